Background: an optimization exercise with open tools, aiming at small area. Do not read the settings as production practice.
At most, simulation tests tie the RTL to the original design; equivalence was not proved.
Order is by start time. A run may have started before the one above it ended, and the first run may already hold edits.
The series may have gaps, and a smaller design here may also do less where the tests do not look.
For run 1, only the layout was checked, not whether the RTL still works.
Power and IR drop assume default switching activity.

File: run.sh
#!/bin/bash
# synth_recipe.tcl (not shown) runs the flow's synth.tcl, then flattens the netlist and writes it again
# the make line also repeats each setting of config.mk as NAME=value (left out here)
make -C /OpenROAD-flow-scripts/flow DESIGN_CONFIG=/design/flow/config.mk WORK_HOME=/design/flow/orfs CLKGATE_MAP_FILE= SYNTH_SCRIPT=/design/flow/synth_recipe.tcl finish
File: config.mk
export PLATFORM = sky130hd
export DESIGN_NAME = key_extract_reli_tx
export DESIGN_NICKNAME = key_extract_reli_tx
export VERILOG_FILES = /design/flow/design.v
export SDC_FILE = /design/flow/constraint.sdc
export NUM_CORES = 4
export LEC_CHECK = 0
export CAP_MARGIN = 20
export CORE_MARGIN = 2
export CORE_UTILIZATION = 40
export SLEW_MARGIN = 20
File: constraint.sdc
create_clock -name core_clock -period 4.0 [get_ports {clk}]
set_input_delay 0.8000 -clock core_clock [delete_from_list [all_inputs] [get_ports {clk}]]
set_output_delay 0.8000 -clock core_clock [all_outputs]
set_load 0.01 [all_outputs]
File: design.v
package key_extract_reli_tx_pkg;
   localparam int PROP_DAT_BIT   = 0;
   localparam int PROP_NACK_BIT  = 1;
   localparam int PROP_LOCAL_BIT = 2;
   localparam int PROP_WIDTH     = 3;
   localparam int DEF_DST_IP_NO         = 104;
   localparam int DEF_SRC_IP_NO         = 0;
   localparam int DEF_IP_WIDTH          = 128;
   localparam int DEF_RSIP_INDEX_NO     = 241;
   localparam int DEF_RSIP_INDEX_WIDTH  = 5;
   localparam int DEF_PKT_PROPERTY_NO   = 246;
   typedef enum logic [1:0] {
      KEY_TYPE_MISS = 2'd0,
      KEY_TYPE_DAT  = 2'd1,
      KEY_TYPE_NACK = 2'd2
   } key_type_e;
   typedef enum logic [1:0] {
      SKID_EMPTY = 2'd0,
      SKID_ONE   = 2'd1,
      SKID_FULL  = 2'd2
   } skid_state_e;
   function automatic logic [1:0] classify(input logic [key_extract_reli_tx_pkg::PROP_WIDTH-1:0] prop);
      if (prop[key_extract_reli_tx_pkg::PROP_DAT_BIT] && prop[key_extract_reli_tx_pkg::PROP_LOCAL_BIT]) begin
         classify = key_extract_reli_tx_pkg::KEY_TYPE_DAT;
      end else if (prop[key_extract_reli_tx_pkg::PROP_NACK_BIT] && prop[key_extract_reli_tx_pkg::PROP_LOCAL_BIT]) begin
         classify = key_extract_reli_tx_pkg::KEY_TYPE_NACK;
      end else begin
         classify = key_extract_reli_tx_pkg::KEY_TYPE_MISS;
      end
   endfunction
endpackage
module reli_tx_skid_buf
#(
   parameter int DATA_WIDTH = 8
) (
   input  logic                  clk,
   input  logic                  rst,
   input  logic [DATA_WIDTH-1:0] in_data,
   input  logic                  in_valid,
   output logic                  in_ready,
   output logic [DATA_WIDTH-1:0] out_data,
   output logic                  out_valid,
   input  logic                  out_ready
);
   logic [1:0]           state, state_next;
   logic [DATA_WIDTH-1:0] out_q, skid_q;
   logic                  push, pop;
   logic                  load_out_in, load_out_skid, load_skid;
   assign in_ready  = (state != key_extract_reli_tx_pkg::SKID_FULL) && !rst;
   assign out_valid = (state != key_extract_reli_tx_pkg::SKID_EMPTY);
   assign out_data  = out_q;
   assign push      = in_valid && in_ready;
   assign pop       = out_valid && out_ready;
   always_comb begin
      state_next    = state;
      load_out_in   = 1'b0;
      load_out_skid = 1'b0;
      load_skid     = 1'b0;
      case (state)
         key_extract_reli_tx_pkg::SKID_EMPTY: begin
            if (push) begin
               state_next  = key_extract_reli_tx_pkg::SKID_ONE;
               load_out_in = 1'b1;
            end
         end
         key_extract_reli_tx_pkg::SKID_ONE: begin
            if (push && pop) begin
               load_out_in = 1'b1;
            end else if (push) begin
               state_next = key_extract_reli_tx_pkg::SKID_FULL;
               load_skid  = 1'b1;
            end else if (pop) begin
               state_next = key_extract_reli_tx_pkg::SKID_EMPTY;
            end
         end
         key_extract_reli_tx_pkg::SKID_FULL: begin
            if (pop) begin
               state_next    = key_extract_reli_tx_pkg::SKID_ONE;
               load_out_skid = 1'b1;
            end
         end
         default: state_next = key_extract_reli_tx_pkg::SKID_EMPTY;
      endcase
   end
   always_ff @(posedge clk) begin
      if (rst) begin
         state <= key_extract_reli_tx_pkg::SKID_EMPTY;
      end else begin
         state <= state_next;
      end
   end
   always_ff @(posedge clk) begin
      if (rst) begin
         out_q  <= '0;
         skid_q <= '0;
      end else begin
         if (load_out_in) begin
            out_q <= in_data;
         end else if (load_out_skid) begin
            out_q <= skid_q;
         end
         if (load_skid) begin
            skid_q <= in_data;
         end
      end
   end
endmodule
module key_extract_reli_tx
#(
   parameter int PKT_METADATA_WIDTH = 274,
   parameter int KEY_WIDTH          = 133,
   parameter int DST_IP_NO          = key_extract_reli_tx_pkg::DEF_DST_IP_NO,
   parameter int SRC_IP_NO          = key_extract_reli_tx_pkg::DEF_SRC_IP_NO,
   parameter int IP_WIDTH           = key_extract_reli_tx_pkg::DEF_IP_WIDTH,
   parameter int RSIP_INDEX_NO      = key_extract_reli_tx_pkg::DEF_RSIP_INDEX_NO,
   parameter int RSIP_INDEX_WIDTH   = key_extract_reli_tx_pkg::DEF_RSIP_INDEX_WIDTH,
   parameter int PKT_PROPERTY_NO    = key_extract_reli_tx_pkg::DEF_PKT_PROPERTY_NO,
   parameter int NACK_USE_SRC       = 1,
   parameter int FORWARD_MISS       = 1,
   parameter int CNT_WIDTH          = 16
) (
   input  logic                          clk,
   input  logic                          rst,
   input  logic [PKT_METADATA_WIDTH-1:0] s_pkt_metadata_info,
   input  logic                          s_pkt_metadata_valid,
   output logic                          s_pkt_metadata_ready,
   output logic [KEY_WIDTH-1:0]          m_key_info,
   output logic [1:0]                    m_key_type,
   output logic [PKT_METADATA_WIDTH-1:0] m_key_metadata,
   output logic                          m_key_valid,
   input  logic                          m_key_ready,
   input  logic                          stat_clr,
   output logic [CNT_WIDTH-1:0]          stat_dat_cnt,
   output logic [CNT_WIDTH-1:0]          stat_nack_cnt,
   output logic [CNT_WIDTH-1:0]          stat_miss_cnt
);
   localparam int PAYLOAD_WIDTH = 2 + KEY_WIDTH + PKT_METADATA_WIDTH;
   logic [key_extract_reli_tx_pkg::PROP_WIDTH-1:0]       prop;
   logic [RSIP_INDEX_WIDTH-1:0] rsip_index;
   logic [IP_WIDTH-1:0]         dst_ip, src_ip;
   logic [1:0]                   beat_type;
   logic [KEY_WIDTH-1:0]        beat_key;
   logic                        emit, accept;
   logic [PAYLOAD_WIDTH-1:0]    in_payload, out_payload;
   assign prop       = s_pkt_metadata_info[PKT_PROPERTY_NO +: key_extract_reli_tx_pkg::PROP_WIDTH];
   assign rsip_index = s_pkt_metadata_info[RSIP_INDEX_NO +: RSIP_INDEX_WIDTH];
   assign dst_ip     = s_pkt_metadata_info[DST_IP_NO +: IP_WIDTH];
   assign src_ip     = s_pkt_metadata_info[SRC_IP_NO +: IP_WIDTH];
   always_comb begin
      beat_type = key_extract_reli_tx_pkg::classify(prop);
      beat_key  = '0;
      case (beat_type)
         key_extract_reli_tx_pkg::KEY_TYPE_DAT: begin
            beat_key[IP_WIDTH-1:0]                   = dst_ip;
            beat_key[IP_WIDTH +: RSIP_INDEX_WIDTH]   = rsip_index;
         end
         key_extract_reli_tx_pkg::KEY_TYPE_NACK: begin
            beat_key[IP_WIDTH-1:0]                   = (NACK_USE_SRC != 0) ? src_ip : dst_ip;
            beat_key[IP_WIDTH +: RSIP_INDEX_WIDTH]   = rsip_index;
         end
         default: beat_key = '0;
      endcase
   end
   assign emit       = (beat_type != key_extract_reli_tx_pkg::KEY_TYPE_MISS) || (FORWARD_MISS != 0);
   assign accept     = s_pkt_metadata_valid && s_pkt_metadata_ready;
   assign in_payload = {beat_type, beat_key, s_pkt_metadata_info};
   reli_tx_skid_buf #(
      .DATA_WIDTH (PAYLOAD_WIDTH)
   ) u_skid_buf (
      .clk       (clk),
      .rst       (rst),
      .in_data   (in_payload),
      .in_valid  (s_pkt_metadata_valid && emit),
      .in_ready  (s_pkt_metadata_ready),
      .out_data  (out_payload),
      .out_valid (m_key_valid),
      .out_ready (m_key_ready)
   );
   assign m_key_type     = out_payload[PAYLOAD_WIDTH-1 -: 2];
   assign m_key_info     = out_payload[PKT_METADATA_WIDTH +: KEY_WIDTH];
   assign m_key_metadata = out_payload[PKT_METADATA_WIDTH-1:0];
   always_ff @(posedge clk) begin
      if (rst || stat_clr) begin
         stat_dat_cnt  <= '0;
         stat_nack_cnt <= '0;
         stat_miss_cnt <= '0;
      end else if (accept) begin
         case (beat_type)
            key_extract_reli_tx_pkg::KEY_TYPE_DAT:  stat_dat_cnt  <= stat_dat_cnt + CNT_WIDTH'(1);
            key_extract_reli_tx_pkg::KEY_TYPE_NACK: stat_nack_cnt <= stat_nack_cnt + CNT_WIDTH'(1);
            default:       stat_miss_cnt <= stat_miss_cnt + CNT_WIDTH'(1);
         endcase
      end
   end
endmodule
==> impl_metrics.env, run 1 <==
export IMPL_status="timing/DRC/antenna clean"
export IMPL_synth_top_area_cell="dfxtp_1"
export IMPL_viasPerCell=5.69
export IMPL_post_cts_setup_buffers=0
export IMPL_gr_usage_all_layers_pct=27.7
export IMPL_fin_area_mm2=0.0457
export IMPL_crit_family="flip-flops"
export IMPL_synth_flop_cell="dfxtp_1"
export IMPL_cp_arrival_ns=2.07
export IMPL_worst_ep_required_time_ns=3.20
export IMPL_crit_chain="nor2b_1, nor2_1, clkdlybuf4s50_1"
export IMPL_wl_per_cell_um=21.9
export IMPL_critPathBufInv=1
export IMPL_final_antenna_net_count=0
export IMPL_clock_sinks=868
export IMPL_cts_made_buffers=95
export IMPL_grt_max_degree=222
export IMPL_synth_area_top_cells="dfxtp_1 51%, nand2_1 13%, a21oi_1 7.9%, a221oi_1 6.6%, a22oi_1 5.0%"
export IMPL_start_kind="flip-flop"
export IMPL_crit_path_top_delay_cell="dfxtp_1"
export IMPL_io_buffers=737
export IMPL_syn_area_mm2=0.0342
export IMPL_pwr_share_seq_pct=44.3
export IMPL_ys_ff_latch=868
export IMPL_cts_max_level=3
export IMPL_detail_route_first_pass_iterations=6
export IMPL_syn_avg_cell_area_um2=8.26
export IMPL_synth_top_cell_area_share_pct=50.8
export IMPL_ir_drop_uv=355
export IMPL_grt_pass1_vias=30100
export IMPL_num_vias=33400
export IMPL_p_clk_share_pct=44.8
export IMPL_crit_type="reg -> out"
export IMPL_yosysWarnings=2
export IMPL_drive_above_1_share_pct=5.29
export IMPL_clock_fmax_mhz=349
export IMPL_route_detailed_drc=0
export IMPL_async_flop_share_pct=0
export IMPL_fillers=7981
export IMPL_p_leak_nw=14.8
export IMPL_initial_utilization_pct=40.3
export IMPL_drt_total_wl_mm=128
export IMPL_grt_antenna_before_repair=20
export IMPL_synthesis_nets=4418
export IMPL_dp_hpwl_mm=82.8
export IMPL_clk_pin_slew_ns=0.06
export IMPL_syn_inst=4136
export IMPL_cts_tree="done"
export IMPL_dr_first_iter_drc_count=2841
export IMPL_yosysSeqAreaShare_pct=50.8
export IMPL_hold_viol=0
export IMPL_internal_power_w=0.0155
export IMPL_coreArea_mm2=0.0849
export IMPL_combPwrFrac_pct=11.0
export IMPL_setup_worst_path_end_class="output pin"
export IMPL_skew_ns=0.0291
export IMPL_hold_class="reg -> reg"
export IMPL_tightest_slew_ns=1.10
export IMPL_dieArea_mm2=0.0878
export IMPL_p_sw_w=0.00521
export IMPL_tns_ns=0
export IMPL_clock_path_buffers=3
export IMPL_synthDistinctLibCells=45
export IMPL_hold_buffers=0
export IMPL_period_share_pct=71.6
export IMPL_row_count=107
export IMPL_p_per_area_mw_per_mm2=453
export IMPL_cts_resized=0
export IMPL_grt_setup_unrepaired="no"
export IMPL_fin_crit_ns=2.87
export IMPL_die_w_um=296
export IMPL_synthToLayoutAreaGrowth_pct=33.8
export IMPL_overflow=0
export IMPL_placed_area_mm2=0.0424
export IMPL_cpPeakStageDelay_ns=0.53
export IMPL_slew_violations=0
export IMPL_setup_viol=0
export IMPL_pin_count=738
export IMPL_synth_edf_count=0
export IMPL_grt_pass1_wl_mm=190
export IMPL_cp_max_fo=9
export IMPL_switching_share_pct=25.2
export IMPL_maxSlewHeadroom_pct=27.0
export IMPL_drv_cap=0
export IMPL_final_nets=4913
export IMPL_clock_root_buffer="clkbuf_16"
export IMPL_gp_congestion=0.823
export IMPL_clk_latency_ns=0.67
export IMPL_fp_dieH_um=296
sequential cells by signal, summed over array words and instances (netlist names):
register           count
stat_miss_cnt         16
u_skid_buf.state       2
stat_dat_cnt          16
u_skid_buf.skid_q    409
u_skid_buf.out_q     409
stat_nack_cnt         16
metal layers:
metal / vias to the layer above / share of wire (%) / global-route usage [%]
met3: 224 / 8.0 / 7.23
met1: 16100 / 41 / 35.8
met5: - / 0.068 / 0
li1: 15800 / - / -
met4: 14 / 3.7 / 10.8
met2: 1176 / 47 / 44.2
cell families after synthesis:
kind of cell | count (synthesis) | share of synthesized area (%)
compound gates | 1247 | 25.0
xor+xnor | 12 | 0.308
fa+ha+maj | 3 | 0.110
buf+inv | 422 | 4.95
flops | 868 | 50.8
mux | 5 | 0.146
simple gates | 1579 | 18.7
final cells by class:
cell class                      instances  area [um2]  share of cell area [%]
Clock inverter                         35         485                    1.06
Clock buffer                          137        2810                    6.14
Timing Repair Buffer                  811        8390                    18.3
Antenna cell                           16        40.0                  0.0875
Sequential cell                       868       17400                    38.0
Inverter                                9        33.8                  0.0739
Tap cell                             1144        1430                    3.13
Multi-Input combinational cell       2846       15200                    33.2
layout by cell type, fill, tap and decap left out, types with 16 or more instances in the layout:
cell / n
nand2_1: 1146
dfxtp_1: 868
clkdlybuf4s50_1: 736
a21oi_1: 542
a221oi_1: 256
a22oi_1: 229
nor2_1: 195
a311oi_1: 174
nor3_1: 134
clkbuf_16: 96
buf_4: 38
buf_12: 36
clkbuf_8: 25
nand3_1: 23
clkinv_2: 20
or3_1: 17
diode_2: 16
o21ai_0: 16
or4_1: 16
clkbuf_1: 16
cells in the mapped netlist, types with 2 or more instances:
library cell	instances
nor2_1	195
xnor2_1	9
a221oi_1	256
nor3_1	134
buf_6	4
or3_1	18
mux2i_1	5
nor2b_1	4
o311ai_0	2
o41ai_1	2
inv_1	9
buf_2	59
or4_4	2
nand3_1	24
dfxtp_1	868
buf_1	9
nand2b_1	2
xor2_1	3
nor4_1	4
a311oi_1	174
a31oi_1	2
and4_1	5
a22oi_1	229
or2_2	4
and3b_1	2
nand2_1	1147
nand4_1	9
ha_1	3
a21oi_1	542
o31ai_1	15
clkbuf_1	340
a221o_1	5
or4_1	16
and3_1	8
o21ai_0	16
per-stage QoR:
stage	total power (W)	worst slack (ns)	hold WS [ns]	util, %	instances
floorplan	0.0103	1.39	0.427	-	4136
global placement	0.0116	0.791	0.435	50.0	5678
detailed placement	0.0116	0.770	0.441	50.0	5678
CTS	0.0209	1.12	0.450	53.8	5850
global route	0.0214	1.06	0.466	53.9	5859
finish	0.0207	1.13	0.446	53.9	5866
power groups by stage:
stage          logic (W)  registers (W)  clock network [W]
4_1_cts          0.00227        0.00917            0.00943
5_1_grt          0.00244        0.00920            0.00977
6_report         0.00227        0.00917            0.00927
2_1_floorplan   0.000852        0.00941                  0
3_5_place_dp     0.00227        0.00936                  0
3_3_place_gp     0.00226        0.00935                  0
worst paths after layout:
check        slack, ns                                start                                  end  cells after the start
min reg2reg       0.45  u_skid_buf.skid_q[405]$_SDFFE_PP0P_  u_skid_buf.skid_q[405]$_SDFFE_PP0P_                      2
min               0.45  u_skid_buf.skid_q[405]$_SDFFE_PP0P_  u_skid_buf.skid_q[405]$_SDFFE_PP0P_                      2
max               1.13     u_skid_buf.state[1]$_SDFFE_PP0P_                 s_pkt_metadata_ready                      3
max reg2reg       1.66     u_skid_buf.state[1]$_SDFFE_PP0P_   u_skid_buf.out_q[341]$_SDFFE_PP0P_                      6
worst min-delay path, cell delays in order, from the launching register on:
cell and delay, ns:
dfxtp_1 0.30, nand2_1 0.05, a21oi_1 0.05
==> run 2: changes to the inputs <==
==> design.v (replaced) <==
package key_extract_reli_tx_pkg;
   localparam int PROP_DAT_BIT   = 0;
   localparam int PROP_NACK_BIT  = 1;
   localparam int PROP_LOCAL_BIT = 2;
   localparam int PROP_WIDTH     = 3;
   localparam int DEF_DST_IP_NO         = 104;
   localparam int DEF_SRC_IP_NO         = 0;
   localparam int DEF_IP_WIDTH          = 128;
   localparam int DEF_RSIP_INDEX_NO     = 241;
   localparam int DEF_RSIP_INDEX_WIDTH  = 5;
   localparam int DEF_PKT_PROPERTY_NO   = 246;
   typedef enum logic [1:0] {
      KEY_TYPE_MISS = 2'd0,
      KEY_TYPE_DAT  = 2'd1,
      KEY_TYPE_NACK = 2'd2
   } key_type_e;
   typedef enum logic [1:0] {
      SKID_EMPTY = 2'd0,
      SKID_ONE   = 2'd1,
      SKID_FULL  = 2'd2
   } skid_state_e;
   function automatic logic [1:0] classify(input logic [key_extract_reli_tx_pkg::PROP_WIDTH-1:0] prop);
      if (prop[key_extract_reli_tx_pkg::PROP_DAT_BIT] && prop[key_extract_reli_tx_pkg::PROP_LOCAL_BIT]) begin
         classify = key_extract_reli_tx_pkg::KEY_TYPE_DAT;
      end else if (prop[key_extract_reli_tx_pkg::PROP_NACK_BIT] && prop[key_extract_reli_tx_pkg::PROP_LOCAL_BIT]) begin
         classify = key_extract_reli_tx_pkg::KEY_TYPE_NACK;
      end else begin
         classify = key_extract_reli_tx_pkg::KEY_TYPE_MISS;
      end
   endfunction
endpackage
module reli_tx_skid_buf
#(
   parameter int DATA_WIDTH = 8
) (
   input  logic                  clk,
   input  logic                  rst,
   input  logic [DATA_WIDTH-1:0] in_data,
   input  logic                  in_valid,
   output logic                  in_ready,
   output logic [DATA_WIDTH-1:0] out_data,
   output logic                  out_valid,
   input  logic                  out_ready
);
   logic                  full_q, valid_q;
   logic [DATA_WIDTH-1:0] out_q, skid_q;
   logic                  push, pop;
   logic                  sel_in, sel_skid, sel_hold;
   assign in_ready  = !full_q && !rst;
   assign out_valid = valid_q;
   assign out_data  = out_q;
   assign push      = in_valid && in_ready;
   assign pop       = valid_q && out_ready;
   assign sel_in   = !full_q && (out_ready || !valid_q);
   assign sel_skid = full_q && out_ready;
   assign sel_hold = valid_q && !out_ready;
   always_ff @(posedge clk) begin
      if (rst) begin
         valid_q <= 1'b0;
         full_q  <= 1'b0;
      end else begin
         valid_q <= push || full_q || (valid_q && !out_ready);
         full_q  <= (full_q && !out_ready) || (valid_q && !full_q && push && !out_ready);
      end
   end
   always_ff @(posedge clk) begin
      out_q <= ({DATA_WIDTH{sel_in}}   & in_data)
             | ({DATA_WIDTH{sel_skid}} & skid_q)
             | ({DATA_WIDTH{sel_hold}} & out_q);
      if (!full_q) begin
         skid_q <= in_data;
      end
   end
endmodule
module key_extract_reli_tx
#(
   parameter int PKT_METADATA_WIDTH = 274,
   parameter int KEY_WIDTH          = 133,
   parameter int DST_IP_NO          = key_extract_reli_tx_pkg::DEF_DST_IP_NO,
   parameter int SRC_IP_NO          = key_extract_reli_tx_pkg::DEF_SRC_IP_NO,
   parameter int IP_WIDTH           = key_extract_reli_tx_pkg::DEF_IP_WIDTH,
   parameter int RSIP_INDEX_NO      = key_extract_reli_tx_pkg::DEF_RSIP_INDEX_NO,
   parameter int RSIP_INDEX_WIDTH   = key_extract_reli_tx_pkg::DEF_RSIP_INDEX_WIDTH,
   parameter int PKT_PROPERTY_NO    = key_extract_reli_tx_pkg::DEF_PKT_PROPERTY_NO,
   parameter int NACK_USE_SRC       = 1,
   parameter int FORWARD_MISS       = 1,
   parameter int CNT_WIDTH          = 16
) (
   input  logic                          clk,
   input  logic                          rst,
   input  logic [PKT_METADATA_WIDTH-1:0] s_pkt_metadata_info,
   input  logic                          s_pkt_metadata_valid,
   output logic                          s_pkt_metadata_ready,
   output logic [KEY_WIDTH-1:0]          m_key_info,
   output logic [1:0]                    m_key_type,
   output logic [PKT_METADATA_WIDTH-1:0] m_key_metadata,
   output logic                          m_key_valid,
   input  logic                          m_key_ready,
   input  logic                          stat_clr,
   output logic [CNT_WIDTH-1:0]          stat_dat_cnt,
   output logic [CNT_WIDTH-1:0]          stat_nack_cnt,
   output logic [CNT_WIDTH-1:0]          stat_miss_cnt
);
   logic [key_extract_reli_tx_pkg::PROP_WIDTH-1:0] in_prop, out_prop;
   logic [1:0]                  in_type, out_type;
   logic [KEY_WIDTH-1:0]        out_key;
   logic                        emit, accept;
   logic [PKT_METADATA_WIDTH-1:0] out_meta;
   assign in_prop = s_pkt_metadata_info[PKT_PROPERTY_NO +: key_extract_reli_tx_pkg::PROP_WIDTH];
   assign in_type = key_extract_reli_tx_pkg::classify(in_prop);
   assign emit   = (in_type != key_extract_reli_tx_pkg::KEY_TYPE_MISS) || (FORWARD_MISS != 0);
   assign accept = s_pkt_metadata_valid && s_pkt_metadata_ready;
   reli_tx_skid_buf #(
      .DATA_WIDTH (PKT_METADATA_WIDTH)
   ) u_skid_buf (
      .clk       (clk),
      .rst       (rst),
      .in_data   (s_pkt_metadata_info),
      .in_valid  (s_pkt_metadata_valid && emit),
      .in_ready  (s_pkt_metadata_ready),
      .out_data  (out_meta),
      .out_valid (m_key_valid),
      .out_ready (m_key_ready)
   );
   assign out_prop = out_meta[PKT_PROPERTY_NO +: key_extract_reli_tx_pkg::PROP_WIDTH];
   assign out_type = key_extract_reli_tx_pkg::classify(out_prop);
   always_comb begin
      out_key = '0;
      case (out_type)
         key_extract_reli_tx_pkg::KEY_TYPE_DAT: begin
            out_key[IP_WIDTH-1:0]                 = out_meta[DST_IP_NO +: IP_WIDTH];
            out_key[IP_WIDTH +: RSIP_INDEX_WIDTH] = out_meta[RSIP_INDEX_NO +: RSIP_INDEX_WIDTH];
         end
         key_extract_reli_tx_pkg::KEY_TYPE_NACK: begin
            out_key[IP_WIDTH-1:0]                 = (NACK_USE_SRC != 0) ? out_meta[SRC_IP_NO +: IP_WIDTH]
                                                                        : out_meta[DST_IP_NO +: IP_WIDTH];
            out_key[IP_WIDTH +: RSIP_INDEX_WIDTH] = out_meta[RSIP_INDEX_NO +: RSIP_INDEX_WIDTH];
         end
         default: out_key = '0;
      endcase
   end
   assign m_key_type     = out_type;
   assign m_key_info     = out_key;
   assign m_key_metadata = out_meta;
   always_ff @(posedge clk) begin
      if (rst || stat_clr) begin
         stat_dat_cnt  <= '0;
         stat_nack_cnt <= '0;
         stat_miss_cnt <= '0;
      end else if (accept) begin
         case (in_type)
            key_extract_reli_tx_pkg::KEY_TYPE_DAT:  stat_dat_cnt  <= stat_dat_cnt + CNT_WIDTH'(1);
            key_extract_reli_tx_pkg::KEY_TYPE_NACK: stat_nack_cnt <= stat_nack_cnt + CNT_WIDTH'(1);
            default:       stat_miss_cnt <= stat_miss_cnt + CNT_WIDTH'(1);
         endcase
      end
   end
endmodule
==> impl_metrics.env, run 2 <==
export IMPL_hold_class="reg -> reg"
export IMPL_clock_fmax_mhz=284
export IMPL_pin_count=738
export IMPL_start_kind="flip-flop"
export IMPL_slew_violations=0
export IMPL_instances_no_fill=3069
export IMPL_synth_compound_area_share_pct=19.3
export IMPL_multi_input_area_mm2=0.00523
export IMPL_r2r_slack_ns=1.91
export IMPL_cp_arrival_ns=2.71
export IMPL_cts_resized=0
export IMPL_overflow=0
export IMPL_async_flop_share_pct=0
export IMPL_post_cts_setup_buffers=0
export IMPL_final_common_cell="clkdlybuf4s50_1"
export IMPL_grt_pass1_vias=16900
export IMPL_fp_dieH_um=236
export IMPL_skew_ns=0.0171
export IMPL_fin_crit_ns=3.51
export IMPL_p_per_area_mw_per_mm2=473
export IMPL_synth_top_cell_area_share_pct=38.3
export IMPL_ir_drop_uv=330
export IMPL_hold_buffers=0
export IMPL_post_synth_and_or_nand_nor_area_fraction_pct=3.72
export IMPL_grt_setup_unrepaired="no"
export IMPL_wl_per_cell_um=26.2
export IMPL_grt_pass1_wl_mm=115
export IMPL_p_leak_nw=12.5
export IMPL_viasPerCell=5.71
export IMPL_largestRegisters="u_skid_buf.out_q x274, u_skid_buf.skid_q x274"
export IMPL_clock_path_buffers=3
export IMPL_gr_usage_all_layers_pct=27.6
export IMPL_dieArea_mm2=0.0556
export IMPL_cts_made_buffers=61
export IMPL_status="timing/DRC/antenna clean"
export IMPL_clk_latency_ns=0.62
export IMPL_gp_congestion=0.866
export IMPL_worst_ep_required_time_ns=3.20
export IMPL_synthMuxAreaShare_pct=0.0932
export IMPL_hold_viol=0
export IMPL_initial_utilization_pct=40.6
export IMPL_grt_antenna_before_repair=24
export IMPL_syn_inst=1631
export IMPL_dr_first_iter_drc_count=2324
export IMPL_ys_ff_latch=598
export IMPL_period_share_pct=87.9
export IMPL_clock_sinks=598
export IMPL_syn_avg_cell_area_um2=13.2
export IMPL_synth_area_top_cells="edfxtp_1 38%, dfxtp_1 30%, a222oi_1 13%, a22o_1 5.2%, inv_1 4.9%"
export IMPL_syn_area_mm2=0.0215
export IMPL_place_inst=2946
export IMPL_seq_area_mm2=0.0147
export IMPL_detail_route_first_pass_iterations=12
export IMPL_num_vias=17500
export IMPL_synth_top_area_cell="edfxtp_1"
export IMPL_route_detailed_drc=0
export IMPL_synthToLayoutAreaGrowth_pct=46.8
export IMPL_final_nets=2603
export IMPL_tightest_slew_ns=0.776
export IMPL_drive_above_1_share_pct=5.65
export IMPL_synth_comb_area_leader="compound AO/OA/AOI/OAI gates"
export IMPL_synthAdderAreaFrac_pct=0.175
export IMPL_yosysWarnings=2
export IMPL_maxSlewHeadroom_pct=48.2
export IMPL_synthDistinctLibCells=48
export IMPL_cp_max_fo=65
export IMPL_io_buffers=737
export IMPL_die_w_um=236
export IMPL_row_count=84
export IMPL_yosysSeqAreaShare_pct=68.5
export IMPL_crit_type="reg -> out"
export IMPL_cts_max_level=2
export IMPL_clock_root_buffer="clkbuf_16"
export IMPL_grt_max_degree=146
export IMPL_final_antenna_net_count=0
export IMPL_synth_flop_cell="dfxtp_1"
export IMPL_synth_common_cells="324 x dfxtp_1, 282 x inv_1, 274 x a222oi_1, 274 x edfxtp_1, 128 x a22o_1"
export IMPL_synth_edf_count=274
export IMPL_drt_total_wl_mm=80.4
export IMPL_placed_area_mm2=0.0296
export IMPL_final_core_util_pct=59.6
export IMPL_setup_worst_path_end_class="output pin"
export IMPL_clk_pin_slew_ns=0.06
export IMPL_coreArea_mm2=0.0529
export IMPL_fillers=4297
export IMPL_cts_tree="done"
export IMPL_synthXorXnorAreaFrac_pct=0.938
export IMPL_final_cell_mix="737 x clkdlybuf4s50_1, 323 x dfxtp_1, 281 x inv_1, 274 x a222oi_1, 274 x edfxtp_1"
export IMPL_synth_most_common_cell="dfxtp_1"
export IMPL_setup_viol=0
export IMPL_synthesis_nets=1913
export IMPL_fin_area_mm2=0.0315
export IMPL_dp_hpwl_mm=57.7
export IMPL_drv_cap=0
## run 2: routing by layer
| metal | routed length [um] | vias up | GRT usage, % |
|---|---|---|---|
| met5 | 172 | - | 0 |
| met4 | 1890 | 26 | 7.45 |
| met3 | 7210 | 130 | 7.93 |
| met2 | 40000 | 903 | 47.7 |
| met1 | 31100 | 8652 | 33.8 |
| li1 | - | 7801 | - |
## run 2: final timing paths
| kind | start | end | depth (start not counted) |
|---|---|---|---|
| hold / removal | u_skid_buf.skid_q[65]$_DFFE_PN_ | u_skid_buf.out_q[65]$_DFF_P_ | 2 |
| setup reg to reg | u_skid_buf.full_q$_SDFF_PP0_ | u_skid_buf.skid_q[82]$_DFFE_PN_ | 2 |
| hold reg to reg | u_skid_buf.skid_q[65]$_DFFE_PN_ | u_skid_buf.out_q[65]$_DFF_P_ | 2 |
| setup / recovery | u_skid_buf.out_q[248]$_DFF_P_ | m_key_info[115] | 5 |
## run 2: through the flow
step	TNS, ns	worst slack, ns	total power, W	hold WS (ns)
after global routing	0	0.393	0.0154	0.460
after floorplan	-247.08	-0.902	0.00803	0.426
after detailed placement	0	1.07	0.00953	0.433
final	0	0.485	0.0149	0.441
after CTS	0	0.492	0.0150	0.433
after global placement	0	1.07	0.00948	0.427
## run 2: area by class of cell
cell class,count,share of cell area [%]
flip-flops and latches,598,46.7
repair buffers,758,24.4
well taps,688,2.73
multi-input cells,620,16.6
clock buffers,82,5.35
clock inverters,33,0.806
inverters,282,3.37
diodes,8,0.0635
## run 2: kinds of logic after synthesis
family                     Yosys count
muxes                                2
and+or+nand+nor                    143
AOI/OAI and AO/OA                  449
DFF                                598
adders and majority gates            3
buffers and inverters              413
xor gates and xnor gates            23
## run 2: power breakdown
part           internal (W)  leakage, nW  switching, W  total (W)
Sequential          0.00687         5.60      0.000415    0.00728
Clock               0.00314        0.967       0.00237    0.00552
Combinational       0.00123         5.92      0.000897    0.00212
Total                0.0112         12.5       0.00369     0.0149
## run 2: worst max-delay path, cell delays in order (launching register included)
cell,delay (ns)
dfxtp_1,0.42
nand2_1,0.13
nor2_4,0.37
buf_12,0.30
a22o_1,0.19
clkdlybuf4s50_1,0.57
==> run 3: changes to the inputs <==
==> flow/run.sh (new file) <==
#!/bin/bash
set -euo pipefail
export BUFFER_PORTS_ARGS="-buffer_cell sky130_fd_sc_hd__buf_1"
export CTS_ARGS="-sink_clustering_enable -repair_clock_nets -dont_use_dummy_load"
bash standard.sh > flow_make.log 2>&1
==> standard.sh (new file) <==
#!/bin/bash
# synth_recipe.tcl (not shown) runs the flow's synth.tcl, then flattens the netlist and writes it again
# the make line also repeats each setting of config.mk as NAME=value (left out here)
make -C /OpenROAD-flow-scripts/flow DESIGN_CONFIG=/design/flow/config.mk WORK_HOME=/design/flow/orfs CLKGATE_MAP_FILE= SYNTH_SCRIPT=/design/flow/synth_recipe.tcl "${@:-finish}"
removed: run.sh
==> impl_metrics.env, run 3 <==
export IMPL_status="timing/DRC/antenna clean"
export IMPL_drt_total_wl_mm=71.6
export IMPL_worst_ep_required_time_ns=3.20
export IMPL_hold_viol=0
export IMPL_crit_path_top_delay_cell="dfxtp_1"
export IMPL_synthDistinctLibCells=48
export IMPL_grt_setup_unrepaired="no"
export IMPL_syn_avg_cell_area_um2=13.2
export IMPL_yosysSeqAreaShare_pct=68.5
export IMPL_clk_latency_ns=0.61
export IMPL_coreArea_mm2=0.0529
export IMPL_hold_buffers=0
export IMPL_drv_cap=0
export IMPL_ys_ff_latch=598
export IMPL_overflow=0
export IMPL_die_w_um=236
export IMPL_grt_pass1_vias=16600
export IMPL_tightest_slew_ns=0.917
export IMPL_synth_most_common_cell="dfxtp_1"
export IMPL_crit_type="reg -> out"
export IMPL_synth_common_cells="324 x dfxtp_1, 282 x inv_1, 274 x a222oi_1, 274 x edfxtp_1, 128 x a22o_1"
export IMPL_dr_first_iter_drc_count=2508
export IMPL_cpPeakStageDelay_ns=0.44
export IMPL_fin_crit_ns=3.03
export IMPL_largestRegisters="u_skid_buf.out_q x274, u_skid_buf.skid_q x274"
export IMPL_final_common_cell="buf_1"
export IMPL_hold_class="in -> reg"
export IMPL_initial_utilization_pct=40.6
export IMPL_p_leak_nw=10.4
export IMPL_gp_congestion=0.862
export IMPL_syn_area_mm2=0.0215
export IMPL_clock_path_buffers=3
export IMPL_async_flop_share_pct=0
export IMPL_start_kind="flip-flop"
export IMPL_clock_fmax_mhz=330
export IMPL_r2r_slack_ns=1.74
export IMPL_synthToLayoutAreaGrowth_pct=23.4
export IMPL_row_count=84
export IMPL_p_sw_w=0.00335
export IMPL_clock_root_buffer="clkbuf_16"
export IMPL_grt_antenna_before_repair=25
export IMPL_p_clk_share_pct=35.1
export IMPL_ir_drop_uv=355
export IMPL_drive_above_1_share_pct=4.27
export IMPL_fin_area_mm2=0.0265
export IMPL_route_detailed_drc=0
export IMPL_tns_ns=0
export IMPL_m1WireLength_mm=27.4
export IMPL_wl_per_cell_um=23.7
export IMPL_synthesis_nets=1913
export IMPL_place_inst=2948
export IMPL_clk_pin_slew_ns=0.06
export IMPL_setup_viol=0
export IMPL_maxUsedRoutingLayer="met5"
export IMPL_instances_no_fill=3023
export IMPL_yosysWarnings=2
export IMPL_detail_route_first_pass_iterations=12
export IMPL_crit_chain="and2_4, buf_12, a22o_1, buf_1"
export IMPL_combPwrFrac_pct=10.8
export IMPL_critPathBufInv=2
export IMPL_internal_power_w=0.0100
export IMPL_crit_family="buffers and inverters"
export IMPL_grt_pass1_wl_mm=104
export IMPL_pwr_share_seq_pct=54.1
export IMPL_setup_worst_path_end_class="output pin"
export IMPL_skew_ns=0.0275
export IMPL_final_nets=2604
export IMPL_synth_top_area_cell="edfxtp_1"
export IMPL_syn_inst=1631
export IMPL_cp_arrival_ns=2.23
export IMPL_final_antenna_net_count=0
export IMPL_slew_violations=0
export IMPL_p_per_area_mw_per_mm2=505
export IMPL_num_vias=17400
export IMPL_grt_max_degree=130
export IMPL_period_share_pct=75.9
export IMPL_switching_share_pct=25.0
export IMPL_viasPerCell=5.77
export IMPL_synth_edf_count=274
export IMPL_final_cell_mix="737 x buf_1, 323 x dfxtp_1, 281 x inv_1, 274 x a222oi_1, 274 x edfxtp_1"
export IMPL_gr_usage_all_layers_pct=24.3
export IMPL_dp_hpwl_mm=50.6
export IMPL_clock_sinks=598
export IMPL_io_buffers=737
export IMPL_cts_max_level=2
export IMPL_pin_count=738
export IMPL_synth_area_top_cells="edfxtp_1 38%, dfxtp_1 30%, a222oi_1 13%, a22o_1 5.2%, inv_1 4.9%"
export IMPL_power_w=0.0134
export IMPL_fp_dieH_um=236
export IMPL_synth_top_cell_area_share_pct=38.3
export IMPL_wl_met2_mm=34.6
export IMPL_wl_met3_mm=6.70
export IMPL_synth_flop_cell="dfxtp_1"
export IMPL_cts_resized=0
export IMPL_cts_tree="done"
export IMPL_dieArea_mm2=0.0556
export IMPL_placed_area_mm2=0.0250
export IMPL_post_cts_setup_buffers=0
export IMPL_cts_made_buffers=60
export IMPL_cp_max_fo=56
export IMPL_maxSlewHeadroom_pct=38.9
[run 3: worst paths after layout]
kind | startpoint | endpoint | cells past startpoint
min reg2reg | u_skid_buf.skid_q[91]$_DFFE_PN_ | u_skid_buf.out_q[91]$_DFF_P_ | 2
max reg2reg | u_skid_buf.full_q$_SDFF_PP0_ | u_skid_buf.skid_q[106]$_DFFE_PN_ | 2
max | u_skid_buf.out_q[246]$_DFF_P_ | m_key_info[122] | 4
min | s_pkt_metadata_info[11] | u_skid_buf.skid_q[11]$_DFFE_PN_ | 1
[run 3: cells by family after synthesis]
| group | synth area share (%) |
|---|---|
| AOI/OAI and AO/OA | 19.3 |
| muxes | 0.0932 |
| adders and majority gates | 0.175 |
| buffers and inverters | 7.25 |
| xor gates and xnor gates | 0.938 |
| and+or+nand+nor | 3.72 |
| DFF | 68.5 |
[run 3: final cells by class]
type / count / area, um2
Antenna cell: 15 / 37.5
Sequential cell: 598 / 14700
Fill cell: 4776 / 26400
Clock buffer: 60 / 1500
Timing Repair Buffer: 760 / 3100
Multi-Input combinational cell: 620 / 5230
Tap cell: 688 / 861
Inverter: 282 / 1060
[run 3: per-layer routing]
| layer | vias to the layer above | track usage, % |
|---|---|---|
| met1 | 8522 | 29.6 |
| met5 | - | 0 |
| li1 | 7764 | - |
| met4 | 12 | 10.3 |
| met2 | 981 | 40.3 |
| met3 | 166 | 6.89 |
[run 3: power by group through the flow]
| stage | clock network [W] | registers (W) | logic, W |
|---|---|---|---|
| after global routing | 0.00502 | 0.00728 | 0.00157 |
| after CTS | 0.00481 | 0.00724 | 0.00145 |
| after global placement | 0 | 0.00734 | 0.00142 |
| final | 0.00469 | 0.00725 | 0.00145 |
| after detailed placement | 0 | 0.00737 | 0.00145 |
| after floorplan | 0 | 0.00735 | 0.000679 |
[run 3: stage by stage]
stage / util [%] / worst slack (ns) / hold slack, ns
CTS: 50.1 / 0.944 / 0.349
global placement: 47.2 / 1.23 / 0.427
floorplan: - / -0.902 / 0.426
global route: 50.1 / 0.790 / 0.372
finish: 50.1 / 0.966 / 0.390
detailed placement: 47.2 / 1.15 / 0.433
==> run 4: changes to the inputs <==
==> flow/run.sh (replaced) <==
#!/bin/bash
set -euo pipefail
export BUFFER_PORTS_ARGS="-buffer_cell sky130_fd_sc_hd__buf_1"
export CTS_ARGS="-sink_clustering_enable -repair_clock_nets -dont_use_dummy_load -buf_list sky130_fd_sc_hd__clkbuf_16 -sink_clustering_size 60 -sink_clustering_max_diameter 150"
bash standard.sh > flow_make.log 2>&1
--- a/config.mk
+++ b/config.mk
@@ -8,4 +8,4 @@
 export CAP_MARGIN = 20
 export CORE_MARGIN = 2
-export CORE_UTILIZATION = 40
+export CORE_UTILIZATION = 65
 export SLEW_MARGIN = 20
==> impl_metrics.env, run 4 <==
export IMPL_status="stopped before the end"
export IMPL_failing_step="I/O pin placement"
export IMPL_error="[ERROR PPL-0024] Number of IO pins (738) exceeds maximum number of available positions (666). Increase the die perimeter from 743.06um to 1003.68um."
export IMPL_synthXorXnorAreaFrac_pct=0.938
export IMPL_initial_utilization_pct=66.0
export IMPL_fp_dieH_um=186
export IMPL_yosysWarnings=2
export IMPL_synth_most_common_cell="dfxtp_1"
export IMPL_synthDistinctLibCells=48
export IMPL_synth_common_cells="324 x dfxtp_1, 282 x inv_1, 274 x a222oi_1, 274 x edfxtp_1, 128 x a22o_1"
export IMPL_syn_inst=1631
export IMPL_yosysSeqAreaShare_pct=68.5
export IMPL_synthAdderAreaFrac_pct=0.175
export IMPL_synth_area_top_cells="edfxtp_1 38%, dfxtp_1 30%, a222oi_1 13%, a22o_1 5.2%, inv_1 4.9%"
export IMPL_syn_area_mm2=0.0215
export IMPL_post_synth_and_or_nand_nor_area_fraction_pct=3.72
export IMPL_die_w_um=186
export IMPL_async_flop_share_pct=0
export IMPL_synth_top_cell_area_share_pct=38.3
export IMPL_synthMuxAreaShare_pct=0.0932
export IMPL_synthesis_nets=1913
export IMPL_synth_top_area_cell="edfxtp_1"
export IMPL_syn_avg_cell_area_um2=13.2
export IMPL_synth_comb_area_leader="compound AO/OA/AOI/OAI gates"
export IMPL_synth_compound_area_share_pct=19.3
export IMPL_row_count=66
export IMPL_synth_flop_cell="dfxtp_1"
export IMPL_ys_ff_latch=598
export IMPL_synth_edf_count=274
run 4: logic make-up after synthesis:
family | count (synthesis)
XOR/XNOR | 23
AND/OR/NAND/NOR | 143
multiplexers | 2
adder cells (fa/ha/maj) | 3
buffers and inverters | 413
flip-flops | 598
AO/OA/AOI/OAI | 449
==> run 5: changes to the inputs <==
==> flow/run.sh (replaced) <==
#!/bin/bash
set -euo pipefail
export BUFFER_PORTS_ARGS="-buffer_cell sky130_fd_sc_hd__buf_1"
export CTS_ARGS="-sink_clustering_enable -repair_clock_nets -dont_use_dummy_load -buf_list sky130_fd_sc_hd__clkbuf_16 -sink_clustering_size 30 -sink_clustering_max_diameter 60"
bash standard.sh > flow_make.log 2>&1
--- a/config.mk
+++ b/config.mk
@@ -8,4 +8,4 @@
 export CAP_MARGIN = 20
 export CORE_MARGIN = 2
-export CORE_UTILIZATION = 65
+export CORE_UTILIZATION = 40
 export SLEW_MARGIN = 20
==> impl_metrics.env, run 5 <==
export IMPL_status="timing/DRC/antenna clean"
export IMPL_start_kind="flip-flop"
export IMPL_die_w_um=236
export IMPL_cp_arrival_ns=2.21
export IMPL_synth_top_cell_area_share_pct=38.3
export IMPL_synth_top_area_cell="edfxtp_1"
export IMPL_initial_utilization_pct=40.6
export IMPL_synth_flop_cell="dfxtp_1"
export IMPL_synth_most_common_cell="dfxtp_1"
export IMPL_period_share_pct=75.2
export IMPL_crit_path_top_delay_cell="buf_4"
export IMPL_final_core_util_pct=49.2
export IMPL_hold_class="reg -> reg"
export IMPL_setup_viol=0
export IMPL_synth_edf_count=274
export IMPL_critPathBufInv=2
export IMPL_num_vias=17300
export IMPL_maxSlewHeadroom_pct=39.7
export IMPL_dieArea_mm2=0.0556
export IMPL_slew_violations=0
export IMPL_cts_max_level=2
export IMPL_yosysWarnings=2
export IMPL_io_buffers=737
export IMPL_clk_latency_ns=0.57
export IMPL_clock_root_buffer="clkbuf_16"
export IMPL_dr_first_iter_drc_count=2605
export IMPL_cts_resized=0
export IMPL_cts_made_buffers=40
export IMPL_clock_fmax_mhz=332
export IMPL_cts_tree="done"
export IMPL_grt_setup_unrepaired="no"
export IMPL_row_count=84
export IMPL_detail_route_first_pass_iterations=10
export IMPL_p_per_area_mw_per_mm2=476
export IMPL_fp_dieH_um=236
export IMPL_post_cts_setup_buffers=0
export IMPL_grt_max_degree=130
export IMPL_final_common_cell="buf_1"
export IMPL_gr_usage_all_layers_pct=24.2
export IMPL_synthesis_nets=1913
export IMPL_drv_cap=0
export IMPL_wl_per_cell_um=23.7
export IMPL_cp_max_fo=53
export IMPL_synth_common_cells="324 x dfxtp_1, 282 x inv_1, 274 x a222oi_1, 274 x edfxtp_1, 128 x a22o_1"
export IMPL_crit_family="buffers and inverters"
export IMPL_power_w=0.0124
export IMPL_synthToLayoutAreaGrowth_pct=21.1
export IMPL_final_antenna_net_count=0
export IMPL_hold_viol=0
export IMPL_final_cell_mix="737 x buf_1, 323 x dfxtp_1, 281 x inv_1, 274 x a222oi_1, 274 x edfxtp_1"
export IMPL_crit_chain="nand2_1, nor2_4, buf_4, a22o_1, buf_1"
export IMPL_drt_total_wl_mm=71.3
export IMPL_largestRegisters="u_skid_buf.out_q x274, u_skid_buf.skid_q x274"
export IMPL_worst_ep_required_time_ns=3.20
export IMPL_synth_area_top_cells="edfxtp_1 38%, dfxtp_1 30%, a222oi_1 13%, a22o_1 5.2%, inv_1 4.9%"
export IMPL_gp_congestion=0.862
export IMPL_clock_sinks=598
export IMPL_setup_worst_path_end_class="output pin"
export IMPL_async_flop_share_pct=0
export IMPL_syn_area_mm2=0.0215
export IMPL_ir_drop_uv=337
export IMPL_hold_buffers=0
export IMPL_dp_hpwl_mm=50.6
export IMPL_viasPerCell=5.78
export IMPL_tightest_slew_ns=0.904
export IMPL_grt_pass1_vias=16400
export IMPL_grt_antenna_before_repair=26
export IMPL_route_detailed_drc=0
export IMPL_p_leak_nw=10.1
export IMPL_syn_inst=1631
export IMPL_cpPeakStageDelay_ns=0.49
export IMPL_syn_avg_cell_area_um2=13.2
export IMPL_skew_ns=0.0535
export IMPL_overflow=0
export IMPL_final_nets=2584
export IMPL_ys_ff_latch=598
export IMPL_grt_pass1_wl_mm=104
export IMPL_drive_above_1_share_pct=3.43
export IMPL_synthDistinctLibCells=48
export IMPL_crit_type="reg -> out"
export IMPL_clk_pin_slew_ns=0.11
export IMPL_fin_crit_ns=3.01
export IMPL_pin_count=738
export IMPL_coreArea_mm2=0.0529
export IMPL_clock_path_buffers=3
export IMPL_r2r_slack_ns=1.75
export IMPL_yosysSeqAreaShare_pct=68.5
-- run 5: cell counts after synthesis --
No cell type changed its count.
-- run 5: routing by layer --
| layer | routed length (um) | GRT usage, % | vias to the layer above |
|---|---|---|---|
| met5 | 80 | 0 | - |
| met4 | 2700 | 10.5 | 12 |
| met3 | 6750 | 6.38 | 146 |
| met2 | 34600 | 40.1 | 959 |
| met1 | 27100 | 29.7 | 8503 |
| li1 | - | - | 7726 |
-- run 5: report_power, final --
part	leakage, nW	internal, W	switching (W)
combinational	4.02	0.000558	0.000889
sequential	5.60	0.00686	0.000379
clock	0.493	0.00177	0.00193
total	10.1	0.00919	0.00319
-- run 5: cell families after synthesis --
group / after synthesis / share of synthesized area (%)
xor gates and xnor gates: 23 / 0.938
muxes: 2 / 0.0932
adders and majority gates: 3 / 0.175
and+or+nand+nor: 143 / 3.72
buffers and inverters: 413 / 7.25
AOI/OAI and AO/OA: 449 / 19.3
DFF: 598 / 68.5
-- run 5: final cells by class --
cell class | count | area (um2)
multi-input cells | 620 | 5230
repair buffers | 760 | 3100
well taps | 688 | 861
inverters | 282 | 1060
fillers | 4827 | 26900
flip-flops and latches | 598 | 14700
clock buffers | 40 | 1000
diodes | 15 | 37.5
-- run 5: through the flow --
stage	hold slack, ns	instances	worst slack (ns)	setup TNS, ns	cell area [um2]
after global placement	0.427	2948	1.23	0	25000
final	0.386	3003	0.992	0	26000
after global routing	0.371	3003	0.836	0	26000
after floorplan	0.426	1631	-0.902	-247.08	21500
after CTS	0.361	2988	0.979	0	26000
after detailed placement	0.433	2948	1.15	0	25000
-- run 5: worst min-delay path, stage by stage (launching register included) --
cell,delay [ns]
edfxtp_1,0.31
a222oi_1,0.06
inv_1,0.05
-- run 5: path summary, 6_finish.rpt --
check,startpoint,endpoint,cells past startpoint
setup / recovery,u_skid_buf.out_q[248]$_DFF_P_,m_key_info[8],5
hold / removal,u_skid_buf.skid_q[91]$_DFFE_PN_,u_skid_buf.out_q[91]$_DFF_P_,2
setup reg to reg,u_skid_buf.full_q$_SDFF_PP0_,u_skid_buf.skid_q[206]$_DFFE_PN_,2
hold reg to reg,u_skid_buf.skid_q[91]$_DFFE_PN_,u_skid_buf.out_q[91]$_DFF_P_,2
==> run 6: changes to the inputs <==
==> flow/run.sh (replaced) <==
#!/bin/bash
set -euo pipefail
export BUFFER_PORTS_ARGS="-buffer_cell sky130_fd_sc_hd__buf_1"
export CTS_ARGS="-sink_clustering_enable -repair_clock_nets -dont_use_dummy_load -buf_list sky130_fd_sc_hd__clkbuf_8 -sink_clustering_size 16 -sink_clustering_max_diameter 50"
bash standard.sh > flow_make.log 2>&1
==> impl_metrics.env, run 6 <==
export IMPL_synth_top_area_cell="edfxtp_1"
export IMPL_p_leak_nw=10.0
export IMPL_dr_first_iter_drc_count=2435
export IMPL_synth_flop_cell="dfxtp_1"
export IMPL_fp_dieH_um=236
export IMPL_gr_usage_all_layers_pct=24.2
export IMPL_synth_top_cell_area_share_pct=38.3
export IMPL_dieArea_mm2=0.0556
export IMPL_clock_sinks=598
export IMPL_fillers=4850
export IMPL_cts_tree="done"
export IMPL_num_vias=17400
export IMPL_drt_total_wl_mm=71.4
export IMPL_viasPerCell=5.75
export IMPL_grt_antenna_before_repair=25
export IMPL_instances_no_fill=3020
export IMPL_setup_viol=0
export IMPL_route_detailed_drc=0
export IMPL_maxSlewHeadroom_pct=39.5
export IMPL_cp_max_fo=53
export IMPL_dp_hpwl_mm=50.6
export IMPL_cts_resized=0
export IMPL_overflow=0
export IMPL_clock_path_buffers=3
export IMPL_synthToLayoutAreaGrowth_pct=20.0
export IMPL_synthesis_nets=1913
export IMPL_yosysWarnings=2
export IMPL_period_share_pct=78.0
export IMPL_row_count=84
export IMPL_hold_viol=0
export IMPL_async_flop_share_pct=0
export IMPL_grt_setup_unrepaired="no"
export IMPL_cp_arrival_ns=2.32
export IMPL_tightest_slew_ns=0.908
export IMPL_cts_max_level=2
export IMPL_place_ws_ns=1.15
export IMPL_clk_pin_slew_ns=0.10
export IMPL_grt_pass1_vias=16500
export IMPL_syn_area_mm2=0.0215
export IMPL_hold_class="in -> reg"
export IMPL_io_buffers=737
export IMPL_syn_avg_cell_area_um2=13.2
export IMPL_die_w_um=236
export IMPL_syn_inst=1631
export IMPL_cts_made_buffers=55
export IMPL_wl_per_cell_um=23.7
export IMPL_start_kind="flip-flop"
export IMPL_synth_most_common_cell="dfxtp_1"
export IMPL_gp_congestion=0.862
export IMPL_detail_route_first_pass_iterations=11
export IMPL_drive_above_1_share_pct=4.06
export IMPL_clk_latency_ns=0.66
export IMPL_grt_max_degree=130
export IMPL_final_nets=2599
export IMPL_status="timing/DRC/antenna clean"
export IMPL_coreArea_mm2=0.0529
export IMPL_synth_common_cells="324 x dfxtp_1, 282 x inv_1, 274 x a222oi_1, 274 x edfxtp_1, 128 x a22o_1"
export IMPL_p_per_area_mw_per_mm2=458
export IMPL_synthDistinctLibCells=48
export IMPL_fin_crit_ns=3.12
export IMPL_worst_ep_required_time_ns=3.20
export IMPL_slew_violations=0
export IMPL_setup_worst_path_end_class="output pin"
export IMPL_final_common_cell="buf_1"
export IMPL_largestRegisters="u_skid_buf.out_q x274, u_skid_buf.skid_q x274"
export IMPL_post_cts_setup_buffers=0
export IMPL_initial_utilization_pct=40.6
export IMPL_synth_area_top_cells="edfxtp_1 38%, dfxtp_1 30%, a222oi_1 13%, a22o_1 5.2%, inv_1 4.9%"
export IMPL_crit_type="reg -> out"
export IMPL_place_inst=2948
export IMPL_hold_buffers=0
export IMPL_synth_edf_count=274
export IMPL_drv_cap=0
export IMPL_grt_pass1_wl_mm=104
export IMPL_skew_ns=0.0487
export IMPL_fin_ws_ns=0.881
export IMPL_ys_ff_latch=598
export IMPL_pin_count=738
export IMPL_final_cell_mix="737 x buf_1, 323 x dfxtp_1, 281 x inv_1, 274 x a222oi_1, 274 x edfxtp_1"
export IMPL_clock_fmax_mhz=321
export IMPL_ir_drop_uv=292
export IMPL_yosysSeqAreaShare_pct=68.5
export IMPL_final_antenna_net_count=0
export IMPL_clock_root_buffer="clkbuf_8"
[run 6: logic make-up (layout without fill, tap and decap cells)]
group / after synthesis / count (layout) / share of synthesized area, %
DFF: 598 / 598 / 68.5
AOI/OAI and AO/OA: 449 / 449 / 19.3
buffers and inverters: 413 / 1097 / 7.25
and+or+nand+nor: 143 / 143 / 3.72
xor gates and xnor gates: 23 / 23 / 0.938
adders and majority gates: 3 / 3 / 0.175
muxes: 2 / 2 / 0.0932
other: 0 / 17 / 0
[run 6: through the flow]
step / hold slack [ns] / TNS [ns] / instance area, um2 / power, W / util [%]
3_3_place_gp: 0.427 / 0 / 25000 / 0.00876 / 47.2
4_1_cts: 0.270 / 0 / 25700 / 0.0119 / 48.7
2_1_floorplan: 0.426 / -247.08 / 21500 / 0.00803 / -
5_1_grt: 0.295 / 0 / 25800 / 0.0123 / 48.7
3_5_place_dp: 0.433 / 0 / 25000 / 0.00881 / 47.2
6_report: 0.329 / 0 / 25800 / 0.0118 / 48.7
[run 6: final timing paths]
| path | slack [ns] | depth (start not counted) | to | startpoint |
|---|---|---|---|---|
| min reg2reg | 0.39 | 2 | u_skid_buf.out_q[82]$_DFF_P_ | u_skid_buf.skid_q[82]$_DFFE_PN_ |
| max | 0.88 | 5 | m_key_info[8] | u_skid_buf.out_q[248]$_DFF_P_ |
| min | 0.33 | 1 | u_skid_buf.skid_q[133]$_DFFE_PN_ | s_pkt_metadata_info[133] |
| max reg2reg | 1.76 | 2 | u_skid_buf.skid_q[233]$_DFFE_PN_ | u_skid_buf.full_q$_SDFF_PP0_ |
[run 6: layer usage]
layer	wire length, um	global-route usage, %
met3	6930	6.33
met1	27200	29.9
met5	63	0
met4	2670	10.5
met2	34600	40.1
[run 6: power breakdown]
group          internal, W  total, W  switching (W)
Clock              0.00122   0.00311        0.00189
Sequential         0.00686   0.00724       0.000377
Combinational     0.000558   0.00145       0.000890
[run 6: area by class of cell]
type / instances / area (um2) / area share, %
flip-flops and latches: 598 / 14700 / 57.1
repair buffers: 760 / 3100 / 12.0
multi-input cells: 620 / 5230 / 20.3
inverters: 282 / 1060 / 4.12
diodes: 17 / 42.5 / 0.165
well taps: 688 / 861 / 3.34
clock buffers: 55 / 757 / 2.94
[run 6: worst max-delay path, stage by stage (launching register included)]
cell     delay (ns)
dfxtp_1        0.43
nand2_1        0.13
nor2_4         0.13
buf_4          0.51
a22o_1         0.23
buf_1          0.24
==> run 7: changes to the inputs <==
--- a/config.mk
+++ b/config.mk
@@ -7,5 +7,6 @@
 export LEC_CHECK = 0
 export CAP_MARGIN = 20
+export CORE_ASPECT_RATIO = 2
 export CORE_MARGIN = 2
-export CORE_UTILIZATION = 40
+export CORE_UTILIZATION = 55
 export SLEW_MARGIN = 20
==> impl_metrics.env, run 7 <==
export IMPL_status="stopped before the end"
export IMPL_failing_step="I/O pin placement"
export IMPL_error="[ERROR PPL-0024] Number of IO pins (738) exceeds maximum number of available positions (718). Increase the die perimeter from 854.35um to 1003.68um."
export IMPL_fp_dieH_um=283
export IMPL_synth_top_area_cell="edfxtp_1"
export IMPL_synth_most_common_cell="dfxtp_1"
export IMPL_synth_common_cells="324 x dfxtp_1, 282 x inv_1, 274 x a222oi_1, 274 x edfxtp_1, 128 x a22o_1"
export IMPL_yosysSeqAreaShare_pct=68.5
export IMPL_syn_avg_cell_area_um2=13.2
export IMPL_synth_area_top_cells="edfxtp_1 38%, dfxtp_1 30%, a222oi_1 13%, a22o_1 5.2%, inv_1 4.9%"
export IMPL_yosysWarnings=2
export IMPL_ys_ff_latch=598
export IMPL_synthDistinctLibCells=48
export IMPL_row_count=102
export IMPL_synth_edf_count=274
export IMPL_synth_flop_cell="dfxtp_1"
export IMPL_syn_inst=1631
export IMPL_synth_top_cell_area_share_pct=38.3
export IMPL_synthesis_nets=1913
export IMPL_syn_area_mm2=0.0215
export IMPL_initial_utilization_pct=55.5
export IMPL_die_w_um=144
export IMPL_async_flop_share_pct=0
==> run 7: cell counts after synthesis <==
Identical to the previous run, type by type.
==> run 7: cells by family after synthesis <==
| logic type | synth area share, % |
|---|---|
| AOI/OAI and AO/OA | 19.3 |
| xor gates and xnor gates | 0.938 |
| adders and majority gates | 0.175 |
| buffers and inverters | 7.25 |
| DFF | 68.5 |
| muxes | 0.0932 |
| and+or+nand+nor | 3.72 |
==> run 8: changes to the inputs <==
==> flow/run.sh (replaced) <==
#!/bin/bash
set -euo pipefail
export BUFFER_PORTS_ARGS="-buffer_cell sky130_fd_sc_hd__buf_1"
export CTS_ARGS="-sink_clustering_enable -repair_clock_nets -dont_use_dummy_load -buf_list sky130_fd_sc_hd__clkbuf_8 -sink_clustering_size 22 -sink_clustering_max_diameter 45"
bash standard.sh > flow_make.log 2>&1
--- a/config.mk
+++ b/config.mk
@@ -7,6 +7,5 @@
 export LEC_CHECK = 0
 export CAP_MARGIN = 20
-export CORE_ASPECT_RATIO = 2
 export CORE_MARGIN = 2
-export CORE_UTILIZATION = 55
+export CORE_UTILIZATION = 40
 export SLEW_MARGIN = 20
==> impl_metrics.env, run 8 <==
export IMPL_status="timing/DRC/antenna clean"
export IMPL_skew_ns=0.0668
export IMPL_clk_latency_ns=0.65
export IMPL_final_common_cell="buf_1"
export IMPL_tightest_slew_ns=0.916
export IMPL_cts_resized=0
export IMPL_holdWs_ns=0.349
export IMPL_synthToLayoutAreaGrowth_pct=20.8
export IMPL_clock_fmax_mhz=320
export IMPL_rr_endpoint="u_skid_buf.skid_q[236]$_DFFE_PN_"
export IMPL_overflow=0
export IMPL_final_nets=2611
export IMPL_r2r_slack_ns=1.72
export IMPL_clk_pin_slew_ns=0.09
export IMPL_grt_max_degree=130
export IMPL_synth_top_cell_area_share_pct=38.3
export IMPL_io_buffers=737
export IMPL_gr_usage_all_layers_pct=24.5
export IMPL_dp_hpwl_mm=50.6
export IMPL_ir_drop_uv=265
export IMPL_crit_family="buffers and inverters"
export IMPL_synthDistinctLibCells=48
export IMPL_initial_utilization_pct=40.6
export IMPL_viasPerCell=5.78
export IMPL_crit_chain="and2_4, buf_12, a22o_1, buf_1"
export IMPL_clock_sinks=598
export IMPL_synth_edf_count=274
export IMPL_synth_common_cells="324 x dfxtp_1, 282 x inv_1, 274 x a222oi_1, 274 x edfxtp_1, 128 x a22o_1"
export IMPL_fin_crit_ns=3.13
export IMPL_final_antenna_net_count=0
export IMPL_num_vias=17500
export IMPL_yosysSeqAreaShare_pct=68.5
export IMPL_fillers=4820
export IMPL_critPathBufInv=2
export IMPL_drt_total_wl_mm=71.9
export IMPL_fp_dieH_um=236
export IMPL_synth_flop_cell="dfxtp_1"
export IMPL_hold_viol=0
export IMPL_syn_inst=1631
export IMPL_largestRegisters="u_skid_buf.out_q x274, u_skid_buf.skid_q x274"
export IMPL_syn_area_mm2=0.0215
export IMPL_synth_comb_area_leader="compound AO/OA/AOI/OAI gates"
export IMPL_p_leak_nw=10.1
export IMPL_coreArea_mm2=0.0529
export IMPL_setup_viol=0
export IMPL_grt_antenna_before_repair=26
export IMPL_yosysWarnings=2
export IMPL_p_per_area_mw_per_mm2=469
export IMPL_start_kind="flip-flop"
export IMPL_path_depth=4
export IMPL_die_w_um=236
export IMPL_synthAdderAreaFrac_pct=0.175
export IMPL_cts_max_level=3
export IMPL_r2r_start="u_skid_buf.full_q$_SDFF_PP0_"
export IMPL_ys_ff_latch=598
export IMPL_cp_max_fo=56
export IMPL_synth_area_top_cells="edfxtp_1 38%, dfxtp_1 30%, a222oi_1 13%, a22o_1 5.2%, inv_1 4.9%"
export IMPL_route_detailed_drc=0
export IMPL_final_core_util_pct=49.1
export IMPL_hold_class="in -> reg"
export IMPL_maxSlewHeadroom_pct=38.9
export IMPL_cp_arrival_ns=2.33
export IMPL_row_count=84
export IMPL_gp_congestion=0.862
export IMPL_dr_first_iter_drc_count=2494
export IMPL_async_flop_share_pct=0
export IMPL_post_cts_setup_buffers=0
export IMPL_critPathLaunch="u_skid_buf.out_q[246]$_DFF_P_"
export IMPL_setup_worst_path_end_class="output pin"
export IMPL_grt_pass1_vias=16600
export IMPL_period_share_pct=78.1
export IMPL_grt_pass1_wl_mm=104
export IMPL_final_cell_mix="737 x buf_1, 323 x dfxtp_1, 281 x inv_1, 274 x a222oi_1, 274 x edfxtp_1"
export IMPL_hold_buffers=0
export IMPL_grt_setup_unrepaired="no"
export IMPL_crit_path_top_delay_cell="dfxtp_1"
export IMPL_dieArea_mm2=0.0556
export IMPL_cts_made_buffers=67
export IMPL_synthXorXnorAreaFrac_pct=0.938
export IMPL_clock_root_buffer="clkbuf_8"
export IMPL_synth_top_area_cell="edfxtp_1"
export IMPL_cpPeakStageDelay_ns=0.45
export IMPL_synth_most_common_cell="dfxtp_1"
export IMPL_cts_tree="done"
export IMPL_pin_count=738
export IMPL_worst_ep_required_time_ns=3.20
export IMPL_synth_compound_area_share_pct=19.3
export IMPL_drv_cap=0
export IMPL_synthMuxAreaShare_pct=0.0932
export IMPL_post_synth_and_or_nand_nor_area_fraction_pct=3.72
export IMPL_detail_route_first_pass_iterations=9
export IMPL_wl_per_cell_um=23.7
export IMPL_clock_path_buffers=3
export IMPL_synthesis_nets=1913
export IMPL_endpoint="m_key_info[122]"
export IMPL_drive_above_1_share_pct=4.56
export IMPL_reg2regPathDepth=2
export IMPL_syn_avg_cell_area_um2=13.2
export IMPL_crit_type="reg -> out"
export IMPL_slew_violations=0
run 8: cell counts after synthesis:
Identical to the previous run, type by type.
run 8: cell type report:
cell class                      count  area, um2  area share (%)
Tap cell                          688        861            3.32
Inverter                          282       1060            4.10
Sequential cell                   598      14700            56.7
Timing Repair Buffer              760       3100            12.0
Multi-Input combinational cell    620       5230            20.2
Antenna cell                       16       40.0           0.154
Clock buffer                       67        922            3.56
run 8: logic make-up after synthesis:
family                     Yosys count
AOI/OAI and AO/OA                  449
xor gates and xnor gates            23
adders and majority gates            3
buffers and inverters              413
DFF                                598
muxes                                2
and+or+nand+nor                    143
run 8: worst min path at each step:
stage,from,to,cells past startpoint
detailed placement,u_skid_buf.skid_q[36]$_DFFE_PN_,u_skid_buf.out_q[36]$_DFF_P_,2
floorplan,u_skid_buf.skid_q[0]$_DFFE_PN_,u_skid_buf.out_q[0]$_DFF_P_,2
finish,s_pkt_metadata_info[139],u_skid_buf.skid_q[139]$_DFFE_PN_,1
CTS,s_pkt_metadata_info[139],u_skid_buf.skid_q[139]$_DFFE_PN_,1
global placement,u_skid_buf.skid_q[166]$_DFFE_PN_,u_skid_buf.out_q[166]$_DFF_P_,2
global route,s_pkt_metadata_info[29],u_skid_buf.skid_q[29]$_DFFE_PN_,1
run 8: metrics by stage:
step           total power, W  cell area [um2]  worst slack [ns]  cells  TNS [ns]
4_1_cts                0.0123            25900             0.862   3015         0
2_1_floorplan         0.00803            21500            -0.902   1631   -247.08
3_5_place_dp          0.00881            25000              1.15   2948         0
3_3_place_gp          0.00876            25000              1.23   2948         0
6_report               0.0122            25900             0.875   3031         0
5_1_grt                0.0126            25900             0.749   3031         0
run 8: power breakdown:
| group | internal (W) | switching [W] |
|---|---|---|
| sequential | 0.00686 | 0.000378 |
| clock | 0.00149 | 0.00198 |
| combinational | 0.000558 | 0.000891 |
run 8: routing by layer:
| metal | GRT usage, % | vias up | wire length (um) | share of wire [%] |
|---|---|---|---|---|
| li1 | - | 7749 | - | - |
| met5 | 0 | - | 64 | 0.089 |
| met4 | 11.3 | 10 | 2750 | 3.8 |
| met3 | 6.97 | 161 | 6720 | 9.4 |
| met2 | 40.3 | 1005 | 34600 | 48 |
| met1 | 29.8 | 8584 | 27800 | 39 |
==> run 9: changes to the inputs <==
==> flow/run.sh (replaced) <==
#!/bin/bash
set -euo pipefail
export BUFFER_PORTS_ARGS="-buffer_cell sky130_fd_sc_hd__buf_1"
export CTS_ARGS="-sink_clustering_enable -repair_clock_nets -dont_use_dummy_load -buf_list sky130_fd_sc_hd__clkbuf_8 -sink_clustering_size 20 -sink_clustering_max_diameter 50"
bash standard.sh > flow_make.log 2>&1
--- a/config.mk
+++ b/config.mk
@@ -7,5 +7,6 @@
 export LEC_CHECK = 0
 export CAP_MARGIN = 20
+export CORE_ASPECT_RATIO = 0.5
 export CORE_MARGIN = 2
-export CORE_UTILIZATION = 40
+export CORE_UTILIZATION = 55
 export SLEW_MARGIN = 20
==> impl_metrics.env, run 9 <==
export IMPL_dieArea_mm2=0.0407
export IMPL_cp_arrival_ns=2.41
export IMPL_detail_route_first_pass_iterations=9
export IMPL_setup_viol=0
export IMPL_clock_sinks=598
export IMPL_p_leak_nw=9.85
export IMPL_row_count=51
export IMPL_yosysSeqAreaShare_pct=68.5
export IMPL_ys_ff_latch=598
export IMPL_synth_area_top_cells="edfxtp_1 38%, dfxtp_1 30%, a222oi_1 13%, a22o_1 5.2%, inv_1 4.9%"
export IMPL_clock_fmax_mhz=311
export IMPL_rr_endpoint="u_skid_buf.out_q[42]$_DFF_P_"
export IMPL_synthesis_nets=1913
export IMPL_crit_path_top_delay_cell="buf_4"
export IMPL_pin_count=738
export IMPL_route_detailed_drc=0
export IMPL_syn_avg_cell_area_um2=13.2
export IMPL_num_vias=17100
export IMPL_synth_most_common_cell="dfxtp_1"
export IMPL_whs_path_depth=1
export IMPL_synth_top_cell_area_share_pct=38.3
export IMPL_cts_tree="done"
export IMPL_cp_max_fo=45
export IMPL_coreArea_mm2=0.0387
export IMPL_syn_area_mm2=0.0215
export IMPL_cts_made_buffers=37
export IMPL_initial_utilization_pct=55.5
export IMPL_worst_ep_required_time_ns=3.20
export IMPL_final_antenna_net_count=0
export IMPL_gr_usage_all_layers_pct=30.5
export IMPL_cpPeakStageDelay_ns=0.48
export IMPL_synthToLayoutAreaGrowth_pct=17.6
export IMPL_largestRegisters="u_skid_buf.out_q x274, u_skid_buf.skid_q x274"
export IMPL_dr_first_iter_drc_count=2794
export IMPL_r2r_start="u_skid_buf.valid_q$_SDFF_PP0_"
export IMPL_min_to="u_skid_buf.skid_q[227]$_DFFE_PN_"
export IMPL_clock_path_buffers=3
export IMPL_ir_drop_uv=315
export IMPL_synthDistinctLibCells=48
export IMPL_gp_congestion=0.925
export IMPL_final_nets=2578
export IMPL_viasPerCell=6.02
export IMPL_fp_dieH_um=144
export IMPL_reg2regPathDepth=5
export IMPL_synth_top_area_cell="edfxtp_1"
export IMPL_yosysWarnings=2
export IMPL_hold_class="in -> reg"
export IMPL_cts_max_level=2
export IMPL_dp_hpwl_mm=46.6
export IMPL_slew_violations=0
export IMPL_power_w=0.0113
export IMPL_syn_inst=1631
export IMPL_crit_family="buffers and inverters"
export IMPL_cts_resized=0
export IMPL_grt_pass1_vias=15000
export IMPL_drt_total_wl_mm=66.8
export IMPL_period_share_pct=80.4
export IMPL_crit_chain="and2_4, buf_4, a22o_1, buf_1"
export IMPL_clk_pin_slew_ns=0.12
export IMPL_final_cell_mix="737 x buf_1, 323 x dfxtp_1, 281 x inv_1, 274 x a222oi_1, 274 x edfxtp_1"
export IMPL_synth_flop_cell="dfxtp_1"
export IMPL_post_cts_setup_buffers=0
export IMPL_synth_edf_count=274
export IMPL_grt_antenna_before_repair=9
export IMPL_status="timing/DRC/antenna clean"
export IMPL_r2r_slack_ns=1.80
export IMPL_clk_latency_ns=0.60
export IMPL_start_kind="flip-flop"
export IMPL_fin_crit_ns=3.21
export IMPL_clock_root_buffer="clkbuf_8"
export IMPL_maxSlewHeadroom_pct=34.5
export IMPL_critPathBufInv=2
export IMPL_crit_type="reg -> out"
export IMPL_overflow=0
export IMPL_die_w_um=283
export IMPL_grt_setup_unrepaired="no"
export IMPL_min_delay_start="s_pkt_metadata_info[227]"
export IMPL_grt_max_degree=186
export IMPL_tightest_slew_ns=0.983
export IMPL_grt_pass1_wl_mm=94.7
export IMPL_synth_common_cells="324 x dfxtp_1, 282 x inv_1, 274 x a222oi_1, 274 x edfxtp_1, 128 x a22o_1"
export IMPL_p_per_area_mw_per_mm2=446
export IMPL_skew_ns=0.0493
export IMPL_hold_buffers=0
export IMPL_hold_viol=0
export IMPL_setup_worst_path_end_class="output pin"
export IMPL_wl_per_cell_um=23.6
export IMPL_drv_cap=0
export IMPL_io_buffers=737
export IMPL_async_flop_share_pct=0
export IMPL_final_common_cell="buf_1"
export IMPL_drive_above_1_share_pct=3.18
export IMPL_holdWs_ns=0.396
==> run 9: cell count changes in the layout (fill, tap and decap cells not counted) <==
cell,change
diode_2,-5
buf_4,-1
buf_12,-2
clkbuf_8,-30
==> run 9: metal layers <==
layer,vias up,share of wire (%),global-route usage [%]
met1,8435,41,41.9
met2,831,48,48.7
met4,4,2.9,10.2
met3,126,8.0,6.41
met5,-,0.040,0
li1,7679,-,-
==> run 9: final cells by class <==
cell class	instances	area, um2
antenna	11	27.5
fill	3169	13400
timing repair buffer	757	3050
clock buffer	37	509
inverter	282	1060
multi-input combinational	620	5230
sequential	598	14700
tap	530	663
==> run 9: report_power, final <==
group	internal, W	switching [W]
Clock	0.000843	0.00177
Sequential	0.00686	0.000354
Combinational	0.000550	0.000891
==> run 9: logic make-up (layout without fill, tap and decap cells) <==
| kind of cell | count (synthesis) | count (layout) | share of synthesized area, % |
|---|---|---|---|
| mux | 2 | 2 | 0.0932 |
| flops | 598 | 598 | 68.5 |
| xor+xnor | 23 | 23 | 0.938 |
| buf+inv | 413 | 1076 | 7.25 |
| fa+ha+maj | 3 | 3 | 0.175 |
| compound gates | 449 | 449 | 19.3 |
| simple gates | 143 | 143 | 3.72 |
| other cells | 0 | 11 | 0 |
==> run 9: metrics by stage <==
stage / std cells / TNS [ns] / util (%) / cell area (um2) / worst slack (ns)
after global routing: 2828 / 0 / 65.3 / 25200 / 0.636
after floorplan: 1631 / -247.08 / - / 21500 / -0.902
after global placement: 2787 / 0 / 63.9 / 24700 / 1.35
final: 2835 / 0 / 65.3 / 25300 / 0.785
after detailed placement: 2787 / 0 / 63.9 / 24700 / 1.32
after CTS: 2824 / 0 / 65.3 / 25200 / 0.773
==> run 9: how the worst max path moves through the flow <==
stage                                        from                             end  slack [ns]  cells after the start
finish              u_skid_buf.out_q[246]$_DFF_P_                 m_key_info[114]        0.79                      4
global route        u_skid_buf.out_q[246]$_DFF_P_                 m_key_info[114]        0.64                      4
CTS                 u_skid_buf.out_q[246]$_DFF_P_                 m_key_info[114]        0.77                      4
detailed placement                    m_key_ready    u_skid_buf.out_q[42]$_DFF_P_        1.32                      6
global placement                      m_key_ready   u_skid_buf.out_q[146]$_DFF_P_        1.35                      6
floorplan            u_skid_buf.full_q$_SDFF_PP0_  u_skid_buf.skid_q[0]$_DFFE_PN_       -0.90                      2
==> run 10: changes to the inputs <==
==> flow/run.sh (replaced) <==
#!/bin/bash
set -euo pipefail
export BUFFER_PORTS_ARGS="-buffer_cell sky130_fd_sc_hd__buf_1"
export CTS_ARGS="-sink_clustering_enable -repair_clock_nets -dont_use_dummy_load -buf_list sky130_fd_sc_hd__clkbuf_4 -sink_clustering_size 10 -sink_clustering_max_diameter 40"
bash standard.sh > flow_make.log 2>&1
--- a/config.mk
+++ b/config.mk
@@ -7,6 +7,5 @@
 export LEC_CHECK = 0
 export CAP_MARGIN = 20
-export CORE_ASPECT_RATIO = 0.5
 export CORE_MARGIN = 2
-export CORE_UTILIZATION = 55
+export CORE_UTILIZATION = 40
 export SLEW_MARGIN = 20
==> impl_metrics.env, run 10 <==
export IMPL_status="timing/DRC/antenna clean"
export IMPL_syn_inst=1631
export IMPL_synth_top_cell_area_share_pct=38.3
export IMPL_synthDistinctLibCells=48
export IMPL_start_kind="flip-flop"
export IMPL_die_w_um=236
export IMPL_clock_fmax_mhz=306
export IMPL_synth_most_common_cell="dfxtp_1"
export IMPL_grt_antenna_before_repair=27
export IMPL_synth_edf_count=274
export IMPL_hold_buffers=0
export IMPL_drt_total_wl_mm=71.9
export IMPL_skew_ns=0.102
export IMPL_hold_class="in -> reg"
export IMPL_coreArea_mm2=0.0529
export IMPL_p_per_area_mw_per_mm2=452
export IMPL_tightest_slew_ns=0.904
export IMPL_clock_path_buffers=3
export IMPL_syn_area_mm2=0.0215
export IMPL_grt_max_degree=130
export IMPL_fp_dieH_um=236
export IMPL_worst_ep_required_time_ns=3.20
export IMPL_instances_no_fill=3052
export IMPL_row_count=84
export IMPL_power_w=0.0116
export IMPL_place_inst=2948
export IMPL_synthesis_nets=1913
export IMPL_ir_drop_uv=254
export IMPL_clock_root_buffer="clkbuf_4"
export IMPL_clk_pin_slew_ns=0.10
export IMPL_io_buffers=737
export IMPL_yosysWarnings=2
export IMPL_cp_max_fo=53
export IMPL_clk_latency_ns=0.86
export IMPL_grt_setup_unrepaired="no"
export IMPL_fin_crit_ns=3.26
export IMPL_final_common_cell="buf_1"
export IMPL_synth_top_area_cell="edfxtp_1"
export IMPL_synth_common_cells="324 x dfxtp_1, 282 x inv_1, 274 x a222oi_1, 274 x edfxtp_1, 128 x a22o_1"
export IMPL_cts_made_buffers=87
export IMPL_fin_ws_ns=0.737
export IMPL_dieArea_mm2=0.0556
export IMPL_cp_arrival_ns=2.46
export IMPL_hold_viol=0
export IMPL_largestRegisters="u_skid_buf.out_q x274, u_skid_buf.skid_q x274"
export IMPL_post_cts_setup_buffers=0
export IMPL_overflow=0
export IMPL_final_nets=2631
export IMPL_dp_hpwl_mm=50.6
export IMPL_ys_ff_latch=598
export IMPL_slew_violations=0
export IMPL_crit_type="reg -> out"
export IMPL_synth_flop_cell="dfxtp_1"
export IMPL_dr_first_iter_drc_count=2523
export IMPL_cts_max_level=3
export IMPL_period_share_pct=81.6
export IMPL_synth_area_top_cells="edfxtp_1 38%, dfxtp_1 30%, a222oi_1 13%, a22o_1 5.2%, inv_1 4.9%"
export IMPL_async_flop_share_pct=0
export IMPL_viasPerCell=5.74
export IMPL_clock_sinks=598
export IMPL_place_ws_ns=1.15
export IMPL_synthToLayoutAreaGrowth_pct=19.5
export IMPL_wl_per_cell_um=23.5
export IMPL_final_antenna_net_count=0
export IMPL_syn_avg_cell_area_um2=13.2
export IMPL_grt_pass1_vias=16700
export IMPL_gr_usage_all_layers_pct=24.5
export IMPL_maxSlewHeadroom_pct=39.7
export IMPL_drive_above_1_share_pct=5.37
export IMPL_detail_route_first_pass_iterations=10
export IMPL_p_leak_nw=10.0
export IMPL_drv_cap=0
export IMPL_num_vias=17500
export IMPL_initial_utilization_pct=40.6
export IMPL_pin_count=738
export IMPL_cts_tree="done"
export IMPL_cts_resized=0
export IMPL_final_cell_mix="737 x buf_1, 323 x dfxtp_1, 281 x inv_1, 274 x a222oi_1, 274 x edfxtp_1"
export IMPL_setup_viol=0
export IMPL_yosysSeqAreaShare_pct=68.5
export IMPL_grt_pass1_wl_mm=105
export IMPL_route_detailed_drc=0
export IMPL_gp_congestion=0.862
export IMPL_setup_worst_path_end_class="output pin"
## run 10: cells by family (layout without fill, tap and decap cells)
group | count (synthesis) | in the layout | share of synthesized area [%]
compound gates | 449 | 449 | 19.3
xor+xnor | 23 | 23 | 0.938
fa+ha+maj | 3 | 3 | 0.175
buf+inv | 413 | 1129 | 7.25
flops | 598 | 598 | 68.5
mux | 2 | 2 | 0.0932
other cells | 0 | 17 | 0
simple gates | 143 | 143 | 3.72
## run 10: power by group
| part | switching [W] | total [W] | internal (W) | leakage (nW) |
|---|---|---|---|---|
| combinational | 0.000889 | 0.00145 | 0.000558 | 4.02 |
| clock | 0.00192 | 0.00291 | 0.000997 | 0.400 |
| sequential | 0.000378 | 0.00724 | 0.00686 | 5.60 |
| total | 0.00318 | 0.0116 | 0.00841 | 10.0 |
## run 10: final cells by class
class / instances / area, um2
fill: 4883 / 27200
sequential: 598 / 14700
multi-input combinational: 620 / 5230
timing repair buffer: 760 / 3100
inverter: 282 / 1060
tap: 688 / 861
clock buffer: 87 / 653
antenna: 17 / 42.5
## run 10: worst max-delay path: stages, from the launching register on
cell,delay [ns]
dfxtp_1,0.43
nand2_1,0.13
nor2_4,0.13
buf_4,0.50
a22o_1,0.23
buf_1,0.23
## run 10: metal layers
metal	vias up	global-route usage, %	wire length, um	part of all wire (%)
li1	7828	-	-	-
met4	10	11.4	2640	3.7
met3	154	6.89	7120	9.9
met5	-	0	68	0.095
met1	8496	29.8	27300	38
met2	1020	40.3	34800	48
## run 10: path summary, 6_finish.rpt
| kind | slack (ns) | end | start | cells after the start |
|---|---|---|---|---|
| worst max-delay path | 0.74 | m_key_info[8] | u_skid_buf.out_q[248]$_DFF_P_ | 5 |
| worst min-delay path | 0.14 | u_skid_buf.skid_q[139]$_DFFE_PN_ | s_pkt_metadata_info[139] | 1 |
| worst max register to register | 1.74 | u_skid_buf.skid_q[110]$_DFFE_PN_ | u_skid_buf.full_q$_SDFF_PP0_ | 2 |
| worst min register to register | 0.35 | u_skid_buf.out_q[120]$_DFF_P_ | u_skid_buf.skid_q[120]$_DFFE_PN_ | 2 |
## run 10: through the flow
step / hold slack, ns / TNS, ns / utilization (%) / instance area, um2
after floorplan: 0.426 / -247.08 / - / 21500
after global placement: 0.427 / 0 / 47.2 / 25000
after detailed placement: 0.433 / 0 / 47.2 / 25000
after CTS: 0.0304 / 0 / 48.5 / 25600
after global routing: 0.0813 / 0 / 48.5 / 25700
final: 0.143 / 0 / 48.6 / 25700
==> run 11: changes to the inputs <==
--- a/config.mk
+++ b/config.mk
@@ -7,5 +7,6 @@
 export LEC_CHECK = 0
 export CAP_MARGIN = 20
+export CORE_ASPECT_RATIO = 0.5
 export CORE_MARGIN = 2
-export CORE_UTILIZATION = 40
+export CORE_UTILIZATION = 55
 export SLEW_MARGIN = 20
==> impl_metrics.env, run 11 <==
export IMPL_slew_violations=0
export IMPL_clk_pin_slew_ns=0.12
export IMPL_clk_latency_ns=0.75
export IMPL_cts_max_level=3
export IMPL_async_flop_share_pct=0
export IMPL_clock_sinks=598
export IMPL_clock_root_buffer="clkbuf_4"
export IMPL_setup_viol=0
export IMPL_grt_pass1_vias=15300
export IMPL_io_buffers=737
export IMPL_wl_per_cell_um=23.4
export IMPL_cp_max_fo=45
export IMPL_hold_class="in -> reg"
export IMPL_maxSlewHeadroom_pct=34.8
export IMPL_synthDistinctLibCells=48
export IMPL_synthesis_nets=1913
export IMPL_final_core_util_pct=65.4
export IMPL_synth_flop_cell="dfxtp_1"
export IMPL_period_share_pct=84.4
export IMPL_route_detailed_drc=0
export IMPL_synth_top_area_cell="edfxtp_1"
export IMPL_grt_pass1_wl_mm=95.7
export IMPL_yosysSeqAreaShare_pct=68.5
export IMPL_synthToLayoutAreaGrowth_pct=17.7
export IMPL_post_cts_setup_buffers=0
export IMPL_fp_dieH_um=144
export IMPL_cpPeakStageDelay_ns=0.48
export IMPL_final_nets=2610
export IMPL_multi_input_area_mm2=0.00523
export IMPL_synth_most_common_cell="dfxtp_1"
export IMPL_pin_count=738
export IMPL_crit_type="reg -> out"
export IMPL_final_antenna_net_count=0
export IMPL_cp_arrival_ns=2.58
export IMPL_setup_worst_path_end_class="output pin"
export IMPL_p_leak_nw=9.90
export IMPL_fin_crit_ns=3.38
export IMPL_skew_ns=0.0438
export IMPL_power_w=0.0113
export IMPL_syn_avg_cell_area_um2=13.2
export IMPL_cts_tree="done"
export IMPL_coreArea_mm2=0.0387
export IMPL_syn_inst=1631
export IMPL_clock_path_buffers=3
export IMPL_synth_edf_count=274
export IMPL_hold_buffers=0
export IMPL_drv_cap=0
export IMPL_syn_area_mm2=0.0215
export IMPL_seq_area_mm2=0.0147
export IMPL_grt_setup_unrepaired="no"
export IMPL_grt_max_degree=186
export IMPL_cts_made_buffers=69
export IMPL_synth_top_cell_area_share_pct=38.3
export IMPL_dr_first_iter_drc_count=2922
export IMPL_detail_route_first_pass_iterations=13
export IMPL_dieArea_mm2=0.0407
export IMPL_initial_utilization_pct=55.5
export IMPL_gp_congestion=0.925
export IMPL_synth_common_cells="324 x dfxtp_1, 282 x inv_1, 274 x a222oi_1, 274 x edfxtp_1, 128 x a22o_1"
export IMPL_drt_total_wl_mm=67.2
export IMPL_overflow=0
export IMPL_viasPerCell=6.03
export IMPL_tightest_slew_ns=0.978
export IMPL_final_common_cell="buf_1"
export IMPL_grt_antenna_before_repair=10
export IMPL_ys_ff_latch=598
export IMPL_crit_path_top_delay_cell="buf_4"
export IMPL_fillers=3176
export IMPL_yosysWarnings=2
export IMPL_status="timing/DRC/antenna clean"
export IMPL_dp_hpwl_mm=46.6
export IMPL_final_cell_mix="737 x buf_1, 323 x dfxtp_1, 281 x inv_1, 274 x a222oi_1, 274 x edfxtp_1"
export IMPL_die_w_um=283
export IMPL_hold_viol=0
export IMPL_cts_resized=0
export IMPL_start_kind="flip-flop"
export IMPL_gr_usage_all_layers_pct=30.9
export IMPL_largestRegisters="u_skid_buf.out_q x274, u_skid_buf.skid_q x274"
export IMPL_crit_chain="and2_4, buf_4, a22o_1, buf_1"
export IMPL_worst_ep_required_time_ns=3.20
export IMPL_row_count=51
export IMPL_num_vias=17300
export IMPL_synth_area_top_cells="edfxtp_1 38%, dfxtp_1 30%, a222oi_1 13%, a22o_1 5.2%, inv_1 4.9%"
export IMPL_p_per_area_mw_per_mm2=447
export IMPL_drive_above_1_share_pct=4.51
export IMPL_clock_fmax_mhz=296
export IMPL_ir_drop_uv=245
[run 11: cell type report]
cell class,instances,area share [%]
antenna,12,0.119
clock buffer,69,2.05
sequential,598,58.2
timing repair buffer,757,12.1
multi-input combinational,620,20.7
inverter,282,4.20
tap,530,2.62
[run 11: critical path, delay by kind of cell (launching register included)]
kind | cells | cell delay (ns)
compound gates | 1 | 0.22
buf+inv | 2 | 0.74
flops | 1 | 0.45
simple gates | 1 | 0.37
[run 11: path summary, 6_finish.rpt]
kind / from / end / slack, ns / depth (start not counted)
setup reg to reg: u_skid_buf.valid_q$_SDFF_PP0_ / u_skid_buf.out_q[42]$_DFF_P_ / 1.76 / 5
hold / removal: s_pkt_metadata_info[262] / u_skid_buf.skid_q[262]$_DFFE_PN_ / 0.25 / 1
hold reg to reg: u_skid_buf.skid_q[165]$_DFFE_PN_ / u_skid_buf.out_q[165]$_DFF_P_ / 0.44 / 2
setup / recovery: u_skid_buf.out_q[246]$_DFF_P_ / m_key_info[114] / 0.62 / 4
[run 11: power breakdown]
part / leakage (nW) / total [W] / switching [W] / internal (W)
Combinational: 3.99 / 0.00144 / 0.000889 / 0.000550
Clock: 0.318 / 0.00264 / 0.00184 / 0.000801
Sequential: 5.60 / 0.00721 / 0.000355 / 0.00686
[run 11: kinds of logic after synthesis]
| kind of cell | share of synthesized area, % |
|---|---|
| AOI/OAI and AO/OA | 19.3 |
| and+or+nand+nor | 3.72 |
| buffers and inverters | 7.25 |
| adders and majority gates | 0.175 |
| xor gates and xnor gates | 0.938 |
| muxes | 0.0932 |
| DFF | 68.5 |
[run 11: per-layer routing]
layer	track usage (%)	routed length, um	vias up
met4	10.7	2030	4
met1	42.3	27400	8496
li1	-	-	7777
met3	7.03	5470	130
met5	0	27	-
met2	49.0	32300	896
[run 11: through the flow]
step	instances	cell area (um2)	hold WS [ns]	setup slack [ns]	setup TNS, ns
finish	2868	25300	0.250	0.625	0
global route	2861	25300	0.170	0.436	0
CTS	2856	25200	0.170	0.583	0
detailed placement	2787	24700	0.433	1.32	0
global placement	2787	24700	0.427	1.35	0
floorplan	1631	21500	0.426	-0.902	-247.08
==> run 12: changes to the inputs <==
--- a/config.mk
+++ b/config.mk
@@ -7,6 +7,6 @@
 export LEC_CHECK = 0
 export CAP_MARGIN = 20
-export CORE_ASPECT_RATIO = 0.5
+export CORE_ASPECT_RATIO = 0.4
 export CORE_MARGIN = 2
-export CORE_UTILIZATION = 55
+export CORE_UTILIZATION = 65
 export SLEW_MARGIN = 20
==> impl_metrics.env, run 12 <==
export IMPL_drv_cap=0
export IMPL_dr_first_iter_drc_count=3086
export IMPL_syn_area_mm2=0.0215
export IMPL_p_per_area_mw_per_mm2=449
export IMPL_drt_total_wl_mm=65.5
export IMPL_synth_area_top_cells="edfxtp_1 38%, dfxtp_1 30%, a222oi_1 13%, a22o_1 5.2%, inv_1 4.9%"
export IMPL_ir_drop_uv=262
export IMPL_synth_compound_area_share_pct=19.3
export IMPL_pwr_share_seq_pct=64.0
export IMPL_worst_ep_required_time_ns=3.20
export IMPL_synthXorXnorAreaFrac_pct=0.938
export IMPL_synth_comb_area_leader="compound AO/OA/AOI/OAI gates"
export IMPL_setup_worst_path_end_class="output pin"
export IMPL_final_antenna_net_count=0
export IMPL_seq_area_mm2=0.0147
export IMPL_instances_no_fill=2773
export IMPL_met3_usage_pct=7.20
export IMPL_final_nets=2611
export IMPL_synth_flop_cell="dfxtp_1"
export IMPL_cts_max_level=3
export IMPL_dieArea_mm2=0.0347
export IMPL_synthesis_nets=1913
export IMPL_async_flop_share_pct=0
export IMPL_hold_class="in -> reg"
export IMPL_synth_most_common_cell="dfxtp_1"
export IMPL_slew_violations=0
export IMPL_synth_top_area_cell="edfxtp_1"
export IMPL_cts_tree="done"
export IMPL_post_synth_and_or_nand_nor_area_fraction_pct=3.72
export IMPL_num_vias=17700
export IMPL_largestRegisters="u_skid_buf.out_q x274, u_skid_buf.skid_q x274"
export IMPL_top_usage_layer="met2"
export IMPL_synthToLayoutAreaGrowth_pct=17.0
export IMPL_pin_count=738
export IMPL_grt_setup_unrepaired="no"
export IMPL_start_kind="flip-flop"
export IMPL_internal_power_w=0.00821
export IMPL_coreArea_mm2=0.0328
export IMPL_whs_path_depth=1
export IMPL_final_core_util_pct=76.6
export IMPL_synth_edf_count=274
export IMPL_cp_arrival_ns=2.63
export IMPL_route_detailed_drc=0
export IMPL_synthAdderAreaFrac_pct=0.175
export IMPL_ys_ff_latch=598
export IMPL_final_cell_mix="737 x buf_1, 323 x dfxtp_1, 281 x inv_1, 274 x a222oi_1, 274 x edfxtp_1"
export IMPL_clk_latency_ns=0.76
export IMPL_combPwrFrac_pct=12.7
export IMPL_grt_antenna_before_repair=5
export IMPL_clock_root_buffer="clkbuf_4"
export IMPL_setup_viol=0
export IMPL_row_count=42
export IMPL_p_leak_nw=9.90
export IMPL_clock_path_buffers=3
export IMPL_clk_pin_slew_ns=0.10
export IMPL_synth_top_cell_area_share_pct=38.3
export IMPL_hold_buffers=0
export IMPL_synth_common_cells="324 x dfxtp_1, 282 x inv_1, 274 x a222oi_1, 274 x edfxtp_1, 128 x a22o_1"
export IMPL_die_w_um=291
export IMPL_grt_pass1_vias=15800
export IMPL_detail_route_first_pass_iterations=14
export IMPL_use_met2_pct=57.3
export IMPL_skew_ns=0.0547
export IMPL_place_inst=2698
export IMPL_crit_type="reg -> out"
export IMPL_reg2regPathDepth=4
export IMPL_synthMuxAreaShare_pct=0.0932
export IMPL_initial_utilization_pct=65.5
export IMPL_drive_above_1_share_pct=4.56
export IMPL_tightest_slew_ns=1.05
export IMPL_viasPerCell=6.40
export IMPL_grt_max_degree=181
export IMPL_yosysSeqAreaShare_pct=68.5
export IMPL_p_sw_w=0.00307
export IMPL_syn_avg_cell_area_um2=13.2
export IMPL_fin_ws_ns=0.567
export IMPL_status="timing/DRC/antenna clean"
export IMPL_period_share_pct=85.8
export IMPL_cts_resized=0
export IMPL_tns_ns=0
export IMPL_wl_per_cell_um=23.6
export IMPL_cp_max_fo=60
export IMPL_maxSlewHeadroom_pct=30.1
export IMPL_hold_viol=0
export IMPL_grt_pass1_wl_mm=96.3
export IMPL_use_met1_pct=51.4
export IMPL_post_cts_setup_buffers=0
export IMPL_cts_made_buffers=69
export IMPL_synthDistinctLibCells=48
export IMPL_overflow=0
export IMPL_switching_share_pct=27.3
export IMPL_gr_usage_all_layers_pct=36.3
export IMPL_fp_dieH_um=119
export IMPL_io_buffers=737
export IMPL_syn_inst=1631
export IMPL_place_ws_ns=1.23
export IMPL_final_common_cell="buf_1"
export IMPL_fin_crit_ns=3.43
export IMPL_gp_congestion=0.914
export IMPL_dp_hpwl_mm=45.9
export IMPL_holdWs_ns=0.237
export IMPL_clock_fmax_mhz=291
export IMPL_multi_input_area_mm2=0.00523
export IMPL_fillers=2313
export IMPL_yosysWarnings=2
export IMPL_clock_sinks=598
export IMPL_p_clk_share_pct=23.3
==> run 12: area by class of cell <==
class                           instances  area share [%]
Antenna cell                            6          0.0597
Clock buffer                           69            2.06
Inverter                              282            4.23
Sequential cell                       598            58.6
Tap cell                              440            2.19
Timing Repair Buffer                  758            12.1
Multi-Input combinational cell        620            20.8
==> run 12: cells by family (layout without fill, tap and decap cells) <==
kind of cell	Yosys count	count (layout)
and+or+nand+nor	143	143
xor gates and xnor gates	23	23
muxes	2	2
buffers and inverters	413	1109
DFF	598	598
other	0	6
adders and majority gates	3	3
AOI/OAI and AO/OA	449	449
==> run 12: power by group through the flow <==
stage,Clock (W),Combinational (W),Sequential [W]
global route,0.00294,0.00154,0.00725
finish,0.00263,0.00143,0.00722
global placement,0,0.00138,0.00733
CTS,0.00268,0.00142,0.00720
detailed placement,0,0.00141,0.00734
floorplan,0,0.000679,0.00735
==> run 12: critical path, stage by stage, from the launching register on <==
cell	delay (ns)
dfxtp_1	0.44
and2_4	0.66
buf_12	0.33
a22o_1	0.18
buf_1	0.23
==> run 12: metal layers <==
metal / up-vias / routed length [um]
li1: 7779 / -
met5: - / 38
met3: 159 / 6390
met4: 6 / 2050
met2: 1136 / 30900
met1: 8659 / 26100
==> run 12: path summary, 6_finish.rpt <==
kind                                     from                                to  slack, ns
max             u_skid_buf.out_q[246]$_DFF_P_                   m_key_info[102]       0.57
min                  s_pkt_metadata_info[260]  u_skid_buf.skid_q[260]$_DFFE_PN_       0.24
max reg2reg      u_skid_buf.full_q$_SDFF_PP0_     stat_dat_cnt[15]$_SDFFE_PP0P_       1.87
min reg2reg  u_skid_buf.skid_q[213]$_DFFE_PN_     u_skid_buf.out_q[213]$_DFF_P_       0.42
==> run 12: stage by stage <==
stage	instance area, um2	power, W
2_1_floorplan	21500	0.00803
3_3_place_gp	24600	0.00870
3_5_place_dp	24600	0.00876
4_1_cts	25100	0.0113
5_1_grt	25100	0.0117
6_report	25100	0.0113
==> run 13: changes to the inputs <==
==> flow/run.sh (replaced) <==
#!/bin/bash
set -euo pipefail
export BUFFER_PORTS_ARGS="-buffer_cell sky130_fd_sc_hd__buf_1"
export CTS_ARGS="-sink_clustering_enable -repair_clock_nets -dont_use_dummy_load -buf_list sky130_fd_sc_hd__clkbuf_4 -sink_clustering_size 8 -sink_clustering_max_diameter 30"
bash standard.sh > flow_make.log 2>&1
--- a/config.mk
+++ b/config.mk
@@ -6,7 +6,7 @@
 export NUM_CORES = 4
 export LEC_CHECK = 0
-export CAP_MARGIN = 20
+export CAP_MARGIN = 5
 export CORE_ASPECT_RATIO = 0.4
 export CORE_MARGIN = 2
 export CORE_UTILIZATION = 65
-export SLEW_MARGIN = 20
+export SLEW_MARGIN = 5
==> impl_metrics.env, run 13 <==
export IMPL_gp_congestion=0.914
export IMPL_largestRegisters="u_skid_buf.out_q x274, u_skid_buf.skid_q x274"
export IMPL_clk_pin_slew_ns=0.09
export IMPL_power_w=0.0115
export IMPL_coreArea_mm2=0.0328
export IMPL_die_w_um=291
export IMPL_pin_count=738
export IMPL_start_kind="flip-flop"
export IMPL_instances_no_fill=2792
export IMPL_synth_top_cell_area_share_pct=38.3
export IMPL_grt_setup_unrepaired="no"
export IMPL_synth_area_top_cells="edfxtp_1 38%, dfxtp_1 30%, a222oi_1 13%, a22o_1 5.2%, inv_1 4.9%"
export IMPL_fin_ws_ns=0.538
export IMPL_cts_max_level=3
export IMPL_hold_viol=0
export IMPL_place_ws_ns=1.23
export IMPL_initial_utilization_pct=65.5
export IMPL_synth_common_cells="324 x dfxtp_1, 282 x inv_1, 274 x a222oi_1, 274 x edfxtp_1, 128 x a22o_1"
export IMPL_dieArea_mm2=0.0347
export IMPL_cp_max_fo=60
export IMPL_route_detailed_drc=0
export IMPL_synth_top_area_cell="edfxtp_1"
export IMPL_post_cts_setup_buffers=0
export IMPL_grt_pass1_vias=15900
export IMPL_crit_type="reg -> out"
export IMPL_synth_edf_count=274
export IMPL_ir_drop_uv=277
export IMPL_worst_ep_required_time_ns=3.20
export IMPL_seq_area_mm2=0.0147
export IMPL_slew_violations=0
export IMPL_p_per_area_mw_per_mm2=456
export IMPL_yosysSeqAreaShare_pct=68.5
export IMPL_wl_per_cell_um=23.5
export IMPL_viasPerCell=6.33
export IMPL_gr_usage_all_layers_pct=36.5
export IMPL_num_vias=17700
export IMPL_dr_first_iter_drc_count=3229
export IMPL_final_nets=2626
export IMPL_async_flop_share_pct=0
export IMPL_fin_crit_ns=3.46
export IMPL_fp_dieH_um=119
export IMPL_tightest_slew_ns=1.00
export IMPL_met3_usage_pct=7.56
export IMPL_fillers=2299
export IMPL_drive_above_1_share_pct=5.17
export IMPL_setup_worst_path_end_class="output pin"
export IMPL_synthesis_nets=1913
export IMPL_cp_arrival_ns=2.66
export IMPL_top_usage_layer="met2"
export IMPL_synthDistinctLibCells=48
export IMPL_syn_area_mm2=0.0215
export IMPL_cts_tree="done"
export IMPL_synth_most_common_cell="dfxtp_1"
export IMPL_final_cell_mix="737 x buf_1, 323 x dfxtp_1, 281 x inv_1, 274 x a222oi_1, 274 x edfxtp_1"
export IMPL_hold_class="in -> reg"
export IMPL_grt_antenna_before_repair=6
export IMPL_syn_inst=1631
export IMPL_use_met2_pct=57.3
export IMPL_detail_route_first_pass_iterations=11
export IMPL_ys_ff_latch=598
export IMPL_clk_latency_ns=0.79
export IMPL_clock_root_buffer="clkbuf_4"
export IMPL_period_share_pct=86.5
export IMPL_clock_sinks=598
export IMPL_io_buffers=737
export IMPL_synthToLayoutAreaGrowth_pct=17.6
export IMPL_row_count=42
export IMPL_synth_flop_cell="dfxtp_1"
export IMPL_skew_ns=0.0533
export IMPL_setup_viol=0
export IMPL_overflow=0
export IMPL_clock_path_buffers=3
export IMPL_hold_buffers=0
export IMPL_yosysWarnings=2
export IMPL_final_antenna_net_count=0
export IMPL_use_met1_pct=51.8
export IMPL_p_leak_nw=9.96
export IMPL_drv_cap=0
export IMPL_final_core_util_pct=77.0
export IMPL_grt_max_degree=181
export IMPL_syn_avg_cell_area_um2=13.2
export IMPL_drt_total_wl_mm=65.6
export IMPL_clock_fmax_mhz=289
export IMPL_maxSlewHeadroom_pct=33.2
export IMPL_status="timing/DRC/antenna clean"
export IMPL_place_inst=2698
export IMPL_dp_hpwl_mm=45.9
export IMPL_final_common_cell="buf_1"
export IMPL_cts_resized=0
export IMPL_cts_made_buffers=84
export IMPL_multi_input_area_mm2=0.00523
export IMPL_grt_pass1_wl_mm=97.0
## run 13: critical path, cell delays in order (launching register included)
cell	delay (ns)
dfxtp_1	0.44
and2_4	0.68
buf_12	0.32
a22o_1	0.18
buf_1	0.23
## run 13: layer usage
layer  vias up  share of wire (%)
li1       7819                  -
met1      8609                 40
met2      1086                 47
met3       145                9.3
met4         4                2.9
met5         -              0.041
## run 13: kinds of logic (layout without fill, tap and decap cells)
family,count (synthesis),count (layout),synth area share [%]
compound gates,449,449,19.3
xor+xnor,23,23,0.938
fa+ha+maj,3,3,0.175
buf+inv,413,1124,7.25
flops,598,598,68.5
mux,2,2,0.0932
other cells,0,10,0
simple gates,143,143,3.72
## run 13: power breakdown
| part | switching, W | internal, W |
|---|---|---|
| Combinational | 0.000880 | 0.000549 |
| Sequential | 0.000361 | 0.00686 |
| Clock | 0.00189 | 0.000968 |
| Total | 0.00313 | 0.00837 |
## run 13: layout make-up
| class | count | share of cell area (%) |
|---|---|---|
| inverter | 282 | 4.21 |
| timing repair buffer | 758 | 12.0 |
| clock buffer | 84 | 2.50 |
| sequential | 598 | 58.3 |
| antenna | 10 | 0.0991 |
| tap | 440 | 2.18 |
| multi-input combinational | 620 | 20.7 |
## run 13: metrics by stage
step	TNS [ns]	cell area (um2)	hold WS (ns)
after floorplan	-247.08	21500	0.426
after global placement	0	24600	0.426
after detailed placement	0	24600	0.434
after CTS	0	25200	0.145
after global routing	0	25200	0.158
final	0	25300	0.211
## run 13: worst paths after layout
path | slack, ns | start | end | cells past startpoint
hold reg to reg | 0.41 | u_skid_buf.skid_q[101]$_DFFE_PN_ | u_skid_buf.out_q[101]$_DFF_P_ | 2
hold / removal | 0.21 | s_pkt_metadata_info[165] | u_skid_buf.skid_q[165]$_DFFE_PN_ | 1
setup reg to reg | 1.88 | u_skid_buf.full_q$_SDFF_PP0_ | stat_dat_cnt[15]$_SDFFE_PP0P_ | 4
setup / recovery | 0.54 | u_skid_buf.out_q[246]$_DFF_P_ | m_key_info[102] | 4
==> run 14: changes to the inputs <==
--- a/config.mk
+++ b/config.mk
@@ -6,7 +6,7 @@
 export NUM_CORES = 4
 export LEC_CHECK = 0
-export CAP_MARGIN = 5
+export CAP_MARGIN = 20
 export CORE_ASPECT_RATIO = 0.4
 export CORE_MARGIN = 2
 export CORE_UTILIZATION = 65
-export SLEW_MARGIN = 5
+export SLEW_MARGIN = 20
==> impl_metrics.env, run 14 <==
export IMPL_status="timing/DRC/antenna clean"
export IMPL_maxSlewHeadroom_pct=33.2
export IMPL_crit_type="reg -> out"
export IMPL_hold_buffers=0
export IMPL_clk_pin_slew_ns=0.09
export IMPL_slew_violations=0
export IMPL_rr_endpoint="stat_dat_cnt[15]$_SDFFE_PP0P_"
export IMPL_period_share_pct=86.5
export IMPL_route_detailed_drc=0
export IMPL_async_flop_share_pct=0
export IMPL_row_count=42
export IMPL_maxUsedRoutingLayer="met5"
export IMPL_synth_flop_cell="dfxtp_1"
export IMPL_drt_total_wl_mm=65.6
export IMPL_grt_max_degree=181
export IMPL_synth_edf_count=274
export IMPL_wl_met3_mm=6.11
export IMPL_m1WireLength_mm=26.5
export IMPL_cp_arrival_ns=2.66
export IMPL_clk_latency_ns=0.79
export IMPL_min_to="u_skid_buf.skid_q[165]$_DFFE_PN_"
export IMPL_cts_made_buffers=84
export IMPL_syn_avg_cell_area_um2=13.2
export IMPL_final_core_util_pct=77.0
export IMPL_dr_first_iter_drc_count=3229
export IMPL_clock_sinks=598
export IMPL_synthDistinctLibCells=48
export IMPL_r2r_slack_ns=1.88
export IMPL_synth_top_area_cell="edfxtp_1"
export IMPL_synthToLayoutAreaGrowth_pct=17.6
export IMPL_fillers=2299
export IMPL_final_nets=2626
export IMPL_tightest_slew_ns=1.00
export IMPL_multi_input_area_mm2=0.00523
export IMPL_post_cts_setup_buffers=0
export IMPL_num_vias=17700
export IMPL_initial_utilization_pct=65.5
export IMPL_largestRegisters="u_skid_buf.out_q x274, u_skid_buf.skid_q x274"
export IMPL_cts_tree="done"
export IMPL_whs_path_depth=1
export IMPL_synth_area_top_cells="edfxtp_1 38%, dfxtp_1 30%, a222oi_1 13%, a22o_1 5.2%, inv_1 4.9%"
export IMPL_ys_ff_latch=598
export IMPL_viasPerCell=6.33
export IMPL_dieArea_mm2=0.0347
export IMPL_final_cell_mix="737 x buf_1, 323 x dfxtp_1, 281 x inv_1, 274 x a222oi_1, 274 x edfxtp_1"
export IMPL_setup_viol=0
export IMPL_pin_count=738
export IMPL_io_buffers=737
export IMPL_grt_antenna_before_repair=6
export IMPL_die_w_um=291
export IMPL_power_w=0.0115
export IMPL_min_delay_start="s_pkt_metadata_info[165]"
export IMPL_setup_worst_path_end_class="output pin"
export IMPL_synth_most_common_cell="dfxtp_1"
export IMPL_reg2regPathDepth=4
export IMPL_detail_route_first_pass_iterations=11
export IMPL_yosysSeqAreaShare_pct=68.5
export IMPL_syn_inst=1631
export IMPL_hold_class="in -> reg"
export IMPL_fin_crit_ns=3.46
export IMPL_synthesis_nets=1913
export IMPL_worst_ep_required_time_ns=3.20
export IMPL_syn_area_mm2=0.0215
export IMPL_overflow=0
export IMPL_coreArea_mm2=0.0328
export IMPL_dp_hpwl_mm=45.9
export IMPL_p_leak_nw=9.96
export IMPL_clock_root_buffer="clkbuf_4"
export IMPL_yosysWarnings=2
export IMPL_gr_usage_all_layers_pct=36.5
export IMPL_final_common_cell="buf_1"
export IMPL_wl_per_cell_um=23.5
export IMPL_cts_resized=0
export IMPL_synth_top_cell_area_share_pct=38.3
export IMPL_place_ws_ns=1.23
export IMPL_cp_max_fo=60
export IMPL_cts_max_level=3
export IMPL_hold_viol=0
export IMPL_ir_drop_uv=277
export IMPL_grt_setup_unrepaired="no"
export IMPL_fp_dieH_um=119
export IMPL_final_antenna_net_count=0
export IMPL_grt_pass1_vias=15900
export IMPL_drv_cap=0
export IMPL_seq_area_mm2=0.0147
export IMPL_clock_fmax_mhz=289
export IMPL_synth_common_cells="324 x dfxtp_1, 282 x inv_1, 274 x a222oi_1, 274 x edfxtp_1, 128 x a22o_1"
export IMPL_gp_congestion=0.914
export IMPL_clock_path_buffers=3
export IMPL_start_kind="flip-flop"
export IMPL_fin_ws_ns=0.538
export IMPL_grt_pass1_wl_mm=97.0
export IMPL_drive_above_1_share_pct=5.17
export IMPL_p_per_area_mw_per_mm2=456
export IMPL_wl_met2_mm=31.1
export IMPL_r2r_start="u_skid_buf.full_q$_SDFF_PP0_"
export IMPL_skew_ns=0.0533
-- run 14: final cells by class --
cell class | instances | area share, %
Clock buffer | 84 | 2.50
Antenna cell | 10 | 0.0991
Inverter | 282 | 4.21
Multi-Input combinational cell | 620 | 20.7
Sequential cell | 598 | 58.3
Timing Repair Buffer | 758 | 12.0
Tap cell | 440 | 2.18
-- run 14: kinds of logic (layout without fill, tap and decap cells) --
family | Yosys count | after routing | synth area share, %
other cells | 0 | 10 | 0
fa+ha+maj | 3 | 3 | 0.175
flops | 598 | 598 | 68.5
mux | 2 | 2 | 0.0932
xor+xnor | 23 | 23 | 0.938
buf+inv | 413 | 1124 | 7.25
compound gates | 449 | 449 | 19.3
simple gates | 143 | 143 | 3.72
-- run 14: where the power goes --
part | switching, W | internal [W]
registers | 0.000361 | 0.00686
logic | 0.000880 | 0.000549
clock network | 0.00189 | 0.000968
-- run 14: how the worst max path moves through the flow --
stage	startpoint	endpoint	slack [ns]	cells past startpoint
floorplan	u_skid_buf.full_q$_SDFF_PP0_	u_skid_buf.skid_q[0]$_DFFE_PN_	-0.90	2
global placement	rst	stat_dat_cnt[15]$_SDFFE_PP0P_	1.27	5
detailed placement	rst	stat_dat_cnt[15]$_SDFFE_PP0P_	1.23	5
CTS	u_skid_buf.out_q[246]$_DFF_P_	m_key_info[103]	0.53	4
global route	u_skid_buf.out_q[246]$_DFF_P_	m_key_info[19]	0.41	4
finish	u_skid_buf.out_q[246]$_DFF_P_	m_key_info[102]	0.54	4
-- run 14: through the flow --
stage | TNS, ns | cells | hold slack, ns | cell area (um2)
after floorplan | -247.08 | 1631 | 0.426 | 21500
after global placement | 0 | 2698 | 0.426 | 24600
after detailed placement | 0 | 2698 | 0.434 | 24600
after CTS | 0 | 2782 | 0.145 | 25200
after global routing | 0 | 2784 | 0.158 | 25200
final | 0 | 2792 | 0.211 | 25300
-- run 14: metal layers --
metal,vias to the layer above,global-route usage (%)
li1,7819,-
met1,8609,51.8
met2,1086,57.3
met3,145,7.56
met4,4,11.2
met5,-,0
-- run 14: critical path, stage by stage (launching register included) --
cell     delay [ns]
dfxtp_1        0.44
and2_4         0.68
buf_12         0.32
a22o_1         0.18
buf_1          0.23
==> run 15: changes to the inputs <==
==> flow/run.sh (replaced) <==
#!/bin/bash
set -euo pipefail
export BUFFER_PORTS_ARGS="-buffer_cell sky130_fd_sc_hd__buf_1"
export CTS_ARGS="-sink_clustering_enable -repair_clock_nets -dont_use_dummy_load -buf_list sky130_fd_sc_hd__clkbuf_4 -sink_clustering_size 10 -sink_clustering_max_diameter 35"
bash standard.sh > flow_make.log 2>&1
==> impl_metrics.env, run 15 <==
export IMPL_viasPerCell=6.40
export IMPL_gr_usage_all_layers_pct=36.2
export IMPL_pin_count=738
export IMPL_final_nets=2611
export IMPL_wl_per_cell_um=23.5
export IMPL_clk_pin_slew_ns=0.10
export IMPL_largestRegisters="u_skid_buf.out_q x274, u_skid_buf.skid_q x274"
export IMPL_crit_type="reg -> out"
export IMPL_final_common_cell="buf_1"
export IMPL_setup_worst_path_end_class="output pin"
export IMPL_status="timing/DRC/antenna clean"
export IMPL_clk_latency_ns=0.79
export IMPL_detail_route_first_pass_iterations=14
export IMPL_fillers=2294
export IMPL_cts_tree="done"
export IMPL_cpPeakStageDelay_ns=0.68
export IMPL_synth_edf_count=274
export IMPL_period_share_pct=86.3
export IMPL_cts_made_buffers=69
export IMPL_synth_most_common_cell="dfxtp_1"
export IMPL_async_flop_share_pct=0
export IMPL_hold_buffers=0
export IMPL_syn_area_mm2=0.0215
export IMPL_final_cell_mix="737 x buf_1, 323 x dfxtp_1, 281 x inv_1, 274 x a222oi_1, 274 x edfxtp_1"
export IMPL_gp_congestion=0.914
export IMPL_rr_endpoint="stat_dat_cnt[15]$_SDFFE_PP0P_"
export IMPL_instances_no_fill=2775
export IMPL_dieArea_mm2=0.0347
export IMPL_dr_first_iter_drc_count=3013
export IMPL_synth_top_area_cell="edfxtp_1"
export IMPL_synth_area_top_cells="edfxtp_1 38%, dfxtp_1 30%, a222oi_1 13%, a22o_1 5.2%, inv_1 4.9%"
export IMPL_placed_area_mm2=0.0246
export IMPL_crit_chain="and2_4, buf_12, a22o_1, buf_1"
export IMPL_start_kind="flip-flop"
export IMPL_fin_crit_ns=3.45
export IMPL_clock_fmax_mhz=290
export IMPL_grt_max_degree=181
export IMPL_synth_common_cells="324 x dfxtp_1, 282 x inv_1, 274 x a222oi_1, 274 x edfxtp_1, 128 x a22o_1"
export IMPL_reg2regPathDepth=4
export IMPL_p_leak_nw=9.90
export IMPL_skew_ns=0.0624
export IMPL_yosysSeqAreaShare_pct=68.5
export IMPL_grt_pass1_wl_mm=96.1
export IMPL_ys_ff_latch=598
export IMPL_maxSlewHeadroom_pct=31.9
export IMPL_fp_dieH_um=119
export IMPL_io_buffers=737
export IMPL_dp_hpwl_mm=45.9
export IMPL_syn_inst=1631
export IMPL_route_detailed_drc=0
export IMPL_setup_viol=0
export IMPL_clock_sinks=598
export IMPL_post_cts_setup_buffers=0
export IMPL_cp_arrival_ns=2.65
export IMPL_num_vias=17800
export IMPL_drt_total_wl_mm=65.3
export IMPL_synthToLayoutAreaGrowth_pct=17.0
export IMPL_crit_family="simple AND/OR/NAND/NOR gates"
export IMPL_synthesis_nets=1913
export IMPL_overflow=0
export IMPL_cts_resized=0
export IMPL_crit_path_top_delay_cell="and2_4"
export IMPL_drive_above_1_share_pct=4.56
export IMPL_cp_max_fo=60
export IMPL_final_antenna_net_count=0
export IMPL_cts_max_level=3
export IMPL_synthDistinctLibCells=48
export IMPL_grt_setup_unrepaired="no"
export IMPL_syn_avg_cell_area_um2=13.2
export IMPL_synth_flop_cell="dfxtp_1"
export IMPL_ir_drop_uv=286
export IMPL_hold_viol=0
export IMPL_place_inst=2698
export IMPL_seq_area_mm2=0.0147
export IMPL_critPathBufInv=2
export IMPL_p_per_area_mw_per_mm2=449
export IMPL_min_delay_start="s_pkt_metadata_info[165]"
export IMPL_tightest_slew_ns=1.02
export IMPL_r2r_slack_ns=1.89
export IMPL_whs_path_depth=1
export IMPL_synth_top_cell_area_share_pct=38.3
export IMPL_clock_path_buffers=3
export IMPL_coreArea_mm2=0.0328
export IMPL_grt_antenna_before_repair=6
export IMPL_drv_cap=0
export IMPL_hold_class="in -> reg"
export IMPL_worst_ep_required_time_ns=3.20
export IMPL_min_to="u_skid_buf.skid_q[165]$_DFFE_PN_"
export IMPL_initial_utilization_pct=65.5
export IMPL_multi_input_area_mm2=0.00523
export IMPL_slew_violations=0
export IMPL_yosysWarnings=2
export IMPL_grt_pass1_vias=15700
export IMPL_die_w_um=291
export IMPL_r2r_start="u_skid_buf.full_q$_SDFF_PP0_"
export IMPL_clock_root_buffer="clkbuf_4"
export IMPL_fin_area_mm2=0.0251
export IMPL_row_count=42
## run 15: cell counts after synthesis
Identical to the previous run, type by type.
## run 15: metal layers
layer  wire length (um)  global-route usage (%)
met1              26300                    51.2
met4               1900                    10.5
met5                 37                       0
met3               5840                    7.48
met2              31200                    57.3
## run 15: final cells by class
class	count	area share (%)
flip-flops and latches	598	58.5
multi-input cells	620	20.8
repair buffers	758	12.1
inverters	282	4.23
well taps	440	2.19
clock buffers	69	2.06
diodes	8	0.0796
## run 15: cells by family (layout without fill, tap and decap cells)
| family | after synthesis | in the layout | synth area share, % |
|---|---|---|---|
| compound gates | 449 | 449 | 19.3 |
| xor+xnor | 23 | 23 | 0.938 |
| fa+ha+maj | 3 | 3 | 0.175 |
| buf+inv | 413 | 1109 | 7.25 |
| flops | 598 | 598 | 68.5 |
| mux | 2 | 2 | 0.0932 |
| other cells | 0 | 8 | 0 |
| simple gates | 143 | 143 | 3.72 |
## run 15: per-stage QoR
stage | power, W | utilization (%) | hold WS, ns | setup WS (ns) | setup TNS (ns)
after CTS | 0.0113 | 76.6 | 0.149 | 0.549 | 0
final | 0.0113 | 76.6 | 0.207 | 0.549 | 0
after detailed placement | 0.00876 | 75.0 | 0.434 | 1.23 | 0
after floorplan | 0.00803 | - | 0.426 | -0.902 | -247.08
after global placement | 0.00870 | 75.0 | 0.426 | 1.27 | 0
after global routing | 0.0117 | 76.6 | 0.165 | 0.435 | 0
## run 15: worst max-delay path by stage
stage / start / end / slack, ns / cells past startpoint
6_report: u_skid_buf.out_q[246]$_DFF_P_ / m_key_info[102] / 0.55 / 4
5_1_grt: u_skid_buf.out_q[246]$_DFF_P_ / m_key_info[19] / 0.44 / 4
4_1_cts: u_skid_buf.out_q[246]$_DFF_P_ / m_key_info[103] / 0.55 / 4
3_5_place_dp: rst / stat_dat_cnt[15]$_SDFFE_PP0P_ / 1.23 / 5
3_3_place_gp: rst / stat_dat_cnt[15]$_SDFFE_PP0P_ / 1.27 / 5
2_1_floorplan: u_skid_buf.full_q$_SDFF_PP0_ / u_skid_buf.skid_q[0]$_DFFE_PN_ / -0.90 / 2
## run 15: power by group
group	leakage (nW)	total (W)	internal, W	switching, W
Combinational	3.98	0.00143	0.000549	0.000881
Sequential	5.60	0.00722	0.00686	0.000360
Clock	0.318	0.00264	0.000801	0.00184
==> run 16: changes to the inputs <==
--- a/design.v
+++ b/design.v
@@ -143,16 +143,14 @@
    assign m_key_info     = out_key;
    assign m_key_metadata = out_meta;
+   logic clr, inc_dat, inc_nack, inc_miss;
+   assign clr      = rst || stat_clr;
+   assign inc_dat  = accept && (in_type == key_extract_reli_tx_pkg::KEY_TYPE_DAT);
+   assign inc_nack = accept && (in_type == key_extract_reli_tx_pkg::KEY_TYPE_NACK);
+   assign inc_miss = accept && (in_type != key_extract_reli_tx_pkg::KEY_TYPE_DAT)
+                            && (in_type != key_extract_reli_tx_pkg::KEY_TYPE_NACK);
    always_ff @(posedge clk) begin
-      if (rst || stat_clr) begin
-         stat_dat_cnt  <= '0;
-         stat_nack_cnt <= '0;
-         stat_miss_cnt <= '0;
-      end else if (accept) begin
-         case (in_type)
-            key_extract_reli_tx_pkg::KEY_TYPE_DAT:  stat_dat_cnt  <= stat_dat_cnt + CNT_WIDTH'(1);
-            key_extract_reli_tx_pkg::KEY_TYPE_NACK: stat_nack_cnt <= stat_nack_cnt + CNT_WIDTH'(1);
-            default:       stat_miss_cnt <= stat_miss_cnt + CNT_WIDTH'(1);
-         endcase
-      end
+      stat_dat_cnt  <= clr ? '0 : stat_dat_cnt  + CNT_WIDTH'(inc_dat);
+      stat_nack_cnt <= clr ? '0 : stat_nack_cnt + CNT_WIDTH'(inc_nack);
+      stat_miss_cnt <= clr ? '0 : stat_miss_cnt + CNT_WIDTH'(inc_miss);
    end
 endmodule
==> impl_metrics.env, run 16 <==
export IMPL_status="timing/DRC/antenna clean"
export IMPL_synth_area_top_cells="edfxtp_1 38%, dfxtp_1 30%, a222oi_1 13%, a22o_1 5.2%, inv_1 5.0%"
export IMPL_cp_arrival_ns=2.82
export IMPL_row_count=41
export IMPL_yosysWarnings=2
export IMPL_drive_above_1_share_pct=4.38
export IMPL_clock_fmax_mhz=276
export IMPL_fin_crit_ns=3.62
export IMPL_synth_top_cell_area_share_pct=38.4
export IMPL_slew_violations=0
export IMPL_seq_area_mm2=0.0147
export IMPL_cts_made_buffers=69
export IMPL_drt_total_wl_mm=64.2
export IMPL_ir_drop_uv=349
export IMPL_detail_route_first_pass_iterations=14
export IMPL_critPathBufInv=2
export IMPL_die_w_um=291
export IMPL_use_met1_pct=47.3
export IMPL_place_ws_ns=1.14
export IMPL_gr_usage_all_layers_pct=35.4
export IMPL_ys_ff_latch=598
export IMPL_syn_area_mm2=0.0214
export IMPL_grt_antenna_before_repair=6
export IMPL_overflow=0
export IMPL_drv_cap=0
export IMPL_fin_ws_ns=0.377
export IMPL_final_common_cell="buf_1"
export IMPL_pin_count=738
export IMPL_route_detailed_drc=0
export IMPL_crit_family="simple AND/OR/NAND/NOR gates"
export IMPL_crit_chain="nand2_1, nor2_4, buf_12, a22o_1, buf_1"
export IMPL_fillers=2185
export IMPL_worst_ep_required_time_ns=3.20
export IMPL_dp_hpwl_mm=44.9
export IMPL_period_share_pct=90.6
export IMPL_io_buffers=737
export IMPL_p_leak_nw=9.87
export IMPL_coreArea_mm2=0.0320
export IMPL_dieArea_mm2=0.0346
export IMPL_final_cell_mix="737 x buf_1, 323 x dfxtp_1, 283 x inv_1, 274 x a222oi_1, 274 x edfxtp_1"
export IMPL_crit_type="reg -> out"
export IMPL_start_kind="flip-flop"
export IMPL_grt_pass1_wl_mm=93.7
export IMPL_use_met2_pct=56.7
export IMPL_syn_inst=1604
export IMPL_tns_ns=0
export IMPL_clk_latency_ns=0.75
export IMPL_initial_utilization_pct=67.1
export IMPL_synth_common_cells="324 x dfxtp_1, 284 x inv_1, 274 x a222oi_1, 274 x edfxtp_1, 128 x a22o_1"
export IMPL_grt_max_degree=153
export IMPL_cpPeakStageDelay_ns=0.67
export IMPL_grt_setup_unrepaired="no"
export IMPL_setup_viol=0
export IMPL_hold_buffers=0
export IMPL_cts_max_level=3
export IMPL_skew_ns=0.0539
export IMPL_grt_pass1_vias=15800
export IMPL_clk_pin_slew_ns=0.11
export IMPL_synth_top_area_cell="edfxtp_1"
export IMPL_synth_edf_count=274
export IMPL_hold_class="in -> reg"
export IMPL_top_usage_layer="met2"
export IMPL_synth_flop_cell="dfxtp_1"
export IMPL_post_cts_setup_buffers=0
export IMPL_placed_area_mm2=0.0244
export IMPL_clock_root_buffer="clkbuf_4"
export IMPL_final_antenna_net_count=0
export IMPL_wl_per_cell_um=23.3
export IMPL_tightest_slew_ns=0.945
export IMPL_cts_resized=0
export IMPL_syn_avg_cell_area_um2=13.4
export IMPL_clock_sinks=598
export IMPL_instances_no_fill=2749
export IMPL_synthDistinctLibCells=30
export IMPL_synthesis_nets=1890
export IMPL_dr_first_iter_drc_count=3209
export IMPL_place_inst=2669
export IMPL_largestRegisters="u_skid_buf.out_q x274, u_skid_buf.skid_q x274"
export IMPL_viasPerCell=6.27
export IMPL_p_per_area_mw_per_mm2=451
export IMPL_holdWs_ns=0.255
export IMPL_fin_area_mm2=0.0250
export IMPL_final_nets=2596
export IMPL_synthToLayoutAreaGrowth_pct=16.6
export IMPL_hold_viol=0
export IMPL_num_vias=17200
export IMPL_async_flop_share_pct=0
export IMPL_setup_worst_path_end_class="output pin"
export IMPL_synth_most_common_cell="dfxtp_1"
export IMPL_cts_tree="done"
export IMPL_multi_input_area_mm2=0.00506
export IMPL_clock_path_buffers=3
export IMPL_yosysSeqAreaShare_pct=68.6
export IMPL_cp_max_fo=59
export IMPL_crit_path_top_delay_cell="nor2_4"
export IMPL_met3_usage_pct=7.99
export IMPL_gp_congestion=0.899
export IMPL_fp_dieH_um=119
export IMPL_maxSlewHeadroom_pct=37.0
## run 16: cell count changes in the layout (fill, tap and decap cells not counted), sizes merged, moves of 5 or more
cell,delta
nor3,+7
xnor2,+18
xor2,-7
or4,-7
o31ai,-7
nor4,+6
and4,-5
o21ai,-5
a21oi,-14
nor2,+13
## run 16: area by class of cell
class                           count  share of cell area [%]
Clock buffer                       69                    2.07
Multi-Input combinational cell    598                    20.3
Inverter                          284                    4.28
Tap cell                          430                    2.15
Timing Repair Buffer              759                    12.2
Antenna cell                       11                   0.110
Sequential cell                   598                    58.9
## run 16: worst paths after layout
path                                         start                                to  slack, ns  depth (start not counted)
setup / recovery     u_skid_buf.out_q[248]$_DFF_P_                   m_key_info[119]       0.38                          5
setup reg to reg      u_skid_buf.full_q$_SDFF_PP0_  u_skid_buf.skid_q[225]$_DFFE_PN_       1.44                          3
hold reg to reg   u_skid_buf.skid_q[157]$_DFFE_PN_     u_skid_buf.out_q[157]$_DFF_P_       0.41                          2
hold / removal             s_pkt_metadata_info[48]   u_skid_buf.skid_q[48]$_DFFE_PN_       0.25                          1
## run 16: where the power goes
part	total, W	internal (W)	switching (W)
Clock	0.00264	0.000801	0.00184
Sequential	0.00721	0.00686	0.000358
Combinational	0.00142	0.000548	0.000874
Total	0.0113	0.00820	0.00307
## run 16: worst register-to-register path: stages (launching register included)
cell        delay, ns
dfxtp_4          0.39
clkinvlp_4       0.10
buf_12           0.57
buf_4            1.04
## run 16: cells by family (layout without fill, tap and decap cells)
logic type / after synthesis / in the layout / share of synthesized area [%]
other: 0 / 11 / 0
buffers and inverters: 408 / 1112 / 7.86
multiplexers: 3 / 3 / 0.140
XOR/XNOR: 34 / 34 / 1.39
AND/OR/NAND/NOR: 138 / 138 / 3.19
adder cells (fa/ha/maj): 7 / 7 / 0.409
flip-flops: 598 / 598 / 68.6
AO/OA/AOI/OAI: 416 / 416 / 18.4
## run 16: metal layers
layer  share of wire, %  routed length (um)
met1                 38               24500
met2                 48               30900
met3                 10                6480
met4                3.5                2270
met5              0.020                  13
## run 16: per-stage QoR
step           total power [W]  utilization, %
4_1_cts                 0.0113            78.1
5_1_grt                 0.0117            78.1
3_3_place_gp           0.00869            76.5
6_report                0.0113            78.2
2_1_floorplan          0.00803               -
3_5_place_dp           0.00875            76.5
==> run 17: changes to the inputs <==
--- a/config.mk
+++ b/config.mk
@@ -7,6 +7,6 @@
 export LEC_CHECK = 0
 export CAP_MARGIN = 20
-export CORE_ASPECT_RATIO = 0.4
+export CORE_ASPECT_RATIO = 0.3
 export CORE_MARGIN = 2
-export CORE_UTILIZATION = 65
+export CORE_UTILIZATION = 75
 export SLEW_MARGIN = 20
==> impl_metrics.env, run 17 <==
export IMPL_dp_hpwl_mm=45.9
export IMPL_worst_ep_required_time_ns=3.20
export IMPL_crit_family="simple AND/OR/NAND/NOR gates"
export IMPL_drive_above_1_share_pct=4.42
export IMPL_clk_pin_slew_ns=0.12
export IMPL_clock_sinks=598
export IMPL_drv_cap=0
export IMPL_gr_usage_all_layers_pct=41.9
export IMPL_final_cell_mix="737 x buf_1, 323 x dfxtp_1, 283 x inv_1, 274 x a222oi_1, 274 x edfxtp_1"
export IMPL_critPathBufInv=2
export IMPL_crit_chain="and2_4, buf_4, a22o_1, buf_1"
export IMPL_synth_common_cells="324 x dfxtp_1, 284 x inv_1, 274 x a222oi_1, 274 x edfxtp_1, 128 x a22o_1"
export IMPL_multi_input_area_mm2=0.00506
export IMPL_setup_viol=0
export IMPL_gp_congestion=0.929
export IMPL_yosysSeqAreaShare_pct=68.6
export IMPL_final_common_cell="buf_1"
export IMPL_clk_latency_ns=0.80
export IMPL_overflow=0
export IMPL_synth_flop_cell="dfxtp_1"
export IMPL_grt_setup_unrepaired="no"
export IMPL_hold_viol=0
export IMPL_min_delay_start="s_pkt_metadata_info[57]"
export IMPL_io_buffers=737
export IMPL_synth_edf_count=274
export IMPL_cts_resized=0
export IMPL_detail_route_first_pass_iterations=15
export IMPL_grt_pass1_wl_mm=95.4
export IMPL_syn_area_mm2=0.0214
export IMPL_status="timing/DRC/antenna clean"
export IMPL_clock_root_buffer="clkbuf_4"
export IMPL_seq_area_mm2=0.0147
export IMPL_place_ws_ns=1.01
export IMPL_fin_crit_ns=3.59
export IMPL_ir_drop_uv=301
export IMPL_met3_usage_pct=12.1
export IMPL_slew_violations=0
export IMPL_yosysWarnings=2
export IMPL_drt_total_wl_mm=66.5
export IMPL_grt_antenna_before_repair=0
export IMPL_wl_per_cell_um=24.7
export IMPL_syn_avg_cell_area_um2=13.4
export IMPL_setup_worst_path_end_class="output pin"
export IMPL_cts_tree="done"
export IMPL_hold_buffers=0
export IMPL_pin_count=738
export IMPL_syn_inst=1604
export IMPL_p_leak_nw=9.88
export IMPL_cp_arrival_ns=2.79
export IMPL_cp_max_fo=49
export IMPL_clock_path_buffers=3
export IMPL_post_cts_setup_buffers=0
export IMPL_final_nets=2597
export IMPL_cpPeakStageDelay_ns=0.63
export IMPL_tightest_slew_ns=1.07
export IMPL_synthDistinctLibCells=30
export IMPL_synth_top_area_cell="edfxtp_1"
export IMPL_route_detailed_drc=0
export IMPL_num_vias=18200
export IMPL_skew_ns=0.0768
export IMPL_ys_ff_latch=598
export IMPL_top_usage_layer="met2"
export IMPL_die_w_um=313
export IMPL_largestRegisters="u_skid_buf.out_q x274, u_skid_buf.skid_q x274"
export IMPL_fin_ws_ns=0.411
export IMPL_async_flop_share_pct=0
export IMPL_maxSlewHeadroom_pct=28.3
export IMPL_synth_top_cell_area_share_pct=38.4
export IMPL_fillers=1239
export IMPL_fp_dieH_um=96.6
export IMPL_clock_fmax_mhz=279
export IMPL_initial_utilization_pct=77.5
export IMPL_crit_type="reg -> out"
export IMPL_cts_made_buffers=69
export IMPL_row_count=33
export IMPL_grt_max_degree=158
export IMPL_r2r_start="u_skid_buf.full_q$_SDFF_PP0_"
export IMPL_dr_first_iter_drc_count=3685
export IMPL_synthesis_nets=1890
export IMPL_use_met1_pct=51.8
export IMPL_power_w=0.0114
export IMPL_crit_path_top_delay_cell="and2_4"
export IMPL_start_kind="flip-flop"
export IMPL_viasPerCell=6.73
export IMPL_synth_area_top_cells="edfxtp_1 38%, dfxtp_1 30%, a222oi_1 13%, a22o_1 5.2%, inv_1 5.0%"
export IMPL_cts_max_level=3
export IMPL_dieArea_mm2=0.0302
export IMPL_use_met2_pct=67.5
export IMPL_coreArea_mm2=0.0277
export IMPL_grt_pass1_vias=16600
export IMPL_critPathLaunch="u_skid_buf.out_q[246]$_DFF_P_"
export IMPL_p_per_area_mw_per_mm2=456
export IMPL_synth_most_common_cell="dfxtp_1"
export IMPL_period_share_pct=89.7
export IMPL_synthToLayoutAreaGrowth_pct=16.3
export IMPL_hold_class="in -> reg"
export IMPL_final_antenna_net_count=0
-- run 17: cell counts after synthesis --
No cell type changed its count.
-- run 17: routing by layer --
metal | wire (um) | part of all wire, %
met5 | 0 | 0
met4 | 4210 | 6.3
met3 | 8010 | 12
met2 | 31400 | 47
met1 | 22900 | 34
-- run 17: cell type report --
cell class / count / share of cell area (%)
Antenna cell: 4 / 0.0401
Clock buffer: 69 / 2.08
Inverter: 284 / 4.29
Multi-Input combinational cell: 598 / 20.3
Sequential cell: 598 / 59.0
Tap cell: 385 / 1.93
Timing Repair Buffer: 760 / 12.3
-- run 17: worst register-to-register path, delay by kind of cell, from the launching register on --
family                 cells  cell delay, ns
buffers and inverters      3            1.68
flip-flops                 1            0.39
-- run 17: final timing paths --
check                                           to  slack [ns]  depth (start not counted)
hold / removal     u_skid_buf.skid_q[57]$_DFFE_PN_        0.19                          1
hold reg to reg       u_skid_buf.out_q[66]$_DFF_P_        0.41                          2
setup reg to reg  u_skid_buf.skid_q[177]$_DFFE_PN_        1.47                          3
setup / recovery                   m_key_info[116]        0.41                          4
-- run 17: logic make-up after synthesis --
family	count (synthesis)	share of synthesized area, %
buffers and inverters	408	7.86
adders and majority gates	7	0.409
AOI/OAI and AO/OA	416	18.4
muxes	3	0.140
xor gates and xnor gates	34	1.39
and+or+nand+nor	138	3.19
DFF	598	68.6
-- run 17: report_power, final --
group          switching [W]  leakage (nW)  internal, W
sequential          0.000366          5.60      0.00686
combinational       0.000919          3.97     0.000553
clock                0.00188         0.317     0.000801
total                0.00317          9.88      0.00821
-- run 17: stage by stage --
step	TNS (ns)	instance area (um2)	instances	hold WS, ns	util (%)
finish	0	24900	2698	0.190	90.1
global route	0	24900	2694	0.161	90.1
detailed placement	0	24400	2625	0.434	88.2
global placement	0	24400	2625	0.427	88.2
floorplan	-230.09	21400	1604	0.426	-
CTS	0	24900	2694	0.155	90.1
==> run 18: changes to the inputs <==
==> flow/run.sh (replaced) <==
#!/bin/bash
set -euo pipefail
export BUFFER_PORTS_ARGS="-buffer_cell sky130_fd_sc_hd__buf_1"
export CTS_ARGS="-sink_clustering_enable -repair_clock_nets -dont_use_dummy_load -buf_list \"sky130_fd_sc_hd__clkbuf_2 sky130_fd_sc_hd__clkbuf_4 sky130_fd_sc_hd__clkbuf_8\" -sink_clustering_size 10 -sink_clustering_max_diameter 35"
bash standard.sh > flow_make.log 2>&1
--- a/config.mk
+++ b/config.mk
@@ -7,6 +7,6 @@
 export LEC_CHECK = 0
 export CAP_MARGIN = 20
-export CORE_ASPECT_RATIO = 0.3
+export CORE_ASPECT_RATIO = 0.4
 export CORE_MARGIN = 2
-export CORE_UTILIZATION = 75
+export CORE_UTILIZATION = 65
 export SLEW_MARGIN = 20
==> impl_metrics.env, run 18 <==
export IMPL_status="timing/DRC/antenna clean"
export IMPL_final_nets=2596
export IMPL_pin_count=738
export IMPL_period_share_pct=87.0
export IMPL_num_vias=17400
export IMPL_io_buffers=737
export IMPL_grt_antenna_before_repair=5
export IMPL_fin_area_mm2=0.0254
export IMPL_clk_latency_ns=0.61
export IMPL_clock_fmax_mhz=287
export IMPL_yosysWarnings=2
export IMPL_skew_ns=0.0378
export IMPL_route_detailed_drc=0
export IMPL_fp_dieH_um=119
export IMPL_internal_power_w=0.00895
export IMPL_synthDistinctLibCells=30
export IMPL_synth_common_cells="324 x dfxtp_1, 284 x inv_1, 274 x a222oi_1, 274 x edfxtp_1, 128 x a22o_1"
export IMPL_synth_top_cell_area_share_pct=38.4
export IMPL_synth_flop_cell="dfxtp_1"
export IMPL_maxSlewHeadroom_pct=37.0
export IMPL_drv_cap=0
export IMPL_synthToLayoutAreaGrowth_pct=18.6
export IMPL_setup_viol=0
export IMPL_p_sw_w=0.00320
export IMPL_grt_pass1_wl_mm=94.7
export IMPL_initial_utilization_pct=67.1
export IMPL_clock_path_buffers=3
export IMPL_setup_worst_path_end_class="output pin"
export IMPL_fin_crit_ns=3.48
export IMPL_synth_area_top_cells="edfxtp_1 38%, dfxtp_1 30%, a222oi_1 13%, a22o_1 5.2%, inv_1 5.0%"
export IMPL_synth_edf_count=274
export IMPL_syn_avg_cell_area_um2=13.4
export IMPL_final_common_cell="buf_1"
export IMPL_cp_max_fo=59
export IMPL_grt_max_degree=153
export IMPL_detail_route_first_pass_iterations=13
export IMPL_drive_above_1_share_pct=4.38
export IMPL_ir_drop_uv=343
export IMPL_cts_made_buffers=69
export IMPL_drt_total_wl_mm=64.7
export IMPL_hold_class="in -> reg"
export IMPL_start_kind="flip-flop"
export IMPL_largestRegisters="u_skid_buf.out_q x274, u_skid_buf.skid_q x274"
export IMPL_dieArea_mm2=0.0346
export IMPL_holdWs_ns=0.395
export IMPL_tns_ns=0
export IMPL_synth_top_area_cell="edfxtp_1"
export IMPL_gp_congestion=0.899
export IMPL_async_flop_share_pct=0
export IMPL_cts_max_level=3
export IMPL_grt_pass1_vias=15900
export IMPL_yosysSeqAreaShare_pct=68.6
export IMPL_synth_most_common_cell="dfxtp_1"
export IMPL_post_cts_setup_buffers=0
export IMPL_p_per_area_mw_per_mm2=478
export IMPL_tightest_slew_ns=0.945
export IMPL_cts_tree="done"
export IMPL_crit_type="reg -> out"
export IMPL_cts_resized=0
export IMPL_worst_ep_required_time_ns=3.20
export IMPL_coreArea_mm2=0.0320
export IMPL_ys_ff_latch=598
export IMPL_clock_root_buffer="clkbuf_8"
export IMPL_pwr_share_seq_pct=59.4
export IMPL_hold_buffers=0
export IMPL_grt_setup_unrepaired="no"
export IMPL_p_clk_share_pct=28.8
export IMPL_cp_arrival_ns=2.68
export IMPL_clock_sinks=598
export IMPL_placed_area_mm2=0.0244
export IMPL_overflow=0
export IMPL_wl_per_cell_um=23.6
export IMPL_viasPerCell=6.32
export IMPL_switching_share_pct=26.3
export IMPL_dr_first_iter_drc_count=2979
export IMPL_gr_usage_all_layers_pct=35.6
export IMPL_clk_pin_slew_ns=0.07
export IMPL_row_count=41
export IMPL_p_leak_nw=10.0
export IMPL_die_w_um=291
export IMPL_final_antenna_net_count=0
export IMPL_slew_violations=0
export IMPL_syn_area_mm2=0.0214
export IMPL_final_cell_mix="737 x buf_1, 323 x dfxtp_1, 283 x inv_1, 274 x a222oi_1, 274 x edfxtp_1"
export IMPL_combPwrFrac_pct=11.7
export IMPL_hold_viol=0
export IMPL_syn_inst=1604
export IMPL_synthesis_nets=1890
export IMPL_dp_hpwl_mm=44.9
-- run 18: changes by cell type in the layout (fill, tap and decap cells not counted) --
cell      change
buf_12        -1
clkbuf_4     -69
clkbuf_8     +69
diode_2       +4
-- run 18: critical path, cell delays in order (launching register included) --
cell and delay (ns):
dfxtp_1 0.40, nand2_1 0.12, nor2_4 0.66, buf_12 0.34, a22o_1 0.34, buf_1 0.19
-- run 18: final timing paths --
kind                                         start                          endpoint  slack, ns  cells past startpoint
setup reg to reg      u_skid_buf.full_q$_SDFF_PP0_   u_skid_buf.skid_q[43]$_DFFE_PN_       1.45                      3
setup / recovery     u_skid_buf.out_q[248]$_DFF_P_                   m_key_info[119]       0.52                      5
hold / removal            s_pkt_metadata_info[130]  u_skid_buf.skid_q[130]$_DFFE_PN_       0.40                      1
hold reg to reg   u_skid_buf.skid_q[157]$_DFFE_PN_     u_skid_buf.out_q[157]$_DFF_P_       0.41                      2
-- run 18: cell type report --
class | count | area (um2)
Multi-Input combinational cell | 598 | 5060
Sequential cell | 598 | 14700
Tap cell | 430 | 538
Timing Repair Buffer | 759 | 3060
Inverter | 284 | 1070
Clock buffer | 69 | 950
Fill cell | 2113 | 6550
Antenna cell | 8 | 20.0
-- run 18: cells by family (layout without fill, tap and decap cells) --
family / Yosys count / after routing / synth area share [%]
xor+xnor: 34 / 34 / 1.39
mux: 3 / 3 / 0.140
buf+inv: 408 / 1112 / 7.86
simple gates: 138 / 138 / 3.19
compound gates: 416 / 416 / 18.4
other cells: 0 / 8 / 0
fa+ha+maj: 7 / 7 / 0.409
flops: 598 / 598 / 68.6
-- run 18: metrics by stage --
stage	power [W]	util [%]	cells	worst slack, ns
after CTS	0.0121	79.5	2738	0.573
final	0.0121	79.5	2746	0.519
after floorplan	0.00803	-	1604	-0.840
after global placement	0.00869	76.5	2669	1.16
after global routing	0.0125	79.5	2743	0.447
after detailed placement	0.00875	76.5	2669	1.14
-- run 18: power groups by stage --
stage / clock network, W / registers (W) / logic [W]
final: 0.00350 / 0.00722 / 0.00142
after global routing: 0.00376 / 0.00725 / 0.00154
after CTS: 0.00353 / 0.00721 / 0.00142
after detailed placement: 0 / 0.00734 / 0.00141
after global placement: 0 / 0.00732 / 0.00137
after floorplan: 0 / 0.00735 / 0.000684
-- run 18: metal layers --
metal / global-route usage, % / vias up / wire (um)
met1: 47.7 / 8412 / 24700
met2: 57.7 / 1166 / 31200
li1: - / 7610 / -
met4: 13.2 / 2 / 2300
met5: 0 / - / 20
met3: 8.16 / 161 / 6420
==> run 19: changes to the inputs <==
==> flow/run.sh (replaced) <==
#!/bin/bash
set -euo pipefail
bash standard.sh synth > flow_synth.log 2>&1
export BUFFER_PORTS_ARGS="-buffer_cell sky130_fd_sc_hd__buf_1"
export CTS_ARGS="-sink_clustering_enable -repair_clock_nets -dont_use_dummy_load -buf_list sky130_fd_sc_hd__clkbuf_4 -sink_clustering_size 10 -sink_clustering_max_diameter 35"
export DONT_USE_CELLS="sky130_fd_sc_hd__buf_8 sky130_fd_sc_hd__buf_12 sky130_fd_sc_hd__buf_16"
bash standard.sh > flow_make.log 2>&1
==> impl_metrics.env, run 19 <==
export IMPL_r2r_start="u_skid_buf.full_q$_SDFF_PP0_"
export IMPL_gr_usage_all_layers_pct=35.4
export IMPL_fp_dieH_um=119
export IMPL_whs_path_depth=1
export IMPL_fin_ws_ns=0.377
export IMPL_synthesis_nets=1890
export IMPL_instances_no_fill=2749
export IMPL_cts_resized=0
export IMPL_final_nets=2596
export IMPL_place_ws_ns=1.14
export IMPL_overflow=0
export IMPL_drive_above_1_share_pct=4.38
export IMPL_fin_crit_ns=3.62
export IMPL_period_share_pct=90.6
export IMPL_clock_root_buffer="clkbuf_4"
export IMPL_setup_worst_path_end_class="output pin"
export IMPL_crit_type="reg -> out"
export IMPL_post_cts_setup_buffers=0
export IMPL_slew_violations=0
export IMPL_min_delay_start="s_pkt_metadata_info[48]"
export IMPL_maxSlewHeadroom_pct=37.0
export IMPL_grt_setup_unrepaired="no"
export IMPL_clk_latency_ns=0.75
export IMPL_dr_first_iter_drc_count=3209
export IMPL_dieArea_mm2=0.0346
export IMPL_yosysSeqAreaShare_pct=68.6
export IMPL_clock_fmax_mhz=276
export IMPL_drt_total_wl_mm=64.2
export IMPL_cp_arrival_ns=2.82
export IMPL_hold_buffers=0
export IMPL_r2r_slack_ns=1.44
export IMPL_synth_flop_cell="dfxtp_1"
export IMPL_coreArea_mm2=0.0320
export IMPL_syn_area_mm2=0.0214
export IMPL_synth_most_common_cell="dfxtp_1"
export IMPL_largestRegisters="u_skid_buf.out_q x274, u_skid_buf.skid_q x274"
export IMPL_ir_drop_uv=349
export IMPL_ys_ff_latch=598
export IMPL_clock_sinks=598
export IMPL_clk_pin_slew_ns=0.11
export IMPL_die_w_um=291
export IMPL_worst_ep_required_time_ns=3.20
export IMPL_syn_inst=1604
export IMPL_synthDistinctLibCells=30
export IMPL_cts_made_buffers=69
export IMPL_tightest_slew_ns=0.945
export IMPL_num_vias=17200
export IMPL_syn_avg_cell_area_um2=13.4
export IMPL_p_per_area_mw_per_mm2=451
export IMPL_async_flop_share_pct=0
export IMPL_route_detailed_drc=0
export IMPL_row_count=41
export IMPL_status="timing/DRC/antenna clean"
export IMPL_viasPerCell=6.27
export IMPL_fin_area_mm2=0.0250
export IMPL_io_buffers=737
export IMPL_dp_hpwl_mm=44.9
export IMPL_drv_cap=0
export IMPL_cp_max_fo=59
export IMPL_cts_max_level=3
export IMPL_synth_top_area_cell="edfxtp_1"
export IMPL_detail_route_first_pass_iterations=14
export IMPL_clock_path_buffers=3
export IMPL_reg2regPathDepth=3
export IMPL_synth_area_top_cells="edfxtp_1 38%, dfxtp_1 30%, a222oi_1 13%, a22o_1 5.2%, inv_1 5.0%"
export IMPL_final_common_cell="buf_1"
export IMPL_final_antenna_net_count=0
export IMPL_setup_viol=0
export IMPL_gp_congestion=0.899
export IMPL_hold_class="in -> reg"
export IMPL_place_inst=2669
export IMPL_initial_utilization_pct=67.1
export IMPL_power_w=0.0113
export IMPL_grt_max_degree=153
export IMPL_cts_tree="done"
export IMPL_grt_pass1_wl_mm=93.7
export IMPL_yosysWarnings=2
export IMPL_final_cell_mix="737 x buf_1, 323 x dfxtp_1, 283 x inv_1, 274 x a222oi_1, 274 x edfxtp_1"
export IMPL_synth_common_cells="324 x dfxtp_1, 284 x inv_1, 274 x a222oi_1, 274 x edfxtp_1, 128 x a22o_1"
export IMPL_wl_per_cell_um=23.3
export IMPL_synth_edf_count=274
export IMPL_p_leak_nw=9.87
export IMPL_rr_endpoint="u_skid_buf.skid_q[225]$_DFFE_PN_"
export IMPL_min_to="u_skid_buf.skid_q[48]$_DFFE_PN_"
export IMPL_skew_ns=0.0539
export IMPL_grt_antenna_before_repair=6
export IMPL_placed_area_mm2=0.0244
export IMPL_synthToLayoutAreaGrowth_pct=16.6
export IMPL_pin_count=738
export IMPL_grt_pass1_vias=15800
export IMPL_hold_viol=0
export IMPL_start_kind="flip-flop"
export IMPL_synth_top_cell_area_share_pct=38.4
-- run 19: per-layer routing --
metal / wire, um / global-route usage [%] / vias up / share of wire (%)
met2: 30900 / 56.7 / 1104 / 48
li1: - / - / 7627 / -
met5: 13 / 0 / - / 0.020
met4: 2270 / 14.2 / 2 / 3.5
met3: 6480 / 7.99 / 162 / 10
met1: 24500 / 47.3 / 8334 / 38
-- run 19: final cells by class --
| class | instances | area (um2) |
|---|---|---|
| Inverter | 284 | 1070 |
| Tap cell | 430 | 538 |
| Timing Repair Buffer | 759 | 3060 |
| Multi-Input combinational cell | 598 | 5060 |
| Clock buffer | 69 | 518 |
| Fill cell | 2185 | 6970 |
| Sequential cell | 598 | 14700 |
| Antenna cell | 11 | 27.5 |
-- run 19: worst max-delay path by stage --
stage / startpoint / to / slack (ns)
floorplan: u_skid_buf.full_q$_SDFF_PP0_ / u_skid_buf.skid_q[0]$_DFFE_PN_ / -0.84
global placement: rst / stat_nack_cnt[14]$_SDFF_PP0_ / 1.16
detailed placement: rst / stat_nack_cnt[14]$_SDFF_PP0_ / 1.14
CTS: u_skid_buf.out_q[248]$_DFF_P_ / m_key_info[119] / 0.38
global route: u_skid_buf.out_q[248]$_DFF_P_ / m_key_info[119] / 0.26
finish: u_skid_buf.out_q[248]$_DFF_P_ / m_key_info[119] / 0.38
-- run 19: cell families (layout without fill, tap and decap cells) --
family                     after synthesis  after routing  share of synthesized area (%)
other                                    0             11                              0
buffers and inverters                  408           1112                           7.86
adders and majority gates                7              7                          0.409
muxes                                    3              3                          0.140
DFF                                    598            598                           68.6
and+or+nand+nor                        138            138                           3.19
AOI/OAI and AO/OA                      416            416                           18.4
xor gates and xnor gates                34             34                           1.39
-- run 19: critical path: stages, from the launching register on --
cell,delay [ns]
dfxtp_1,0.41
nand2_1,0.12
nor2_4,0.67
buf_12,0.34
a22o_1,0.32
buf_1,0.19
-- run 19: per-stage QoR --
step	TNS, ns	util (%)	hold WS [ns]
5_1_grt	0	78.1	0.201
4_1_cts	0	78.1	0.184
3_3_place_gp	0	76.5	0.426
3_5_place_dp	0	76.5	0.434
6_report	0	78.2	0.255
2_1_floorplan	-230.09	-	0.426
-- run 19: power by group --
group	switching, W	internal (W)
clock	0.00184	0.000801
sequential	0.000358	0.00686
combinational	0.000874	0.000548

separate check: timing with driven ports:
The results above use ideal ports. As a check the final layouts listed here were re-extracted and re-timed, cells and wires unchanged.
Step 1 sets driving cells, clkbuf_16 on the clock port and buf_2 on the other inputs (assumed; they add their load-dependent delay and slew).
Step 2 times the ports against the registers' clock, not the clock port: input delays grow and output delays shrink by t, the midpoint of the rising clock arrivals with the driver on.
a / b / c = ideal ports / drivers / drivers and shift; a / b = the first two.
run | shift t [ns] | slack for setup (ns) | worst setup path after step 2 | cell pins on the clock port's net
run 1 | 0.724 | 1.134 / 1.065 / 0.680 | input to register | 1
run 2 | 0.669 | 0.485 / 0.424 / 1.024 | input to output | 1
run 3 | 0.645 | 0.966 / 0.905 / 1.109 | input to register | 1
run 5 | 0.619 | 0.992 / 0.930 / 1.105 | input to register | 1
run 6 | 0.683 | 0.881 / 0.821 / 1.146 | input to register | 1
run 8 | 0.674 | 0.875 / 0.817 / 1.142 | input to register | 1
run 9 | 0.631 | 0.785 / 0.727 / 1.234 | input to register | 1
run 10 | 0.849 | 0.737 / 0.681 / 1.128 | input to register | 1
run 11 | 0.790 | 0.625 / 0.568 / 1.230 | input to register | 1
run 12 | 0.781 | 0.567 / 0.514 / 1.200 | input to register | 1
run 13 | 0.826 | 0.538 / 0.479 / 1.204 | input to register | 1
run 14 | 0.826 | 0.538 / 0.479 / 1.204 | input to register | 1
run 15 | 0.816 | 0.549 / 0.492 / 1.209 | input to register | 1
run 16 | 0.780 | 0.377 / 0.317 / 1.098 | register to output | 1
run 17 | 0.821 | 0.411 / 0.356 / 0.959 | input to register | 1
run 18 | 0.647 | 0.519 / 0.462 / 1.102 | input to register | 1
run 19 | 0.780 | 0.377 / 0.317 / 1.098 | register to output | 1
After both steps every run listed still meets setup and hold. For run 1, which loses most, drivers alone change the setup slack by -0.069 ns; drivers and shift together by -0.454 ns.
